This design comes from an exercise in tuning for a short achievable clock period and few clock cycles on the open sky130 flow, not from production work. Function was checked by simulation only, so behaviour that the tests miss may differ from the original. Runs are listed by start time; runs that overlapped did not see each other's results, and the first one shown may already differ from the original design. The series may have gaps, and a smaller design here may also do less where the tests do not look. Power and IR drop assume default switching activity.

===== flow/config.mk =====
export PLATFORM = sky130hd
export DESIGN_NAME = sprite_sequencer
export DESIGN_NICKNAME = sprite_sequencer
export VERILOG_FILES = /design/flow/design.v
export SDC_FILE = /design/flow/constraint.sdc
export NUM_CORES = 4
export LEC_CHECK = 0
export CAP_MARGIN = 20
export CORE_MARGIN = 2
export CORE_UTILIZATION = 30
export SLEW_MARGIN = 20

===== flow/constraint.sdc =====
create_clock -name core_clock -period 6.0 [get_ports {clk_pixel}]
set_input_delay 1.2000 -clock core_clock [delete_from_list [all_inputs] [get_ports {clk_pixel}]]
set_output_delay 1.2000 -clock core_clock [all_outputs]
set_load 0.01 [all_outputs]

===== flow/design.v =====
module sprite_sequencer #(
    parameter int MAX_SPRITES  = 16,
    parameter int NUM_FRAMES   = 512,
    parameter int WIDTH        = 1280,
    parameter int HEIGHT       = 720,
    parameter int ANIM_DIV     = 6,
    parameter int MAX_ANIM_LEN = 8,
    localparam int IW = $clog2(MAX_SPRITES),
    localparam int FW = $clog2(NUM_FRAMES),
    localparam int XW = $clog2(WIDTH),
    localparam int YW = $clog2(HEIGHT),
    localparam int LW = $clog2(MAX_ANIM_LEN + 1)
) (
    input  logic          clk_pixel,
    input  logic          sys_rst,
    input  logic          new_frame,
    input  logic          wr_en,
    input  logic [IW-1:0] wr_index,
    input  logic          wr_active,
    input  logic [XW-1:0] wr_x,
    input  logic [YW-1:0] wr_y,
    input  logic [FW-1:0] wr_base_frame,
    input  logic [LW-1:0] wr_anim_len,
    input  logic          sprite_ready,
    output logic          sprite_valid,
    output logic [XW-1:0] sprite_x,
    output logic [YW-1:0] sprite_y,
    output logic [FW-1:0] sprite_frame_number,
    output logic [IW-1:0] sprite_index,
    output logic          busy,
    output logic          list_done,
    output logic          overrun
);
    localparam int DW = (ANIM_DIV > 1) ? $clog2(ANIM_DIV) : 1;
    typedef enum logic [1:0] {IDLE, SCAN, DRAIN} state_t;
    state_t state_reg, state_next;
    logic [IW-1:0] scan_idx_reg;
    logic [DW-1:0] div_reg;
    logic          step_reg;
    logic          overrun_reg;
    logic          list_done_reg;
    logic          done_next;
    logic          valid_reg;
    logic [XW-1:0] x_reg;
    logic [YW-1:0] y_reg;
    logic [FW-1:0] frame_reg;
    logic [IW-1:0] index_reg;
    logic          act_arr   [MAX_SPRITES];
    logic [XW-1:0] x_arr     [MAX_SPRITES];
    logic [YW-1:0] y_arr     [MAX_SPRITES];
    logic [FW-1:0] base_arr  [MAX_SPRITES];
    logic [LW-1:0] phase_arr [MAX_SPRITES];
    logic handshake, out_free, inspect, load, last_idx;
    logic cur_active;
    assign handshake  = valid_reg && sprite_ready;
    assign out_free   = !valid_reg || sprite_ready;
    assign cur_active = act_arr[scan_idx_reg];
    assign inspect    = (state_reg == SCAN) && (out_free || !cur_active);
    assign load       = inspect && cur_active;
    assign last_idx   = (scan_idx_reg == IW'(MAX_SPRITES - 1));
    genvar gi;
    generate
        for (gi = 0; gi < MAX_SPRITES; gi++) begin : g_entry
            logic          active_reg;
            logic [XW-1:0] x_e_reg;
            logic [YW-1:0] y_e_reg;
            logic [FW-1:0] base_reg;
            logic [LW-1:0] len_reg;
            logic [LW-1:0] phase_reg;
            logic          wr_hit;
            logic          adv_hit;
            logic [LW-1:0] len_eff;
            logic [LW-1:0] phase_inc;
            assign wr_hit    = wr_en && (wr_index == IW'(gi));
            assign adv_hit   = handshake && step_reg && (index_reg == IW'(gi));
            assign len_eff   = (len_reg == '0) ? LW'(1) : len_reg;
            assign phase_inc = phase_reg + LW'(1);
            always_ff @(posedge clk_pixel or posedge sys_rst) begin
                if (sys_rst) begin
                    active_reg <= 1'b0;
                    x_e_reg    <= '0;
                    y_e_reg    <= '0;
                    base_reg   <= '0;
                    len_reg    <= '0;
                    phase_reg  <= '0;
                end else if (wr_hit) begin
                    active_reg <= wr_active;
                    x_e_reg    <= wr_x;
                    y_e_reg    <= wr_y;
                    base_reg   <= wr_base_frame;
                    len_reg    <= wr_anim_len;
                    phase_reg  <= '0;
                end else if (adv_hit) begin
                    phase_reg  <= (phase_inc >= len_eff) ? '0 : phase_inc;
                end
            end
            assign act_arr[gi]   = active_reg;
            assign x_arr[gi]     = x_e_reg;
            assign y_arr[gi]     = y_e_reg;
            assign base_arr[gi]  = base_reg;
            assign phase_arr[gi] = phase_reg;
        end
    endgenerate
    always_ff @(posedge clk_pixel or posedge sys_rst) begin
        if (sys_rst) begin
            state_reg <= IDLE;
        end else begin
            state_reg <= state_next;
        end
    end
    always_comb begin
        state_next = state_reg;
        case (state_reg)
            IDLE: begin
                if (new_frame) begin
                    state_next = SCAN;
                end
            end
            SCAN: begin
                if (inspect && last_idx) begin
                    if (load || !out_free) begin
                        state_next = DRAIN;
                    end else begin
                        state_next = IDLE;
                    end
                end
            end
            DRAIN: begin
                if (out_free) begin
                    state_next = IDLE;
                end
            end
            default: state_next = IDLE;
        endcase
    end
    always_comb begin
        busy      = (state_reg != IDLE);
        done_next = (state_reg != IDLE) && (state_next == IDLE);
    end
    always_ff @(posedge clk_pixel or posedge sys_rst) begin
        if (sys_rst) begin
            scan_idx_reg  <= '0;
            div_reg       <= '0;
            step_reg      <= 1'b0;
            overrun_reg   <= 1'b0;
            list_done_reg <= 1'b0;
        end else begin
            list_done_reg <= done_next;
            if (state_reg == IDLE) begin
                if (new_frame) begin
                    scan_idx_reg <= '0;
                    if (div_reg == DW'(ANIM_DIV - 1)) begin
                        div_reg  <= '0;
                        step_reg <= 1'b1;
                    end else begin
                        div_reg  <= div_reg + DW'(1);
                        step_reg <= 1'b0;
                    end
                end
            end else begin
                if (new_frame) begin
                    overrun_reg <= 1'b1;
                end
                if (inspect && !last_idx) begin
                    scan_idx_reg <= scan_idx_reg + IW'(1);
                end
            end
        end
    end
    always_ff @(posedge clk_pixel or posedge sys_rst) begin
        if (sys_rst) begin
            valid_reg <= 1'b0;
            x_reg     <= '0;
            y_reg     <= '0;
            frame_reg <= '0;
            index_reg <= '0;
        end else if (load) begin
            valid_reg <= 1'b1;
            x_reg     <= x_arr[scan_idx_reg];
            y_reg     <= y_arr[scan_idx_reg];
            frame_reg <= base_arr[scan_idx_reg] + FW'(phase_arr[scan_idx_reg]);
            index_reg <= scan_idx_reg;
        end else if (handshake) begin
            valid_reg <= 1'b0;
        end
    end
    assign sprite_valid        = valid_reg;
    assign sprite_x            = x_reg;
    assign sprite_y            = y_reg;
    assign sprite_frame_number = frame_reg;
    assign sprite_index        = index_reg;
    assign list_done           = list_done_reg;
    assign overrun             = overrun_reg;
endmodule

===== flow/run.sh =====
#!/bin/bash
# synth_recipe.tcl (not shown) runs the flow's synth.tcl, then flattens the netlist and writes it again
# the make line also repeats each setting of config.mk as NAME=value (left out here)
make -C /OpenROAD-flow-scripts/flow DESIGN_CONFIG=/design/flow/config.mk WORK_HOME=/design/flow/orfs CLKGATE_MAP_FILE= SYNTH_SCRIPT=/design/flow/synth_recipe.tcl finish

==> summary.txt, run 1 <==
vias in the first global route=22800; most used flip-flop cell after synthesis=dfrtp_1; worst hold slack=0.453 ns; number of flip-flops in the largest register=~180; status=finished clean; initial antenna violation count=0; Setup Fix Bufs, Post-CTS=0; post-cts sizing count=0; leakage power total=16.3 nW; # hold bufs at CTS=0; gr ovfl total=0; Via Count=23100; Detailed Routing Iterations Pass 1=9; ANT nets after route=0; GR Util met3=3.07%; dpl hpwl=60500 um; worst-path maximum fanout=36; # diodes=0; I/O Buffers=81; Crit Path Category=reg2reg; fraction of registers with async set/reset=100%; endpoint class of the critical path=flop; instance area after placement=0.0337 sq mm; largest net degree at the start of global routing=145; Post-Syn Area=0.0314 sq mm; Final min period=4.54 ns; Chip Width=~330 um; initial core utilization=30.3%; Nets=3039; number of library cell types mapped by synthesis=70; Design Power=15.8 mW; Max Freq=220 MHz; Post-Syn Nets=3024; CP required=6.47 ns; final-report setup violation count=0; DRC viols=0; dpl ws=1.63 ns; CTS buffer count=73; vias per cell=5.33; post-synth top area share=between 50% and 60%; routed len/inst=22.9 um; clock-pin slew on the worst setup and hold paths=0.06 ns; global placement routability congestion=between 0.8 and 0.9; Rows=around 120; root buffer cell=clkbuf_16; most frequent CP cell=a21oi_1; finished layout cell area=about 0.036 sq mm; WL final=99100 um; clock sink total=roughly 670; slowest CP cell=dfrtp_4; Worst-Skew Late Latency=0.63 ns; worst min-delay path category=reg2reg; worst-path cell chain=nor2b_1 -> buf_4 -> and2_1 -> buf_4 -> a22oi_1 -> nand3_1 -> a2111oi_0 -> a21oi_1 -> ha_1 -> a21o_1 -> a21o_1 -> o21ai_0 -> a21oi_1 -> nand4_1 -> xnor2_1 -> a21oi_1; area grow syn2layout=15.3%; CP arrival=between 5 and 6 ns; max_slew headroom=between 20 and 30%; final core occ=35.0%; area leader, netlist=dfrtp_1; critical path launch point type=flop; drt initial violations=2445; register area share after synthesis=53.4%; synthesized area per cell=10.9 sq um; Yosys reg bits=671; Final Max Tran Viols=0; Yosys Warn Count=6; R2R depth=16; Syn Inst Count=2891; CTS Buffer Depth=3; Boundary Pins=82; Pwr per Cell Area=436 mW/mm^2; Worst Max-Slew Pin Slew=1.09 ns; most common cell after layout, fill and taps aside=dfrtp_1; period utilization=75.6%; Die Span Y=~330 um; Worst Clk Skew=about 0.027 ns; most frequent cells in the layout=dfrtp_1, nand2_1, mux2_2; layout cell share with drive strength beyond 1=approximately a fifth; Final Hold Viols=0; number of synthesized flops with an enable pin=0; first-pass GRT wire length=about 150000 um; Final WS setup=roughly 1.5 ns; VDD IR-drop max=0.314 mV; busiest grt layer=met2; die area=0.107 sq mm; crit-path max cell delay=0.68 ns; met1 usage=26.7%; unrepaired setup endpoints after global routing=false; Core Region=0.104 sq mm; # Max-Cap Violations=0; hold depth=1; CTS tree=done; met2 usage=28.6%; All-Layer GR Usage=18.4%; Synth area leaders=dfrtp_1, mux2_2, nand2_1; H-Tree Depth=3
## area by class of cell
cell class / instances / area (sq um)
fillers: 10400 / 67400
flip-flops and latches: 671 / 16800
multi-input cells: 1945 / 13600
clock buffers: 110 / 2210
well taps: 1380 / 1730
repair buffers: 141 / 1320
clock inverters: 17 / 288
inverters: 74 / 282
## through the flow
stage | TNS, ns | instances
2_1_floorplan | -2936.52 | 2891
6_report | 0 | 4338
3_3_place_gp | 0 | 4211
5_1_grt | 0 | 4338
3_5_place_dp | 0 | 4211
4_1_cts | 0 | 4338
## layer usage
| metal | vias to the layer above | routed length, um |
|---|---|---|
| met5 | - | 0 |
| met2 | 836 | 44700 |
| met3 | 160 | 6780 |
| li1 | 10200 | - |
| met4 | 0 | 2330 |
| met1 | 11900 | 45400 |
## worst max-delay path, delay by kind of cell (launching register included)
kind | cells | cell delay [ns]
flops | 1 | 0.68
compound gates | 8 | 1.56
simple gates | 4 | 1.04
xor+xnor | 1 | 0.17
buf+inv | 2 | 0.56
fa+ha+maj | 1 | 0.35
## final timing paths
| check | end | slack, ns | start |
|---|---|---|---|
| max reg2reg | frame_reg[8]$_DFFE_PP0P_ | 1.46 | scan_idx_reg[3]$_DFFE_PP0P_ |
| max in group asynchronous | scan_idx_reg[3]$_DFFE_PP0P_ | 3.57 | sys_rst |
| min reg2reg | overrun_reg$_DFFE_PP0P_ | 0.45 | overrun_reg$_DFFE_PP0P_ |
| max | frame_reg[8]$_DFFE_PP0P_ | 1.46 | scan_idx_reg[3]$_DFFE_PP0P_ |
| min in group asynchronous | g_entry[6].len_reg[2]$_DFFE_PP0P_ | 1.06 | sys_rst |
| min | overrun_reg$_DFFE_PP0P_ | 0.45 | overrun_reg$_DFFE_PP0P_ |
## synth_stat cells, types with 4 or more instances
| library cell | instances |
|---|---|
| and2_1 | 8 |
| clkbuf_1 | 129 |
| xnor2_1 | 21 |
| buf_2 | 51 |
| a21o_1 | 29 |
| nand4_1 | 22 |
| buf_1 | 10 |
| and3_1 | 8 |
| nor3_1 | 10 |
| inv_1 | 74 |
| a21oi_1 | 76 |
| mux2_2 | 369 |
| a32oi_1 | 4 |
| a2111o_1 | 6 |
| a22oi_1 | 75 |
| nand2_1 | 625 |
| o21ai_0 | 121 |
| a31oi_1 | 9 |
| mux2i_1 | 20 |
| o2111ai_1 | 10 |
| mux2_4 | 4 |
| nor2b_1 | 8 |
| nor2_1 | 97 |
| a221oi_1 | 52 |
| dfrtp_1 | 671 |
| a31o_2 | 17 |
| a211oi_1 | 4 |
| xor2_1 | 19 |
| a22o_1 | 63 |
| a32o_1 | 5 |
| buf_4 | 8 |
| a41oi_1 | 4 |
| nand3_1 | 43 |
| ha_1 | 88 |
| nand2b_1 | 49 |
| a222oi_1 | 29 |
## power breakdown
part	switching, mW	internal [mW]
logic	2.82	2.00
registers	0.686	5.56
clock network	1.90	2.84
## cell families (layout without fill, tap and decap cells)
family / after synthesis / in the layout / synth area share [%]
AND/OR/NAND/NOR: 888 / 888 / 11.9
flip-flops: 671 / 671 / 53.4
AO/OA/AOI/OAI: 534 / 534 / 12.2
multiplexers: 394 / 394 / 14.1
buffers and inverters: 275 / 342 / 3.66
adder cells (fa/ha/maj): 89 / 89 / 3.57
XOR/XNOR: 40 / 40 / 1.12
Testbench counts, summed over its fixed seeds: cycles 84,730.
==> inputs of run 2 (changes only) <==
==> flow/design.v (replaced) <==
module sprite_sequencer #(
    parameter int MAX_SPRITES  = 16,
    parameter int NUM_FRAMES   = 512,
    parameter int WIDTH        = 1280,
    parameter int HEIGHT       = 720,
    parameter int ANIM_DIV     = 6,
    parameter int MAX_ANIM_LEN = 8,
    localparam int IW = $clog2(MAX_SPRITES),
    localparam int FW = $clog2(NUM_FRAMES),
    localparam int XW = $clog2(WIDTH),
    localparam int YW = $clog2(HEIGHT),
    localparam int LW = $clog2(MAX_ANIM_LEN + 1)
) (
    input  logic          clk_pixel,
    input  logic          sys_rst,
    input  logic          new_frame,
    input  logic          wr_en,
    input  logic [IW-1:0] wr_index,
    input  logic          wr_active,
    input  logic [XW-1:0] wr_x,
    input  logic [YW-1:0] wr_y,
    input  logic [FW-1:0] wr_base_frame,
    input  logic [LW-1:0] wr_anim_len,
    input  logic          sprite_ready,
    output logic          sprite_valid,
    output logic [XW-1:0] sprite_x,
    output logic [YW-1:0] sprite_y,
    output logic [FW-1:0] sprite_frame_number,
    output logic [IW-1:0] sprite_index,
    output logic          busy,
    output logic          list_done,
    output logic          overrun
);
    localparam int N  = MAX_SPRITES;
    localparam int DW = (ANIM_DIV > 1) ? $clog2(ANIM_DIV) : 1;
    logic          busy_reg;
    logic [DW-1:0] div_reg;
    logic          step_reg;
    logic          overrun_reg;
    logic          list_done_reg;
    logic          valid_reg;
    logic [XW-1:0] x_reg;
    logic [YW-1:0] y_reg;
    logic [FW-1:0] frame_reg;
    logic [IW-1:0] index_reg;
    logic [N-1:0]  mask_reg;
    logic [N-1:0]  act_vec;
    logic [N-1:0]  act_next;
    logic [XW-1:0] x_arr     [N];
    logic [YW-1:0] y_arr     [N];
    logic [FW-1:0] frame_arr [N];
    logic          start, out_free, take, mask_any, scan_end, step_now;
    logic [N-1:0]  low;
    logic [N-1:0]  below;
    always_comb begin
        below[0] = 1'b0;
        for (int i = 1; i < N; i++) below[i] = below[i-1] | mask_reg[i-1];
    end
    assign low      = mask_reg & ~below;
    assign mask_any = |mask_reg;
    assign start    = !busy_reg && new_frame;
    assign out_free = !valid_reg || sprite_ready;
    assign take     = (busy_reg && out_free) || (start && !wr_en);
    assign scan_end = busy_reg && out_free && !mask_any;
    assign step_now = busy_reg ? step_reg : (div_reg == DW'(ANIM_DIV - 1));
    genvar gi;
    generate
        for (gi = 0; gi < N; gi++) begin : g_entry
            logic          active_reg;
            logic [XW-1:0] x_e_reg;
            logic [YW-1:0] y_e_reg;
            logic [FW-1:0] base_reg;
            logic [FW-1:0] frame_e_reg;
            logic [LW-1:0] len_reg;
            logic [LW-1:0] phase_reg;
            logic          wr_hit;
            logic          adv_hit;
            logic          wrap;
            logic [LW-1:0] phase_inc;
            assign wr_hit    = wr_en && (wr_index == IW'(gi));
            assign adv_hit   = take && low[gi] && step_now;
            assign phase_inc = phase_reg + LW'(1);
            assign wrap      = (phase_inc >= ((len_reg == '0) ? LW'(1) : len_reg));
            always_ff @(posedge clk_pixel or posedge sys_rst) begin
                if (sys_rst) begin
                    active_reg <= 1'b0;
                end else if (wr_hit) begin
                    active_reg <= wr_active;
                end
            end
            always_ff @(posedge clk_pixel) begin
                if (wr_hit) begin
                    x_e_reg     <= wr_x;
                    y_e_reg     <= wr_y;
                    base_reg    <= wr_base_frame;
                    frame_e_reg <= wr_base_frame;
                    len_reg     <= wr_anim_len;
                    phase_reg   <= '0;
                end else if (adv_hit) begin
                    phase_reg   <= wrap ? '0 : phase_inc;
                    frame_e_reg <= wrap ? base_reg : frame_e_reg + FW'(1);
                end
            end
            assign act_vec[gi]   = active_reg;
            assign act_next[gi]  = wr_hit ? wr_active : active_reg;
            assign x_arr[gi]     = x_e_reg;
            assign y_arr[gi]     = y_e_reg;
            assign frame_arr[gi] = frame_e_reg;
        end
    endgenerate
    logic [XW-1:0] x_sel;
    logic [YW-1:0] y_sel;
    logic [FW-1:0] frame_sel;
    logic [IW-1:0] index_sel;
    always_comb begin
        x_sel     = '0;
        y_sel     = '0;
        frame_sel = '0;
        index_sel = '0;
        for (int i = 0; i < N; i++) begin
            x_sel     = x_sel     | (x_arr[i]     & {XW{low[i]}});
            y_sel     = y_sel     | (y_arr[i]     & {YW{low[i]}});
            frame_sel = frame_sel | (frame_arr[i] & {FW{low[i]}});
            index_sel = index_sel | (IW'(i)       & {IW{low[i]}});
        end
    end
    always_ff @(posedge clk_pixel or posedge sys_rst) begin
        if (sys_rst) begin
            busy_reg      <= 1'b0;
            div_reg       <= '0;
            step_reg      <= 1'b0;
            overrun_reg   <= 1'b0;
            list_done_reg <= 1'b0;
            mask_reg      <= '0;
            valid_reg     <= 1'b0;
        end else begin
            list_done_reg <= scan_end;
            if (busy_reg && new_frame) begin
                overrun_reg <= 1'b1;
            end
            if (start) begin
                busy_reg <= 1'b1;
                if (div_reg == DW'(ANIM_DIV - 1)) begin
                    div_reg  <= '0;
                    step_reg <= 1'b1;
                end else begin
                    div_reg  <= div_reg + DW'(1);
                    step_reg <= 1'b0;
                end
            end else if (scan_end) begin
                busy_reg <= 1'b0;
            end
            if (take && mask_any) begin
                mask_reg  <= mask_reg & ~low;
                valid_reg <= 1'b1;
            end else begin
                if (!busy_reg || scan_end) begin
                    mask_reg <= act_next;
                end
                if (take) begin
                    valid_reg <= 1'b0;
                end
            end
        end
    end
    always_ff @(posedge clk_pixel) begin
        if (take && mask_any) begin
            x_reg     <= x_sel;
            y_reg     <= y_sel;
            frame_reg <= frame_sel;
            index_reg <= index_sel;
        end
    end
    assign sprite_valid        = valid_reg;
    assign sprite_x            = x_reg;
    assign sprite_y            = y_reg;
    assign sprite_frame_number = frame_reg;
    assign sprite_index        = index_reg;
    assign busy                = busy_reg;
    assign list_done           = list_done_reg;
    assign overrun             = overrun_reg;
endmodule
==> run 2 against run 1 <==
Highest routed layer is now met5. Worst setup slack better by 0.85 ns. Hold slack better by 0.0094 ns. Largest cell class unchanged. Largest power group unchanged. Still clean. Sequential share of layout area is 10 points higher. Non-clock buffer count is 1 lower.
==> summary.txt, run 2 <==
Internal Pwr Total=11.2 mW (+7.5%); clock-pin slew on the worst setup and hold paths=0.06 ns (about the same); Chip Width=354 um (+8.2%); register area share after synthesis=65.0% (+12 points); number of flip-flops in the largest register=176 (unchanged); largest net degree at the start of global routing=70 (-52%); period utilization=61.4% (-14 points); most used flip-flop cell after synthesis=edfxtp_1; CTS Buffer Depth=3 (unchanged); FF-to-FF Start=mask_reg[2]$_DFFE_PP0P_; synthesized area per cell=12.8 sq um (+18%); Yosys reg bits=826 (+23%); WL final=102000 um (+2.6%); initial core utilization=30.2% (-0.087 points); most common cell after layout, fill and taps aside=edfxtp_1; Synth area leaders=edfxtp_1, mux2i_1, nand2_1; Worst-Skew Late Latency=0.68 ns (+0.05 ns); All-Layer GR Usage=15.9% (-2.6 points); initial antenna violation count=4 (+4); clock sink total=826 (+23%); sw power=5.17 mW (-4.3%); Via Count=23800 (+3.1%); Die Span Y=354 um (+8.2%); die area=0.126 sq mm (+17%); area grow syn2layout=15.2% (about the same); # hold bufs at CTS=0 (unchanged); first-pass GRT wire length=151000 um (-0.29%); area leader, netlist=edfxtp_1; H-Tree Depth=3 (unchanged); Yosys Warn Count=4 (-2); Crit Path Category=in2reg; sequential share of power=43.0% (+3.5 points); Final min period=3.68 ns (-0.854 ns); VDD IR-drop max=0.248 mV (-21%); final-report setup violation count=0 (unchanged); slowest CP cell=nor2_4; WP buf/inv=2 (unchanged); Worst Clk Skew=0.0374 ns (+0.0108 ns); R2R depth=7 (-9); CTS tree=done; root buffer cell=clkbuf_16; vias per cell=5.12 (-3.8%); layout cell share with drive strength beyond 1=9.27% (-11 points); post-route setup TNS=0 ns (unchanged); Hold Startpoint=g_entry[7].phase_reg[3]$_SDFFE_PP0P_; Post-Syn Area=0.0368 sq mm (+17%); Final Hold Viols=0 (unchanged); Detailed Routing Iterations Pass 1=5 (-4); crit-path max cell delay=0.95 ns (+0.27 ns); Final Max Tran Viols=0 (unchanged); Worst Max-Slew Pin Slew=1.08 ns (-0.00633 ns); hold depth=2 (+1); worst hold slack=0.462 ns (+0.00943 ns); worst min-delay path category=reg2reg; # Max-Cap Violations=0 (unchanged); r2r endpoint=g_entry[9].frame_e_reg[7]$_DFFE_PP_; I/O Buffers=81 (unchanged); drt initial violations=2314 (-5.4%); Max Freq=272 MHz (+23%); Core Region=0.122 sq mm (+18%); Nets=3086 (+1.5%); number of synthesized flops with an enable pin=722 (+722); most frequent cells in the layout=edfxtp_1, nand2_1, o21ai_0; Post-Syn Nets=3020 (-0.13%); Pwr per Cell Area=385 mW/mm^2 (-12%); leakage power total=14.6 nW (-10%); sw frac=31.6% (-2.6 points); Rows=128 (+8.5%); unrepaired setup endpoints after global routing=false; global placement routability congestion=0.887 (+5.4%); critical path launch point type=input pin; dpl hpwl=64800 um (+7.2%); Boundary Pins=82 (unchanged); worst-path maximum fanout=37 (+2.8%); top-count cell post-synth=edfxtp_1; CP arrival=3.98 ns (-1.03 ns); endpoint class of the critical path=flop; delay-heaviest family, CP=simple AND/OR/NAND/NOR gates; post-synth top area share=58.8% (+5.4 points); DRC viols=0 (unchanged); status=finished clean; Commonest cells post-synth=edfxtp_1, nand2_1, o21ai_0; Syn Inst Count=2880 (-0.38%); worst-path cell chain=clkdlybuf4s50_1 -> nand2b_1 -> nor2_4 -> buf_4; R2R setup slack=2.34 ns (+0.88 ns); Logic pwr share=24.1% (-6.4 points); max_slew headroom=27.9% (+0.42 points); vias in the first global route=22800 (-0.23%); number of library cell types mapped by synthesis=62 (-11%); gr ovfl total=0 (unchanged); CP required=6.30 ns (-0.17 ns); Hold Path End=g_entry[7].phase_reg[3]$_SDFFE_PP0P_; fraction of registers with async set/reset=4.84% (-95 points); CTS buffer count=88 (+21%); ANT nets after route=0 (unchanged); Clock power frac=32.9% (+2.9 points); Setup Fix Bufs, Post-CTS=0 (unchanged); post-cts sizing count=0 (unchanged); routed len/inst=21.9 um (-4.2%)
## run 2: changes by cell type in the layout (fill, tap and decap cells not counted), moves of 29 or more
cell      previous run  this run
edfxtp_1             0       722
o21ai_0            121       188
mux2i_1             20       143
nor3_1               6        93
xor2_1              19        95
xnor2_1             21        50
nand3_1             43        77
nand2_1            625       354
nand2b_1            47        18
dfrtp_1            669        37
dfxtp_1              0        64
mux2_2             369        16
a22o_1              63        19
nand3b_1             3        36
## run 2: final cells by class
| class | count | area (sq um) |
|---|---|---|
| multi-input combinational | 1790 | 12000 |
| fill | 11900 | 79400 |
| tap | 1625 | 2030 |
| antenna | 2 | 5.00 |
| sequential | 826 | 24000 |
| clock buffer | 107 | 2310 |
| clock inverter | 57 | 509 |
| timing repair buffer | 140 | 1230 |
| inverter | 100 | 375 |
## run 2: worst reg2reg max path: cells and delay by family, from the launching register on
kind	cells	cell delay [ns]
buffers and inverters	3	0.98
DFF	1	0.35
AOI/OAI and AO/OA	1	0.18
and+or+nand+nor	3	1.85
## run 2: layer usage
layer  up-vias  wire [um]  part of all wire (%)  GRT usage, %
li1      11000          -                     -             -
met1     11900      45700                    45          22.2
met2       725      46400                    46          24.9
met3       151       6230                   6.1          2.77
met4         4       3340                   3.3          5.24
met5         -         24                 0.024             0
## run 2: worst max-delay path by stage
stage | cells past startpoint | slack, ns | startpoint | to
2_1_floorplan | 4 | 2.21 | wr_index[3] | g_entry[0].base_reg[0]$_DFFE_PP_
3_3_place_gp | 4 | 1.77 | wr_index[1] | g_entry[9].x_e_reg[7]$_DFFE_PP_
3_5_place_dp | 4 | 1.70 | wr_index[1] | g_entry[9].y_e_reg[6]$_DFFE_PP_
4_1_cts | 6 | 2.06 | mask_reg[1]$_DFFE_PP0P_ | g_entry[9].frame_e_reg[7]$_DFFE_PP_
5_1_grt | 7 | 2.21 | mask_reg[2]$_DFFE_PP0P_ | g_entry[9].frame_e_reg[7]$_DFFE_PP_
6_report | 4 | 2.32 | wr_index[1] | g_entry[9].y_e_reg[0]$_DFFE_PP_
## run 2: metrics by stage
stage	instance area, sq um	worst slack (ns)	instances	total power [mW]	util, %
final	42500	2.32	4647	16.4	34.8
after global routing	42500	2.21	4645	17.0	34.8
after CTS	42400	2.06	4644	16.4	34.8
after detailed placement	39600	1.70	4480	11.1	32.5
after global placement	39600	1.77	4480	11.0	32.5
after floorplan	36800	2.21	2880	9.22	-
## run 2: cells by family (layout without fill, tap and decap cells)
logic type / count (synthesis) / count (layout) / share of synthesized area (%)
flops: 826 / 826 / 65.0
mux: 159 / 159 / 4.37
other cells: 0 / 2 / 0
buf+inv: 264 / 404 / 2.72
xor+xnor: 145 / 145 / 3.45
compound gates: 561 / 561 / 10.2
fa+ha+maj: 96 / 96 / 3.26
simple gates: 829 / 829 / 10.9
## run 2: power groups by stage
stage | Sequential, mW | Clock [mW] | Combinational [mW]
final | 7.04 | 5.37 | 3.95
after global routing | 7.08 | 5.70 | 4.21
after global placement | 7.20 | 0 | 3.84
after CTS | 7.09 | 5.47 | 3.89
after floorplan | 7.10 | 0 | 2.13
after detailed placement | 7.20 | 0 | 3.86
Testbench counts for the RTL of run 2, summed over its fixed seeds: cycles 51,380.
==> inputs of run 3 (changes only) <==
--- a/flow/design.v
+++ b/flow/design.v
@@ -50,18 +50,32 @@
     logic [YW-1:0] y_arr     [N];
     logic [FW-1:0] frame_arr [N];
-    logic          start, out_free, take, mask_any, scan_end, step_now;
-    logic [N-1:0]  low;
-    logic [N-1:0]  below;
+    logic          start, start_w, out_free, take, mask_any, any2, scan_end, step_now;
+    logic [N-1:0]  low, low2, mask2, pick, wr_dec, late_adv_reg;
+    logic [N-1:0]  below, below2;
+    logic          w_le_a, w_is_a, first_w, use_b;
     always_comb begin
-        below[0] = 1'b0;
-        for (int i = 1; i < N; i++) below[i] = below[i-1] | mask_reg[i-1];
+        below[0]  = 1'b0;
+        below2[0] = 1'b0;
+        for (int i = 1; i < N; i++) begin
+            below[i]  = below[i-1]  | mask_reg[i-1];
+            below2[i] = below2[i-1] | mask2[i-1];
+        end
     end
     assign low      = mask_reg & ~below;
+    assign mask2    = mask_reg & ~low;
+    assign low2     = mask2 & ~below2;
     assign mask_any = |mask_reg;
+    assign any2     = |mask2;
     assign start    = !busy_reg && new_frame;
+    assign start_w  = start && wr_en;
     assign out_free = !valid_reg || sprite_ready;
     assign take     = (busy_reg && out_free) || (start && !wr_en);
     assign scan_end = busy_reg && out_free && !mask_any;
     assign step_now = busy_reg ? step_reg : (div_reg == DW'(ANIM_DIV - 1));
+    assign w_le_a  = !below[wr_index];
+    assign w_is_a  = low[wr_index];
+    assign first_w = start_w && wr_active && w_le_a;
+    assign use_b   = start_w && !wr_active && w_is_a;
+    assign pick    = use_b ? low2 : ((take || (start_w && !first_w)) ? low : '0);
     genvar gi;
     generate
@@ -78,6 +92,7 @@
             logic          wrap;
             logic [LW-1:0] phase_inc;
-            assign wr_hit    = wr_en && (wr_index == IW'(gi));
-            assign adv_hit   = take && low[gi] && step_now;
+            assign wr_dec[gi] = (wr_index == IW'(gi));
+            assign wr_hit    = wr_en && wr_dec[gi];
+            assign adv_hit   = (pick[gi] && step_now) || late_adv_reg[gi];
             assign phase_inc = phase_reg + LW'(1);
             assign wrap      = (phase_inc >= ((len_reg == '0) ? LW'(1) : len_reg));
@@ -113,14 +128,26 @@
     logic [FW-1:0] frame_sel;
     logic [IW-1:0] index_sel;
+    logic [XW-1:0] x_sel2;
+    logic [YW-1:0] y_sel2;
+    logic [FW-1:0] frame_sel2;
+    logic [IW-1:0] index_sel2;
     always_comb begin
-        x_sel     = '0;
-        y_sel     = '0;
-        frame_sel = '0;
-        index_sel = '0;
+        x_sel      = '0;
+        y_sel      = '0;
+        frame_sel  = '0;
+        index_sel  = '0;
+        x_sel2     = '0;
+        y_sel2     = '0;
+        frame_sel2 = '0;
+        index_sel2 = '0;
         for (int i = 0; i < N; i++) begin
-            x_sel     = x_sel     | (x_arr[i]     & {XW{low[i]}});
-            y_sel     = y_sel     | (y_arr[i]     & {YW{low[i]}});
-            frame_sel = frame_sel | (frame_arr[i] & {FW{low[i]}});
-            index_sel = index_sel | (IW'(i)       & {IW{low[i]}});
+            x_sel      = x_sel      | (x_arr[i]     & {XW{low[i]}});
+            y_sel      = y_sel      | (y_arr[i]     & {YW{low[i]}});
+            frame_sel  = frame_sel  | (frame_arr[i] & {FW{low[i]}});
+            index_sel  = index_sel  | (IW'(i)       & {IW{low[i]}});
+            x_sel2     = x_sel2     | (x_arr[i]     & {XW{low2[i]}});
+            y_sel2     = y_sel2     | (y_arr[i]     & {YW{low2[i]}});
+            frame_sel2 = frame_sel2 | (frame_arr[i] & {FW{low2[i]}});
+            index_sel2 = index_sel2 | (IW'(i)       & {IW{low2[i]}});
         end
     end
@@ -134,5 +161,7 @@
             mask_reg      <= '0;
             valid_reg     <= 1'b0;
+            late_adv_reg  <= '0;
         end else begin
+            late_adv_reg  <= (first_w && step_now) ? wr_dec : '0;
             list_done_reg <= scan_end;
             if (busy_reg && new_frame) begin
@@ -151,6 +180,17 @@
                 busy_reg <= 1'b0;
             end
-            if (take && mask_any) begin
-                mask_reg  <= mask_reg & ~low;
+            if (start_w) begin
+                if (first_w) begin
+                    mask_reg  <= mask_reg & ~wr_dec;
+                    valid_reg <= 1'b1;
+                end else if (use_b) begin
+                    mask_reg  <= mask2 & ~low2;
+                    valid_reg <= any2;
+                end else begin
+                    mask_reg  <= act_next & ~low;
+                    valid_reg <= mask_any;
+                end
+            end else if (take && mask_any) begin
+                mask_reg  <= mask2;
                 valid_reg <= 1'b1;
             end else begin
@@ -165,5 +205,15 @@
     end
     always_ff @(posedge clk_pixel) begin
-        if (take && mask_any) begin
+        if (first_w) begin
+            x_reg     <= wr_x;
+            y_reg     <= wr_y;
+            frame_reg <= wr_base_frame;
+            index_reg <= wr_index;
+        end else if (use_b) begin
+            x_reg     <= x_sel2;
+            y_reg     <= y_sel2;
+            frame_reg <= frame_sel2;
+            index_reg <= index_sel2;
+        end else if (take || start_w) begin
             x_reg     <= x_sel;
             y_reg     <= y_sel;
--- a/flow/config.mk
+++ b/flow/config.mk
@@ -6,6 +6,9 @@
 export NUM_CORES = 4
 export LEC_CHECK = 0
+export ABC_CLOCK_PERIOD_IN_PS = 2000
 export CAP_MARGIN = 20
 export CORE_MARGIN = 2
 export CORE_UTILIZATION = 30
+export SETUP_SLACK_MARGIN = 3.8
 export SLEW_MARGIN = 20
+export TNS_END_PERCENT = 100
==> run 3 against run 2 <==
Critical path depth increased by 9. Still clean on timing, DRC and antenna. Non-clock buffer count increased by 585. Maximum frequency increased by 7.1%. Register-to-register slack improved by 0.22 ns. Total power increased by 36%. Count of clock-buffer cells in the layout increased by 21. Combinational power increased by 120%. Hold slack got worse by 0.0066 ns. Worst setup slack improved by 0.24 ns. First-iteration DRC count increased to 2.9 times the previous value.
==> summary.txt, run 3 <==
status=finished clean; Core Region=0.136 sq mm (+11%); vias in the first global route=34600 (+52%); H-Tree Depth=3 (unchanged); Clock power frac=27.3% (-5.6 points); gr ovfl total=0 (unchanged); final core occ=43.0% (+8.2 points); worst-path maximum fanout=6 (-84%); routed len/inst=30.7 um (+40%); largest net degree at the start of global routing=57 (-19%); WL final=187000 um (+83%); period utilization=57.3% (-4.1 points); endpoint class of the critical path=flop; Syn Inst Count=3614 (+25%); Pwr per Cell Area=382 mW/mm^2 (-0.98%); Internal Pwr Total=14.2 mW (+27%); worst hold slack=0.456 ns (-0.00661 ns); CP startpoint=mask_reg[0]$_DFFE_PP0P_; CTS tree=done; CTS buffer count=94 (+6.8%); Yosys reg bits=842 (+1.9%); I/O Buffers=81 (unchanged); All-Layer GR Usage=24.0% (+8.1 points); # Max-Cap Violations=0 (unchanged); max_slew headroom=17.0% (-11 points); first-pass GRT wire length=246000 um (+63%); clock-pin slew on the worst setup and hold paths=0.06 ns (about the same); DRC viols=0 (unchanged); leakage power total=21.0 nW (+44%); Final min period=3.44 ns (-0.243 ns); Crit Path Category=reg2reg; vias per cell=6.21 (+21%); instance area after placement=0.0447 sq mm (+13%); Post-Syn Area=0.0411 sq mm (+12%); post-route setup TNS=0 ns (unchanged); clock sink total=842 (+1.9%); die area=0.140 sq mm (+12%); Hold Startpoint=overrun_reg$_DFFE_PP0P_; VDD IR-drop max=0.279 mV (+13%); dpl hpwl=89000 um (+37%); Final WS setup=2.56 ns (+0.243 ns); unrepaired setup endpoints after global routing=true; register area share after synthesis=59.2% (-5.8 points); Yosys Warn Count=4 (unchanged); top-count cell post-synth=edfxtp_1; initial core utilization=30.3% (+0.067 points); Commonest cells post-synth=edfxtp_1, nand2_1, o21ai_0; initial antenna violation count=13 (+9); global placement routability congestion=0.953 (+7.4%); Rows=135 (+5.5%); sequential share of power=32.8% (-10 points); area leader, netlist=edfxtp_1; Chip Width=374 um (+5.6%); Boundary Pins=82 (unchanged); Worst-Skew Late Latency=0.69 ns (about the same); sw frac=36.4% (+4.8 points); finished layout cell area=0.0584 sq mm (+38%); Logic pwr share=39.9% (+16 points); CTS Buffer Depth=3 (unchanged); Synth area leaders=edfxtp_1, o21ai_0, nand2_1; most used flip-flop cell after synthesis=edfxtp_1; Final Max Tran Viols=0 (unchanged); Die Span Y=374 um (+5.6%); post-synth top area share=52.7% (-6.2 points); Via Count=37700 (+58%); layout cell share with drive strength beyond 1=32.3% (+23 points); root buffer cell=clkbuf_16; placed cell count=5325 (+19%); fraction of registers with async set/reset=6.65% (+1.8 points); FF-to-FF Start=mask_reg[0]$_DFFE_PP0P_; number of flip-flops in the largest register=176 (unchanged); Worst Clk Skew=0.0254 ns (-0.0120 ns); final-report setup violation count=0 (unchanged); sw power=8.12 mW (+57%); most frequent cells in the layout=edfxtp_1, nand2_1, buf_4; non-filler cells, final=6071 (+31%); Filler cells=12000 (+1.2%); Worst Max-Slew Pin Slew=1.24 ns (+0.163 ns); CP required=6.62 ns (+0.32 ns); Nets=4338 (+41%); drt initial violations=6610 (+190%); area grow syn2layout=42.0%; CP arrival=4.06 ns (+0.08 ns); critical path launch point type=flop; dpl ws=0.830 ns (-0.872 ns); Post-Syn Nets=3754 (+24%); Design Power=22.3 mW (+36%); Max Freq=291 MHz (+7.1%); number of synthesized flops with an enable pin=722 (unchanged); number of library cell types mapped by synthesis=79 (+27%); ANT nets after route=0 (unchanged); synthesized area per cell=11.4 sq um (-11%); most common cell after layout, fill and taps aside=edfxtp_1; worst min-delay path category=reg2reg; Detailed Routing Iterations Pass 1=13 (+8); Final Hold Viols=0 (unchanged)
run 3: changes by cell type in the layout (fill, tap and decap cells not counted), moves of 79 or more:
cell and delta:
buf_4 +213, mux2i_1 -97, o21ai_1 +149, buf_6 +146, buf_12 +111, nor3_1 -79
run 3: layout make-up:
cell class	instances	area, sq um	area share (%)
multi-input combinational	2424	18600	31.9
timing repair inverter	7	106	0.182
timing repair buffer	725	9320	15.9
tap	1781	2230	3.81
antenna	12	30.0	0.0514
sequential	842	24400	41.8
inverter	104	495	0.848
clock buffer	128	2650	4.53
clock inverter	48	549	0.940
run 3: worst max-delay path, cell delays in order (launching register included):
cell and delay, ns:
dfrtp_4 0.52, or4_4 0.58, nor2_4 0.15, buf_6 0.13, buf_6 0.10, nand4_1 0.19
a41oi_4 0.31, buf_6 0.17, o2111a_2 0.33, a21o_1 0.22, o22ai_4 0.14, buf_6 0.19
nor4b_4 0.20, a31o_2 0.13
run 3: repair_timing:
| action | 4_1_cts | 5_1_grt |
|---|---|---|
| pin swaps | 153 | 175 |
| endpoints found under the setup margin | 1053 | 748 |
| hold buffers | 0 | 0 |
| gates resized for setup | 832 | 570 |
| cloned | 98 | 33 |
| setup buffers | 287 | 140 |
run 3: final timing paths:
check	endpoint	slack (ns)	cells past startpoint
worst max-delay path	g_entry[15].phase_reg[0]$_SDFFE_PP0P_	2.56	13
worst min-delay path	overrun_reg$_DFFE_PP0P_	0.46	1
worst max register to register	g_entry[15].phase_reg[0]$_SDFFE_PP0P_	2.56	13
worst min register to register	overrun_reg$_DFFE_PP0P_	0.46	1
max in group asynchronous	mask_reg[7]$_DFFE_PP0P_	4.22	3
min in group asynchronous	list_done_reg$_DFF_PP0_	0.77	2
run 3: metal layers:
layer	up-vias	track usage, %	share of wire [%]
met5	-	0	0.037
met4	10	16.7	8.9
met3	999	7.81	15
met2	3194	36.5	42
met1	18300	28.7	34
li1	15200	-	-
run 3: logic make-up after synthesis:
group | Yosys count | share of synthesized area (%)
adders and majority gates | 97 | 2.94
xor gates and xnor gates | 145 | 3.09
muxes | 54 | 1.33
AOI/OAI and AO/OA | 1137 | 19.1
and+or+nand+nor | 970 | 10.9
buffers and inverters | 369 | 3.49
DFF | 842 | 59.2
run 3: power by group through the flow:
| stage | Sequential (mW) | Clock [mW] | Combinational, mW |
|---|---|---|---|
| final | 7.31 | 6.09 | 8.88 |
| after global routing | 7.33 | 6.32 | 9.02 |
| after CTS | 7.26 | 6.09 | 7.19 |
| after detailed placement | 7.45 | 0 | 5.38 |
| after global placement | 7.45 | 0 | 5.33 |
| after floorplan | 7.17 | 0 | 3.33 |
Testbench counts for the RTL of run 3, summed over its fixed seeds: cycles 49,938.
==> inputs of run 4 (changes only) <==
--- a/flow/config.mk
+++ b/flow/config.mk
@@ -6,9 +6,7 @@
 export NUM_CORES = 4
 export LEC_CHECK = 0
-export ABC_CLOCK_PERIOD_IN_PS = 2000
 export CAP_MARGIN = 20
 export CORE_MARGIN = 2
 export CORE_UTILIZATION = 30
-export SETUP_SLACK_MARGIN = 3.8
+export SETUP_SLACK_MARGIN = 3.2
 export SLEW_MARGIN = 20
-export TNS_END_PERCENT = 100
==> run 4 against run 3 <==
Global-route usage down 2.5 points. Sequential share of layout area up 5.2 points. Via count down 8.6%. Area after synthesis unchanged. Worst setup slack better by 0.0076 ns. Synthesized cell count unchanged. Hold slack better by 0.0073 ns. Non-clock buffer count down 309. Core utilization down 4.8 points. Total power down 7.6%. Register-to-register slack about the same. Wire length down 14%. Largest cell class unchanged. Largest power group unchanged.
==> summary.txt, run 4 <==
status=finished clean; CTS tree=done; layout cell share with drive strength beyond 1=20.1% (-12 points); area leader, netlist=edfxtp_1; final-report setup violation count=0 (unchanged); CP arrival=3.82 ns (-0.24 ns); root buffer cell=clkbuf_16; initial core utilization=30.3% (unchanged); clock sink total=842 (unchanged); Final min period=3.43 ns (-0.00763 ns); initial antenna violation count=12 (-1); CP required=6.39 ns (-0.23 ns); Syn Inst Count=3614 (unchanged); non-filler cells, final=5740 (-5.5%); VDD IR-drop max=0.264 mV (-5.4%); DRC viols=0 (unchanged); Logic pwr share=36.6% (-3.3 points); final core occ=38.2% (-4.8 points); unrepaired setup endpoints after global routing=true; Yosys reg bits=842 (unchanged); CTS buffer count=91 (-3.2%); first-pass GRT wire length=223000 um (-9.0%); post-route setup TNS=0 ns (unchanged); R2R depth=11 (-2); leakage power total=18.2 nW (-13%); Post-Syn Nets=3754 (unchanged); FF-to-FF Start=mask_reg[0]$_DFFE_PP0P_; Final Hold Viols=0 (unchanged); routed len/inst=28.1 um (-8.7%); Detailed Routing Iterations Pass 1=9 (-4); Filler cells=12800 (+7.0%); top-count cell post-synth=edfxtp_1; number of synthesized flops with an enable pin=722 (unchanged); Internal Pwr Total=13.2 mW (-6.7%); Yosys Warn Count=4 (unchanged); Final Max Tran Viols=0 (unchanged); vias in the first global route=32100 (-7.3%); Nets=4023 (-7.3%); most used flip-flop cell after synthesis=edfxtp_1; R2R setup slack=2.57 ns (about the same); critical path launch point type=input pin; Worst Clk Skew=0.0290 ns (+0.00361 ns); register area share after synthesis=59.2% (unchanged); Boundary Pins=82 (unchanged); dpl hpwl=89900 um (+0.97%); Worst Max-Slew Pin Slew=0.999 ns (-0.245 ns); sw power=7.37 mW (-9.2%); CTS Buffer Depth=3 (unchanged); worst min-delay path category=reg2reg; All-Layer GR Usage=21.5% (-2.5 points); Pwr per Cell Area=397 mW/mm^2 (+4.0%); Synth area leaders=edfxtp_1, o21ai_0, nand2_1; Post-Syn Area=0.0411 sq mm (unchanged); area of the multi-input gates=0.0173 sq mm (-7.2%); Commonest cells post-synth=edfxtp_1, nand2_1, o21ai_0; number of flip-flops in the largest register=176 (unchanged); sequential share of power=35.5% (+2.7 points); Crit Path Category=in2reg; Hold Path End=g_entry[12].phase_reg[3]$_SDFFE_PP0P_; WL final=161000 um (-14%); Hold Startpoint=g_entry[12].phase_reg[3]$_SDFFE_PP0P_; Via Count=34400 (-8.6%); synthesized area per cell=11.4 sq um (unchanged); max_slew headroom=33.4% (+16 points); die area=0.140 sq mm (unchanged); sw frac=35.8% (-0.62 points); worst-path maximum fanout=9 (+3); post-synth top area share=52.7% (unchanged); most common cell after layout, fill and taps aside=edfxtp_1; r2r endpoint=g_entry[3].frame_e_reg[0]$_DFFE_PP_; Worst-Skew Late Latency=0.67 ns (-0.02 ns); area grow syn2layout=26.2%; period utilization=57.2% (-0.13 points); # Max-Cap Violations=0 (unchanged); Design Power=20.6 mW (-7.6%); I/O Buffers=81 (unchanged); Die Span Y=374 um (unchanged); endpoint class of the critical path=flop; fraction of registers with async set/reset=6.65% (unchanged); Core Region=0.136 sq mm (unchanged); Max Freq=291 MHz (+0.22%); largest net degree at the start of global routing=57 (unchanged); most frequent cells in the layout=edfxtp_1, nand2_1, o21ai_0; # hold bufs at CTS=0 (unchanged); Chip Width=374 um (unchanged); vias per cell=6.00 (-3.3%); Clock power frac=27.9% (+0.6 points); ANT nets after route=0 (unchanged); global placement routability congestion=0.955 (+0.27%); placed cell count=5333 (+0.15%); number of library cell types mapped by synthesis=79 (unchanged); Storage cell area=0.0244 sq mm (-0.19%); H-Tree Depth=3 (unchanged); clock-pin slew on the worst setup and hold paths=0.06 ns (about the same); Rows=135 (unchanged); hold depth=2 (+1); gr ovfl total=0 (unchanged); drt initial violations=5058 (-23%)
[run 4: metrics by stage]
step	hold WS (ns)	worst slack [ns]	instance area (sq um)
after floorplan	0.435	2.23	41800
after global placement	0.452	0.625	44600
after detailed placement	0.453	0.682	44600
after CTS	0.466	2.61	50300
after global routing	0.487	2.46	51900
final	0.463	2.57	51900
[run 4: layer usage]
metal  wire length (um)  global-route usage [%]
met5                151                   0.652
met4              11200                    11.5
met3              19600                    5.22
met2              70700                    33.6
met1              59500                    27.4
[run 4: how the worst max path moves through the flow]
| stage | start | endpoint | slack, ns |
|---|---|---|---|
| after global routing | wr_index[1] | g_entry[5].phase_reg[2]$_SDFFE_PP0P_ | 2.46 |
| after global placement | wr_index[0] | g_entry[12].frame_e_reg[7]$_DFFE_PP_ | 0.63 |
| after CTS | mask_reg[1]$_DFFE_PP0P_ | g_entry[11].frame_e_reg[4]$_DFFE_PP_ | 2.61 |
| after detailed placement | wr_index[0] | g_entry[12].frame_e_reg[7]$_DFFE_PP_ | 0.68 |
| after floorplan | wr_index[0] | g_entry[9].frame_e_reg[0]$_DFFE_PP_ | 2.23 |
| final | wr_index[1] | g_entry[3].frame_e_reg[0]$_DFFE_PP_ | 2.57 |
[run 4: final cells by class]
cell class | instances | area share [%]
diodes | 3 | 0.0145
clock buffers | 119 | 4.87
clock inverters | 47 | 0.887
inverters | 104 | 0.807
multi-input cells | 2427 | 33.2
flip-flops and latches | 842 | 47.0
well taps | 1781 | 4.29
repair buffers | 416 | 8.89
repair inverters | 1 | 0.0145
[run 4: what timing repair did]
action	in CTS	in global routing
cloned	30	17
pin swaps	75	71
endpoints found under the setup margin	1035	441
setup buffers	128	62
resized for setup	312	188
[run 4: power by group through the flow]
| stage | registers, mW | logic (mW) | clock network, mW |
|---|---|---|---|
| global placement | 7.39 | 5.34 | 0 |
| floorplan | 7.17 | 3.32 | 0 |
| global route | 7.33 | 7.80 | 5.99 |
| detailed placement | 7.39 | 5.39 | 0 |
| finish | 7.31 | 7.54 | 5.73 |
| CTS | 7.28 | 6.56 | 5.78 |
[run 4: worst max-delay path, stage by stage]
cell and delay (ns):
buf_2 0.18, or2_4 0.27, a22oi_1 0.22, a31oi_2 0.12
or4_4 0.55, o21ai_4 0.21, a211oi_4 0.10, buf_12 0.18
buf_4 0.16, a221oi_4 0.31, buf_6 0.18, o21ai_4 0.12
[run 4: logic make-up after synthesis]
kind of cell | share of synthesized area (%)
fa+ha+maj | 2.94
flops | 59.2
simple gates | 10.9
compound gates | 19.1
buf+inv | 3.49
xor+xnor | 3.09
mux | 1.33
==> inputs of run 5 (changes only) <==
--- a/flow/design.v
+++ b/flow/design.v
@@ -45,37 +45,24 @@
     logic [IW-1:0] index_reg;
     logic [N-1:0]  mask_reg;
-    logic [N-1:0]  act_vec;
+    logic [N-1:0]  adv_pend_reg;
     logic [N-1:0]  act_next;
     logic [XW-1:0] x_arr     [N];
     logic [YW-1:0] y_arr     [N];
     logic [FW-1:0] frame_arr [N];
-    logic          start, start_w, out_free, take, mask_any, any2, scan_end, step_now;
-    logic [N-1:0]  low, low2, mask2, pick, wr_dec, late_adv_reg;
-    logic [N-1:0]  below, below2;
-    logic          w_le_a, w_is_a, first_w, use_b;
+    logic          start, late_start, out_free, take, mask_any, scan_end, step_now;
+    logic [N-1:0]  low, below, pick;
     always_comb begin
-        below[0]  = 1'b0;
-        below2[0] = 1'b0;
-        for (int i = 1; i < N; i++) begin
-            below[i]  = below[i-1]  | mask_reg[i-1];
-            below2[i] = below2[i-1] | mask2[i-1];
-        end
+        below[0] = 1'b0;
+        for (int i = 1; i < N; i++) below[i] = below[i-1] | mask_reg[i-1];
     end
     assign low      = mask_reg & ~below;
-    assign mask2    = mask_reg & ~low;
-    assign low2     = mask2 & ~below2;
     assign mask_any = |mask_reg;
-    assign any2     = |mask2;
-    assign start    = !busy_reg && new_frame;
-    assign start_w  = start && wr_en;
-    assign out_free = !valid_reg || sprite_ready;
-    assign take     = (busy_reg && out_free) || (start && !wr_en);
-    assign scan_end = busy_reg && out_free && !mask_any;
-    assign step_now = busy_reg ? step_reg : (div_reg == DW'(ANIM_DIV - 1));
-    assign w_le_a  = !below[wr_index];
-    assign w_is_a  = low[wr_index];
-    assign first_w = start_w && wr_active && w_le_a;
-    assign use_b   = start_w && !wr_active && w_is_a;
-    assign pick    = use_b ? low2 : ((take || (start_w && !first_w)) ? low : '0);
+    assign start      = !busy_reg && new_frame;
+    assign late_start = start && wr_en && !below[wr_index];
+    assign out_free   = !valid_reg || sprite_ready;
+    assign take       = (busy_reg && out_free) || (start && !late_start);
+    assign pick       = take ? low : '0;
+    assign scan_end   = busy_reg && out_free && !mask_any;
+    assign step_now   = busy_reg ? step_reg : (div_reg == DW'(ANIM_DIV - 1));
     genvar gi;
     generate
@@ -89,10 +76,7 @@
             logic [LW-1:0] phase_reg;
             logic          wr_hit;
-            logic          adv_hit;
             logic          wrap;
             logic [LW-1:0] phase_inc;
-            assign wr_dec[gi] = (wr_index == IW'(gi));
-            assign wr_hit    = wr_en && wr_dec[gi];
-            assign adv_hit   = (pick[gi] && step_now) || late_adv_reg[gi];
+            assign wr_hit    = wr_en && (wr_index == IW'(gi));
             assign phase_inc = phase_reg + LW'(1);
             assign wrap      = (phase_inc >= ((len_reg == '0) ? LW'(1) : len_reg));
@@ -112,10 +96,9 @@
                     len_reg     <= wr_anim_len;
                     phase_reg   <= '0;
-                end else if (adv_hit) begin
+                end else if (adv_pend_reg[gi]) begin
                     phase_reg   <= wrap ? '0 : phase_inc;
                     frame_e_reg <= wrap ? base_reg : frame_e_reg + FW'(1);
                 end
             end
-            assign act_vec[gi]   = active_reg;
             assign act_next[gi]  = wr_hit ? wr_active : active_reg;
             assign x_arr[gi]     = x_e_reg;
@@ -128,26 +111,14 @@
     logic [FW-1:0] frame_sel;
     logic [IW-1:0] index_sel;
-    logic [XW-1:0] x_sel2;
-    logic [YW-1:0] y_sel2;
-    logic [FW-1:0] frame_sel2;
-    logic [IW-1:0] index_sel2;
     always_comb begin
-        x_sel      = '0;
-        y_sel      = '0;
-        frame_sel  = '0;
-        index_sel  = '0;
-        x_sel2     = '0;
-        y_sel2     = '0;
-        frame_sel2 = '0;
-        index_sel2 = '0;
+        x_sel     = '0;
+        y_sel     = '0;
+        frame_sel = '0;
+        index_sel = '0;
         for (int i = 0; i < N; i++) begin
-            x_sel      = x_sel      | (x_arr[i]     & {XW{low[i]}});
-            y_sel      = y_sel      | (y_arr[i]     & {YW{low[i]}});
-            frame_sel  = frame_sel  | (frame_arr[i] & {FW{low[i]}});
-            index_sel  = index_sel  | (IW'(i)       & {IW{low[i]}});
-            x_sel2     = x_sel2     | (x_arr[i]     & {XW{low2[i]}});
-            y_sel2     = y_sel2     | (y_arr[i]     & {YW{low2[i]}});
-            frame_sel2 = frame_sel2 | (frame_arr[i] & {FW{low2[i]}});
-            index_sel2 = index_sel2 | (IW'(i)       & {IW{low2[i]}});
+            x_sel     = x_sel     | (x_arr[i]     & {XW{low[i]}});
+            y_sel     = y_sel     | (y_arr[i]     & {YW{low[i]}});
+            frame_sel = frame_sel | (frame_arr[i] & {FW{low[i]}});
+            index_sel = index_sel | (IW'(i)       & {IW{low[i]}});
         end
     end
@@ -161,8 +132,8 @@
             mask_reg      <= '0;
             valid_reg     <= 1'b0;
-            late_adv_reg  <= '0;
+            adv_pend_reg  <= '0;
         end else begin
-            late_adv_reg  <= (first_w && step_now) ? wr_dec : '0;
             list_done_reg <= scan_end;
+            adv_pend_reg  <= step_now ? pick : '0;
             if (busy_reg && new_frame) begin
                 overrun_reg <= 1'b1;
@@ -180,17 +151,6 @@
                 busy_reg <= 1'b0;
             end
-            if (start_w) begin
-                if (first_w) begin
-                    mask_reg  <= mask_reg & ~wr_dec;
-                    valid_reg <= 1'b1;
-                end else if (use_b) begin
-                    mask_reg  <= mask2 & ~low2;
-                    valid_reg <= any2;
-                end else begin
-                    mask_reg  <= act_next & ~low;
-                    valid_reg <= mask_any;
-                end
-            end else if (take && mask_any) begin
-                mask_reg  <= mask2;
+            if (take && mask_any) begin
+                mask_reg  <= (busy_reg ? mask_reg : act_next) & ~low;
                 valid_reg <= 1'b1;
             end else begin
@@ -205,15 +165,5 @@
     end
     always_ff @(posedge clk_pixel) begin
-        if (first_w) begin
-            x_reg     <= wr_x;
-            y_reg     <= wr_y;
-            frame_reg <= wr_base_frame;
-            index_reg <= wr_index;
-        end else if (use_b) begin
-            x_reg     <= x_sel2;
-            y_reg     <= y_sel2;
-            frame_reg <= frame_sel2;
-            index_reg <= index_sel2;
-        end else if (take || start_w) begin
+        if (take && mask_any) begin
             x_reg     <= x_sel;
             y_reg     <= y_sel;
--- a/flow/config.mk
+++ b/flow/config.mk
@@ -6,7 +6,11 @@
 export NUM_CORES = 4
 export LEC_CHECK = 0
+export ABC_CLOCK_PERIOD_IN_PS = 2000
 export CAP_MARGIN = 20
 export CORE_MARGIN = 2
-export CORE_UTILIZATION = 30
-export SETUP_SLACK_MARGIN = 3.2
+export CORE_UTILIZATION = 50
+export CTS_CLUSTER_DIAMETER = 100
+export CTS_CLUSTER_SIZE = 30
+export SETUP_SLACK_MARGIN = 3.6
 export SLEW_MARGIN = 20
+export TNS_END_PERCENT = 100
==> run 5 against run 4 <==
Still clean. Non-clock buffer count decreased by 178. Core utilization increased by 19 points. Clock skew decreased by 0.0050 ns. Register-to-register slack improved by 1.0 ns. Sequential power increased by 2%. Via count decreased by 30%. Wire length decreased by 36%. Final cell count decreased by 31%. Area after synthesis decreased by 9.4%. Largest power group is now registers.
==> summary.txt, run 5 <==
status=finished clean; Final Max Tran Viols=0 (unchanged); Worst-Skew Late Latency=0.61 ns (-0.06 ns); endpoint class of the critical path=output port; number of library cell types mapped by synthesis=59 (-25%); worst-path cell chain=buf_2; Design Power=16.5 mW (-20%); Filler cells=5968 (-54%); drt initial violations=2536 (-50%); area leader, netlist=edfxtp_1; routed len/inst=25.8 um (-8.3%); top-count cell post-synth=edfxtp_1; I/O Buffers=81 (unchanged); dpl ws=1.49 ns (+0.809 ns); Yosys Warn Count=4 (unchanged); fraction of registers with async set/reset=6.65% (unchanged); most common cell after layout, fill and taps aside=edfxtp_1; # Max-Cap Violations=0 (unchanged); worst-path maximum fanout=1 (-8); Post-Syn Area=0.0373 sq mm (-9.4%); register area share after synthesis=65.4% (+6.1 points); post-route setup TNS=0 ns (unchanged); Crit Path Category=reg2out; CTS buffer count=35 (-62%); placed cell count=3791 (-29%); most frequent cells in the layout=edfxtp_1, nand2_1, o21ai_0; initial core utilization=50.3% (+20 points); Post-Syn Nets=2992 (-20%); final-report setup violation count=0 (unchanged); post-synth top area share=58.2% (+5.5 points); die area=0.0768 sq mm (-45%); gr ovfl total=0 (unchanged); worst hold slack=0.490 ns (+0.0275 ns); global placement routability congestion=0.883 (-7.6%); CTS tree=done; layout cell share with drive strength beyond 1=15.4% (-4.7 points); worst min-delay path category=reg2reg; leakage power total=15.0 nW (-17%); CTS Buffer Depth=3 (unchanged); Commonest cells post-synth=edfxtp_1, nand2_1, o21ai_0; CP required=4.80 ns (-1.59 ns); Worst Max-Slew Pin Slew=0.991 ns (-0.00801 ns); number of flip-flops in the largest register=176 (unchanged); Pwr per Cell Area=389 mW/mm^2 (-1.9%); WP buf/inv=1 (-3); max_slew headroom=33.9% (+0.53 points); crit-path max cell delay=0.54 ns (about the same); delay-heaviest family, CP=flip-flops; Detailed Routing Iterations Pass 1=6 (-3); Syn Inst Count=2852 (-21%); Core Region=0.0741 sq mm (-45%); most used flip-flop cell after synthesis=edfxtp_1; initial antenna violation count=6 (-6); slowest CP cell=edfxtp_1; period utilization=42.5% (-15 points); VDD IR-drop max=0.252 mV (-4.4%); WL final=103000 um (-36%); largest net degree at the start of global routing=68 (+19%); H-Tree Depth=2 (-1); critical path launch point type=flop; Final Hold Viols=0 (unchanged); Max Freq=392 MHz (+35%); dpl hpwl=63700 um (-29%); Final min period=2.55 ns (-0.883 ns); Nets=3124 (-22%); # hold bufs at CTS=0 (unchanged); synthesized area per cell=13.1 sq um (+15%); Boundary Pins=82 (unchanged); Yosys reg bits=842 (unchanged); DRC viols=0 (unchanged); non-filler cells, final=3983 (-31%); unrepaired setup endpoints after global routing=true; Chip Width=277 um (-26%); Via Count=24000 (-30%); Worst Clk Skew=0.0240 ns (-0.00504 ns); number of synthesized flops with an enable pin=722 (unchanged); area grow syn2layout=13.7%; ANT nets after route=0 (unchanged); root buffer cell=clkbuf_16; CP arrival=1.35 ns (-2.47 ns); Rows=100 (-26%); vias in the first global route=23400 (-27%); Synth area leaders=edfxtp_1, mux2i_1, dfrtp_1; clock-pin slew on the worst setup and hold paths=0.11 ns (+0.05 ns); clock sink total=842 (unchanged); All-Layer GR Usage=26.2% (+4.8 points); first-pass GRT wire length=151000 um (-32%); vias per cell=6.03 (+0.40%); Final WS setup=3.45 ns (+0.883 ns); Die Span Y=277 um (-26%)
## run 5: cell type report
type | count | area [sq um] | area share, %
Antenna cell | 3 | 7.51 | 0.0177
Clock buffer | 54 | 1020 | 2.41
Clock inverter | 10 | 129 | 0.304
Inverter | 117 | 443 | 1.05
Multi-Input combinational cell | 1750 | 12700 | 30.1
Sequential cell | 842 | 24400 | 57.5
Tap cell | 969 | 1210 | 2.86
Timing Repair Buffer | 238 | 2440 | 5.76
## run 5: through the flow
stage | util, % | area, sq um
floorplan | - | 37800
global placement | 52.9 | 39200
detailed placement | 52.9 | 39200
CTS | 56.2 | 41600
global route | 57.2 | 42400
finish | 57.2 | 42400
## run 5: metal layers
| layer | track usage [%] | share of wire, % |
|---|---|---|
| met3 | 2.17 | 5.0 |
| met4 | 7.65 | 3.1 |
| met5 | 0 | 0.013 |
| met2 | 45.2 | 50 |
| met1 | 35.8 | 42 |
## run 5: cell families (layout without fill, tap and decap cells)
family	Yosys count	after routing	share of synthesized area, %
AO/OA/AOI/OAI	719	720	12.6
XOR/XNOR	145	145	3.41
multiplexers	177	177	4.81
AND/OR/NAND/NOR	596	612	7.65
other	0	3	0
buffers and inverters	277	419	2.98
adder cells (fa/ha/maj)	96	96	3.22
flip-flops	842	842	65.4
## run 5: worst paths after layout
kind	startpoint	end	slack, ns	cells after the start
worst max-delay path	y_reg[4]$_DFFE_PP_	sprite_y[4]	3.45	1
worst min-delay path	g_entry[14].phase_reg[3]$_SDFFE_PP0P_	g_entry[14].phase_reg[3]$_SDFFE_PP0P_	0.49	2
worst max register to register	mask_reg[1]$_DFFE_PP0P_	frame_reg[2]$_DFFE_PP_	3.58	7
worst min register to register	g_entry[14].phase_reg[3]$_SDFFE_PP0P_	g_entry[14].phase_reg[3]$_SDFFE_PP0P_	0.49	2
max in group asynchronous	sys_rst	mask_reg[0]$_DFFE_PP0P_	4.24	3
min in group asynchronous	sys_rst	g_entry[15].active_reg$_DFF_PP0_	1.21	3
## run 5: timing repair
action                     4_1_cts  5_1_grt
setup buffers                   74       19
setup endpoints to repair     1049      302
gates cloned                    21       11
pin swaps                       35       37
resized for setup              269      117
## run 5: power by group
part / leakage, nW / total (mW) / internal (mW) / switching (mW)
Combinational: 6.69 / 5.90 / 2.51 / 3.40
Sequential: 7.79 / 7.46 / 7.03 / 0.432
Clock: 0.557 / 3.12 / 1.29 / 1.83
Testbench counts for the RTL of run 5, summed over its fixed seeds: cycles 50,115.
==> inputs of run 6 (changes only) <==
--- a/flow/design.v
+++ b/flow/design.v
@@ -44,25 +44,63 @@
     logic [FW-1:0] frame_reg;
     logic [IW-1:0] index_reg;
+    logic [N-1:0]  sel_reg;
     logic [N-1:0]  mask_reg;
     logic [N-1:0]  adv_pend_reg;
-    logic [N-1:0]  act_next;
     logic [XW-1:0] x_arr     [N];
     logic [YW-1:0] y_arr     [N];
     logic [FW-1:0] frame_arr [N];
-    logic          start, late_start, out_free, take, mask_any, scan_end, step_now;
-    logic [N-1:0]  low, below, pick;
+    logic          start, late_start, fast_start, out_free, take, sel_any;
+    logic          scan_end, step_now;
+    logic [N-1:0]  pick, wr_dec, act_vec, sel_below;
+    logic [N-1:0]  m_below, m_low, m_rest, a_below, a_low, a_rest;
+    logic [N-1:0]  sel_trk, mask_trk, mask_fast;
+    logic          w_below_sel, w_is_sel;
     always_comb begin
-        below[0] = 1'b0;
-        for (int i = 1; i < N; i++) below[i] = below[i-1] | mask_reg[i-1];
-    end
-    assign low      = mask_reg & ~below;
-    assign mask_any = |mask_reg;
+        m_below[0]   = 1'b0;
+        a_below[0]   = 1'b0;
+        sel_below[0] = 1'b0;
+        for (int i = 1; i < N; i++) begin
+            m_below[i]   = m_below[i-1]   | mask_reg[i-1];
+            a_below[i]   = a_below[i-1]   | act_vec[i-1];
+            sel_below[i] = sel_below[i-1] | sel_reg[i-1];
+        end
+    end
+    assign m_low   = mask_reg & ~m_below;
+    assign m_rest  = mask_reg & m_below;
+    assign a_low   = act_vec & ~a_below;
+    assign a_rest  = act_vec & a_below;
+    assign sel_any = |sel_reg;
     assign start      = !busy_reg && new_frame;
-    assign late_start = start && wr_en && !below[wr_index];
+    assign late_start = start && wr_en && !m_below[wr_index];
+    assign fast_start = start && !late_start;
     assign out_free   = !valid_reg || sprite_ready;
-    assign take       = (busy_reg && out_free) || (start && !late_start);
-    assign pick       = take ? low : '0;
-    assign scan_end   = busy_reg && out_free && !mask_any;
+    assign take       = (busy_reg && out_free) || fast_start;
+    assign pick       = take ? sel_reg : '0;
+    assign scan_end   = busy_reg && out_free && !sel_any;
     assign step_now   = busy_reg ? step_reg : (div_reg == DW'(ANIM_DIV - 1));
+    assign w_is_sel    = sel_reg[wr_index];
+    assign w_below_sel = !sel_below[wr_index] && !w_is_sel;
+    always_comb begin
+        sel_trk  = sel_reg;
+        mask_trk = mask_reg;
+        if (wr_en) begin
+            if (wr_active) begin
+                if (w_below_sel) begin
+                    sel_trk  = wr_dec;
+                    mask_trk = mask_reg | sel_reg;
+                end else begin
+                    mask_trk = mask_reg | (wr_dec & ~sel_reg);
+                end
+            end else begin
+                if (w_is_sel) begin
+                    sel_trk  = m_low;
+                    mask_trk = m_rest;
+                end else begin
+                    mask_trk = mask_reg & ~wr_dec;
+                end
+            end
+        end
+    end
+    assign mask_fast = wr_en ? ((m_rest & ~wr_dec) | (wr_active ? wr_dec : '0)) : m_rest;
     genvar gi;
     generate
@@ -78,5 +116,6 @@
             logic          wrap;
             logic [LW-1:0] phase_inc;
-            assign wr_hit    = wr_en && (wr_index == IW'(gi));
+            assign wr_dec[gi] = (wr_index == IW'(gi));
+            assign wr_hit    = wr_en && wr_dec[gi];
             assign phase_inc = phase_reg + LW'(1);
             assign wrap      = (phase_inc >= ((len_reg == '0) ? LW'(1) : len_reg));
@@ -101,5 +140,5 @@
                 end
             end
-            assign act_next[gi]  = wr_hit ? wr_active : active_reg;
+            assign act_vec[gi]   = active_reg;
             assign x_arr[gi]     = x_e_reg;
             assign y_arr[gi]     = y_e_reg;
@@ -117,8 +156,8 @@
         index_sel = '0;
         for (int i = 0; i < N; i++) begin
-            x_sel     = x_sel     | (x_arr[i]     & {XW{low[i]}});
-            y_sel     = y_sel     | (y_arr[i]     & {YW{low[i]}});
-            frame_sel = frame_sel | (frame_arr[i] & {FW{low[i]}});
-            index_sel = index_sel | (IW'(i)       & {IW{low[i]}});
+            x_sel     = x_sel     | (x_arr[i]     & {XW{sel_reg[i]}});
+            y_sel     = y_sel     | (y_arr[i]     & {YW{sel_reg[i]}});
+            frame_sel = frame_sel | (frame_arr[i] & {FW{sel_reg[i]}});
+            index_sel = index_sel | (IW'(i)       & {IW{sel_reg[i]}});
         end
     end
@@ -130,4 +169,5 @@
             overrun_reg   <= 1'b0;
             list_done_reg <= 1'b0;
+            sel_reg       <= '0;
             mask_reg      <= '0;
             valid_reg     <= 1'b0;
@@ -151,19 +191,26 @@
                 busy_reg <= 1'b0;
             end
-            if (take && mask_any) begin
-                mask_reg  <= (busy_reg ? mask_reg : act_next) & ~low;
-                valid_reg <= 1'b1;
+            if (scan_end) begin
+                sel_reg  <= a_low;
+                mask_reg <= a_rest;
+            end else if (busy_reg) begin
+                if (take) begin
+                    sel_reg  <= m_low;
+                    mask_reg <= m_rest;
+                end
+            end else if (fast_start) begin
+                sel_reg  <= m_low;
+                mask_reg <= mask_fast;
             end else begin
-                if (!busy_reg || scan_end) begin
-                    mask_reg <= act_next;
-                end
-                if (take) begin
-                    valid_reg <= 1'b0;
-                end
+                sel_reg  <= sel_trk;
+                mask_reg <= mask_trk;
+            end
+            if (take) begin
+                valid_reg <= sel_any;
             end
         end
     end
     always_ff @(posedge clk_pixel) begin
-        if (take && mask_any) begin
+        if (take && sel_any) begin
             x_reg     <= x_sel;
             y_reg     <= y_sel;
==> flow/flow/run.sh (new file) <==
#!/bin/bash
set -euo pipefail
bash standard.sh MATCH_CELL_FOOTPRINT=0 "BUFFER_PORTS_ARGS=-buffer_cell sky130_fd_sc_hd__buf_4" finish > run_flow.log 2>&1
==> flow/standard.sh (new file) <==
#!/bin/bash
# synth_recipe.tcl (not shown) runs the flow's synth.tcl, then flattens the netlist and writes it again
# the make line also repeats each setting of config.mk as NAME=value (left out here)
make -C /OpenROAD-flow-scripts/flow DESIGN_CONFIG=/design/flow/config.mk WORK_HOME=/design/flow/orfs CLKGATE_MAP_FILE= SYNTH_SCRIPT=/design/flow/synth_recipe.tcl "${@:-finish}"
removed: flow/run.sh
==> run 6 against run 5 <==
Worst setup slack lost 0.33 ns. Flip-flop and latch count grew 16. Area after synthesis grew 4.3%. Critical path type is now reg2reg. Register-to-register slack lost 0.46 ns. Clock power grew 4%. Hold slack lost 0.011 ns. Count of clock-buffer cells in the layout shrank 3. Die area grew 4.2%. Via count grew 20%. Critical path depth grew 9. Largest cell class unchanged.
==> summary.txt, run 6 <==
instance area after placement=0.0406 sq mm (+3.6%); Rows=102 (+2.0%); Worst Clk Skew=0.0209 ns (-0.00303 ns); most frequent cells in the layout=edfxtp_1, nand2_1, o21ai_0; most used flip-flop cell after synthesis=edfxtp_1; period utilization=48.0% (+5.5 points); register area share after synthesis=63.7% (-1.7 points); Max Freq=347 MHz (-12%); Crit Path Category=reg2reg; ANT nets after route=0 (unchanged); CTS tree=done; CTS buffer count=37 (+5.7%); Final min period=2.88 ns (+0.331 ns); unrepaired setup endpoints after global routing=true; die area=0.0800 sq mm (+4.2%); Yosys Warn Count=4 (unchanged); H-Tree Depth=2 (unchanged); CP arrival=3.40 ns (+2.05 ns); routed len/inst=29.8 um (+16%); Post-Syn Nets=3344 (+12%); endpoint class of the critical path=flop; Die Span Y=283 um (+2.1%); layout cell share with drive strength beyond 1=19.0% (+3.6 points); Nets=3505 (+12%); first-pass GRT wire length=180000 um (+19%); critical path launch point type=flop; worst-path maximum fanout=16 (+15); Design Power=13.2 mW (-20%); leakage power total=15.7 nW (+4.3%); largest net degree at the start of global routing=49 (-28%); clock sink total=858 (+1.9%); most common cell after layout, fill and taps aside=edfxtp_1; initial antenna violation count=4 (-2); CP required=6.52 ns (+1.72 ns); Synth area leaders=edfxtp_1, dfrtp_1, o21ai_0; gr ovfl total=0 (unchanged); area grow syn2layout=16.2%; final-report setup violation count=0 (unchanged); root buffer cell=clkbuf_16; Via Count=28700 (+20%); WL final=132000 um (+29%); fraction of registers with async set/reset=8.39% (+1.7 points); dpl hpwl=70700 um (+11%); DRC viols=0 (unchanged); initial core utilization=50.3% (about the same); number of synthesized flops with an enable pin=722 (unchanged); max_slew headroom=43.1% (+9.2 points); Worst-Skew Late Latency=0.63 ns (+0.02 ns); Yosys reg bits=858 (+1.9%); post-synth top area share=55.8% (-2.4 points); VDD IR-drop max=0.325 mV (+29%); global placement routability congestion=0.923 (+4.6%); number of flip-flops in the largest register=176 (unchanged); Detailed Routing Iterations Pass 1=6 (unchanged); area leader, netlist=edfxtp_1; vias per cell=6.48 (+7.6%); vias in the first global route=26400 (+13%); Syn Inst Count=3204 (+12%); Final Max Tran Viols=0 (unchanged); status=finished clean; post-route setup TNS=0 ns (unchanged); worst min-delay path category=reg2reg; Final Hold Viols=0 (unchanged); Post-Syn Area=0.0389 sq mm (+4.3%); drt initial violations=3750 (+48%); Chip Width=283 um (+2.1%); top-count cell post-synth=edfxtp_1; # Max-Cap Violations=0 (unchanged); number of library cell types mapped by synthesis=76 (+29%); Core Region=0.0772 sq mm (+4.2%); clock-pin slew on the worst setup and hold paths=0.11 ns (about the same); CTS Buffer Depth=3 (unchanged); finished layout cell area=0.0452 sq mm (+6.7%); I/O Buffers=81 (unchanged); Pwr per Cell Area=291 mW/mm^2 (-25%); All-Layer GR Usage=31.1% (+4.8 points); # hold bufs at CTS=0 (unchanged); Boundary Pins=82 (unchanged); Commonest cells post-synth=edfxtp_1, nand2_1, o21ai_0; Worst Max-Slew Pin Slew=0.852 ns (-0.140 ns); synthesized area per cell=12.1 sq um (-7.2%)
run 6: cells by family after synthesis:
kind of cell / count (synthesis) / synth area share [%]
XOR/XNOR: 145 / 3.27
AND/OR/NAND/NOR: 868 / 10.7
AO/OA/AOI/OAI: 876 / 14.8
adder cells (fa/ha/maj): 96 / 3.09
flip-flops: 858 / 63.7
multiplexers: 48 / 1.30
buffers and inverters: 313 / 3.13
run 6: report_power, final:
group | switching [mW] | leakage [nW] | internal (mW) | total (mW)
logic | 1.67 | 7.26 | 1.21 | 2.88
clock network | 1.94 | 0.568 | 1.29 | 3.23
registers | 0.252 | 7.87 | 6.79 | 7.04
total | 3.87 | 15.7 | 9.29 | 13.2
run 6: path summary, 6_finish.rpt:
check / startpoint / to / slack, ns / cells past startpoint
worst max-delay path: sel_reg[13]$_DFFE_PP0P_ / sel_reg[11]$_DFFE_PP0P_ / 3.12 / 10
worst min-delay path: overrun_reg$_DFFE_PP0P_ / overrun_reg$_DFFE_PP0P_ / 0.48 / 1
worst max register to register: sel_reg[13]$_DFFE_PP0P_ / sel_reg[11]$_DFFE_PP0P_ / 3.12 / 10
worst min register to register: overrun_reg$_DFFE_PP0P_ / overrun_reg$_DFFE_PP0P_ / 0.48 / 1
max in group asynchronous: sys_rst / sel_reg[4]$_DFFE_PP0P_ / 4.00 / 3
min in group asynchronous: sys_rst / list_done_reg$_DFF_PP0_ / 0.72 / 2
run 6: worst max-delay path: stages, from the launching register on:
cell	delay [ns]
dfrtp_2	0.72
inv_1	0.30
o211ai_1	0.33
o31ai_4	0.11
o2bb2ai_4	0.26
nor2_4	0.09
o41a_4	0.49
buf_12	0.16
clkbuf_16	0.16
nor2_4	0.11
a21oi_2	0.04
run 6: routing by layer:
layer	up-vias	part of all wire, %	global-route usage (%)
met1	14500	41	44.7
met4	0	3.5	10.5
met5	-	0	0
met3	254	9.2	3.84
li1	12400	-	-
met2	1622	46	49.1
run 6: cell type report:
class | count | area, sq um
Fill cell | 6248 | 32000
Sequential cell | 858 | 24800
Multi-Input combinational cell | 2055 | 14100
Timing Repair Buffer | 323 | 3370
Tap cell | 1040 | 1300
Clock buffer | 51 | 1000
Inverter | 89 | 378
Clock inverter | 12 | 189
Timing Repair inverter | 1 | 8.76
Antenna cell | 3 | 7.51
run 6: repair_timing:
action / in CTS / in global routing
endpoints found under the setup margin: 817 / 523
gates resized for setup: 158 / 220
setup buffers: 75 / 74
gates cloned: 23 / 38
pin swaps: 35 / 72
run 6: through the flow:
step,util (%),setup slack (ns),hold slack [ns],cells
finish,58.5,3.12,0.480,4432
global route,58.5,3.13,0.506,4429
detailed placement,52.6,1.43,0.446,4156
CTS,56.2,3.17,0.480,4317
floorplan,-,2.63,0.450,3204
global placement,52.6,1.54,0.442,4156
Testbench counts for the RTL of run 6, summed over its fixed seeds: cycles 50,308.
==> inputs of run 7 (changes only) <==
--- a/flow/design.v
+++ b/flow/design.v
@@ -44,63 +44,25 @@
     logic [FW-1:0] frame_reg;
     logic [IW-1:0] index_reg;
-    logic [N-1:0]  sel_reg;
     logic [N-1:0]  mask_reg;
     logic [N-1:0]  adv_pend_reg;
+    logic [N-1:0]  act_next;
     logic [XW-1:0] x_arr     [N];
     logic [YW-1:0] y_arr     [N];
     logic [FW-1:0] frame_arr [N];
-    logic          start, late_start, fast_start, out_free, take, sel_any;
-    logic          scan_end, step_now;
-    logic [N-1:0]  pick, wr_dec, act_vec, sel_below;
-    logic [N-1:0]  m_below, m_low, m_rest, a_below, a_low, a_rest;
-    logic [N-1:0]  sel_trk, mask_trk, mask_fast;
-    logic          w_below_sel, w_is_sel;
+    logic          start, late_start, out_free, take, mask_any, scan_end, step_now;
+    logic [N-1:0]  low, below, pick;
     always_comb begin
-        m_below[0]   = 1'b0;
-        a_below[0]   = 1'b0;
-        sel_below[0] = 1'b0;
-        for (int i = 1; i < N; i++) begin
-            m_below[i]   = m_below[i-1]   | mask_reg[i-1];
-            a_below[i]   = a_below[i-1]   | act_vec[i-1];
-            sel_below[i] = sel_below[i-1] | sel_reg[i-1];
-        end
+        below[0] = 1'b0;
+        for (int i = 1; i < N; i++) below[i] = below[i-1] | mask_reg[i-1];
     end
-    assign m_low   = mask_reg & ~m_below;
-    assign m_rest  = mask_reg & m_below;
-    assign a_low   = act_vec & ~a_below;
-    assign a_rest  = act_vec & a_below;
-    assign sel_any = |sel_reg;
+    assign low      = mask_reg & ~below;
+    assign mask_any = |mask_reg;
     assign start      = !busy_reg && new_frame;
-    assign late_start = start && wr_en && !m_below[wr_index];
-    assign fast_start = start && !late_start;
+    assign late_start = start && wr_en && !below[wr_index];
     assign out_free   = !valid_reg || sprite_ready;
-    assign take       = (busy_reg && out_free) || fast_start;
-    assign pick       = take ? sel_reg : '0;
-    assign scan_end   = busy_reg && out_free && !sel_any;
+    assign take       = (busy_reg && out_free) || (start && !late_start);
+    assign pick       = take ? low : '0;
+    assign scan_end   = busy_reg && out_free && !mask_any;
     assign step_now   = busy_reg ? step_reg : (div_reg == DW'(ANIM_DIV - 1));
-    assign w_is_sel    = sel_reg[wr_index];
-    assign w_below_sel = !sel_below[wr_index] && !w_is_sel;
-    always_comb begin
-        sel_trk  = sel_reg;
-        mask_trk = mask_reg;
-        if (wr_en) begin
-            if (wr_active) begin
-                if (w_below_sel) begin
-                    sel_trk  = wr_dec;
-                    mask_trk = mask_reg | sel_reg;
-                end else begin
-                    mask_trk = mask_reg | (wr_dec & ~sel_reg);
-                end
-            end else begin
-                if (w_is_sel) begin
-                    sel_trk  = m_low;
-                    mask_trk = m_rest;
-                end else begin
-                    mask_trk = mask_reg & ~wr_dec;
-                end
-            end
-        end
-    end
-    assign mask_fast = wr_en ? ((m_rest & ~wr_dec) | (wr_active ? wr_dec : '0)) : m_rest;
     genvar gi;
     generate
@@ -116,6 +78,5 @@
             logic          wrap;
             logic [LW-1:0] phase_inc;
-            assign wr_dec[gi] = (wr_index == IW'(gi));
-            assign wr_hit    = wr_en && wr_dec[gi];
+            assign wr_hit    = wr_en && (wr_index == IW'(gi));
             assign phase_inc = phase_reg + LW'(1);
             assign wrap      = (phase_inc >= ((len_reg == '0) ? LW'(1) : len_reg));
@@ -140,5 +101,5 @@
                 end
             end
-            assign act_vec[gi]   = active_reg;
+            assign act_next[gi]  = wr_hit ? wr_active : active_reg;
             assign x_arr[gi]     = x_e_reg;
             assign y_arr[gi]     = y_e_reg;
@@ -156,8 +117,8 @@
         index_sel = '0;
         for (int i = 0; i < N; i++) begin
-            x_sel     = x_sel     | (x_arr[i]     & {XW{sel_reg[i]}});
-            y_sel     = y_sel     | (y_arr[i]     & {YW{sel_reg[i]}});
-            frame_sel = frame_sel | (frame_arr[i] & {FW{sel_reg[i]}});
-            index_sel = index_sel | (IW'(i)       & {IW{sel_reg[i]}});
+            x_sel     = x_sel     | (x_arr[i]     & {XW{low[i]}});
+            y_sel     = y_sel     | (y_arr[i]     & {YW{low[i]}});
+            frame_sel = frame_sel | (frame_arr[i] & {FW{low[i]}});
+            index_sel = index_sel | (IW'(i)       & {IW{low[i]}});
         end
     end
@@ -169,5 +130,4 @@
             overrun_reg   <= 1'b0;
             list_done_reg <= 1'b0;
-            sel_reg       <= '0;
             mask_reg      <= '0;
             valid_reg     <= 1'b0;
@@ -191,31 +151,32 @@
                 busy_reg <= 1'b0;
             end
-            if (scan_end) begin
-                sel_reg  <= a_low;
-                mask_reg <= a_rest;
-            end else if (busy_reg) begin
+            if (take && mask_any) begin
+                mask_reg  <= (busy_reg ? mask_reg : act_next) & ~low;
+                valid_reg <= 1'b1;
+            end else begin
+                if (!busy_reg || scan_end) begin
+                    mask_reg <= act_next;
+                end
                 if (take) begin
-                    sel_reg  <= m_low;
-                    mask_reg <= m_rest;
+                    valid_reg <= 1'b0;
                 end
-            end else if (fast_start) begin
-                sel_reg  <= m_low;
-                mask_reg <= mask_fast;
-            end else begin
-                sel_reg  <= sel_trk;
-                mask_reg <= mask_trk;
-            end
-            if (take) begin
-                valid_reg <= sel_any;
             end
         end
     end
+    logic          load_out;
+    logic [XW-1:0] x_next;
+    logic [YW-1:0] y_next;
+    logic [FW-1:0] frame_next;
+    logic [IW-1:0] index_next;
+    assign load_out   = take && mask_any;
+    assign x_next     = (x_sel     & {XW{load_out}}) | (x_reg     & {XW{!load_out}});
+    assign y_next     = (y_sel     & {YW{load_out}}) | (y_reg     & {YW{!load_out}});
+    assign frame_next = (frame_sel & {FW{load_out}}) | (frame_reg & {FW{!load_out}});
+    assign index_next = (index_sel & {IW{load_out}}) | (index_reg & {IW{!load_out}});
     always_ff @(posedge clk_pixel) begin
-        if (take && sel_any) begin
-            x_reg     <= x_sel;
-            y_reg     <= y_sel;
-            frame_reg <= frame_sel;
-            index_reg <= index_sel;
-        end
+        x_reg     <= x_next;
+        y_reg     <= y_next;
+        frame_reg <= frame_next;
+        index_reg <= index_next;
     end
     assign sprite_valid        = valid_reg;
==> flow/run.sh (new file) <==
#!/bin/bash
# synth_recipe.tcl (not shown) runs the flow's synth.tcl, then flattens the netlist and writes it again
# the make line also repeats each setting of config.mk as NAME=value (left out here)
make -C /OpenROAD-flow-scripts/flow DESIGN_CONFIG=/design/flow/config.mk WORK_HOME=/design/flow/orfs CLKGATE_MAP_FILE= SYNTH_SCRIPT=/design/flow/synth_recipe.tcl finish
removed: flow/flow/run.sh
removed: flow/standard.sh
==> run 7 against run 6 <==
Global-route usage decreased by 3.2 points. Sequential power increased by 4.1%. Worst setup slack improved by 0.31 ns. Final cell count decreased by 8.1%. Combinational power increased by 120%.
==> summary.txt, run 7 <==
status=finished clean; Filler cells=5691 (-8.9%); Crit Path Category=reg2reg; most frequent cells in the layout=edfxtp_1, nand2_1, o21ai_0; dpl hpwl=63100 um (-11%); number of flip-flops in the largest register=176 (unchanged); WL final=113000 um (-14%); Max Freq=390 MHz (+12%); synthesized area per cell=13.0 sq um (+7.2%); CTS Buffer Depth=3 (unchanged); unrepaired setup endpoints after global routing=true; drt initial violations=2873 (-23%); number of synthesized flops with an enable pin=722 (unchanged); fraction of registers with async set/reset=6.65% (-1.7 points); Post-Syn Nets=3010 (-10%); max_slew headroom=23.7% (-19 points); Final Hold Viols=0 (unchanged); Synth area leaders=edfxtp_1, mux2i_1, dfrtp_1; vias per cell=6.23 (-3.9%); layout cell share with drive strength beyond 1=19.7% (+0.67 points); register area share after synthesis=65.3% (+1.5 points); hold depth=1 (unchanged); Post-Syn Area=0.0373 sq mm (-3.9%); global placement routability congestion=0.911 (-1.3%); All-Layer GR Usage=27.8% (-3.2 points); endpoint class of the critical path=flop; Via Count=25400 (-12%); most common cell after layout, fill and taps aside=edfxtp_1; Chip Width=277 um (-2.0%); non-filler cells, final=4073 (-8.1%); DRC viols=0 (unchanged); largest net degree at the start of global routing=63 (+29%); top-count cell post-synth=edfxtp_1; post-synth top area share=58.1% (+2.3 points); CP required=6.27 ns (-0.25 ns); Nets=3223 (-8.0%); Final min period=2.57 ns (-0.314 ns); leakage power total=15.8 nW (+0.46%); H-Tree Depth=2 (unchanged); root buffer cell=clkbuf_16; die area=0.0769 sq mm (-3.9%); gr ovfl total=0 (unchanged); Core Region=0.0742 sq mm (-3.9%); CTS buffer count=36 (-2.7%); routed len/inst=27.8 um (-6.5%); Worst Clk Skew=0.0336 ns (+0.0126 ns); CP arrival=2.84 ns (-0.56 ns); Commonest cells post-synth=edfxtp_1, nand2_1, o21ai_0; CTS tree=done; Die Span Y=277 um (-2.0%); critical path launch point type=flop; post-route setup TNS=0 ns (unchanged); I/O Buffers=81 (unchanged); Worst-Skew Late Latency=0.62 ns (about the same); area grow syn2layout=18.9%; Design Power=16.9 mW (+28%); clock-pin slew on the worst setup and hold paths=0.11 ns (about the same); # Max-Cap Violations=0 (unchanged); Yosys reg bits=842 (-1.9%); Hold Path End=overrun_reg$_DFFE_PP0P_; initial core utilization=50.3% (about the same); Boundary Pins=82 (unchanged); Detailed Routing Iterations Pass 1=5 (-1); ANT nets after route=0 (unchanged); most used flip-flop cell after synthesis=edfxtp_1; slowest CP cell=dfrtp_2; first-pass GRT wire length=160000 um (-11%); worst min-delay path category=reg2reg; area leader, netlist=edfxtp_1; placed cell count=3814 (-8.2%); Syn Inst Count=2870 (-10%); number of library cell types mapped by synthesis=61 (-20%); worst-path cell chain=buf_4 -> buf_12 -> nor3_2 -> and2_1 -> buf_8 -> a221o_1 -> a221oi_4 -> o211ai_1; Rows=100 (-2.0%); worst-path maximum fanout=32 (+16); Final Max Tran Viols=0 (unchanged); crit-path max cell delay=0.43 ns (-0.29 ns); R2R depth=8 (-2); clock sink total=842 (-1.9%); initial antenna violation count=9 (+5); final-report setup violation count=0 (unchanged); VDD IR-drop max=0.284 mV (-13%); Worst Max-Slew Pin Slew=1.14 ns (+0.293 ns); R2R setup slack=3.43 ns (+0.31 ns); period utilization=42.8% (-5.2 points); FF-to-FF Start=mask_reg[0]$_DFFE_PP0P_; Yosys Warn Count=4 (unchanged); Pwr per Cell Area=380 mW/mm^2 (+30%); Hold Startpoint=overrun_reg$_DFFE_PP0P_; vias in the first global route=24300 (-8.2%)
==> run 7: logic make-up after synthesis <==
group / after synthesis / share of synthesized area (%)
DFF: 842 / 65.3
and+or+nand+nor: 688 / 8.70
AOI/OAI and AO/OA: 681 / 12.2
buffers and inverters: 254 / 2.76
muxes: 164 / 4.45
xor gates and xnor gates: 145 / 3.40
adders and majority gates: 96 / 3.22
==> run 7: worst max-delay path, delay by kind of cell (launching register included) <==
| kind | cells | cell delay [ns] |
|---|---|---|
| AOI/OAI and AO/OA | 3 | 1.15 |
| buffers and inverters | 3 | 0.41 |
| DFF | 1 | 0.43 |
| and+or+nand+nor | 2 | 0.23 |
==> run 7: per-layer routing <==
metal,wire (um),vias to the layer above,global-route usage (%)
met5,80,-,0
met4,4050,12,8.79
met3,9520,211,5.22
met2,52500,1067,44.5
met1,47100,12900,38.7
li1,-,11200,-
==> run 7: what timing repair did <==
action / in CTS / in global routing
cloned: 31 / 19
hold buffers: 0 / 0
hold endpoints to repair: 0 / 0
setup endpoints to repair: 1043 / 306
pin swaps: 57 / 87
gates resized for setup: 374 / 196
setup buffers: 103 / 47
==> run 7: how the worst max path moves through the flow <==
| stage | to | startpoint | slack (ns) |
|---|---|---|---|
| 2_1_floorplan | mask_reg[10]$_DFFE_PP0P_ | wr_index[1] | 3.02 |
| 3_3_place_gp | flop | wr_index[0] | 1.84 |
| 3_5_place_dp | flop | wr_index[0] | 1.74 |
| 4_1_cts | sprite_y[6] | flop | 3.46 |
| 5_1_grt | flop | wr_index[1] | 3.42 |
| 6_report | flop | mask_reg[0]$_DFFE_PP0P_ | 3.43 |
==> run 7: final cells by class <==
cell class,instances,area [sq um],area share [%]
Antenna cell,3,7.51,0.0169
Clock buffer,41,961,2.16
Clock inverter,15,155,0.349
Inverter,87,330,0.744
Multi-Input combinational cell,1790,13600,30.6
Sequential cell,842,24400,55.0
Tap cell,969,1210,2.73
Timing Repair Buffer,326,3740,8.42
==> run 7: stage by stage <==
step	cell area, sq um	worst slack [ns]	utilization (%)	hold slack (ns)
finish	44400	3.43	59.8	0.475
global route	44400	3.42	59.8	0.494
CTS	42800	3.46	57.7	0.476
detailed placement	39400	1.74	53.1	0.461
global placement	39400	1.84	53.1	0.444
floorplan	38000	3.02	-	0.444
==> run 7: where the power goes <==
group	switching [mW]	internal, mW	total (mW)
clock network	1.86	1.24	3.11
logic	3.67	2.75	6.42
registers	0.364	6.97	7.33
Testbench counts for the RTL of run 7, summed over its fixed seeds: cycles 50,115.
==> inputs of run 8 (changes only) <==
--- a/flow/design.v
+++ b/flow/design.v
@@ -164,19 +164,11 @@
         end
     end
-    logic          load_out;
-    logic [XW-1:0] x_next;
-    logic [YW-1:0] y_next;
-    logic [FW-1:0] frame_next;
-    logic [IW-1:0] index_next;
-    assign load_out   = take && mask_any;
-    assign x_next     = (x_sel     & {XW{load_out}}) | (x_reg     & {XW{!load_out}});
-    assign y_next     = (y_sel     & {YW{load_out}}) | (y_reg     & {YW{!load_out}});
-    assign frame_next = (frame_sel & {FW{load_out}}) | (frame_reg & {FW{!load_out}});
-    assign index_next = (index_sel & {IW{load_out}}) | (index_reg & {IW{!load_out}});
     always_ff @(posedge clk_pixel) begin
-        x_reg     <= x_next;
-        y_reg     <= y_next;
-        frame_reg <= frame_next;
-        index_reg <= index_next;
+        if (out_free) begin
+            x_reg     <= x_sel;
+            y_reg     <= y_sel;
+            frame_reg <= frame_sel;
+            index_reg <= index_sel;
+        end
     end
     assign sprite_valid        = valid_reg;
==> run 8 against run 7 <==
Largest cell class unchanged. Wire length decreased by 5.5%. Combinational power shrank 1%. Sequential share of layout area is 1.2 points higher.
==> summary.txt, run 8 <==
DRC viols=0 (unchanged); endpoint class of the critical path=flop; Yosys Warn Count=4 (unchanged); Yosys reg bits=842 (unchanged); max_slew headroom=38.8% (+15 points); worst-path maximum fanout=8 (-75%); CTS buffer count=35 (-2.8%); final-report setup violation count=0 (unchanged); sw frac=35.1% (+0.096 points); root buffer cell=clkbuf_16; Internal Pwr Total=10.9 mW (-0.38%); sw power=5.90 mW (about the same); period utilization=43.5% (+0.72 points); status=finished clean; Die Span Y=276 um (-0.30%); initial antenna violation count=5 (-4); worst min-delay path category=reg2reg; Worst Max-Slew Pin Slew=0.911 ns (-0.233 ns); most used flip-flop cell after synthesis=edfxtp_1; post-synth top area share=58.4% (+0.35 points); VDD IR-drop max=0.241 mV (-15%); busiest grt layer=met2; Max Freq=383 MHz (-1.7%); most frequent cells in the layout=edfxtp_1, nand2_1, o21ai_0; Post-Syn Area=0.0371 sq mm (-0.61%); CTS tree=done; layout cell share with drive strength beyond 1=18.8% (-0.92 points); register area share after synthesis=65.6% (+0.40 points); vias in the first global route=24000 (-1.4%); drt initial violations=2804 (-2.4%); sequential share of power=44.6% (+1.1 points); WL final=107000 um (-5.5%); area leader, netlist=edfxtp_1; All-Layer GR Usage=27.4% (-0.43 points); CTS Buffer Depth=3 (unchanged); post-route setup TNS=0 ns (unchanged); Final min period=2.61 ns (+0.0435 ns); Core Region=0.0732 sq mm (-1.3%); I/O Buffers=81 (unchanged); Final Max Tran Viols=0 (unchanged); Crit Path Category=reg2reg; met2 usage=45.1% (+0.58 points); placed cell count=3794 (-0.52%); leakage power total=15.7 nW (-0.41%); synthesized area per cell=12.9 sq um (-0.74%); CP arrival=3.09 ns (+0.25 ns); first-pass GRT wire length=157000 um (-2.0%); Clock power frac=17.8% (-0.6 points); met1 usage=38.0% (-0.66 points); number of library cell types mapped by synthesis=56 (-8.2%); Boundary Pins=82 (unchanged); Design Power=16.8 mW (-0.23%); Syn Inst Count=2874 (+0.14%); Worst Clk Skew=0.0255 ns (-0.00808 ns); # Max-Cap Violations=0 (unchanged); Pwr per Cell Area=388 mW/mm^2 (+2.1%); Commonest cells post-synth=edfxtp_1, nand2_1, o21ai_0; non-filler cells, final=4067 (-0.15%); area grow syn2layout=16.9%; Post-Syn Nets=3014 (+0.13%); Via Count=24800 (-2.2%); vias per cell=6.10 (-2.0%); Worst-Skew Late Latency=0.62 ns (about the same); clock-pin slew on the worst setup and hold paths=0.11 ns (about the same); ANT nets after route=0 (unchanged); most common cell after layout, fill and taps aside=edfxtp_1; fraction of registers with async set/reset=6.65% (unchanged); Logic pwr share=37.6% (-0.5 points); Detailed Routing Iterations Pass 1=5 (unchanged); global placement routability congestion=0.875 (-4.0%); Final Hold Viols=0 (unchanged); gr ovfl total=0 (unchanged); H-Tree Depth=2 (unchanged); dpl hpwl=60800 um (-3.7%); unrepaired setup endpoints after global routing=true; largest net degree at the start of global routing=57 (-9.5%); Synth area leaders=edfxtp_1, mux2i_1, dfrtp_1; clock sink total=842 (unchanged); Chip Width=276 um (-0.30%); critical path launch point type=flop; initial core utilization=50.7% (+0.37 points); top-count cell post-synth=edfxtp_1; number of flip-flops in the largest register=176 (unchanged); GR Util met3=2.95% (-2.3 points); CP required=6.48 ns (+0.21 ns); die area=0.0764 sq mm (-0.60%); Nets=3224 (+0.031%); number of synthesized flops with an enable pin=722 (unchanged); Rows=99 (-1.0%); routed len/inst=26.3 um (-5.3%)
[run 8: area by class of cell]
class                      count  area (sq um)
antenna                        4          10.0
clock buffer                  50           978
clock inverter                 7          71.3
fill                        5720         29800
inverter                      87           330
multi-input combinational   1797         13000
sequential                   842         24400
tap                          959          1200
timing repair buffer         321          3380
[run 8: critical path, stage by stage (launching register included)]
cell and delay [ns]:
dfrtp_4 0.51, or4_4 0.56, nor4_4 0.33, and2_4 0.22, buf_6 0.10, and3_4 0.31, buf_12 0.15, buf_16 0.14
a22oi_2 0.05, nand3_1 0.09
[run 8: worst paths after layout]
kind	from	to	slack, ns	depth (start not counted)
worst max-delay path	mask_reg[1]$_DFFE_PP0P_	y_reg[8]$_DFFE_PN_	3.39	9
worst min-delay path	g_entry[15].phase_reg[3]$_SDFFE_PP0P_	g_entry[15].phase_reg[3]$_SDFFE_PP0P_	0.49	2
worst max register to register	mask_reg[1]$_DFFE_PP0P_	y_reg[8]$_DFFE_PN_	3.39	9
worst min register to register	g_entry[15].phase_reg[3]$_SDFFE_PP0P_	g_entry[15].phase_reg[3]$_SDFFE_PP0P_	0.49	2
max in group asynchronous	sys_rst	mask_reg[1]$_DFFE_PP0P_	4.20	3
min in group asynchronous	sys_rst	adv_pend_reg[13]$_DFF_PP0_	1.21	3
[run 8: power groups by stage]
stage / clock network [mW] / registers, mW / logic (mW)
after detailed placement: 0 / 7.64 / 4.88
after CTS: 3.03 / 7.48 / 5.88
after global routing: 3.22 / 7.54 / 6.72
after global placement: 0 / 7.62 / 4.76
final: 2.99 / 7.50 / 6.33
after floorplan: 0 / 7.44 / 3.22
[run 8: metal layers]
layer	up-vias	wire length, um
met1	12500	45200
li1	11100	-
met4	4	3920
met2	954	51500
met3	186	6510
met5	-	23
[run 8: through the flow]
step | instance area, sq um | hold WS [ns] | worst slack [ns] | util [%]
2_1_floorplan | 37500 | 0.449 | 3.18 | -
3_3_place_gp | 39000 | 0.444 | 2.09 | 53.3
3_5_place_dp | 39000 | 0.453 | 2.05 | 53.3
4_1_cts | 42700 | 0.489 | 3.41 | 58.3
5_1_grt | 43400 | 0.508 | 3.34 | 59.3
6_report | 43400 | 0.486 | 3.39 | 59.3
[run 8: kinds of logic (layout without fill, tap and decap cells)]
group / after synthesis / in the layout / share of synthesized area [%]
xor gates and xnor gates: 145 / 145 / 3.42
buffers and inverters: 256 / 465 / 2.74
muxes: 174 / 174 / 4.75
adders and majority gates: 96 / 96 / 3.24
and+or+nand+nor: 737 / 758 / 9.28
AOI/OAI and AO/OA: 624 / 624 / 10.9
other: 0 / 4 / 0
DFF: 842 / 842 / 65.6
[run 8: what timing repair did]
item                       4_1_cts  5_1_grt
pin swaps                       57       36
setup endpoints to repair     1019      436
hold buffers                     0        0
gates cloned                    34        8
gates resized for setup        360       91
setup buffers                  137       33
Testbench counts for the RTL of run 8, summed over its fixed seeds: cycles 50,115.
==> inputs of run 9 (changes only) <==
==> flow/config.mk (replaced) <==
export PLATFORM = sky130hd
export DESIGN_NAME = sprite_sequencer
export DESIGN_NICKNAME = sprite_sequencer
export VERILOG_FILES = /design/flow/design.v
export SDC_FILE = /design/flow/constraint.sdc
export NUM_CORES = 4
export LEC_CHECK = 0
export ABC_CLOCK_PERIOD_IN_PS = 1500
export CAP_MARGIN = 20
export CORE_MARGIN = 2
export CORE_UTILIZATION = 45
export CTS_CLUSTER_DIAMETER = 80
export CTS_CLUSTER_SIZE = 24
export SETUP_SLACK_MARGIN = 4.0
export SLEW_MARGIN = 20
export TNS_END_PERCENT = 100
==> run 9 against run 8 <==
Total power up 11%. Core utilization down 1.1 points. Clock power up 18%. Sequential share of layout area down 4.8 points. Largest cell class unchanged. Sequential power about the same. Maximum frequency down 0.17%. Die area up 11%.
==> summary.txt, run 9 <==
status=finished clean; most frequent cells in the layout=edfxtp_1, nand2_1, buf_4; area share of fa/ha/maj cells after synthesis=3.24% (unchanged); Yosys reg bits=842 (unchanged); fraction of registers with async set/reset=6.65% (unchanged); Internal Pwr Total=12.1 mW (+11%); Boundary Pins=82 (unchanged); number of library cell types mapped by synthesis=56 (unchanged); Worst Clk Skew=0.0422 ns (+0.0167 ns); Final min period=2.61 ns (+0.00434 ns); ANT nets after route=0 (unchanged); drt initial violations=2419 (-14%); Detailed Routing Iterations Pass 1=6 (+1); global placement routability congestion=0.855 (-2.3%); Max Freq=383 MHz (-0.17%); largest net degree at the start of global routing=68 (+19%); CTS Buffer Depth=3 (unchanged); critical path launch point type=flop; number of flip-flops in the largest register=176 (unchanged); I/O Buffers=81 (unchanged); CTS buffer count=45 (+29%); Yosys Warn Count=4 (unchanged); Commonest cells post-synth=edfxtp_1, nand2_1, o21ai_0; root buffer cell=clkbuf_16; dpl hpwl=60700 um (-0.24%); Logic pwr share=40.9% (+3.3 points); slowest CP cell=or4_4; area grow syn2layout=28.3%; most common cell after layout, fill and taps aside=edfxtp_1; CP required=6.48 ns (about the same); final-report setup violation count=0 (unchanged); Storage cell area=0.0245 sq mm (+0.28%); CP arrival=3.09 ns (about the same); Chip Width=291 um (+5.3%); xor/xnor share of the synthesized area=3.42% (unchanged); sequential share of power=40.3% (-4.3 points); Syn Inst Count=2874 (unchanged); finished layout cell area=0.0476 sq mm (+9.7%); initial antenna violation count=3 (-2); post-synth top area share=58.4% (unchanged); sw frac=34.9% (-0.18 points); most used flip-flop cell after synthesis=edfxtp_1; gr ovfl total=0 (unchanged); crit-path max cell delay=0.58 ns (+0.02 ns); vias in the first global route=25400 (+5.9%); Pwr per Cell Area=392 mW/mm^2 (+1.1%); Filler cells=6243 (+9.1%); fraction of synthesized area in multiplexers=4.75% (unchanged); WL final=114000 um (+6.1%); Post-Syn Nets=3014 (unchanged); Final Hold Viols=0 (unchanged); combinational family with the most area after synthesis=compound AO/OA/AOI/OAI gates; Nets=3393 (+5.2%); # hold bufs at CTS=0 (unchanged); CTS tree=done; Core Region=0.0818 sq mm (+12%); clock-pin slew on the worst setup and hold paths=0.10 ns (about the same); period utilization=43.6% (+0.072 points); worst-path maximum fanout=7 (-1); worst hold slack=0.487 ns (+0.000337 ns); delay-heaviest family, CP=simple AND/OR/NAND/NOR gates; All-Layer GR Usage=25.7% (-1.7 points); vias per cell=5.91 (-3.2%); area of the multi-input gates=0.0143 sq mm (+9.8%); initial core utilization=45.3% (-5.4 points); worst-path cell chain=or4_4 -> buf_6 -> a221o_1 -> o2111ai_2 -> nand4_1 -> buf_6 -> buf_12 -> nand2_8 -> nor3_4; non-filler cells, final=4353 (+7.0%); Final Max Tran Viols=0 (unchanged); Simple-Gate Fraction of Synth Area=9.28% (unchanged); sw power=6.51 mW (+10%); routed len/inst=26.1 um (-0.86%); post-synthesis compound-gate area fraction=10.9% (unchanged); area leader, netlist=edfxtp_1; unrepaired setup endpoints after global routing=true; Via Count=25700 (+3.6%); WP buf/inv=3 (unchanged); clock sink total=842 (unchanged); leakage power total=17.2 nW (+9.5%); Worst-Skew Late Latency=0.64 ns (+0.02 ns); max_slew headroom=30.6% (-8.3 points); Worst Max-Slew Pin Slew=1.04 ns (+0.130 ns); # Max-Cap Violations=0 (unchanged); Rows=105 (+6.1%); VDD IR-drop max=0.252 mV (+4.7%); top-count cell post-synth=edfxtp_1; register area share after synthesis=65.6% (unchanged); Clock power frac=18.9% (+1.1 points); endpoint class of the critical path=flop; DRC viols=0 (unchanged); final core occ=58.2% (-1.1 points); post-route setup TNS=0 ns (unchanged); layout cell share with drive strength beyond 1=29.8% (+11 points); first-pass GRT wire length=164000 um (+4.6%); Die Span Y=291 um (+5.3%); instance area after placement=0.0393 sq mm (+0.72%); synthesized area per cell=12.9 sq um (unchanged); worst min-delay path category=reg2reg; placed cell count=3902 (+2.8%); die area=0.0848 sq mm (+11%); Crit Path Category=reg2reg; Synth area leaders=edfxtp_1, mux2i_1, dfrtp_1; H-Tree Depth=2 (unchanged); most frequent CP cell=buf_6; number of synthesized flops with an enable pin=722 (unchanged); Post-Syn Area=0.0371 sq mm (unchanged)
-- run 9: cell counts after synthesis --
No cell type changed its count.
-- run 9: repair_timing --
| item | 4_1_cts | 5_1_grt |
|---|---|---|
| setup endpoints to repair | 1021 | 572 |
| pin swaps | 172 | 96 |
| gates cloned | 53 | 17 |
| gates resized for setup | 756 | 221 |
| setup buffers | 239 | 64 |
-- run 9: layout make-up --
type / instances / area share (%)
clock buffers: 58 / 2.58
inverters: 87 / 0.704
multi-input cells: 1804 / 30.1
well taps: 1070 / 2.81
flip-flops and latches: 842 / 51.4
diodes: 1 / 0.00526
clock inverters: 18 / 0.381
repair buffers: 473 / 12.1
-- run 9: layer usage --
layer  global-route usage (%)  vias to the layer above  wire (um)
met5                        0                        -          9
met4                     8.67                        2       4240
met3                     3.44                      230       8130
met2                     42.5                     1019      54800
met1                     34.9                    13000      46500
li1                         -                    11500          -
-- run 9: kinds of logic after synthesis --
family          Yosys count
buf+inv                 256
xor+xnor                145
flops                   842
mux                     174
fa+ha+maj                96
compound gates          624
simple gates            737
-- run 9: worst register-to-register path, stage by stage, from the launching register on --
cell	delay [ns]
dfrtp_2	0.43
or4_4	0.59
buf_6	0.15
a221o_1	0.28
o2111ai_2	0.23
nand4_1	0.22
buf_6	0.19
buf_12	0.14
nand2_8	0.15
nor3_4	0.06
-- run 9: metrics by stage --
step | total power [mW] | worst slack (ns)
global route | 19.4 | 3.34
finish | 18.7 | 3.39
floorplan | 10.8 | 3.18
detailed placement | 12.5 | 1.95
CTS | 18.0 | 3.45
global placement | 12.3 | 2.02
-- run 9: power by group through the flow --
| stage | logic [mW] | clock network [mW] | registers [mW] |
|---|---|---|---|
| after floorplan | 3.31 | 0 | 7.44 |
| after global placement | 4.76 | 0 | 7.56 |
| after detailed placement | 4.90 | 0 | 7.58 |
| after CTS | 7.00 | 3.57 | 7.48 |
| after global routing | 8.05 | 3.77 | 7.56 |
| final | 7.63 | 3.52 | 7.51 |
-- run 9: worst paths after layout --
kind | startpoint | end | slack [ns] | cells after the start
min in group asynchronous | sys_rst | adv_pend_reg[0]$_DFF_PP0_ | 1.18 | 3
worst min register to register | g_entry[6].phase_reg[3]$_SDFFE_PP0P_ | g_entry[6].phase_reg[3]$_SDFFE_PP0P_ | 0.49 | 2
worst min-delay path | g_entry[6].phase_reg[3]$_SDFFE_PP0P_ | g_entry[6].phase_reg[3]$_SDFFE_PP0P_ | 0.49 | 2
worst max-delay path | mask_reg[2]$_DFFE_PP0P_ | adv_pend_reg[8]$_DFF_PP0_ | 3.39 | 9
worst max register to register | mask_reg[2]$_DFFE_PP0P_ | adv_pend_reg[8]$_DFF_PP0_ | 3.39 | 9
max in group asynchronous | sys_rst | mask_reg[8]$_DFFE_PP0P_ | 4.14 | 3
==> inputs of run 10 (changes only) <==
--- a/flow/design.v
+++ b/flow/design.v
@@ -164,6 +164,11 @@
         end
     end
-    always_ff @(posedge clk_pixel) begin
-        if (out_free) begin
+    always_ff @(posedge clk_pixel or posedge sys_rst) begin
+        if (sys_rst) begin
+            x_reg     <= '0;
+            y_reg     <= '0;
+            frame_reg <= '0;
+            index_reg <= '0;
+        end else if (out_free) begin
             x_reg     <= x_sel;
             y_reg     <= y_sel;
==> flow/config.mk (replaced) <==
export PLATFORM = sky130hd
export DESIGN_NAME = sprite_sequencer
export DESIGN_NICKNAME = sprite_sequencer
export VERILOG_FILES = /design/flow/design.v
export SDC_FILE = /design/flow/constraint.sdc
export NUM_CORES = 4
export LEC_CHECK = 0
export ABC_CLOCK_PERIOD_IN_PS = 2000
export CAP_MARGIN = 20
export CORE_MARGIN = 2
export CORE_UTILIZATION = 50
export CTS_CLUSTER_DIAMETER = 100
export CTS_CLUSTER_SIZE = 30
export SETUP_SLACK_MARGIN = 3.6
export SLEW_MARGIN = 20
export TNS_END_PERCENT = 100
==> run 10 against run 9 <==
Worst setup slack better by 0.15 ns. Wire length down 3.1%. Maximum frequency up 6.3%. Largest power group is now registers.
==> summary.txt, run 10 <==
Worst Max-Slew Pin Slew=1.14 ns (+0.0987 ns); crit-path max cell delay=0.47 ns (-0.11 ns); post-route setup TNS=0 ns (unchanged); critical path launch point type=flop; CP arrival=2.94 ns (-0.15 ns); Internal Pwr Total=10.9 mW (-10%); Commonest cells post-synth=edfxtp_1, nand2_1, a21oi_1; register area share after synthesis=65.3% (-0.37 points); layout cell share with drive strength beyond 1=19.8% (-9.9 points); vias in the first global route=23900 (-5.8%); worst-path cell chain=buf_12 -> or4_4 -> buf_6 -> nor3_4 -> nand4_1 -> o21ai_4 -> buf_6 -> buf_16 -> mux2i_1 -> a31oi_1; die area=0.0763 sq mm (-10%); CTS Buffer Depth=3 (unchanged); sw frac=35.0% (+0.10 points); Chip Width=276 um (-5.1%); status=finished clean; Final min period=2.46 ns (-0.154 ns); CP required=6.48 ns (about the same); slowest CP cell=or4_4; Worst Clk Skew=0.0488 ns (+0.00656 ns); dpl hpwl=62400 um (+2.8%); CP startpoint=mask_reg[0]$_DFFE_PP0P_; DRC viols=0 (unchanged); I/O Buffers=81 (unchanged); max_slew headroom=24.0% (-6.6 points); Yosys Warn Count=4 (unchanged); # hold bufs at CTS=0 (unchanged); CTS buffer count=35 (-22%); area grow syn2layout=16.7%; WL final=110000 um (-3.1%); global placement routability congestion=0.864 (+1.0%); Logic pwr share=37.8% (-3.1 points); clock sink total=842 (unchanged); Final Hold Viols=0 (unchanged); initial core utilization=50.6% (+5.3 points); Nets=3182 (-6.2%); initial antenna violation count=8 (+5); unrepaired setup endpoints after global routing=true; CTS tree=done; Post-Syn Nets=2979 (-1.2%); number of synthesized flops with an enable pin=688 (-4.7%); sequential share of power=44.1% (+3.8 points); most frequent CP cell=buf_6; Detailed Routing Iterations Pass 1=8 (+2); Synth area leaders=edfxtp_1, dfrtp_1, mux2i_1; WP buf/inv=4 (+1); vias per cell=6.19 (+4.7%); Clock power frac=18.2% (-0.7 points); H-Tree Depth=2 (unchanged); delay-heaviest family, CP=simple AND/OR/NAND/NOR gates; most frequent cells in the layout=edfxtp_1, nand2_1, mux2i_1; final-report setup violation count=0 (unchanged); root buffer cell=clkbuf_16; Worst-Skew Late Latency=0.63 ns (about the same); clock-pin slew on the worst setup and hold paths=0.11 ns (about the same); VDD IR-drop max=0.349 mV (+38%); number of library cell types mapped by synthesis=60 (+7.1%); number of flip-flops in the largest register=176 (unchanged); Via Count=25000 (-3.0%); sw power=5.85 mW (-10%); Core Region=0.0732 sq mm (-11%); routed len/inst=27.3 um (+4.7%); worst min-delay path category=reg2reg; worst hold slack=0.491 ns (+0.00422 ns); endpoint class of the critical path=flop; # Max-Cap Violations=0 (unchanged); Pwr per Cell Area=387 mW/mm^2 (-1.3%); drt initial violations=3026 (+25%); Max Freq=407 MHz (+6.3%); synthesized area per cell=13.1 sq um (+1.1%); area leader, netlist=edfxtp_1; fraction of registers with async set/reset=10.7% (+4.0 points); Post-Syn Area=0.0371 sq mm (-0.13%); Yosys reg bits=842 (unchanged); FF-to-FF Start=mask_reg[0]$_DFFE_PP0P_; Boundary Pins=82 (unchanged); most common cell after layout, fill and taps aside=edfxtp_1; Crit Path Category=reg2reg; Die Span Y=276 um (-5.1%); All-Layer GR Usage=27.5% (+1.8 points); first-pass GRT wire length=157000 um (-4.5%); post-synth top area share=55.7% (-2.7 points); period utilization=41.0% (-2.6 points); Syn Inst Count=2839 (-1.2%); ANT nets after route=0 (unchanged); worst-path maximum fanout=5 (-2); area of the multi-input gates=0.0132 sq mm (-7.8%); largest net degree at the start of global routing=69 (+1.5%); top-count cell post-synth=edfxtp_1; Hold Startpoint=g_entry[14].phase_reg[3]$_SDFFE_PP0P_; Final Max Tran Viols=0 (unchanged); most used flip-flop cell after synthesis=edfxtp_1; leakage power total=15.6 nW (-9.0%); Storage cell area=0.0242 sq mm (-0.94%); Rows=99 (-5.7%); Filler cells=5665 (-9.3%); gr ovfl total=0 (unchanged)
[run 10: changes by cell type after synthesis, moves of 24 or more]
| cell | previous run | this run |
|---|---|---|
| a21oi_1 | 98 | 177 |
| a222oi_1 | 0 | 31 |
| a22oi_1 | 95 | 62 |
| a32oi_1 | 30 | 0 |
| dfrtp_1 | 56 | 90 |
| edfxtp_1 | 722 | 688 |
| nand2_1 | 345 | 248 |
| nand3_1 | 148 | 118 |
| nor2b_1 | 8 | 48 |
| nor3_1 | 7 | 31 |
| o21ai_0 | 204 | 174 |
| o32a_1 | 0 | 25 |
[run 10: layout make-up]
type / count / area share (%)
sequential: 842 / 56.0
multi-input combinational: 1766 / 30.5
timing repair buffer: 318 / 7.50
tap: 959 / 2.77
clock buffer: 55 / 2.30
inverter: 79 / 0.703
clock inverter: 9 / 0.214
antenna: 4 / 0.0231
[run 10: routing by layer]
layer  global-route usage [%]  vias up  part of all wire, %
met4                     11.3       10                  4.5
met1                     38.3    12600                   42
li1                         -    11100                    -
met2                     44.0     1079                   46
met5                        0        -                 0.12
met3                     3.36      193                  7.3
[run 10: logic make-up after synthesis]
logic type | Yosys count | share of synthesized area [%]
multiplexers | 174 | 4.75
AND/OR/NAND/NOR | 676 | 8.89
flip-flops | 842 | 65.3
buffers and inverters | 250 | 2.77
AO/OA/AOI/OAI | 656 | 11.6
adder cells (fa/ha/maj) | 96 | 3.24
XOR/XNOR | 145 | 3.43
[run 10: power by group through the flow]
stage	Clock (mW)	Combinational [mW]	Sequential, mW
2_1_floorplan	0	3.16	7.35
3_3_place_gp	0	4.71	7.44
3_5_place_dp	0	4.84	7.46
4_1_cts	3.09	5.49	7.34
5_1_grt	3.26	6.70	7.43
6_report	3.04	6.32	7.37
[run 10: worst reg2reg max path, cell delays in order, from the launching register on]
cell     delay, ns
dfrtp_2       0.45
buf_12        0.14
or4_4         0.47
buf_6         0.15
nor3_4        0.22
nand4_1       0.17
o21ai_4       0.23
buf_6         0.14
buf_16        0.12
mux2i_1       0.20
a31oi_1       0.07
[run 10: path summary, 6_finish.rpt]
check | cells past startpoint | slack, ns | to
setup reg to reg | 10 | 3.54 | mask_reg[12]$_DFFE_PP0P_
hold / removal | 2 | 0.49 | g_entry[14].phase_reg[3]$_SDFFE_PP0P_
setup / recovery | 10 | 3.54 | mask_reg[12]$_DFFE_PP0P_
hold reg to reg | 2 | 0.49 | g_entry[14].phase_reg[3]$_SDFFE_PP0P_
max in group asynchronous | 4 | 3.81 | mask_reg[4]$_DFFE_PP0P_
min in group asynchronous | 3 | 1.21 | adv_pend_reg[14]$_DFF_PP0_
[run 10: per-stage QoR]
step                      std cells  util [%]  power (mW)  setup WS, ns  instance area (sq um)
after global routing           4028      59.1        17.4          3.42                  43300
after global placement         3770      53.3        12.2          2.04                  39000
after CTS                      3955      57.2        15.9          3.51                  41900
final                          4032      59.1        16.7          3.54                  43300
after floorplan                2839         -        10.5          3.05                  37500
after detailed placement       3770      53.2        12.3          2.02                  39000
[run 10: repair_timing]
action,4_1_cts,5_1_grt
endpoints found under the setup margin,1050,394
cloned,27,22
setup buffers,94,51
resized for setup,359,217
pin swaps,41,73
Testbench counts for the RTL of run 10, summed over its fixed seeds: cycles 50,115.
==> inputs of run 11 (changes only) <==
--- a/flow/design.v
+++ b/flow/design.v
@@ -45,5 +45,6 @@
     logic [IW-1:0] index_reg;
     logic [N-1:0]  mask_reg;
-    logic [N-1:0]  adv_pend_reg;
+    logic [N-1:0]  low_reg;
+    logic          took_step_reg;
     logic [N-1:0]  act_next;
     logic [XW-1:0] x_arr     [N];
@@ -51,5 +52,5 @@
     logic [FW-1:0] frame_arr [N];
     logic          start, late_start, out_free, take, mask_any, scan_end, step_now;
-    logic [N-1:0]  low, below, pick;
+    logic [N-1:0]  low, below;
     always_comb begin
         below[0] = 1'b0;
@@ -62,5 +63,4 @@
     assign out_free   = !valid_reg || sprite_ready;
     assign take       = (busy_reg && out_free) || (start && !late_start);
-    assign pick       = take ? low : '0;
     assign scan_end   = busy_reg && out_free && !mask_any;
     assign step_now   = busy_reg ? step_reg : (div_reg == DW'(ANIM_DIV - 1));
@@ -96,5 +96,5 @@
                     len_reg     <= wr_anim_len;
                     phase_reg   <= '0;
-                end else if (adv_pend_reg[gi]) begin
+                end else if (took_step_reg && low_reg[gi]) begin
                     phase_reg   <= wrap ? '0 : phase_inc;
                     frame_e_reg <= wrap ? base_reg : frame_e_reg + FW'(1);
@@ -132,8 +132,10 @@
             mask_reg      <= '0;
             valid_reg     <= 1'b0;
-            adv_pend_reg  <= '0;
+            low_reg       <= '0;
+            took_step_reg <= 1'b0;
         end else begin
             list_done_reg <= scan_end;
-            adv_pend_reg  <= step_now ? pick : '0;
+            low_reg       <= low;
+            took_step_reg <= take && step_now;
             if (busy_reg && new_frame) begin
                 overrun_reg <= 1'b1;
--- a/flow/config.mk
+++ b/flow/config.mk
@@ -10,7 +10,7 @@
 export CORE_MARGIN = 2
 export CORE_UTILIZATION = 50
-export CTS_CLUSTER_DIAMETER = 100
-export CTS_CLUSTER_SIZE = 30
-export SETUP_SLACK_MARGIN = 3.6
+export CTS_CLUSTER_DIAMETER = 80
+export CTS_CLUSTER_SIZE = 24
+export SETUP_SLACK_MARGIN = 3.9
 export SLEW_MARGIN = 20
 export TNS_END_PERCENT = 100
==> run 11 against run 10 <==
Count of clock-buffer cells in the layout is 10 higher. Total power is 5.5% higher. Synthesized cell count is 0.25% higher. Clock power is 12% higher. Hold slack worse by 0.023 ns. Still clean on timing, DRC and antenna. Combinational power is 7.6% higher. Clock skew is 0.0077 ns lower. Global-route usage is 0.50 points higher. Flip-flop and latch count is 1 higher. Maximum frequency is 7.2% lower. Area after synthesis is 0.35% lower.
==> summary.txt, run 11 <==
most frequent cells in the layout=edfxtp_1, nand2_1, o21ai_1; Clock power frac=19.3% (+1.1 points); Max Freq=377 MHz (-7.2%); number of synthesized flops with an enable pin=688 (unchanged); number of library cell types mapped by synthesis=63 (+5.0%); CTS buffer count=44 (+26%); final core occ=63.1% (+4.0 points); Pwr per Cell Area=383 mW/mm^2 (-1.0%); VDD IR-drop max=0.262 mV (-25%); worst-path maximum fanout=7 (+2); Final min period=2.65 ns (+0.190 ns); Boundary Pins=82 (unchanged); die area=0.0761 sq mm (-0.34%); Final Hold Viols=0 (unchanged); vias per cell=6.23 (+0.68%); Commonest cells post-synth=edfxtp_1, nand2_1, o21ai_0; hold depth=2 (unchanged); area grow syn2layout=24.8%; gr ovfl total=0 (unchanged); R2R depth=9 (-1); H-Tree Depth=2 (unchanged); unrepaired setup endpoints after global routing=true; CP required=6.51 ns (+0.03 ns); most common cell after layout, fill and taps aside=edfxtp_1; status=finished clean; global placement routability congestion=0.847 (-1.9%); Nets=3291 (+3.4%); R2R setup slack=3.35 ns (-0.19 ns); Worst Max-Slew Pin Slew=1.02 ns (-0.115 ns); root buffer cell=clkbuf_16; routed len/inst=27.0 um (-0.99%); DRC viols=0 (unchanged); FF-to-FF Start=mask_reg[0]$_DFFE_PP0P_; Final Max Tran Viols=0 (unchanged); Post-Syn Nets=2986 (+0.23%); first-pass GRT wire length=157000 um (+0.47%); top-count cell post-synth=edfxtp_1; Rows=99 (unchanged); WL final=112000 um (+1.8%); Worst Clk Skew=0.0411 ns (-0.00773 ns); register area share after synthesis=65.6% (+0.30 points); Post-Syn Area=0.0369 sq mm (-0.35%); r2r endpoint=frame_reg[0]$_DFFE_PP0N_; area leader, netlist=edfxtp_1; layout cell share with drive strength beyond 1=25.6% (+5.8 points); post-route setup TNS=0 ns (unchanged); final-report setup violation count=0 (unchanged); initial core utilization=50.5% (-0.091 points); clock-pin slew on the worst setup and hold paths=0.10 ns (about the same); synthesized area per cell=13.0 sq um (-0.59%); Detailed Routing Iterations Pass 1=19 (+11); worst min-delay path category=reg2reg; Syn Inst Count=2846 (+0.25%); initial antenna violation count=5 (-3); most used flip-flop cell after synthesis=edfxtp_1; critical path launch point type=flop; post-synth top area share=55.9% (+0.19 points); Chip Width=276 um (-0.17%); ANT nets after route=0 (unchanged); drt initial violations=3274 (+8.2%); Internal Pwr Total=11.8 mW (+8.2%); Hold Path End=g_entry[15].phase_reg[3]$_SDFFE_PP0P_; Hold Startpoint=g_entry[15].phase_reg[3]$_SDFFE_PP0P_; period utilization=44.2% (+3.2 points); CTS Buffer Depth=3 (unchanged); largest net degree at the start of global routing=57 (-17%); Crit Path Category=reg2reg; # hold bufs at CTS=0 (unchanged); # Max-Cap Violations=0 (unchanged); number of flip-flops in the largest register=176 (unchanged); sw power=5.88 mW (+0.44%); Worst-Skew Late Latency=0.66 ns (+0.03 ns); CP arrival=3.16 ns (+0.22 ns); I/O Buffers=81 (unchanged); vias in the first global route=24400 (+2.0%); dpl hpwl=60400 um (-3.1%); clock sink total=843 (+0.12%); sw frac=33.3% (-1.7 points); Design Power=17.6 mW (+5.5%); Yosys reg bits=843 (+0.12%); CTS tree=done; Logic pwr share=38.5% (+0.7 points); Via Count=25900 (+3.6%); leakage power total=16.8 nW (+7.3%); Core Region=0.0731 sq mm (-0.17%); Synth area leaders=edfxtp_1, dfrtp_1, mux2i_1; Die Span Y=276 um (-0.17%); worst hold slack=0.468 ns (-0.0232 ns); endpoint class of the critical path=flop; Yosys Warn Count=4 (unchanged); sequential share of power=42.2% (-1.9 points); All-Layer GR Usage=28.0% (+0.50 points); fraction of registers with async set/reset=10.8% (+0.11 points); max_slew headroom=31.7% (+7.7 points)
run 11: timing repair:
| item | CTS | global route |
|---|---|---|
| setup endpoints to repair | 1052 | 492 |
| setup buffers | 143 | 85 |
| resized for setup | 638 | 190 |
| pin swaps | 121 | 118 |
| gates cloned | 27 | 24 |
run 11: layer usage:
layer  GRT usage (%)  share of wire [%]  vias to the layer above
li1                -                  -                    11400
met1            39.9                 42                    13100
met2            45.1                 47                     1140
met3            3.25                8.2                      169
met4            9.05                3.2                        4
met5               0              0.020                        -
run 11: through the flow:
stage,area (sq um),setup slack (ns),cells
floorplan,37900,3.30,2846
global placement,39200,1.65,3785
detailed placement,39200,1.58,3785
CTS,44000,3.38,4037
global route,46100,3.37,4146
finish,46100,3.35,4147
run 11: final cells by class:
type                    instances  area (sq um)
inverters                      96           460
clock inverters                17           158
clock buffers                  65          1190
repair buffers                412          5150
repair inverters                3          43.8
multi-input cells            1751         13600
fillers                      5492         27000
flip-flops and latches        843         24300
diodes                          1          2.50
well taps                     959          1200
run 11: worst max-delay path: stages (launching register included):
cell and delay [ns]:
dfrtp_2 0.40, buf_12 0.11, or4_4 0.13, nor3b_4 0.05, buf_12 0.14, buf_16 0.13, a222oi_1 0.80, o2111ai_2 0.30
a21oi_2 0.31, a31oi_1 0.12
run 11: power by group through the flow:
stage                     clock [mW]  sequential (mW)  combinational (mW)
after floorplan                    0             7.34                2.83
after global placement             0             7.45                4.18
after detailed placement           0             7.47                4.28
after CTS                       3.45             7.40                5.86
after global routing            3.64             7.49                7.17
final                           3.40             7.44                6.80
run 11: kinds of logic after synthesis:
| family | after synthesis | synth area share (%) |
|---|---|---|
| AND/OR/NAND/NOR | 637 | 8.15 |
| XOR/XNOR | 145 | 3.44 |
| adder cells (fa/ha/maj) | 96 | 3.25 |
| flip-flops | 843 | 65.6 |
| multiplexers | 162 | 4.44 |
| AO/OA/AOI/OAI | 704 | 12.3 |
| buffers and inverters | 259 | 2.83 |
run 11: how the worst max path moves through the flow:
stage                                                     end  depth (start not counted)                    start
after CTS                            frame_reg[0]$_DFFE_PP0N_                          9  mask_reg[0]$_DFFE_PP0P_
after global routing                 frame_reg[0]$_DFFE_PP0N_                          9  mask_reg[0]$_DFFE_PP0P_
after global placement                mask_reg[3]$_DFFE_PP0P_                          7              wr_index[1]
after detailed placement              mask_reg[3]$_DFFE_PP0P_                          7              wr_index[1]
final                                frame_reg[0]$_DFFE_PP0N_                          9  mask_reg[0]$_DFFE_PP0P_
after floorplan           g_entry[0].frame_e_reg[1]$_DFFE_PP_                          5              wr_index[1]
Testbench counts for the RTL of run 11, summed over its fixed seeds: cycles 50,115.
==> inputs of run 12 (changes only) <==
--- a/flow/config.mk
+++ b/flow/config.mk
@@ -10,7 +10,7 @@
 export CORE_MARGIN = 2
 export CORE_UTILIZATION = 50
-export CTS_CLUSTER_DIAMETER = 80
-export CTS_CLUSTER_SIZE = 24
-export SETUP_SLACK_MARGIN = 3.9
+export CTS_CLUSTER_DIAMETER = 100
+export CTS_CLUSTER_SIZE = 30
+export SETUP_SLACK_MARGIN = 3.6
 export SLEW_MARGIN = 20
 export TNS_END_PERCENT = 100
==> run 12 against run 11 <==
Still clean on timing, DRC and antenna. Critical path depth decreased by 8. Non-clock buffer count decreased by 116. Clock skew decreased by 0.015 ns. Area after synthesis unchanged. Maximum frequency increased by 7.9%. First-iteration DRC count decreased by 11%. Global-route usage decreased by 1.1 points. Critical path type is now reg2out. Largest power group unchanged.
==> summary.txt, run 12 <==
DRC viols=0 (unchanged); non-filler cells, final=4010 (-3.3%); WL final=106000 um (-5.8%); Boundary Pins=82 (unchanged); H-Tree Depth=2 (unchanged); Synth area leaders=edfxtp_1, dfrtp_1, mux2i_1; Commonest cells post-synth=edfxtp_1, nand2_1, o21ai_0; Yosys reg bits=843 (unchanged); worst-path cell chain=buf_6; CTS tree=done; delay-heaviest family, CP=flip-flops; register area share after synthesis=65.6% (unchanged); final-report setup violation count=0 (unchanged); initial core utilization=50.5% (unchanged); status=finished clean; post-synth top area share=55.9% (unchanged); Logic pwr share=35.0% (-3.5 points); area leader, netlist=edfxtp_1; Via Count=24900 (-3.7%); number of flip-flops in the largest register=176 (unchanged); Max Freq=407 MHz (+7.9%); Chip Width=276 um (unchanged); Hold Path End=g_entry[15].phase_reg[3]$_SDFFE_PP0P_; CTS buffer count=36 (-18%); most common cell after layout, fill and taps aside=edfxtp_1; period utilization=40.9% (-3.2 points); R2R depth=10 (+1); post-route setup TNS=0 ns (unchanged); worst hold slack=0.473 ns (+0.00503 ns); All-Layer GR Usage=26.9% (-1.1 points); most frequent cells in the layout=edfxtp_1, nand2_1, o21ai_0; Final Hold Viols=0 (unchanged); Nets=3166 (-3.8%); Hold Startpoint=g_entry[15].phase_reg[3]$_SDFFE_PP0P_; Syn Inst Count=2846 (unchanged); # Max-Cap Violations=0 (unchanged); top-count cell post-synth=edfxtp_1; sequential share of power=45.7% (+3.5 points); Post-Syn Area=0.0369 sq mm (unchanged); number of library cell types mapped by synthesis=63 (unchanged); Final Max Tran Viols=0 (unchanged); Yosys Warn Count=4 (unchanged); r2r endpoint=g_entry[15].frame_e_reg[0]$_DFFE_PP_; first-pass GRT wire length=152000 um (-3.3%); finished layout cell area=0.0430 sq mm (-6.7%); endpoint class of the critical path=output port; max_slew headroom=23.7% (-7.9 points); Pwr per Cell Area=375 mW/mm^2 (-2.0%); Final min period=2.46 ns (-0.194 ns); # hold bufs at CTS=0 (unchanged); Detailed Routing Iterations Pass 1=19 (unchanged); crit-path max cell delay=0.51 ns (-0.29 ns); critical path launch point type=flop; Post-Syn Nets=2986 (unchanged); most used flip-flop cell after synthesis=edfxtp_1; FF-to-FF Start=g_entry[15].len_reg[1]$_DFFE_PP_; VDD IR-drop max=0.350 mV (+33%); WP buf/inv=1 (-2); clock-pin slew on the worst setup and hold paths=0.10 ns (about the same); Worst-Skew Late Latency=0.62 ns (-0.04 ns); vias per cell=6.21 (-0.45%); Rows=99 (unchanged); number of synthesized flops with an enable pin=688 (unchanged); Core Region=0.0731 sq mm (unchanged); hold depth=2 (unchanged); Die Span Y=276 um (unchanged); gr ovfl total=0 (unchanged); routed len/inst=26.3 um (-2.6%); root buffer cell=clkbuf_16; worst-path maximum fanout=2 (-5); Clock power frac=19.3% (about the same); clock sink total=843 (unchanged); Internal Pwr Total=10.8 mW (-8.6%); worst min-delay path category=reg2reg; R2R setup slack=3.64 ns (+0.29 ns); ANT nets after route=0 (unchanged); slowest CP cell=dfrtp_2; die area=0.0761 sq mm (unchanged); Crit Path Category=reg2out; I/O Buffers=81 (unchanged); leakage power total=15.7 nW (-6.7%); largest net degree at the start of global routing=69 (+21%); dpl hpwl=61700 um (+2.1%); synthesized area per cell=13.0 sq um (unchanged); drt initial violations=2929 (-11%); initial antenna violation count=3 (-2); Worst Clk Skew=0.0264 ns (-0.0147 ns); Filler cells=5767 (+5.0%); layout cell share with drive strength beyond 1=19.1% (-6.5 points); Final WS setup=3.54 ns (+0.194 ns); sw frac=33.4% (+0.041 points); final core occ=58.9% (-4.2 points); CTS Buffer Depth=3 (unchanged); placed cell count=3776 (-0.24%); CP required=4.80 ns (-1.71 ns); dpl ws=1.69 ns (+0.112 ns); unrepaired setup endpoints after global routing=true; global placement routability congestion=0.831 (-2.0%); area grow syn2layout=16.5%; CP arrival=1.26 ns (-1.90 ns); Design Power=16.1 mW (-8.5%); vias in the first global route=23900 (-2.0%); Worst Max-Slew Pin Slew=1.14 ns (+0.119 ns); fraction of registers with async set/reset=10.8% (unchanged); sw power=5.38 mW (-8.4%); instance area after placement=0.0391 sq mm (-0.41%)
## run 12: cells by family (layout without fill, tap and decap cells)
logic type | after synthesis | in the layout | synth area share [%]
DFF | 843 | 843 | 65.6
AOI/OAI and AO/OA | 704 | 704 | 12.3
and+or+nand+nor | 637 | 644 | 8.15
buffers and inverters | 259 | 456 | 2.83
muxes | 162 | 162 | 4.44
xor gates and xnor gates | 145 | 145 | 3.44
adders and majority gates | 96 | 96 | 3.25
other | 0 | 1 | 0
## run 12: layout make-up
cell class / instances / area (sq um) / area share (%)
Antenna cell: 1 / 2.50 / 0.00582
Inverter: 96 / 450 / 1.05
Clock buffer: 48 / 971 / 2.26
Multi-Input combinational cell: 1751 / 12900 / 29.9
Timing Repair Buffer: 296 / 3110 / 7.22
Clock inverter: 14 / 151 / 0.352
Timing Repair inverter: 2 / 13.8 / 0.0320
Sequential cell: 843 / 24300 / 56.4
Tap cell: 959 / 1200 / 2.79
## run 12: worst max-delay path by stage
stage | startpoint | end | cells after the start
detailed placement | wr_index[1] | g_entry[9].y_e_reg[1]$_DFFE_PP_ | 4
global placement | wr_index[1] | g_entry[5].frame_e_reg[8]$_DFFE_PP_ | 3
CTS | wr_en | g_entry[8].x_e_reg[8]$_DFFE_PP_ | 6
global route | wr_en | g_entry[8].x_e_reg[3]$_DFFE_PP_ | 6
finish | valid_reg$_DFFE_PP0P_ | sprite_valid | 1
floorplan | wr_index[0] | g_entry[9].frame_e_reg[0]$_DFFE_PP_ | 4
## run 12: power by group through the flow
stage	sequential [mW]	combinational [mW]	clock, mW
4_1_cts	7.33	5.12	3.16
6_report	7.38	5.64	3.11
5_1_grt	7.43	6.02	3.34
2_1_floorplan	7.34	2.80	0
3_5_place_dp	7.46	4.24	0
3_3_place_gp	7.44	4.12	0
## run 12: routing by layer
layer | track usage (%) | vias up | share of wire (%) | wire (um)
met1 | 38.5 | 12700 | 43 | 45000
met5 | 0 | - | 0.012 | 13
met2 | 43.4 | 947 | 47 | 49700
met4 | 8.25 | 2 | 3.0 | 3200
li1 | - | 11100 | - | -
met3 | 3.15 | 160 | 7.3 | 7710
## run 12: repair_timing
action	4_1_cts	5_1_grt
endpoints found under the setup margin	1004	281
pin swaps	44	55
endpoints found under the hold margin	0	0
gates cloned	14	10
setup buffers	104	43
gates resized for setup	342	127
==> inputs of run 13 (changes only) <==
--- a/flow/config.mk
+++ b/flow/config.mk
@@ -12,4 +12,6 @@
 export CTS_CLUSTER_DIAMETER = 100
 export CTS_CLUSTER_SIZE = 30
+export GPL_ROUTABILITY_DRIVEN = 0
+export PLACE_DENSITY = 0.75
 export SETUP_SLACK_MARGIN = 3.6
 export SLEW_MARGIN = 20
==> run 13 against run 12 <==
Non-clock buffer count decreased by 10. Final cell count about the same. Die area unchanged. Clock power about the same. Hold slack improved by 0.0072 ns. Critical path depth increased by 5. First-iteration DRC count increased by 9.3%. Sequential share of layout area decreased by 0.11 points. Core utilization increased by 0.13 points.
==> summary.txt, run 13 <==
initial antenna violation count=6 (+3); slowest CP cell=a222oi_1; vias in the first global route=25000 (+4.6%); period utilization=43.3% (+2.3 points); Worst-Skew Late Latency=0.63 ns (about the same); CTS Buffer Depth=3 (unchanged); CTS tree=done; H-Tree Depth=2 (unchanged); synthesized area per cell=13.0 sq um (unchanged); Final Max Tran Viols=0 (unchanged); Yosys reg bits=843 (unchanged); Internal Pwr Total=10.8 mW (+0.42%); number of synthesized flops with an enable pin=688 (unchanged); number of library cell types mapped by synthesis=63 (unchanged); post-synth top area share=55.9% (unchanged); most used flip-flop cell after synthesis=edfxtp_1; final core occ=59.0% (+0.13 points); busiest grt layer=met2; gr ovfl total=0 (unchanged); worst-path maximum fanout=5 (+3); met2 usage=43.6% (+0.23 points); Syn Inst Count=2846 (unchanged); endpoint class of the critical path=flop; area of the multi-input gates=0.0129 sq mm (about the same); largest net degree at the start of global routing=65 (-5.8%); I/O Buffers=81 (unchanged); Final Hold Viols=0 (unchanged); layout cell share with drive strength beyond 1=18.6% (-0.53 points); Design Power=16.2 mW (+0.68%); most common cell after layout, fill and taps aside=edfxtp_1; area leader, netlist=edfxtp_1; post-route setup TNS=0 ns (unchanged); ANT nets after route=0 (unchanged); clock-pin slew on the worst setup and hold paths=0.12 ns (+0.02 ns); GR Util met3=3.91% (+0.77 points); leakage power total=15.6 nW (-0.39%); first-pass GRT wire length=152000 um (-0.29%); met1 usage=34.7% (-3.8 points); Post-Syn Nets=2986 (unchanged); area grow syn2layout=16.8%; register area share after synthesis=65.6% (unchanged); clock sink total=843 (unchanged); critical path launch point type=flop; vias per cell=6.41 (+3.3%); finished layout cell area=0.0431 sq mm (+0.22%); fraction of registers with async set/reset=10.8% (unchanged); sw power=5.45 mW (+1.2%); worst-path cell chain=nor3b_4 -> buf_16 -> a222oi_1 -> o2111ai_1 -> a21oi_2 -> a31oi_1; CP required=6.49 ns (+1.69 ns); WP buf/inv=1 (unchanged); WL final=105000 um (-0.37%); Rows=99 (unchanged); Final min period=2.60 ns (+0.139 ns); Post-Syn Area=0.0369 sq mm (unchanged); Commonest cells post-synth=edfxtp_1, nand2_1, o21ai_0; dpl hpwl=60100 um (-2.5%); status=finished clean; CP arrival=3.08 ns (+1.82 ns); drt initial violations=3200 (+9.3%); Logic pwr share=35.2% (+0.2 points); Filler cells=5437 (-5.7%); Boundary Pins=82 (unchanged); Pwr per Cell Area=377 mW/mm^2 (+0.45%); top-count cell post-synth=edfxtp_1; sw frac=33.5% (+0.17 points); unrepaired setup endpoints after global routing=true; CTS buffer count=36 (unchanged); Storage cell area=0.0243 sq mm (about the same); Worst Clk Skew=0.0429 ns (+0.0165 ns); die area=0.0761 sq mm (unchanged); worst min-delay path category=reg2reg; delay-heaviest family, CP=compound AO/OA/AOI/OAI gates; routed len/inst=26.3 um (-0.34%); crit-path max cell delay=0.81 ns (+0.30 ns); Max Freq=385 MHz (-5.4%); # Max-Cap Violations=0 (unchanged); Synth area leaders=edfxtp_1, dfrtp_1, mux2i_1; final-report setup violation count=0 (unchanged); Nets=3158 (-0.25%); Chip Width=276 um (unchanged); # hold bufs at CTS=0 (unchanged); Core Region=0.0731 sq mm (unchanged); sequential share of power=45.6% (about the same); All-Layer GR Usage=26.5% (-0.42 points); Die Span Y=276 um (unchanged); Yosys Warn Count=4 (unchanged); max_slew headroom=33.4% (+9.6 points); Clock power frac=19.2% (about the same); initial core utilization=50.5% (unchanged); most frequent cells in the layout=edfxtp_1, nand2_1, o21ai_0; number of flip-flops in the largest register=176 (unchanged); DRC viols=0 (unchanged); VDD IR-drop max=0.426 mV (+22%); Detailed Routing Iterations Pass 1=17 (-2); Crit Path Category=reg2reg; Worst Max-Slew Pin Slew=0.994 ns (-0.150 ns); root buffer cell=clkbuf_16; instance area after placement=0.0391 sq mm (about the same); Via Count=25700 (+3.3%)
run 13: per-stage QoR:
| stage | hold slack [ns] | setup slack (ns) | cells |
|---|---|---|---|
| after floorplan | 0.376 | 3.14 | 2846 |
| after global placement | 0.441 | 1.77 | 3777 |
| after detailed placement | 0.458 | 1.63 | 3777 |
| after CTS | 0.478 | 3.52 | 3968 |
| after global routing | 0.500 | 3.47 | 4005 |
| final | 0.480 | 3.40 | 4009 |
run 13: cells by family after synthesis:
kind of cell             count (synthesis)  synth area share [%]
AO/OA/AOI/OAI                          704                  12.3
XOR/XNOR                               145                  3.44
adder cells (fa/ha/maj)                 96                  3.25
buffers and inverters                  259                  2.83
flip-flops                             843                  65.6
multiplexers                           162                  4.44
AND/OR/NAND/NOR                        637                  8.15
run 13: worst register-to-register path, stage by stage, from the launching register on:
cell and delay, ns:
dfrtp_1 0.53, nor3b_4 0.25, buf_16 0.15, a222oi_1 0.81, o2111ai_1 0.29, a21oi_2 0.30
a31oi_1 0.14
run 13: cell type report:
type                    instances  share of cell area, %
well taps                     959                   2.78
flip-flops and latches        843                   56.3
clock inverters                 9                  0.360
multi-input cells            1753                   29.9
diodes                          4                 0.0232
inverters                      96                   1.01
clock buffers                  57                   2.34
repair buffers                286                   7.31
repair inverters                2                 0.0406
run 13: power by group through the flow:
stage	logic (mW)	clock network (mW)	registers, mW
2_1_floorplan	2.80	0	7.34
6_report	5.72	3.12	7.40
5_1_grt	6.04	3.32	7.44
3_3_place_gp	4.03	0	7.43
4_1_cts	5.04	3.14	7.33
3_5_place_dp	4.21	0	7.46
run 13: final timing paths:
check                                                     start                                   end  slack, ns  cells past startpoint
max                                     mask_reg[5]$_DFFE_PP0P_              frame_reg[0]$_DFFE_PP0N_       3.40                      6
min                        g_entry[5].phase_reg[3]$_SDFFE_PP0P_  g_entry[5].phase_reg[3]$_SDFFE_PP0P_       0.48                      2
max reg2reg                             mask_reg[5]$_DFFE_PP0P_              frame_reg[0]$_DFFE_PP0N_       3.40                      6
min reg2reg                g_entry[5].phase_reg[3]$_SDFFE_PP0P_  g_entry[5].phase_reg[3]$_SDFFE_PP0P_       0.48                      2
max in group asynchronous                               sys_rst                  x_reg[5]$_DFFE_PP0N_       4.02                      3
min in group asynchronous                               sys_rst               list_done_reg$_DFF_PP0_       0.87                      2
run 13: per-layer routing:
layer	wire length, um	vias to the layer above	part of all wire (%)
met1	39000	12700	37
met3	11000	307	10
li1	-	11100	-
met2	49900	1565	47
met4	5270	10	5.0
met5	69	-	0.066
run 13: timing repair:
| item | 4_1_cts | 5_1_grt |
|---|---|---|
| gates cloned | 17 | 12 |
| resized for setup | 329 | 136 |
| pin swaps | 46 | 74 |
| setup endpoints to repair | 1007 | 287 |
| setup buffers | 108 | 25 |
==> inputs of run 14 (changes only) <==
--- a/flow/config.mk
+++ b/flow/config.mk
@@ -9,9 +9,7 @@
 export CAP_MARGIN = 20
 export CORE_MARGIN = 2
-export CORE_UTILIZATION = 50
+export CORE_UTILIZATION = 58
 export CTS_CLUSTER_DIAMETER = 100
 export CTS_CLUSTER_SIZE = 30
-export GPL_ROUTABILITY_DRIVEN = 0
-export PLACE_DENSITY = 0.75
 export SETUP_SLACK_MARGIN = 3.6
 export SLEW_MARGIN = 20
==> run 14 against run 13 <==
Clock power about the same. Global-route usage increased by 4.1 points. Final cell count decreased by 2.4%. Critical endpoint unchanged.
==> summary.txt, run 14 <==
status=finished clean; sw power=5.38 mW (-1.1%); vias in the first global route=24500 (-1.8%); initial antenna violation count=3 (-3); number of synthesized flops with an enable pin=688 (unchanged); CTS Buffer Depth=3 (unchanged); root buffer cell=clkbuf_16; top-count cell post-synth=edfxtp_1; Yosys reg bits=843 (unchanged); layout cell share with drive strength beyond 1=20.1% (+1.5 points); Worst Clk Skew=0.0271 ns (-0.0158 ns); Final min period=2.51 ns (-0.0816 ns); Clock power frac=19.5% (+0.3 points); period utilization=41.9% (-1.4 points); largest net degree at the start of global routing=68 (+4.6%); dpl hpwl=60600 um (+0.79%); Yosys Warn Count=4 (unchanged); worst min-delay path category=reg2reg; area of the multi-input gates=0.0130 sq mm (+0.94%); Max Freq=398 MHz (+3.2%); Internal Pwr Total=10.7 mW (-0.58%); unrepaired setup endpoints after global routing=true; CP arrival=3.01 ns (-0.07 ns); Core Region=0.0630 sq mm (-14%); Worst-Skew Late Latency=0.62 ns (about the same); # diodes=0 (-4); Nets=3179 (+0.66%); All-Layer GR Usage=30.6% (+4.1 points); I/O Buffers=81 (unchanged); Crit Path Category=reg2reg; non-filler cells, final=3914 (-2.4%); final-report setup violation count=0 (unchanged); post-route setup TNS=0 ns (unchanged); post-synth top area share=55.9% (unchanged); initial core utilization=58.7% (+8.1 points); critical path launch point type=flop; number of flip-flops in the largest register=176 (unchanged); WL final=103000 um (-2.0%); most common cell after layout, fill and taps aside=edfxtp_1; max_slew headroom=28.6% (-4.8 points); area grow syn2layout=16.9%; FF-to-FF Start=mask_reg[3]$_DFFE_PP0P_; Storage cell area=0.0243 sq mm (about the same); Rows=92 (-7.1%); leakage power total=15.7 nW (+0.63%); most frequent cells in the layout=edfxtp_1, nand2_1, o21ai_0; # Max-Cap Violations=0 (unchanged); most used flip-flop cell after synthesis=edfxtp_1; gr ovfl total=0 (unchanged); Final Max Tran Viols=0 (unchanged); first-pass GRT wire length=151000 um (-0.21%); Chip Width=256 um (-7.0%); CTS tree=done; Via Count=25000 (-2.7%); sequential share of power=45.8% (+0.2 points); Synth area leaders=edfxtp_1, dfrtp_1, mux2i_1; register area share after synthesis=65.6% (unchanged); Final Hold Viols=0 (unchanged); CP required=6.49 ns (about the same); Pwr per Cell Area=373 mW/mm^2 (-0.90%); placed cell count=3666 (-2.9%); area leader, netlist=edfxtp_1; clock-pin slew on the worst setup and hold paths=0.10 ns (-0.02 ns); Worst Max-Slew Pin Slew=1.07 ns (+0.0776 ns); synthesized area per cell=13.0 sq um (unchanged); Post-Syn Nets=2986 (unchanged); Syn Inst Count=2846 (unchanged); CTS buffer count=37 (+2.8%); Logic pwr share=34.7% (-0.5 points); drt initial violations=3024 (-5.5%); Boundary Pins=82 (unchanged); global placement routability congestion=0.873; clock sink total=843 (unchanged); fraction of registers with async set/reset=10.8% (unchanged); Detailed Routing Iterations Pass 1=7 (-10); Hold Startpoint=g_entry[2].phase_reg[3]$_SDFFE_PP0P_; endpoint class of the critical path=flop; number of library cell types mapped by synthesis=63 (unchanged); routed len/inst=26.4 um (+0.39%); final core occ=68.6% (+9.6 points); Die Span Y=256 um (-7.0%); ANT nets after route=0 (unchanged); # hold bufs at CTS=0 (unchanged); H-Tree Depth=2 (unchanged); Commonest cells post-synth=edfxtp_1, nand2_1, o21ai_0; Post-Syn Area=0.0369 sq mm (unchanged); CP startpoint=mask_reg[3]$_DFFE_PP0P_; sw frac=33.4% (-0.12 points); die area=0.0657 sq mm (-14%); DRC viols=0 (unchanged); Filler cells=4506 (-17%); VDD IR-drop max=0.253 mV (-41%); vias per cell=6.39 (-0.39%); worst-path maximum fanout=8 (+3)
==> run 14: cell counts after synthesis <==
No cell type changed its count.
==> run 14: timing repair <==
item	in CTS	in global routing
setup buffers	116	36
endpoints found under the setup margin	1003	285
pin swaps	43	91
gates resized for setup	330	147
gates cloned	16	12
==> run 14: stage by stage <==
step	setup WS (ns)	total power [mW]	area [sq um]	hold slack [ns]
3_3_place_gp	1.67	11.6	39000	0.438
6_report	3.49	16.1	43200	0.476
2_1_floorplan	3.14	10.1	37800	0.376
4_1_cts	3.51	15.5	42000	0.474
5_1_grt	3.49	16.8	43200	0.493
3_5_place_dp	1.57	11.7	39000	0.449
==> run 14: cell type report <==
cell class	count	share of cell area (%)
flip-flops and latches	843	56.2
multi-input cells	1755	30.1
repair buffers	305	7.46
well taps	846	2.45
clock buffers	54	2.32
inverters	96	1.02
clock inverters	14	0.420
repair inverters	1	0.0203
==> run 14: power groups by stage <==
stage / Clock [mW] / Combinational, mW / Sequential [mW]
final: 3.14 / 5.59 / 7.38
after global placement: 0 / 4.12 / 7.43
after floorplan: 0 / 2.80 / 7.34
after global routing: 3.37 / 5.96 / 7.44
after CTS: 3.18 / 5.00 / 7.32
after detailed placement: 0 / 4.24 / 7.45
==> run 14: cell families after synthesis <==
group,synth area share [%]
AOI/OAI and AO/OA,12.3
xor gates and xnor gates,3.44
adders and majority gates,3.25
buffers and inverters,2.83
DFF,65.6
muxes,4.44
and+or+nand+nor,8.15
==> run 14: path summary, 6_finish.rpt <==
check | endpoint | slack [ns] | cells after the start
worst min register to register | g_entry[2].phase_reg[3]$_SDFFE_PP0P_ | 0.48 | 2
worst max register to register | frame_reg[0]$_DFFE_PP0N_ | 3.49 | 8
worst min-delay path | g_entry[2].phase_reg[3]$_SDFFE_PP0P_ | 0.48 | 2
worst max-delay path | frame_reg[0]$_DFFE_PP0N_ | 3.49 | 8
max in group asynchronous | x_reg[6]$_DFFE_PP0N_ | 3.98 | 3
min in group asynchronous | step_reg$_DFFE_PP0P_ | 1.12 | 2
==> run 14: per-layer routing <==
layer	GRT usage (%)	routed length (um)	share of wire [%]	vias to the layer above
li1	-	-	-	11200
met1	42.2	42700	41	12600
met2	49.9	49100	48	1069
met3	5.12	8100	7.8	161
met4	10.1	3260	3.2	2
met5	0	15	0.015	-
==> run 14: critical path: stages (launching register included) <==
cell	delay, ns
dfrtp_1	0.46
or4_4	0.20
nor3b_4	0.05
buf_6	0.13
buf_12	0.13
a222oi_1	0.68
o2111ai_2	0.29
a21oi_2	0.29
a31oi_1	0.13

what the ideal ports hide:
In the flow no input, the clock included, has a driving cell. The finished layouts below were timed again as built, in two steps. Step 1: set_driving_cell puts a clkbuf_16 on clk_pixel and a buf_2 on each other input, an assumption about the parent block. Step 2 also shifts input and output timing later by t, the mid clock arrival at the registers, as if the neighbouring blocks saw the same clock. Three values: no drivers, after step 1, after step 2; two values: the first two.
run	shift t [ns]	setup WS [ns]	worst data-port slew with drivers (ns)
run 1	0.688	1.464 / 1.464 / 1.464	0.07
run 2	0.722	2.317 / 2.297 / 1.574	0.11
run 3	0.758	2.561 / 2.549 / 1.791	0.20
run 4	0.729	2.568 / 2.575 / 1.872	0.22
run 5	0.663	3.451 / 3.385 / 2.865	0.16
run 6	0.687	3.120 / 3.049 / 2.362	0.25
run 7	0.667	3.434 / 3.391 / 2.723	0.24
run 8	0.663	3.390 / 3.390 / 2.791	0.12
run 9	0.683	3.386 / 3.386 / 2.805	0.13
run 10	0.675	3.540 / 3.477 / 2.847	0.10
run 11	0.705	3.350 / 3.350 / 2.890	0.16
run 12	0.671	3.544 / 3.475 / 2.892	0.09
run 13	0.667	3.405 / 3.405 / 2.906	0.08
run 14	0.677	3.487 / 3.435 / 2.949	0.08
After both steps every run listed still meets setup and hold. For run 3, which loses most, drivers alone change the setup slack by -0.012 ns; drivers and shift together by -0.770 ns.
